What follows belongs to an exercise in optimizing a design on an open flow for small area, a short achievable clock period and few clock cycles; a production flow would make more cautious choices.
In this exercise RTL edits were held to simulation tests only and were not proved equivalent to the original.
Order is by start time. A run may have started before the one above it ended, and the first run may already hold edits.
Not every run is shown, and edits may drop behaviour that the tests do not exercise.
No activity file was given, so power comes from the tool's default toggle rates.

==> design.v <==
`timescale 1ns/1ps
`default_nettype none
package exec_pkg;
	localparam int XLEN = 32;
	localparam int SEL_W = 4;
	localparam int LINK_STEP = 4;
	typedef logic [XLEN-1:0] word_t;
	typedef enum logic [5:0] {
		OP_ADD, OP_SUB, OP_SLL, OP_SLT, OP_SLTU,
		OP_XOR, OP_SRL, OP_SRA, OP_OR, OP_AND,
		OP_ADDI, OP_SLTI, OP_SLTIU, OP_XORI, OP_ORI,
		OP_ANDI, OP_SLLI, OP_SRLI, OP_SRAI,
		OP_LB, OP_LH, OP_LW, OP_LBU, OP_LHU,
		OP_SB, OP_SH, OP_SW,
		OP_BEQ, OP_BNE, OP_BLT, OP_BGE, OP_BLTU, OP_BGEU,
		OP_JAL, OP_JALR, OP_LUI, OP_AUIPC
	} exec_op_e;
	typedef enum logic [2:0] {
		CLS_ALU, CLS_BRANCH, CLS_JUMP, CLS_LOAD, CLS_STORE, CLS_UPPER
	} op_class_e;
	typedef struct packed {
		exec_op_e op;
		word_t rs1;
		word_t rs2;
		word_t imm;
		word_t pc;
	} exec_issue_t;
	typedef struct packed {
		logic rd_we;
		word_t rd_data;
		logic jump_taken;
		word_t jump_target;
	} exec_result_t;
	typedef struct packed {
		logic cyc;
		logic stb;
		logic we;
		word_t adr;
		logic [SEL_W-1:0] sel;
		word_t dat;
	} wb_m2s_t;
	typedef struct packed {
		logic ack;
		word_t dat;
	} wb_s2m_t;
	function automatic op_class_e op_class(exec_op_e op);
		case (op)
			exec_pkg::OP_LB, exec_pkg::OP_LH, exec_pkg::OP_LW, exec_pkg::OP_LBU, exec_pkg::OP_LHU: op_class = exec_pkg::CLS_LOAD;
			exec_pkg::OP_SB, exec_pkg::OP_SH, exec_pkg::OP_SW: op_class = exec_pkg::CLS_STORE;
			exec_pkg::OP_BEQ, exec_pkg::OP_BNE, exec_pkg::OP_BLT, exec_pkg::OP_BGE, exec_pkg::OP_BLTU, exec_pkg::OP_BGEU: op_class = exec_pkg::CLS_BRANCH;
			exec_pkg::OP_JAL, exec_pkg::OP_JALR: op_class = exec_pkg::CLS_JUMP;
			exec_pkg::OP_LUI, exec_pkg::OP_AUIPC: op_class = exec_pkg::CLS_UPPER;
			default: op_class = exec_pkg::CLS_ALU;  
		endcase
	endfunction
endpackage
`default_nettype wire
`timescale 1ns/1ps
`default_nettype none
module exec_alu (
	input  exec_pkg::exec_op_e op,
	input  exec_pkg::word_t    rs1,
	input  exec_pkg::word_t    rs2,
	input  exec_pkg::word_t    imm,
	output exec_pkg::word_t    y
);
	logic use_imm;
	exec_pkg::word_t opb;
	logic [4:0] shamt;
	always_comb begin
		case (op)
			exec_pkg::OP_ADDI, exec_pkg::OP_SLTI, exec_pkg::OP_SLTIU, exec_pkg::OP_XORI, exec_pkg::OP_ORI,
			exec_pkg::OP_ANDI, exec_pkg::OP_SLLI, exec_pkg::OP_SRLI, exec_pkg::OP_SRAI: use_imm = 1'b1;
			default: use_imm = 1'b0;
		endcase
	end
	assign opb = use_imm ? imm : rs2;
	assign shamt = opb[4:0];  
	always_comb begin
		case (op)
			exec_pkg::OP_ADD, exec_pkg::OP_ADDI: y = rs1 + opb;
			exec_pkg::OP_SUB: y = rs1 - opb;
			exec_pkg::OP_SLL, exec_pkg::OP_SLLI: y = rs1 << shamt;
			exec_pkg::OP_SLT, exec_pkg::OP_SLTI: begin
				y = {{(exec_pkg::XLEN-1){1'b0}}, $signed(rs1) < $signed(opb)};
			end
			exec_pkg::OP_SLTU, exec_pkg::OP_SLTIU: begin
				y = {{(exec_pkg::XLEN-1){1'b0}}, rs1 < opb};
			end
			exec_pkg::OP_XOR, exec_pkg::OP_XORI: y = rs1 ^ opb;
			exec_pkg::OP_SRL, exec_pkg::OP_SRLI: y = rs1 >> shamt;
			exec_pkg::OP_SRA, exec_pkg::OP_SRAI: y = exec_pkg::word_t'($signed(rs1) >>> shamt);
			exec_pkg::OP_OR, exec_pkg::OP_ORI: y = rs1 | opb;
			exec_pkg::OP_AND, exec_pkg::OP_ANDI: y = rs1 & opb;
			default: y = '0;  
		endcase
	end
endmodule
`default_nettype wire
`timescale 1ns/1ps
`default_nettype none
module branch_unit (
	input  exec_pkg::exec_op_e op,
	input  exec_pkg::word_t    rs1,
	input  exec_pkg::word_t    rs2,
	input  exec_pkg::word_t    imm,
	input  exec_pkg::word_t    pc,
	output logic     taken,
	output exec_pkg::word_t    target,
	output exec_pkg::word_t    link
);
	logic eq;
	logic lt_s;
	logic lt_u;
	exec_pkg::word_t reg_target;
	assign eq = rs1 == rs2;
	assign lt_s = $signed(rs1) < $signed(rs2);
	assign lt_u = rs1 < rs2;
	always_comb begin
		case (op)
			exec_pkg::OP_BEQ: taken = eq;
			exec_pkg::OP_BNE: taken = !eq;
			exec_pkg::OP_BLT: taken = lt_s;
			exec_pkg::OP_BGE: taken = !lt_s;
			exec_pkg::OP_BLTU: taken = lt_u;
			exec_pkg::OP_BGEU: taken = !lt_u;
			exec_pkg::OP_JAL, exec_pkg::OP_JALR: taken = 1'b1;  
			default: taken = 1'b0;
		endcase
	end
	assign reg_target = rs1 + imm;
	assign target = (op == exec_pkg::OP_JALR) ? {reg_target[exec_pkg::XLEN-1:1], 1'b0} : pc + imm;
	assign link = pc + exec_pkg::word_t'(exec_pkg::LINK_STEP);
endmodule
`default_nettype wire
`timescale 1ns/1ps
`default_nettype none
module lsu_wb (
	input  logic     clk,
	input  logic     rst,
	input  logic     start,
	input  exec_pkg::exec_op_e op,
	input  exec_pkg::word_t    rs1,
	input  exec_pkg::word_t    rs2,
	input  exec_pkg::word_t    imm,
	output logic     done,
	output exec_pkg::word_t    load_data,
	output exec_pkg::wb_m2s_t  wb_m,
	input  exec_pkg::wb_s2m_t  wb_s
);
	exec_pkg::word_t addr;
	logic [exec_pkg::SEL_W-1:0] sel_d;
	exec_pkg::word_t dat_d;
	logic cyc_q;
	logic we_q;
	exec_pkg::word_t adr_q;
	logic [exec_pkg::SEL_W-1:0] sel_q;
	exec_pkg::word_t dat_q;
	logic [1:0] ofs_q;
	exec_pkg::exec_op_e op_q;
	logic [7:0] rbyte;
	logic [15:0] rhalf;
	assign addr = rs1 + imm;
	always_comb begin
		case (op)
			exec_pkg::OP_LB, exec_pkg::OP_LBU, exec_pkg::OP_SB: begin
				sel_d = 4'b0001 << addr[1:0];
				dat_d = {4{rs2[7:0]}};
			end
			exec_pkg::OP_LH, exec_pkg::OP_LHU, exec_pkg::OP_SH: begin
				sel_d = addr[1] ? 4'b1100 : 4'b0011;
				dat_d = {2{rs2[15:0]}};
			end
			default: begin
				sel_d = {exec_pkg::SEL_W{1'b1}};
				dat_d = rs2;
			end
		endcase
	end
	always_ff @(posedge clk) begin
		if (rst) begin
			cyc_q <= 1'b0;
			we_q <= 1'b0;
		end else if (start) begin
			cyc_q <= 1'b1;
			we_q <= exec_pkg::op_class(op) == exec_pkg::CLS_STORE;
		end else if (done) begin
			cyc_q <= 1'b0;  
			we_q <= 1'b0;
		end
	end
	always_ff @(posedge clk) begin
		if (start) begin
			adr_q <= {addr[exec_pkg::XLEN-1:2], 2'b00};
			sel_q <= sel_d;
			dat_q <= dat_d;
			ofs_q <= addr[1:0];  
			op_q <= op;
		end
	end
	assign wb_m = {cyc_q, cyc_q, we_q, adr_q, sel_q, dat_q};  
	assign done = cyc_q & wb_s.ack;
	assign rbyte = wb_s.dat[ofs_q*8 +: 8];
	assign rhalf = ofs_q[1] ? wb_s.dat[31:16] : wb_s.dat[15:0];
	always_comb begin
		case (op_q)
			exec_pkg::OP_LB: load_data = {{(exec_pkg::XLEN-8){rbyte[7]}}, rbyte};
			exec_pkg::OP_LBU: load_data = {{(exec_pkg::XLEN-8){1'b0}}, rbyte};
			exec_pkg::OP_LH: load_data = {{(exec_pkg::XLEN-16){rhalf[15]}}, rhalf};
			exec_pkg::OP_LHU: load_data = {{(exec_pkg::XLEN-16){1'b0}}, rhalf};
			default: load_data = wb_s.dat;  
		endcase
	end
endmodule
`default_nettype wire
`timescale 1ns/1ps
`default_nettype none
module exec_unit (
	input  logic         clk,
	input  logic         rst,
	input  logic         issue_valid,
	output logic         issue_ready,
	input  exec_pkg::exec_issue_t  issue,
	output logic         result_valid,
	output exec_pkg::exec_result_t result,
	output exec_pkg::wb_m2s_t      wb_m,
	input  exec_pkg::wb_s2m_t      wb_s
);
	exec_pkg::op_class_e cls;
	logic accept;
	logic is_mem;
	logic mem_busy;
	logic mem_load_q;
	exec_pkg::word_t alu_y;
	logic br_taken;
	exec_pkg::word_t br_target;
	exec_pkg::word_t br_link;
	logic lsu_done;
	exec_pkg::word_t lsu_data;
	exec_pkg::exec_result_t nxt;
	assign cls = exec_pkg::op_class(issue.op);
	assign is_mem = (cls == exec_pkg::CLS_LOAD) || (cls == exec_pkg::CLS_STORE);
	assign issue_ready = !mem_busy;
	assign accept = issue_valid && issue_ready;
	exec_alu exec_alu_inst (
		.op  (issue.op),
		.rs1 (issue.rs1),
		.rs2 (issue.rs2),
		.imm (issue.imm),
		.y   (alu_y)
	);
	branch_unit branch_unit_inst (
		.op     (issue.op),
		.rs1    (issue.rs1),
		.rs2    (issue.rs2),
		.imm    (issue.imm),
		.pc     (issue.pc),
		.taken  (br_taken),
		.target (br_target),
		.link   (br_link)
	);
	lsu_wb lsu_wb_inst (
		.clk       (clk),
		.rst       (rst),
		.start     (accept && is_mem),
		.op        (issue.op),
		.rs1       (issue.rs1),
		.rs2       (issue.rs2),
		.imm       (issue.imm),
		.done      (lsu_done),
		.load_data (lsu_data),
		.wb_m      (wb_m),
		.wb_s      (wb_s)
	);
	always_comb begin
		nxt.rd_we = 1'b0;
		nxt.rd_data = '0;
		nxt.jump_taken = 1'b0;
		nxt.jump_target = br_target;
		case (cls)
			exec_pkg::CLS_ALU: begin
				nxt.rd_we = 1'b1;
				nxt.rd_data = alu_y;
			end
			exec_pkg::CLS_BRANCH: nxt.jump_taken = br_taken;
			exec_pkg::CLS_JUMP: begin
				nxt.rd_we = 1'b1;
				nxt.rd_data = br_link;
				nxt.jump_taken = br_taken;
			end
			exec_pkg::CLS_UPPER: begin
				nxt.rd_we = 1'b1;
				nxt.rd_data = (issue.op == exec_pkg::OP_LUI) ? issue.imm : issue.pc + issue.imm;
			end
			default: nxt.rd_we = 1'b0;  
		endcase
	end
	always_ff @(posedge clk) begin
		if (rst) begin
			mem_busy <= 1'b0;
			result_valid <= 1'b0;
		end else begin
			result_valid <= (accept && !is_mem) || lsu_done;
			if (accept && is_mem)
				mem_busy <= 1'b1;
			else if (lsu_done)
				mem_busy <= 1'b0;  
		end
	end
	always_ff @(posedge clk) begin
		if (accept && is_mem)
			mem_load_q <= cls == exec_pkg::CLS_LOAD;
		if (accept && !is_mem) begin
			result <= nxt;
		end else if (lsu_done) begin
			result.rd_we <= mem_load_q;
			result.rd_data <= mem_load_q ? lsu_data : '0;
			result.jump_taken <= 1'b0;
			result.jump_target <= '0;
		end
	end
endmodule
`default_nettype wire
`timescale 1ns/1ps
`default_nettype none
module exec_top (
	input  logic        clk,
	input  logic        rst,
	input  logic        issue_valid,
	output logic        issue_ready,
	input  logic [5:0]  issue_op,
	input  logic [31:0] issue_rs1,
	input  logic [31:0] issue_rs2,
	input  logic [31:0] issue_imm,
	input  logic [31:0] issue_pc,
	output logic        result_valid,
	output logic        result_rd_we,
	output logic [31:0] result_rd_data,
	output logic        result_jump_taken,
	output logic [31:0] result_jump_target,
	output logic        wb_cyc,
	output logic        wb_stb,
	output logic        wb_we,
	output logic [31:0] wb_adr,
	output logic [3:0]  wb_sel,
	output logic [31:0] wb_dat_o,
	input  logic        wb_ack,
	input  logic [31:0] wb_dat_i
);
	exec_pkg::exec_issue_t issue;
	exec_pkg::exec_result_t result;
	exec_pkg::wb_m2s_t wb_m;
	exec_pkg::wb_s2m_t wb_s;
	assign issue = {exec_pkg::exec_op_e'(issue_op), issue_rs1, issue_rs2, issue_imm, issue_pc};
	assign {result_rd_we, result_rd_data, result_jump_taken, result_jump_target} = result;
	assign {wb_cyc, wb_stb, wb_we, wb_adr, wb_sel, wb_dat_o} = wb_m;
	assign wb_s = {wb_ack, wb_dat_i};
	exec_unit exec_unit_inst (
		.clk          (clk),
		.rst          (rst),
		.issue_valid  (issue_valid),
		.issue_ready  (issue_ready),
		.issue        (issue),
		.result_valid (result_valid),
		.result       (result),
		.wb_m         (wb_m),
		.wb_s         (wb_s)
	);
endmodule
`default_nettype wire
==> run.sh <==
#!/bin/bash
# synth_recipe.tcl (not shown) runs the flow's synth.tcl, then flattens the netlist and writes it again
# the make line also repeats each setting of config.mk as NAME=value (left out here)
make -C /OpenROAD-flow-scripts/flow DESIGN_CONFIG=/design/flow/config.mk WORK_HOME=/design/flow/orfs CLKGATE_MAP_FILE= SYNTH_SCRIPT=/design/flow/synth_recipe.tcl finish
==> config.mk <==
export PLATFORM = sky130hd
export DESIGN_NAME = exec_top
export DESIGN_NICKNAME = exec_top
export VERILOG_FILES = /design/flow/design.v
export SDC_FILE = /design/flow/constraint.sdc
export NUM_CORES = 4
export LEC_CHECK = 0
export CAP_MARGIN = 20
export CORE_MARGIN = 2
export CORE_UTILIZATION = 40
export PLACE_DENSITY = 0.6
export SETUP_SLACK_MARGIN = 0.2
export SLEW_MARGIN = 20
==> constraint.sdc <==
create_clock -name core_clock -period 6.5 [get_ports {clk}]
set_input_delay 1.3000 -clock core_clock [delete_from_list [all_inputs] [get_ports {clk}]]
set_output_delay 1.3000 -clock core_clock [all_outputs]
set_load 0.01 [all_outputs]
==> flow_metrics.env, run 1 <==
export IMPL_hold_depth=2
export IMPL_drtIter0Drc=3969
export IMPL_final_antenna_net_count=0
export IMPL_cts_made_buffers=17
export IMPL_grt_util_all_layers_pct=45.7
export IMPL_post_place_ws_ps=-274
export IMPL_reg2reg_depth=9
export IMPL_synth_area_top_cells="edfxtp_1 20%, ha_1 11%, a21oi_1 5.9%"
export IMPL_dieHeight_microns=237
export IMPL_synth_top_area_share_pct=19.6
export IMPL_grt_overflow=0
export IMPL_die_w_microns=237
export IMPL_cts_sinks=144
export IMPL_ys_types=101
export IMPL_cts_root_buf="clkbuf_16"
export IMPL_holdCritPathClass="reg2reg"
export IMPL_cp_slowest_cell="or4_1"
export IMPL_fin_worst_skew_ps=19.4
export IMPL_synth_edff_count=141
export IMPL_drt_first_pass_iters=9
export IMPL_cts_tree="built"
export IMPL_setup_tns_final_ps=0
export IMPL_p_leak_nw=11.4
export IMPL_cts_hold_fix_buffers=0
export IMPL_die_area_sq_um=56000
export IMPL_mappedNetlistArea_sq_um=21600
export IMPL_cts_setup_buffers=0
export IMPL_max_stage_delay_ps=630
export IMPL_netlist_instances=2812
export IMPL_path_common_cell="buf_4"
export IMPL_wl_per_cell_microns=33.3
export IMPL_synth_top_cell_by_area="edfxtp_1"
export IMPL_fin_ws_ps=325
export IMPL_io_pins=309
export IMPL_path_clk_slew_ps=80
export IMPL_post_route_min_period_ps=6180
export IMPL_cts_max_level=4
export IMPL_drt_wl_total_microns=132000
export IMPL_clock_latency_ps=480
export IMPL_avgSynthCellArea_sq_um=7.69
export IMPL_crit_path_start_kind="input port"
export IMPL_grt_pass1_vias=25600
export IMPL_grt_pass1_wl_microns=185000
export IMPL_drv_slew=0
export IMPL_via_per_inst=6.89
export IMPL_ys_seq_area_share_pct=19.9
export IMPL_rows=85
export IMPL_placed_area_sq_um=27100
export IMPL_max_freq_mhz=162
export IMPL_layout_drive_gt1_share_pct=13.0
export IMPL_finalInstanceArea_sq_um=27800
export IMPL_path_class="in2reg"
export IMPL_portBuffers=306
export IMPL_nets=3618
export IMPL_gp_congestion=1.10
export IMPL_synthArstFlopShare_pct=0
export IMPL_ir_worst_vdd_v=0.000143
export IMPL_netlist_top_cells_count="274 x nand2_1, 254 x a21oi_1, 224 x nor2_1, 192 x ha_1, 170 x o21ai_0"
export IMPL_rsz0062_at_grt="yes"
export IMPL_ys_warn_count=4
export IMPL_crit_path_max_fanout=21
export IMPL_status="no timing/DRC/antenna violations"
export IMPL_vias=27300
export IMPL_grt_antenna_before_repair=6
export IMPL_drv_cap=0
export IMPL_fin_crit_sh_pct=95.0
export IMPL_route_detailed_drc=0
export IMPL_worst_slew_pin_transition_ps=1190
export IMPL_slew_headroom_pct=20.2
export IMPL_initial_core_util_pct=40.4
export IMPL_setup_violations=0
export IMPL_hpwl_microns=104000
export IMPL_clockBufferDepth=2
export IMPL_grt_max_degree=76
export IMPL_finalHoldViolCount=0
export IMPL_total_power_mw=4.68
export IMPL_synthFlopType="edfxtp_1"
export IMPL_worstPathArrival_ps=6390
export IMPL_area_delta_synth_final_pct=28.5
export IMPL_cp_required_ps=6710
export IMPL_synth_most_common_cell="nand2_1"
export IMPL_power_density_nw_per_um2=168
export IMPL_synth_seq_cells=144
export IMPL_core_sq_um=53600
export IMPL_cp_end_kind="flip-flop"
export IMPL_path_cells="clkdlybuf4s50_1 > ha_1 > or4b_4 > o21a_2 > buf_4 > nor2_4 > buf_12 > buf_12 > buf_12 > buf_4 > nor2_1 > a21o_1 > inv_1 > ha_1 > buf_4 > or4_1 > buf_4 > a21oi_1 > o31ai_1 > a21oi_2 > o211ai_1 > a211oi_2 > a21oi_1"
[metrics by stage]
stage	instances	utilization, %	hold WS, ps
detailed placement	3930	50.6	641
global route	3964	51.8	688
finish	3966	51.8	689
CTS	3962	51.8	671
global placement	3930	50.6	632
floorplan	2813	-	537
[cells in the final DEF, fill, tap and decap left out, types with 17 or more instances in the layout]
cell,synthesis,routed
and2_1,19,19
clkbuf_16,0,17
o21bai_1,29,29
and3_1,28,27
mux2_2,21,21
clkdlybuf4s50_1,0,305
nand2_1,274,273
edfxtp_1,141,141
buf_4,6,294
xor2_1,38,38
a221o_1,21,21
nor2_1,224,219
xnor2_1,71,71
a311oi_1,22,22
a22oi_1,23,23
nand4_1,32,32
inv_1,145,145
a221oi_1,31,31
mux2i_1,66,66
a31oi_1,30,30
nand2b_1,33,33
ha_1,192,192
o211ai_1,37,37
mux4_2,24,24
a21oi_1,254,251
nor3_1,85,85
o22ai_1,23,23
o21a_1,30,30
nor4_1,28,26
nand3_1,85,85
a21o_1,87,87
a211oi_1,71,70
o31ai_1,28,28
o21ai_0,170,168
o221ai_1,23,23
[cell families after synthesis]
group / count (synthesis) / synth area share, %
AOI/OAI and AO/OA: 1042 / 32.7
and+or+nand+nor: 873 / 18.8
buffers and inverters: 336 / 6.20
adders and majority gates: 195 / 11.4
DFF: 144 / 19.9
muxes: 112 / 6.70
xor gates and xnor gates: 109 / 4.41
other: 1 / 0.0173
[area by class of cell]
cell class,instances,area [sq um]
fillers,5214,25800
multi-input cells,2333,16100
repair buffers,604,5350
flip-flops and latches,144,4290
well taps,696,871
inverters,153,577
clock buffers,17,425
clock inverters,15,186
diodes,4,10.0
[what timing repair did]
action                                 CTS  global route
gates resized for setup                  0             7
setup endpoints to repair                0             9
endpoints found under the hold margin    0             0
[power breakdown]
group	internal, mW	switching [mW]
Sequential	1.10	0.0224
Clock	0.552	0.509
Combinational	0.941	1.55
[registers in the layout, summed over array words and instances (netlist names)]
signal and cells:
exec_unit_inst.lsu_wb_inst.adr_q 30, exec_unit_inst.lsu_wb_inst.dat_q 32, exec_unit_inst.lsu_wb_inst.ofs_q 2, exec_unit_inst.lsu_wb_inst.op_q 6
exec_unit_inst.lsu_wb_inst.sel_q 4, exec_unit_inst.lsu_wb_inst.we_q 1, exec_unit_inst.mem_busy 1, exec_unit_inst.mem_load_q 1
exec_unit_inst.result 66, exec_unit_inst.result_valid 1
[final timing paths]
path,startpoint,end,slack [ps]
setup reg to reg,exec_unit_inst.lsu_wb_inst.op_q[3],exec_unit_inst.result[60],2670
setup / recovery,issue_op[0],exec_unit_inst.result[58],320
hold / removal,exec_unit_inst.mem_load_q,exec_unit_inst.result[65],690
hold reg to reg,exec_unit_inst.mem_load_q,exec_unit_inst.result[65],690
[per-layer routing]
layer	vias up	track usage [%]	share of wire, %
li1	11600	-	-
met1	13000	58.1	37
met2	2315	67.8	42
met3	492	11.8	13
met4	2	31.7	8.3
met5	-	0	0.0098
[worst max-delay path, delay by kind of cell]
kind | cells | cell delay, ps
buffers and inverters | 9 | 1620
AND/OR/NAND/NOR | 4 | 1270
adder cells (fa/ha/maj) | 2 | 510
AO/OA/AOI/OAI | 8 | 1680
Testbench counts, summed over its fixed seeds: cycles 33,232.
==> run 2: changes to the inputs <==
==> design.v (replaced) <==
`timescale 1ns/1ps
`default_nettype none
package exec_pkg;
	localparam int XLEN = 32;
	localparam int SEL_W = 4;
	localparam int LINK_STEP = 4;
	typedef logic [XLEN-1:0] word_t;
	typedef enum logic [5:0] {
		OP_ADD, OP_SUB, OP_SLL, OP_SLT, OP_SLTU,
		OP_XOR, OP_SRL, OP_SRA, OP_OR, OP_AND,
		OP_ADDI, OP_SLTI, OP_SLTIU, OP_XORI, OP_ORI,
		OP_ANDI, OP_SLLI, OP_SRLI, OP_SRAI,
		OP_LB, OP_LH, OP_LW, OP_LBU, OP_LHU,
		OP_SB, OP_SH, OP_SW,
		OP_BEQ, OP_BNE, OP_BLT, OP_BGE, OP_BLTU, OP_BGEU,
		OP_JAL, OP_JALR, OP_LUI, OP_AUIPC
	} exec_op_e;
	typedef enum logic [2:0] {
		CLS_ALU, CLS_BRANCH, CLS_JUMP, CLS_LOAD, CLS_STORE, CLS_UPPER
	} op_class_e;
	typedef struct packed {
		exec_op_e op;
		word_t rs1;
		word_t rs2;
		word_t imm;
		word_t pc;
	} exec_issue_t;
	typedef struct packed {
		logic rd_we;
		word_t rd_data;
		logic jump_taken;
		word_t jump_target;
	} exec_result_t;
	typedef struct packed {
		logic cyc;
		logic stb;
		logic we;
		word_t adr;
		logic [SEL_W-1:0] sel;
		word_t dat;
	} wb_m2s_t;
	typedef struct packed {
		logic ack;
		word_t dat;
	} wb_s2m_t;
	function automatic op_class_e op_class(exec_op_e op);
		case (op)
			exec_pkg::OP_LB, exec_pkg::OP_LH, exec_pkg::OP_LW, exec_pkg::OP_LBU, exec_pkg::OP_LHU: op_class = exec_pkg::CLS_LOAD;
			exec_pkg::OP_SB, exec_pkg::OP_SH, exec_pkg::OP_SW: op_class = exec_pkg::CLS_STORE;
			exec_pkg::OP_BEQ, exec_pkg::OP_BNE, exec_pkg::OP_BLT, exec_pkg::OP_BGE, exec_pkg::OP_BLTU, exec_pkg::OP_BGEU: op_class = exec_pkg::CLS_BRANCH;
			exec_pkg::OP_JAL, exec_pkg::OP_JALR: op_class = exec_pkg::CLS_JUMP;
			exec_pkg::OP_LUI, exec_pkg::OP_AUIPC: op_class = exec_pkg::CLS_UPPER;
			default: op_class = exec_pkg::CLS_ALU;  
		endcase
	endfunction
endpackage
`default_nettype wire
`timescale 1ns/1ps
`default_nettype none
module exec_alu (
	input  exec_pkg::word_t rs1,
	input  exec_pkg::word_t opb,       
	input  logic            sub,       
	input  logic            sh_left,
	input  logic            sh_arith,
	output exec_pkg::word_t sum,       
	output logic            lt_u,      
	output logic            lt_s,      
	output exec_pkg::word_t sh_r,      
	output exec_pkg::word_t x_xor,
	output exec_pkg::word_t x_or,
	output exec_pkg::word_t x_and
);
	logic [32:0] s33;
	exec_pkg::word_t sh_in;
	exec_pkg::word_t s0, s1, s2, s3, s4;
	logic fill;
	assign s33 = {1'b0, rs1} + {1'b0, opb ^ {32{sub}}} + {32'd0, sub};
	assign sum = s33[31:0];
	assign lt_u = !s33[32];
	assign lt_s = lt_u ^ rs1[31] ^ opb[31];
	assign x_xor = rs1 ^ opb;
	assign x_or = rs1 | opb;
	assign x_and = rs1 & opb;
	always_comb begin
		for (int i = 0; i < 32; i++)
			sh_in[i] = sh_left ? rs1[31-i] : rs1[i];
	end
	assign fill = sh_arith & rs1[31];
	assign s0 = opb[0] ? {fill, sh_in[31:1]} : sh_in;
	assign s1 = opb[1] ? {{2{fill}}, s0[31:2]} : s0;
	assign s2 = opb[2] ? {{4{fill}}, s1[31:4]} : s1;
	assign s3 = opb[3] ? {{8{fill}}, s2[31:8]} : s2;
	assign s4 = opb[4] ? {{16{fill}}, s3[31:16]} : s3;
	assign sh_r = s4;
endmodule
`default_nettype wire
`timescale 1ns/1ps
`default_nettype none
module branch_unit (
	input  exec_pkg::word_t rs1,
	input  exec_pkg::word_t rs2,
	input  exec_pkg::word_t imm,
	input  exec_pkg::word_t pc,
	output logic            eq,
	output exec_pkg::word_t pc_imm,
	output exec_pkg::word_t link
);
	assign eq = rs1 == rs2;
	assign pc_imm = pc + imm;
	assign link = {pc[31:2] + 30'd1, pc[1:0]};
endmodule
`default_nettype wire
`timescale 1ns/1ps
`default_nettype none
module lsu_wb (
	input  logic [1:0]      size,      
	input  logic [1:0]      ea_lo,
	input  exec_pkg::word_t rs2,
	output logic [3:0]      sel,
	output exec_pkg::word_t dat,
	input  logic [3:0]      sel_q,
	input  logic            uns_q,
	input  exec_pkg::word_t wb_dat,
	output exec_pkg::word_t load_data
);
	always_comb begin
		case (size)
			2'd0: begin
				sel = 4'b0001 << ea_lo;
				dat = {4{rs2[7:0]}};
			end
			2'd1: begin
				sel = ea_lo[1] ? 4'b1100 : 4'b0011;
				dat = {2{rs2[15:0]}};
			end
			default: begin
				sel = 4'b1111;
				dat = rs2;
			end
		endcase
	end
	logic [7:0] b0, b1;
	logic byte_op, word_op, ext;
	assign byte_op = sel_q == 4'b0001 || sel_q == 4'b0010 || sel_q == 4'b0100 || sel_q == 4'b1000;
	assign word_op = sel_q[0] & sel_q[3];
	always_comb begin
		if (sel_q[0]) b0 = wb_dat[7:0];
		else if (sel_q[1]) b0 = wb_dat[15:8];
		else if (sel_q[2]) b0 = wb_dat[23:16];
		else b0 = wb_dat[31:24];
	end
	assign b1 = sel_q[0] ? wb_dat[15:8] : wb_dat[31:24];
	assign ext = !uns_q & (byte_op ? b0[7] : b1[7]);
	assign load_data[7:0] = b0;
	assign load_data[15:8] = byte_op ? {8{ext}} : b1;
	assign load_data[31:16] = word_op ? wb_dat[31:16] : {16{ext}};
endmodule
`default_nettype wire
`timescale 1ns/1ps
`default_nettype none
module exec_unit (
	input  logic         clk,
	input  logic         rst,
	input  logic         issue_valid,
	output logic         issue_ready,
	input  exec_pkg::exec_issue_t  issue,
	output logic         result_valid,
	output exec_pkg::exec_result_t result,
	output exec_pkg::wb_m2s_t      wb_m,
	input  exec_pkg::wb_s2m_t      wb_s
);
	logic use_imm, sub, sh_left, sh_arith;
	logic is_mem, is_store, is_branch, is_jump, uns;
	logic [1:0] size;
	logic r_add, r_slt, r_sltu, r_xor, r_or, r_and, r_shr, r_shl, r_link, r_lui, r_auipc;
	always_comb begin
		use_imm = 1'b0; sub = 1'b0; sh_left = 1'b0; sh_arith = 1'b0;
		is_mem = 1'b0; is_store = 1'b0; is_branch = 1'b0; is_jump = 1'b0; uns = 1'b0;
		size = 2'd2;
		r_add = 1'b0; r_slt = 1'b0; r_sltu = 1'b0; r_xor = 1'b0; r_or = 1'b0; r_and = 1'b0;
		r_shr = 1'b0; r_shl = 1'b0; r_link = 1'b0; r_lui = 1'b0; r_auipc = 1'b0;
		case (issue.op)
			exec_pkg::OP_ADD: r_add = 1'b1;
			exec_pkg::OP_SUB: begin sub = 1'b1; r_add = 1'b1; end
			exec_pkg::OP_SLL: begin sh_left = 1'b1; r_shl = 1'b1; end
			exec_pkg::OP_SLT: begin sub = 1'b1; r_slt = 1'b1; end
			exec_pkg::OP_SLTU: begin sub = 1'b1; r_sltu = 1'b1; end
			exec_pkg::OP_XOR: r_xor = 1'b1;
			exec_pkg::OP_SRL: r_shr = 1'b1;
			exec_pkg::OP_SRA: begin sh_arith = 1'b1; r_shr = 1'b1; end
			exec_pkg::OP_OR: r_or = 1'b1;
			exec_pkg::OP_AND: r_and = 1'b1;
			exec_pkg::OP_ADDI: begin use_imm = 1'b1; r_add = 1'b1; end
			exec_pkg::OP_SLTI: begin use_imm = 1'b1; sub = 1'b1; r_slt = 1'b1; end
			exec_pkg::OP_SLTIU: begin use_imm = 1'b1; sub = 1'b1; r_sltu = 1'b1; end
			exec_pkg::OP_XORI: begin use_imm = 1'b1; r_xor = 1'b1; end
			exec_pkg::OP_ORI: begin use_imm = 1'b1; r_or = 1'b1; end
			exec_pkg::OP_ANDI: begin use_imm = 1'b1; r_and = 1'b1; end
			exec_pkg::OP_SLLI: begin use_imm = 1'b1; sh_left = 1'b1; r_shl = 1'b1; end
			exec_pkg::OP_SRLI: begin use_imm = 1'b1; r_shr = 1'b1; end
			exec_pkg::OP_SRAI: begin use_imm = 1'b1; sh_arith = 1'b1; r_shr = 1'b1; end
			exec_pkg::OP_LB: begin use_imm = 1'b1; is_mem = 1'b1; size = 2'd0; end
			exec_pkg::OP_LH: begin use_imm = 1'b1; is_mem = 1'b1; size = 2'd1; end
			exec_pkg::OP_LW: begin use_imm = 1'b1; is_mem = 1'b1; end
			exec_pkg::OP_LBU: begin use_imm = 1'b1; is_mem = 1'b1; size = 2'd0; uns = 1'b1; end
			exec_pkg::OP_LHU: begin use_imm = 1'b1; is_mem = 1'b1; size = 2'd1; uns = 1'b1; end
			exec_pkg::OP_SB: begin use_imm = 1'b1; is_mem = 1'b1; is_store = 1'b1; size = 2'd0; end
			exec_pkg::OP_SH: begin use_imm = 1'b1; is_mem = 1'b1; is_store = 1'b1; size = 2'd1; end
			exec_pkg::OP_SW: begin use_imm = 1'b1; is_mem = 1'b1; is_store = 1'b1; end
			exec_pkg::OP_BEQ, exec_pkg::OP_BNE, exec_pkg::OP_BLT,
			exec_pkg::OP_BGE, exec_pkg::OP_BLTU, exec_pkg::OP_BGEU: begin sub = 1'b1; is_branch = 1'b1; end
			exec_pkg::OP_JAL: begin is_jump = 1'b1; r_link = 1'b1; end
			exec_pkg::OP_JALR: begin use_imm = 1'b1; is_jump = 1'b1; r_link = 1'b1; end
			exec_pkg::OP_LUI: r_lui = 1'b1;
			exec_pkg::OP_AUIPC: r_auipc = 1'b1;
			default: ;
		endcase
	end
	exec_pkg::word_t opb;
	exec_pkg::word_t sum, sh_r, x_xor, x_or, x_and, pc_imm, link, sh_l;
	logic lt_u, lt_s, eq;
	assign opb = use_imm ? issue.imm : issue.rs2;
	exec_alu exec_alu_inst (
		.rs1      (issue.rs1),
		.opb      (opb),
		.sub      (sub),
		.sh_left  (sh_left),
		.sh_arith (sh_arith),
		.sum      (sum),
		.lt_u     (lt_u),
		.lt_s     (lt_s),
		.sh_r     (sh_r),
		.x_xor    (x_xor),
		.x_or     (x_or),
		.x_and    (x_and)
	);
	branch_unit branch_unit_inst (
		.rs1    (issue.rs1),
		.rs2    (issue.rs2),
		.imm    (issue.imm),
		.pc     (issue.pc),
		.eq     (eq),
		.pc_imm (pc_imm),
		.link   (link)
	);
	always_comb begin
		for (int i = 0; i < 32; i++)
			sh_l[i] = sh_r[31-i];
	end
	logic [3:0] sel_d;
	exec_pkg::word_t dat_d;
	logic busy;
	logic [3:0] sel_q;
	logic xfl_q;          
	logic jt_q;           
	logic rv_q;
	exec_pkg::word_t r1_q;    
	exec_pkg::word_t r2_q;    
	exec_pkg::word_t load_data;
	lsu_wb lsu_wb_inst (
		.size      (size),
		.ea_lo     (sum[1:0]),
		.rs2       (issue.rs2),
		.sel       (sel_d),
		.dat       (dat_d),
		.sel_q     (sel_q),
		.uns_q     (jt_q),
		.wb_dat    (wb_s.dat),
		.load_data (load_data)
	);
	logic taken;
	logic br_cond;
	exec_pkg::word_t rd_d, r1_d, r2_d;
	always_comb begin
		case (issue.op)
			exec_pkg::OP_BEQ, exec_pkg::OP_BNE: br_cond = eq;
			exec_pkg::OP_BLT, exec_pkg::OP_BGE: br_cond = lt_s;
			default: br_cond = lt_u;
		endcase
		taken = is_jump | (is_branch & (br_cond ^ !issue.op[0]));
	end
	assign rd_d = ({32{r_add}} & sum)
		| {31'd0, (r_slt & lt_s) | (r_sltu & lt_u)}
		| ({32{r_xor}} & x_xor)
		| ({32{r_or}} & x_or)
		| ({32{r_and}} & x_and)
		| ({32{r_shr}} & sh_r)
		| ({32{r_shl}} & sh_l)
		| ({32{r_link}} & link)
		| ({32{r_lui}} & issue.imm)
		| ({32{r_auipc}} & pc_imm);
	logic jalr;
	assign jalr = issue.op == exec_pkg::OP_JALR;
	assign r1_d = is_mem ? dat_d : rd_d;
	assign r2_d = (is_mem | jalr) ? {sum[31:1], sum[0] & !jalr} : pc_imm;
	logic accept;
	logic done;
	assign done = busy & wb_s.ack;
	assign issue_ready = !busy | wb_s.ack;
	assign accept = issue_valid & issue_ready;
	always_ff @(posedge clk) begin
		if (rst) begin
			busy <= 1'b0;
			rv_q <= 1'b0;
		end else begin
			busy <= accept ? is_mem : (busy & !wb_s.ack);
			rv_q <= accept & !is_mem;
		end
	end
	always_ff @(posedge clk) begin
		if (issue_ready) begin
			r1_q <= r1_d;
			r2_q <= r2_d;
			sel_q <= sel_d;
			xfl_q <= is_mem ? is_store : !is_branch;
			jt_q <= is_mem ? uns : taken;
		end
	end
	assign result_valid = rv_q | done;
	assign result.rd_we = busy ? !xfl_q : xfl_q;
	assign result.rd_data = busy ? load_data : r1_q;
	assign result.jump_taken = jt_q & !busy;
	assign result.jump_target = r2_q;
	assign wb_m = {busy, busy, xfl_q, r2_q[31:2], 2'b00, sel_q, r1_q};  
endmodule
`default_nettype wire
`timescale 1ns/1ps
`default_nettype none
module exec_top (
	input  logic        clk,
	input  logic        rst,
	input  logic        issue_valid,
	output logic        issue_ready,
	input  logic [5:0]  issue_op,
	input  logic [31:0] issue_rs1,
	input  logic [31:0] issue_rs2,
	input  logic [31:0] issue_imm,
	input  logic [31:0] issue_pc,
	output logic        result_valid,
	output logic        result_rd_we,
	output logic [31:0] result_rd_data,
	output logic        result_jump_taken,
	output logic [31:0] result_jump_target,
	output logic        wb_cyc,
	output logic        wb_stb,
	output logic        wb_we,
	output logic [31:0] wb_adr,
	output logic [3:0]  wb_sel,
	output logic [31:0] wb_dat_o,
	input  logic        wb_ack,
	input  logic [31:0] wb_dat_i
);
	exec_pkg::exec_issue_t issue;
	exec_pkg::exec_result_t result;
	exec_pkg::wb_m2s_t wb_m;
	exec_pkg::wb_s2m_t wb_s;
	assign issue = {exec_pkg::exec_op_e'(issue_op), issue_rs1, issue_rs2, issue_imm, issue_pc};
	assign {result_rd_we, result_rd_data, result_jump_taken, result_jump_target} = result;
	assign {wb_cyc, wb_stb, wb_we, wb_adr, wb_sel, wb_dat_o} = wb_m;
	assign wb_s = {wb_ack, wb_dat_i};
	exec_unit exec_unit_inst (
		.clk          (clk),
		.rst          (rst),
		.issue_valid  (issue_valid),
		.issue_ready  (issue_ready),
		.issue        (issue),
		.result_valid (result_valid),
		.result       (result),
		.wb_m         (wb_m),
		.wb_s         (wb_s)
	);
endmodule
`default_nettype wire
==> run 2 against run 1 <==
Effect of this change: largest cell class unchanged; clock-buffer cell count fell by 7; fmax decreased by 0.71%; critical path type unchanged; synthesized cell count shrank 33%.
==> flow_metrics.env, run 2 <==
export IMPL_grt_max_degree=43
export IMPL_synth_area_top_cells="edfxtp_1 15%, mux2i_1 12%, ha_1 11%"
export IMPL_synth_edff_count=70
export IMPL_avgSynthCellArea_sq_um=7.66
export IMPL_cp_required_ps=6550
export IMPL_io_pins=309
export IMPL_path_class="in2reg"
export IMPL_fin_ws_ps=280
export IMPL_synth_top_area_share_pct=14.6
export IMPL_cts_root_buf="clkbuf_16"
export IMPL_die_area_sq_um=37600
export IMPL_wl_per_cell_microns=27.9
export IMPL_hpwl_microns=61900
export IMPL_grt_antenna_before_repair=5
export IMPL_cp_end_kind="flip-flop"
export IMPL_ys_types=88
export IMPL_slew_headroom_pct=16.0
export IMPL_met1_usage_pct=48.8
export IMPL_grt_overflow=0
export IMPL_crit_path_start_kind="input port"
export IMPL_cts_tree="built"
export IMPL_worstPathArrival_ps=6270
export IMPL_synthFlopType="edfxtp_1"
export IMPL_synth_seq_cells=72
export IMPL_cts_made_buffers=9
export IMPL_ys_warn_count=3
export IMPL_max_freq_mhz=161
export IMPL_grt_use_met2_pct=63.9
export IMPL_path_clk_slew_ps=70
export IMPL_grt_util_all_layers_pct=39.1
export IMPL_nets=2575
export IMPL_core_sq_um=35500
export IMPL_gp_congestion=1.04
export IMPL_busiest_layer="met2"
export IMPL_rows=69
export IMPL_final_cell_mix="306 x clkdlybuf4s50_1, 209 x buf_4, 194 x nand2_1"
export IMPL_cts_max_level=3
export IMPL_clockBufferDepth=2
export IMPL_final_util_pct=54.9
export IMPL_worst_hold_slack_ps=1110
export IMPL_top_regs="exec_unit_inst.r1_q (32), exec_unit_inst.r2_q (32), exec_unit_inst.sel_q (4)"
export IMPL_area_delta_synth_final_pct=35.1
export IMPL_portBuffers=306
export IMPL_fin_crit_sh_pct=95.7
export IMPL_drv_cap=0
export IMPL_mappedNetlistArea_sq_um=14400
export IMPL_grt_pass1_wl_microns=110000
export IMPL_placed_area_sq_um=19100
export IMPL_initial_core_util_pct=40.6
export IMPL_drv_slew=0
export IMPL_netlist_top_cells_count="194 x nand2_1, 171 x mux2i_1, 169 x a21oi_1, 157 x nor2_1, 132 x ha_1"
export IMPL_crit_path_max_fanout=7
export IMPL_via_per_inst=6.24
export IMPL_grt_pass1_vias=16900
export IMPL_setup_tns_final_ps=0
export IMPL_layout_drive_gt1_share_pct=13.4
export IMPL_final_antenna_net_count=0
export IMPL_fin_worst_skew_ps=20.6
export IMPL_die_w_microns=194
export IMPL_post_route_min_period_ps=6220
export IMPL_vias=17100
export IMPL_synth_most_common_cell="nand2_1"
export IMPL_clock_latency_ps=380
export IMPL_ys_seq_area_share_pct=14.9
export IMPL_cts_hold_fix_buffers=0
export IMPL_p_leak_nw=8.45
export IMPL_post_place_ws_ps=-277
export IMPL_finalInstanceArea_sq_um=19500
export IMPL_finalHoldViolCount=0
export IMPL_holdCritPathClass="reg2reg"
export IMPL_drtIter0Drc=1811
export IMPL_synth_top_cell_by_area="edfxtp_1"
export IMPL_dieHeight_microns=194
export IMPL_grtUsageMet3_pct=7.36
export IMPL_power_density_nw_per_um2=188
export IMPL_cts_sinks=72
export IMPL_drt_first_pass_iters=7
export IMPL_synthArstFlopShare_pct=0
export IMPL_rsz0062_at_grt="no"
export IMPL_ir_worst_vdd_v=0.000133
export IMPL_drt_wl_total_microns=76300
export IMPL_netlist_instances=1881
export IMPL_final_common_cell="clkdlybuf4s50_1"
export IMPL_worst_slew_pin_transition_ps=1250
export IMPL_status="no timing/DRC/antenna violations"
export IMPL_setup_violations=0
export IMPL_route_detailed_drc=0
## run 2: cell count changes in the layout (fill, tap and decap cells not counted), sizes merged, moves of 49 or more
cell / change
a211oi: -57
a21o: -60
a21oi: -87
buf: -85
edfxtp: -71
ha: -60
inv: -67
mux2i: +107
nand2: -82
nand3: -49
nor2: -68
nor3: -58
o21ai: -100
## run 2: timing repair
| action | in CTS | in global routing |
|---|---|---|
| setup buffers | 0 | 4 |
| pin swaps | 0 | 4 |
| setup endpoints to repair | 1 | 4 |
| hold endpoints to repair | 0 | 0 |
| gates resized for setup | 1 | 11 |
## run 2: worst paths after layout
| check | to | slack [ps] | start | cells past startpoint |
|---|---|---|---|---|
| hold reg to reg | exec_unit_inst.r2_q[30] | 1110 | exec_unit_inst.busy | 1 |
| hold / removal | exec_unit_inst.r2_q[30] | 1110 | exec_unit_inst.busy | 1 |
| setup reg to reg | exec_unit_inst.r2_q[0] | 4680 | exec_unit_inst.busy | 2 |
| setup / recovery | exec_unit_inst.jt_q | 280 | issue_op[0] | 23 |
## run 2: layout make-up
type	count	area, sq um
Antenna cell	1	2.50
Multi-Input combinational cell	1578	11400
Timing Repair Buffer	520	4720
Sequential cell	72	2140
Clock buffer	10	229
Inverter	90	338
Fill cell	3393	16000
Clock inverter	6	67.6
Tap cell	461	577
## run 2: where the power goes
| group | switching, mW | total [mW] | internal, mW |
|---|---|---|---|
| clock network | 0.272 | 0.572 | 0.301 |
| registers | 0.0614 | 0.679 | 0.618 |
| logic | 1.31 | 2.40 | 1.10 |
| total | 1.64 | 3.65 | 2.01 |
## run 2: logic make-up (layout without fill, tap and decap cells)
kind of cell	Yosys count	count (layout)	synth area share (%)
other	1	3	0.0260
multiplexers	199	199	14.2
AND/OR/NAND/NOR	544	544	17.4
buffers and inverters	232	626	7.08
flip-flops	72	72	14.9
AO/OA/AOI/OAI	550	550	25.7
adder cells (fa/ha/maj)	134	134	11.7
XOR/XNOR	149	149	9.06
## run 2: routing by layer
layer	part of all wire, %	vias to the layer above
li1	-	7710
met1	40	8141
met2	45	997
met3	8.5	241
met4	6.1	8
met5	0.059	-
## run 2: metrics by stage
step	total power, mW	cells
5_1_grt	3.82	2737
4_1_cts	3.59	2733
3_5_place_dp	3.00	2717
3_3_place_gp	3.00	2717
2_1_floorplan	1.92	1882
6_report	3.65	2738
## run 2: critical path, cell delays in order
cell and delay (ps):
clkdlybuf4s50_1 490, inv_1 60, ha_1 210, and4bb_2 240
a21oi_2 150, o22ai_4 120, buf_12 160, buf_4 140
mux2i_4 180, xnor2_1 280, fa_2 290, a21o_1 150
a21oi_2 70, o21ai_1 200, a41oi_2 250, o41ai_4 490
o2111ai_2 290, a211oi_2 410, buf_4 180, o21ai_0 120
nand3_2 140, mux2i_1 190, o311ai_0 130
Testbench counts for the RTL of run 2, summed over its fixed seeds: cycles 27,965.
==> run 3: changes to the inputs <==
--- a/design.v
+++ b/design.v
@@ -60,27 +60,27 @@
 module exec_alu (
 	input  exec_pkg::word_t rs1,
-	input  exec_pkg::word_t opb,       
-	input  logic            sub,       
+	input  exec_pkg::word_t rs2,
+	input  exec_pkg::word_t imm,
+	input  logic [4:0]      shamt,
+	input  logic            sub_r,     
 	input  logic            sh_left,
 	input  logic            sh_arith,
-	output exec_pkg::word_t sum,       
-	output logic            lt_u,      
-	output logic            lt_s,      
-	output exec_pkg::word_t sh_r,      
-	output exec_pkg::word_t x_xor,
-	output exec_pkg::word_t x_or,
-	output exec_pkg::word_t x_and
+	output exec_pkg::word_t sum_r,     
+	output exec_pkg::word_t sum_i,     
+	output logic            cout_r,    
+	output logic            ltu_i,     
+	output logic            lts_i,     
+	output exec_pkg::word_t sh_r       
 );
-	logic [32:0] s33;
+	logic [33:0] ar;
+	assign ar = {1'b0, rs1, 1'b1} + {1'b0, rs2 ^ {32{sub_r}}, sub_r};
+	assign sum_r = ar[32:1];
+	assign cout_r = ar[33];
+	assign sum_i = rs1 + imm;
+	assign ltu_i = rs1 < imm;
+	assign lts_i = $signed(rs1) < $signed(imm);
 	exec_pkg::word_t sh_in;
 	exec_pkg::word_t s0, s1, s2, s3, s4;
 	logic fill;
-	assign s33 = {1'b0, rs1} + {1'b0, opb ^ {32{sub}}} + {32'd0, sub};
-	assign sum = s33[31:0];
-	assign lt_u = !s33[32];
-	assign lt_s = lt_u ^ rs1[31] ^ opb[31];
-	assign x_xor = rs1 ^ opb;
-	assign x_or = rs1 | opb;
-	assign x_and = rs1 & opb;
 	always_comb begin
 		for (int i = 0; i < 32; i++)
@@ -88,9 +88,9 @@
 	end
 	assign fill = sh_arith & rs1[31];
-	assign s0 = opb[0] ? {fill, sh_in[31:1]} : sh_in;
-	assign s1 = opb[1] ? {{2{fill}}, s0[31:2]} : s0;
-	assign s2 = opb[2] ? {{4{fill}}, s1[31:4]} : s1;
-	assign s3 = opb[3] ? {{8{fill}}, s2[31:8]} : s2;
-	assign s4 = opb[4] ? {{16{fill}}, s3[31:16]} : s3;
+	assign s0 = shamt[0] ? {fill, sh_in[31:1]} : sh_in;
+	assign s1 = shamt[1] ? {{2{fill}}, s0[31:2]} : s0;
+	assign s2 = shamt[2] ? {{4{fill}}, s1[31:4]} : s1;
+	assign s3 = shamt[3] ? {{8{fill}}, s2[31:8]} : s2;
+	assign s4 = shamt[4] ? {{16{fill}}, s3[31:16]} : s3;
 	assign sh_r = s4;
 endmodule
@@ -171,73 +171,75 @@
 	input  exec_pkg::wb_s2m_t      wb_s
 );
-	logic use_imm, sub, sh_left, sh_arith;
-	logic is_mem, is_store, is_branch, is_jump, uns;
+	logic [5:0] op;
+	assign op = issue.op;
+	function automatic logic is_op(logic [5:0] o, exec_pkg::exec_op_e c);
+		is_op = o == 6'(c);
+	endfunction
+	logic imm_shift, sub_r, sh_left, sh_arith;
+	logic is_mem, is_store, is_branch, is_jump, jalr, uns;
 	logic [1:0] size;
-	logic r_add, r_slt, r_sltu, r_xor, r_or, r_and, r_shr, r_shl, r_link, r_lui, r_auipc;
+	assign imm_shift = op[4];    
+	assign sh_left = is_op(op, exec_pkg::OP_SLL) | is_op(op, exec_pkg::OP_SLLI);
+	assign sh_arith = is_op(op, exec_pkg::OP_SRA) | is_op(op, exec_pkg::OP_SRAI);
+	assign is_mem = op >= 6'(exec_pkg::OP_LB) && op <= 6'(exec_pkg::OP_SW);
+	assign is_store = op >= 6'(exec_pkg::OP_SB) && op <= 6'(exec_pkg::OP_SW);
+	assign is_branch = op >= 6'(exec_pkg::OP_BEQ) && op <= 6'(exec_pkg::OP_BGEU);
+	assign jalr = is_op(op, exec_pkg::OP_JALR);
+	assign is_jump = is_op(op, exec_pkg::OP_JAL) | jalr;
+	assign uns = is_op(op, exec_pkg::OP_LBU) | is_op(op, exec_pkg::OP_LHU);
 	always_comb begin
-		use_imm = 1'b0; sub = 1'b0; sh_left = 1'b0; sh_arith = 1'b0;
-		is_mem = 1'b0; is_store = 1'b0; is_branch = 1'b0; is_jump = 1'b0; uns = 1'b0;
-		size = 2'd2;
-		r_add = 1'b0; r_slt = 1'b0; r_sltu = 1'b0; r_xor = 1'b0; r_or = 1'b0; r_and = 1'b0;
-		r_shr = 1'b0; r_shl = 1'b0; r_link = 1'b0; r_lui = 1'b0; r_auipc = 1'b0;
-		case (issue.op)
-			exec_pkg::OP_ADD: r_add = 1'b1;
-			exec_pkg::OP_SUB: begin sub = 1'b1; r_add = 1'b1; end
-			exec_pkg::OP_SLL: begin sh_left = 1'b1; r_shl = 1'b1; end
-			exec_pkg::OP_SLT: begin sub = 1'b1; r_slt = 1'b1; end
-			exec_pkg::OP_SLTU: begin sub = 1'b1; r_sltu = 1'b1; end
-			exec_pkg::OP_XOR: r_xor = 1'b1;
-			exec_pkg::OP_SRL: r_shr = 1'b1;
-			exec_pkg::OP_SRA: begin sh_arith = 1'b1; r_shr = 1'b1; end
-			exec_pkg::OP_OR: r_or = 1'b1;
-			exec_pkg::OP_AND: r_and = 1'b1;
-			exec_pkg::OP_ADDI: begin use_imm = 1'b1; r_add = 1'b1; end
-			exec_pkg::OP_SLTI: begin use_imm = 1'b1; sub = 1'b1; r_slt = 1'b1; end
-			exec_pkg::OP_SLTIU: begin use_imm = 1'b1; sub = 1'b1; r_sltu = 1'b1; end
-			exec_pkg::OP_XORI: begin use_imm = 1'b1; r_xor = 1'b1; end
-			exec_pkg::OP_ORI: begin use_imm = 1'b1; r_or = 1'b1; end
-			exec_pkg::OP_ANDI: begin use_imm = 1'b1; r_and = 1'b1; end
-			exec_pkg::OP_SLLI: begin use_imm = 1'b1; sh_left = 1'b1; r_shl = 1'b1; end
-			exec_pkg::OP_SRLI: begin use_imm = 1'b1; r_shr = 1'b1; end
-			exec_pkg::OP_SRAI: begin use_imm = 1'b1; sh_arith = 1'b1; r_shr = 1'b1; end
-			exec_pkg::OP_LB: begin use_imm = 1'b1; is_mem = 1'b1; size = 2'd0; end
-			exec_pkg::OP_LH: begin use_imm = 1'b1; is_mem = 1'b1; size = 2'd1; end
-			exec_pkg::OP_LW: begin use_imm = 1'b1; is_mem = 1'b1; end
-			exec_pkg::OP_LBU: begin use_imm = 1'b1; is_mem = 1'b1; size = 2'd0; uns = 1'b1; end
-			exec_pkg::OP_LHU: begin use_imm = 1'b1; is_mem = 1'b1; size = 2'd1; uns = 1'b1; end
-			exec_pkg::OP_SB: begin use_imm = 1'b1; is_mem = 1'b1; is_store = 1'b1; size = 2'd0; end
-			exec_pkg::OP_SH: begin use_imm = 1'b1; is_mem = 1'b1; is_store = 1'b1; size = 2'd1; end
-			exec_pkg::OP_SW: begin use_imm = 1'b1; is_mem = 1'b1; is_store = 1'b1; end
-			exec_pkg::OP_BEQ, exec_pkg::OP_BNE, exec_pkg::OP_BLT,
-			exec_pkg::OP_BGE, exec_pkg::OP_BLTU, exec_pkg::OP_BGEU: begin sub = 1'b1; is_branch = 1'b1; end
-			exec_pkg::OP_JAL: begin is_jump = 1'b1; r_link = 1'b1; end
-			exec_pkg::OP_JALR: begin use_imm = 1'b1; is_jump = 1'b1; r_link = 1'b1; end
-			exec_pkg::OP_LUI: r_lui = 1'b1;
-			exec_pkg::OP_AUIPC: r_auipc = 1'b1;
-			default: ;
+		case (op)
+			6'(exec_pkg::OP_LB), 6'(exec_pkg::OP_LBU), 6'(exec_pkg::OP_SB): size = 2'd0;
+			6'(exec_pkg::OP_LH), 6'(exec_pkg::OP_LHU), 6'(exec_pkg::OP_SH): size = 2'd1;
+			default: size = 2'd2;
 		endcase
 	end
-	exec_pkg::word_t opb;
-	exec_pkg::word_t sum, sh_r, x_xor, x_or, x_and, pc_imm, link, sh_l;
-	logic lt_u, lt_s, eq;
-	assign opb = use_imm ? issue.imm : issue.rs2;
+	assign sub_r = op[0] | op[2] | op[5];
+	logic r_add, r_addi, r_slt, r_sltu, r_slti, r_sltiu;
+	logic r_xor, r_xori, r_or, r_ori, r_and, r_andi;
+	logic r_shr, r_shl, r_link, r_lui, r_auipc;
+	assign r_add = is_op(op, exec_pkg::OP_ADD) | is_op(op, exec_pkg::OP_SUB);
+	assign r_addi = is_op(op, exec_pkg::OP_ADDI);
+	assign r_slt = is_op(op, exec_pkg::OP_SLT);
+	assign r_sltu = is_op(op, exec_pkg::OP_SLTU);
+	assign r_slti = is_op(op, exec_pkg::OP_SLTI);
+	assign r_sltiu = is_op(op, exec_pkg::OP_SLTIU);
+	assign r_xor = is_op(op, exec_pkg::OP_XOR);
+	assign r_xori = is_op(op, exec_pkg::OP_XORI);
+	assign r_or = is_op(op, exec_pkg::OP_OR);
+	assign r_ori = is_op(op, exec_pkg::OP_ORI);
+	assign r_and = is_op(op, exec_pkg::OP_AND);
+	assign r_andi = is_op(op, exec_pkg::OP_ANDI);
+	assign r_shr = is_op(op, exec_pkg::OP_SRL) | is_op(op, exec_pkg::OP_SRA)
+		| is_op(op, exec_pkg::OP_SRLI) | is_op(op, exec_pkg::OP_SRAI);
+	assign r_shl = sh_left;
+	assign r_link = is_jump;
+	assign r_lui = is_op(op, exec_pkg::OP_LUI);
+	assign r_auipc = is_op(op, exec_pkg::OP_AUIPC);
+	exec_pkg::word_t rs1, rs2, imm;
+	assign rs1 = issue.rs1;
+	assign rs2 = issue.rs2;
+	assign imm = issue.imm;
+	exec_pkg::word_t sum_r, sum_i, sh_r, pc_imm, link, sh_l;
+	logic cout_r, ltu_i, lts_i, eq;
 	exec_alu exec_alu_inst (
-		.rs1      (issue.rs1),
-		.opb      (opb),
-		.sub      (sub),
+		.rs1      (rs1),
+		.rs2      (rs2),
+		.imm      (imm),
+		.shamt    (imm_shift ? imm[4:0] : rs2[4:0]),
+		.sub_r    (sub_r),
 		.sh_left  (sh_left),
 		.sh_arith (sh_arith),
-		.sum      (sum),
-		.lt_u     (lt_u),
-		.lt_s     (lt_s),
-		.sh_r     (sh_r),
-		.x_xor    (x_xor),
-		.x_or     (x_or),
-		.x_and    (x_and)
+		.sum_r    (sum_r),
+		.sum_i    (sum_i),
+		.cout_r   (cout_r),
+		.ltu_i    (ltu_i),
+		.lts_i    (lts_i),
+		.sh_r     (sh_r)
 	);
 	branch_unit branch_unit_inst (
-		.rs1    (issue.rs1),
-		.rs2    (issue.rs2),
-		.imm    (issue.imm),
+		.rs1    (rs1),
+		.rs2    (rs2),
+		.imm    (imm),
 		.pc     (issue.pc),
 		.eq     (eq),
@@ -261,6 +263,6 @@
 	lsu_wb lsu_wb_inst (
 		.size      (size),
-		.ea_lo     (sum[1:0]),
-		.rs2       (issue.rs2),
+		.ea_lo     (sum_i[1:0]),
+		.rs2       (rs2),
 		.sel       (sel_d),
 		.dat       (dat_d),
@@ -270,29 +272,33 @@
 		.load_data (load_data)
 	);
-	logic taken;
-	logic br_cond;
-	exec_pkg::word_t rd_d, r1_d, r2_d;
-	always_comb begin
-		case (issue.op)
-			exec_pkg::OP_BEQ, exec_pkg::OP_BNE: br_cond = eq;
-			exec_pkg::OP_BLT, exec_pkg::OP_BGE: br_cond = lt_s;
-			default: br_cond = lt_u;
-		endcase
-		taken = is_jump | (is_branch & (br_cond ^ !issue.op[0]));
-	end
-	assign rd_d = ({32{r_add}} & sum)
-		| {31'd0, (r_slt & lt_s) | (r_sltu & lt_u)}
-		| ({32{r_xor}} & x_xor)
-		| ({32{r_or}} & x_or)
-		| ({32{r_and}} & x_and)
+	logic lt_flip, br_eq, br_lt, br_inv;
+	assign lt_flip = (r_slt | is_op(op, exec_pkg::OP_BLT) | is_op(op, exec_pkg::OP_BGE)) & (rs1[31] ^ rs2[31]);
+	assign br_eq = is_op(op, exec_pkg::OP_BEQ) | is_op(op, exec_pkg::OP_BNE);
+	assign br_lt = is_branch & !br_eq;
+	assign br_inv = !op[0];
+	logic jt_d;
+	logic slt_bit;
+	exec_pkg::word_t early, r1_d, r2_d;
+	assign jt_d = (is_mem & uns) | is_jump | (br_eq & (eq ^ br_inv))
+		| (br_lt & (!cout_r ^ lt_flip ^ br_inv));
+	assign slt_bit = ((r_slt | r_sltu) & (!cout_r ^ lt_flip))
+		| (r_slti & lts_i) | (r_sltiu & ltu_i);
+	assign early = ({32{r_xor}} & (rs1 ^ rs2))
+		| ({32{r_xori}} & (rs1 ^ imm))
+		| ({32{r_or}} & (rs1 | rs2))
+		| ({32{r_ori}} & (rs1 | imm))
+		| ({32{r_and}} & (rs1 & rs2))
+		| ({32{r_andi}} & (rs1 & imm))
 		| ({32{r_shr}} & sh_r)
 		| ({32{r_shl}} & sh_l)
 		| ({32{r_link}} & link)
-		| ({32{r_lui}} & issue.imm)
-		| ({32{r_auipc}} & pc_imm);
-	logic jalr;
-	assign jalr = issue.op == exec_pkg::OP_JALR;
-	assign r1_d = is_mem ? dat_d : rd_d;
-	assign r2_d = (is_mem | jalr) ? {sum[31:1], sum[0] & !jalr} : pc_imm;
+		| ({32{r_lui}} & imm)
+		| ({32{r_auipc}} & pc_imm)
+		| ({32{is_mem}} & dat_d);
+	assign r1_d = early
+		| ({32{r_add}} & sum_r)
+		| ({32{r_addi}} & sum_i)
+		| {31'd0, slt_bit};
+	assign r2_d = (is_mem | jalr) ? {sum_i[31:1], sum_i[0] & !jalr} : pc_imm;
 	logic accept;
 	logic done;
@@ -315,5 +321,5 @@
 			sel_q <= sel_d;
 			xfl_q <= is_mem ? is_store : !is_branch;
-			jt_q <= is_mem ? uns : taken;
+			jt_q <= jt_d;
 		end
 	end
==> flow/run.sh (new file) <==
#!/bin/bash
# The standard layout, with two changes: the port buffers are buf_2 cells
# instead of the resizer's default pick, and the adders are left to ABC
# instead of being mapped to the library's half and full adder cells.
# Each step's full log is in orfs/logs/; make's own output is in standard.log.
set -euo pipefail
bash standard.sh "BUFFER_PORTS_ARGS=-buffer_cell sky130_fd_sc_hd__buf_2" "ADDER_MAP_FILE=" finish > standard.log 2>&1
==> standard.sh (new file) <==
#!/bin/bash
# synth_recipe.tcl (not shown) runs the flow's synth.tcl, then flattens the netlist and writes it again
# the make line also repeats each setting of config.mk as NAME=value (left out here)
make -C /OpenROAD-flow-scripts/flow DESIGN_CONFIG=/design/flow/config.mk WORK_HOME=/design/flow/orfs CLKGATE_MAP_FILE= SYNTH_SCRIPT=/design/flow/synth_recipe.tcl "${@:-finish}"
--- a/config.mk
+++ b/config.mk
@@ -6,8 +6,9 @@
 export NUM_CORES = 4
 export LEC_CHECK = 0
+export ABC_AREA = 1
 export CAP_MARGIN = 20
 export CORE_MARGIN = 2
 export CORE_UTILIZATION = 40
 export PLACE_DENSITY = 0.6
-export SETUP_SLACK_MARGIN = 0.2
+export SETUP_SLACK_MARGIN = 2.5
 export SLEW_MARGIN = 20
removed: run.sh
==> run 3 against run 2 <==
Effect of this change: total power decreased by 11%; global-route usage increased by 8.3 points; clock-buffer cell count decreased by 1; sequential cell count unchanged; combinational power decreased by 17%; clock skew decreased by 9.0 ps; synthesized cell count increased by 85%; core utilization decreased by 8.0 points; synthesized area increased by 25%; via count increased by 57%; final cell count increased by 57%; non-clock buffer count decreased by 145.
==> flow_metrics.env, run 3 <==
export IMPL_status="no timing/DRC/antenna violations"
export IMPL_drv_cap=0
export IMPL_holdCritPathClass="in2reg"
export IMPL_wl_per_cell_microns=27.1
export IMPL_worst_slew_pin_transition_ps=1230
export IMPL_rows=77
export IMPL_ys_warn_count=3
export IMPL_final_common_cell="nand2_1"
export IMPL_layout_drive_gt1_share_pct=15.8
export IMPL_synthFlopType="edfxtp_1"
export IMPL_p_sw_mw=1.74
export IMPL_r2r_slack_ps=3880
export IMPL_synth_top_cell_by_area="nand2_1"
export IMPL_setup_tns_final_ps=0
export IMPL_cp_slowest_cell="a21oi_1"
export IMPL_hpwl_microns=97600
export IMPL_cts_hold_fix_buffers=0
export IMPL_avgSynthCellArea_sq_um=5.18
export IMPL_rsz0062_at_grt="yes"
export IMPL_fin_crit_sh_pct=62.4
export IMPL_synth_top_area_share_pct=19.9
export IMPL_finalInstanceArea_sq_um=20700
export IMPL_cts_tree="built"
export IMPL_path_common_cell="nor2_1"
export IMPL_cts_made_buffers=9
export IMPL_combPwrFrac_pct=61.7
export IMPL_post_route_min_period_ps=4050
export IMPL_initial_core_util_pct=40.6
export IMPL_synth_edff_count=70
export IMPL_cp_end_kind="flip-flop"
export IMPL_p_leak_nw=10.8
export IMPL_worst_hold_slack_ps=1110
export IMPL_synth_seq_cells=72
export IMPL_clock_latency_ps=370
export IMPL_nets=3872
export IMPL_worstPathArrival_ps=4080
export IMPL_drt_first_pass_iters=11
export IMPL_drv_slew=0
export IMPL_fin_ws_ps=2450
export IMPL_layout_cells_non_filler=4302
export IMPL_gp_congestion=1.14
export IMPL_placed_area_sq_um=19700
export IMPL_hp_start="rst"
export IMPL_io_pins=309
export IMPL_crit_path_start_kind="input port"
export IMPL_grt_util_all_layers_pct=47.4
export IMPL_dieHeight_microns=216
export IMPL_reg2reg_depth=4
export IMPL_p_int_mw=1.50
export IMPL_grt_max_degree=62
export IMPL_area_delta_synth_final_pct=15.2
export IMPL_mappedNetlistArea_sq_um=18000
export IMPL_path_cells="buf_2 > or2_2 > nand2_1 > o21ai_0 > a21oi_1 > nand3_1 > xor2_1 > nor2_1 > nor2_1 > o2111ai_1"
export IMPL_path_clk_slew_ps=70
export IMPL_ir_worst_vdd_v=0.000171
export IMPL_drt_wl_total_microns=117000
export IMPL_power_share_sequential_pct=21.0
export IMPL_final_util_pct=46.8
export IMPL_cts_root_buf="clkbuf_16"
export IMPL_grt_pass1_wl_microns=161000
export IMPL_clkPwrFrac_pct=17.4
export IMPL_grt_pass1_vias=23200
export IMPL_top_regs="exec_unit_inst.r1_q (32), exec_unit_inst.r2_q (32), exec_unit_inst.sel_q (4)"
export IMPL_reg2reg_to="exec_unit_inst.r1_q[10]"
export IMPL_netlist_top_cells_count="954 x nand2_1, 598 x nand3_1, 391 x inv_1, 389 x nor2_1, 215 x a21oi_1"
export IMPL_total_power_mw=3.24
export IMPL_grt_overflow=0
export IMPL_vias=26900
export IMPL_ys_types=64
export IMPL_die_w_microns=216
export IMPL_synth_most_common_cell="nand2_1"
export IMPL_dp_cells=4239
export IMPL_finalHoldViolCount=0
export IMPL_p_sw_share_pct=53.8
export IMPL_synth_area_top_cells="nand2_1 20%, nand3_1 17%, edfxtp_1 12%"
export IMPL_path_class="in2reg"
export IMPL_hold_depth=2
export IMPL_final_antenna_net_count=0
export IMPL_core_sq_um=44300
export IMPL_max_stage_delay_ps=470
export IMPL_grt_antenna_before_repair=6
export IMPL_final_cell_mix="947 x nand2_1, 595 x nand3_1, 381 x inv_1"
export IMPL_synthArstFlopShare_pct=0
export IMPL_slew_headroom_pct=16.8
export IMPL_max_freq_mhz=247
export IMPL_die_area_sq_um=46700
export IMPL_clockBufferDepth=2
export IMPL_route_detailed_drc=0
export IMPL_drtIter0Drc=4281
export IMPL_cts_sinks=72
export IMPL_cts_max_level=3
export IMPL_crit_path_max_fanout=6
export IMPL_netlist_instances=3476
export IMPL_cp_required_ps=6530
export IMPL_fin_worst_skew_ps=11.6
export IMPL_ys_seq_area_share_pct=11.9
export IMPL_via_per_inst=6.25
export IMPL_hold_path_end="exec_unit_inst.busy"
export IMPL_post_place_ws_ps=1390
export IMPL_portBuffers=306
export IMPL_r2r_start="exec_unit_inst.busy"
export IMPL_setup_violations=0
export IMPL_power_density_nw_per_um2=156
[run 3: logic make-up (layout without fill, tap and decap cells)]
group                     count (synthesis)  after routing  synth area share (%)
muxes                                     1              1                0.0556
buffers and inverters                   596            820                  13.7
other                                     1              5                0.0208
AOI/OAI and AO/OA                       594            594                  19.0
and+or+nand+nor                        2153           2159                  52.4
xor gates and xnor gates                 59             59                  2.87
DFF                                      72             72                  11.9
[run 3: timing repair]
| action | 4_1_cts | 5_1_grt |
|---|---|---|
| resized for setup | 30 | 73 |
| setup buffers | 6 | 31 |
| endpoints found under the setup margin | 59 | 57 |
| gates cloned | 2 | 5 |
| pin swaps | 3 | 16 |
| hold endpoints to repair | 0 | 0 |
[run 3: critical path: cells and delay by family]
kind,cells,cell delay (ps)
xor gates and xnor gates,1,340
buffers and inverters,1,140
and+or+nand+nor,5,1280
AOI/OAI and AO/OA,3,1020
[run 3: layer usage]
metal	global-route usage [%]	wire length, microns
met1	63.1	45400
met2	63.7	43900
met3	18.6	18400
met4	28.3	8770
met5	0	39
[run 3: power groups by stage]
stage / Sequential [mW] / Combinational (mW) / Clock, mW
after CTS: 0.675 / 1.85 / 0.568
final: 0.678 / 2.00 / 0.563
after global routing: 0.681 / 2.10 / 0.586
after floorplan: 0.693 / 1.07 / 0
after detailed placement: 0.683 / 1.83 / 0
after global placement: 0.684 / 1.85 / 0
[run 3: worst max-delay path by stage]
stage                                    endpoint  cells after the start  slack (ps)    startpoint
after global routing      exec_unit_inst.r1_q[21]                     14        2420   issue_pc[3]
after global placement    exec_unit_inst.r1_q[28]                     15        1450   issue_op[0]
after detailed placement  exec_unit_inst.r1_q[29]                     15        1390   issue_op[0]
after CTS                 exec_unit_inst.r1_q[21]                     16        2490   issue_op[0]
final                     exec_unit_inst.r1_q[13]                     10        2450  issue_pc[12]
after floorplan                result_rd_data[21]                      9        2780  wb_dat_i[23]
[run 3: area by class of cell]
class                   instances  area, sq um
diodes                          3         7.51
repair buffers                375         2120
flip-flops and latches         72         2150
fillers                      5096        23600
multi-input cells            2815        13800
repair inverters                1         7.51
inverters                     428         1650
well taps                     592          741
clock buffers                   9          225
clock inverters                 7          101
Testbench counts for the RTL of run 3, summed over its fixed seeds: cycles 27,965.
==> run 4: changes to the inputs <==
--- a/design.v
+++ b/design.v
@@ -117,9 +117,9 @@
 	input  logic [1:0]      size,      
 	input  logic [1:0]      ea_lo,
-	input  exec_pkg::word_t rs2,
 	output logic [3:0]      sel,
-	output exec_pkg::word_t dat,
 	input  logic [3:0]      sel_q,
 	input  logic            uns_q,
+	input  exec_pkg::word_t st_q,      
+	output exec_pkg::word_t dat_o,     
 	input  exec_pkg::word_t wb_dat,
 	output exec_pkg::word_t load_data
@@ -127,22 +127,19 @@
 	always_comb begin
 		case (size)
-			2'd0: begin
-				sel = 4'b0001 << ea_lo;
-				dat = {4{rs2[7:0]}};
-			end
-			2'd1: begin
-				sel = ea_lo[1] ? 4'b1100 : 4'b0011;
-				dat = {2{rs2[15:0]}};
-			end
-			default: begin
-				sel = 4'b1111;
-				dat = rs2;
-			end
+			2'd0: sel = 4'b0001 << ea_lo;
+			2'd1: sel = ea_lo[1] ? 4'b1100 : 4'b0011;
+			default: sel = 4'b1111;
 		endcase
 	end
-	logic [7:0] b0, b1;
-	logic byte_op, word_op, ext;
-	assign byte_op = sel_q == 4'b0001 || sel_q == 4'b0010 || sel_q == 4'b0100 || sel_q == 4'b1000;
+	logic byte_op, half_op, word_op;
 	assign word_op = sel_q[0] & sel_q[3];
+	assign half_op = (sel_q[0] & sel_q[1] & !sel_q[3]) | (sel_q[3] & sel_q[2] & !sel_q[0]);
+	assign byte_op = !word_op & !half_op;
+	assign dat_o[7:0] = st_q[7:0];
+	assign dat_o[15:8] = byte_op ? st_q[7:0] : st_q[15:8];
+	assign dat_o[23:16] = word_op ? st_q[23:16] : st_q[7:0];
+	assign dat_o[31:24] = word_op ? st_q[31:24] : (half_op ? st_q[15:8] : st_q[7:0]);
+	logic [7:0] b0, b1;
+	logic ext;
 	always_comb begin
 		if (sel_q[0]) b0 = wb_dat[7:0];
@@ -197,6 +194,5 @@
 	assign sub_r = op[0] | op[2] | op[5];
 	logic r_add, r_addi, r_slt, r_sltu, r_slti, r_sltiu;
-	logic r_xor, r_xori, r_or, r_ori, r_and, r_andi;
-	logic r_shr, r_shl, r_link, r_lui, r_auipc;
+	logic r_logic, r_shr, r_shl, r_link, r_auipc;
 	assign r_add = is_op(op, exec_pkg::OP_ADD) | is_op(op, exec_pkg::OP_SUB);
 	assign r_addi = is_op(op, exec_pkg::OP_ADDI);
@@ -205,16 +201,16 @@
 	assign r_slti = is_op(op, exec_pkg::OP_SLTI);
 	assign r_sltiu = is_op(op, exec_pkg::OP_SLTIU);
-	assign r_xor = is_op(op, exec_pkg::OP_XOR);
-	assign r_xori = is_op(op, exec_pkg::OP_XORI);
-	assign r_or = is_op(op, exec_pkg::OP_OR);
-	assign r_ori = is_op(op, exec_pkg::OP_ORI);
-	assign r_and = is_op(op, exec_pkg::OP_AND);
-	assign r_andi = is_op(op, exec_pkg::OP_ANDI);
 	assign r_shr = is_op(op, exec_pkg::OP_SRL) | is_op(op, exec_pkg::OP_SRA)
 		| is_op(op, exec_pkg::OP_SRLI) | is_op(op, exec_pkg::OP_SRAI);
 	assign r_shl = sh_left;
 	assign r_link = is_jump;
-	assign r_lui = is_op(op, exec_pkg::OP_LUI);
 	assign r_auipc = is_op(op, exec_pkg::OP_AUIPC);
+	logic l_imm, l_pass, l_xor, l_and;
+	assign l_xor = is_op(op, exec_pkg::OP_XOR) | is_op(op, exec_pkg::OP_XORI);
+	assign l_and = is_op(op, exec_pkg::OP_AND) | is_op(op, exec_pkg::OP_ANDI);
+	assign l_pass = is_op(op, exec_pkg::OP_LUI) | is_store;
+	assign l_imm = is_op(op, exec_pkg::OP_XORI) | is_op(op, exec_pkg::OP_ORI)
+		| is_op(op, exec_pkg::OP_ANDI) | is_op(op, exec_pkg::OP_LUI);
+	assign r_logic = l_xor | l_and | l_pass | is_op(op, exec_pkg::OP_OR) | is_op(op, exec_pkg::OP_ORI);
 	exec_pkg::word_t rs1, rs2, imm;
 	assign rs1 = issue.rs1;
@@ -252,5 +248,4 @@
 	end
 	logic [3:0] sel_d;
-	exec_pkg::word_t dat_d;
 	logic busy;
 	logic [3:0] sel_q;
@@ -261,12 +256,13 @@
 	exec_pkg::word_t r2_q;    
 	exec_pkg::word_t load_data;
+	exec_pkg::word_t dat_o;
 	lsu_wb lsu_wb_inst (
 		.size      (size),
 		.ea_lo     (sum_i[1:0]),
-		.rs2       (rs2),
 		.sel       (sel_d),
-		.dat       (dat_d),
 		.sel_q     (sel_q),
 		.uns_q     (jt_q),
+		.st_q      (r1_q),
+		.dat_o     (dat_o),
 		.wb_dat    (wb_s.dat),
 		.load_data (load_data)
@@ -284,16 +280,13 @@
 	assign slt_bit = ((r_slt | r_sltu) & (!cout_r ^ lt_flip))
 		| (r_slti & lts_i) | (r_sltiu & ltu_i);
-	assign early = ({32{r_xor}} & (rs1 ^ rs2))
-		| ({32{r_xori}} & (rs1 ^ imm))
-		| ({32{r_or}} & (rs1 | rs2))
-		| ({32{r_ori}} & (rs1 | imm))
-		| ({32{r_and}} & (rs1 & rs2))
-		| ({32{r_andi}} & (rs1 & imm))
+	exec_pkg::word_t la, lb, lres;
+	assign la = l_pass ? '0 : rs1;
+	assign lb = l_imm ? imm : rs2;
+	assign lres = l_xor ? (la ^ lb) : (l_and ? (la & lb) : (la | lb));
+	assign early = ({32{r_logic}} & lres)
 		| ({32{r_shr}} & sh_r)
 		| ({32{r_shl}} & sh_l)
 		| ({32{r_link}} & link)
-		| ({32{r_lui}} & imm)
-		| ({32{r_auipc}} & pc_imm)
-		| ({32{is_mem}} & dat_d);
+		| ({32{r_auipc}} & pc_imm);
 	assign r1_d = early
 		| ({32{r_add}} & sum_r)
@@ -329,5 +322,5 @@
 	assign result.jump_taken = jt_q & !busy;
 	assign result.jump_target = r2_q;
-	assign wb_m = {busy, busy, xfl_q, r2_q[31:2], 2'b00, sel_q, r1_q};  
+	assign wb_m = {busy, busy, xfl_q, r2_q[31:2], 2'b00, sel_q, dat_o};  
 endmodule
 `default_nettype wire
==> flow/run.sh (replaced) <==
#!/bin/bash
# The standard layout, with three changes:
# - synthesis is the standard flow's script, except that ABC maps the logic with
#   flow/abc_map.script (delay-targeted map with area recovery) instead of
#   ORFS's script; registers are mapped before ABC and are unchanged;
# - the adders are left to ABC instead of the library's adder cells;
# - the port buffers are buf_2 cells.
# Each step's full log is in orfs/logs/; make's own output is in standard.log.
set -euo pipefail
here=$(pwd)
{
  head -n 1 synth_recipe.tcl
  cat <<EOT
proc abc {args} {
  set out {}
  set skip 0
  foreach a \$args {
    if { \$skip } { set skip 0; continue }
    if { \$a eq "-script" } { set skip 1; continue }
    lappend out \$a
  }
  yosys abc -script $here/flow/abc_map.script {*}\$out
}
EOT
  tail -n +2 synth_recipe.tcl
} > synth_custom.tcl
bash standard.sh "SYNTH_SCRIPT=$here/synth_custom.tcl" "ADDER_MAP_FILE=" \
  "BUFFER_PORTS_ARGS=-buffer_cell sky130_fd_sc_hd__buf_2" finish > standard.log 2>&1
==> flow/abc_map.script (new file) <==
strash
dch
map -D 2000
topo
stime -c
buffer -c
upsize -D 2000 -c
dnsize -D 2000 -c
--- a/config.mk
+++ b/config.mk
@@ -6,5 +6,4 @@
 export NUM_CORES = 4
 export LEC_CHECK = 0
-export ABC_AREA = 1
 export CAP_MARGIN = 20
 export CORE_MARGIN = 2
==> run 4 against run 3 <==
Effect of this change: highest routed layer is now met4; still clean on timing, DRC and antenna; clock power about the same; fmax fell by 1.4%; total power rose by 3.0%; critical path type unchanged; via count shrank 19%.
==> flow_metrics.env, run 4 <==
export IMPL_status="no timing/DRC/antenna violations"
export IMPL_p_sw_mw=1.73
export IMPL_wl_per_cell_microns=25.2
export IMPL_p_leak_nw=9.42
export IMPL_io_pins=309
export IMPL_die_w_microns=201
export IMPL_via_per_inst=6.01
export IMPL_setup_tns_final_ps=0
export IMPL_layout_drive_gt1_share_pct=25.7
export IMPL_cp_required_ps=6600
export IMPL_netlist_top_cells_count="498 x nand2_1, 479 x nor2_1, 390 x inv_1, 285 x o21ai_0, 242 x a21oi_1"
export IMPL_core_sq_um=38400
export IMPL_drv_cap=0
export IMPL_hold_depth=2
export IMPL_r2r_start="exec_unit_inst.busy"
export IMPL_max_freq_mhz=243
export IMPL_synth_top_area_share_pct=13.6
export IMPL_synth_area_top_cells="edfxtp_1 14%, nand2_1 12%, nor2_1 12%"
export IMPL_power_density_nw_per_um2=166
export IMPL_max_stage_delay_ps=300
export IMPL_worstPathArrival_ps=4210
export IMPL_hold_path_end="exec_unit_inst.busy"
export IMPL_critPathBufInv=4
export IMPL_path_cells="buf_12 > nor3_4 > buf_6 > buf_12 > xor2_2 > inv_1 > nor2_2 > nor2_2 > a21oi_1 > o21ai_1 > a21oi_2 > o21ai_4 > a21oi_4 > o221ai_4 > xor2_2 > a21oi_1 > o21ai_0 > o2111ai_1"
export IMPL_grt_pass1_vias=19900
export IMPL_grt_pass1_wl_microns=129000
export IMPL_gp_congestion=1.08
export IMPL_path_clk_slew_ps=60
export IMPL_grt_util_all_layers_pct=43.0
export IMPL_hpwl_microns=71400
export IMPL_cts_made_buffers=9
export IMPL_netlist_instances=2764
export IMPL_worst_slew_pin_transition_ps=1160
export IMPL_grt_max_degree=45
export IMPL_ir_worst_vdd_v=0.000132
export IMPL_power_share_sequential_pct=20.5
export IMPL_holdCritPathClass="in2reg"
export IMPL_drt_first_pass_iters=6
export IMPL_nets=3264
export IMPL_synthFlopType="edfxtp_1"
export IMPL_initial_core_util_pct=40.3
export IMPL_hp_start="rst"
export IMPL_finalHoldViolCount=0
export IMPL_rows=72
export IMPL_slew_headroom_pct=22.9
export IMPL_cts_sinks=72
export IMPL_fin_worst_skew_ps=28.7
export IMPL_synth_seq_cells=72
export IMPL_p_sw_share_pct=51.9
export IMPL_crit_path_max_fanout=7
export IMPL_avgSynthCellArea_sq_um=5.59
export IMPL_fin_crit_sh_pct=63.2
export IMPL_ys_types=81
export IMPL_cts_root_buf="clkbuf_16"
export IMPL_ys_warn_count=3
export IMPL_cts_hold_fix_buffers=0
export IMPL_top_regs="exec_unit_inst.r1_q (32), exec_unit_inst.r2_q (32), exec_unit_inst.sel_q (4)"
export IMPL_final_antenna_net_count=0
export IMPL_grt_antenna_before_repair=4
export IMPL_rsz0062_at_grt="yes"
export IMPL_synthArstFlopShare_pct=0
export IMPL_cts_tree="built"
export IMPL_cts_max_level=3
export IMPL_vias=21800
export IMPL_grt_overflow=0
export IMPL_combPwrFrac_pct=62.6
export IMPL_post_route_min_period_ps=4110
export IMPL_synth_top_cell_by_area="edfxtp_1"
export IMPL_clock_latency_ps=410
export IMPL_portBuffers=306
export IMPL_final_common_cell="nand2_1"
export IMPL_drtIter0Drc=2600
export IMPL_die_area_sq_um=40200
export IMPL_cp_slowest_cell="a21oi_1"
export IMPL_path_class="in2reg"
export IMPL_clockBufferDepth=2
export IMPL_reg2reg_to="exec_unit_inst.r1_q[25]"
export IMPL_setup_violations=0
export IMPL_synth_most_common_cell="nand2_1"
export IMPL_critPathTopFamily="compound AO/OA/AOI/OAI gates"
export IMPL_synth_edff_count=70
export IMPL_clkPwrFrac_pct=16.9
export IMPL_crit_path_start_kind="input port"
export IMPL_route_detailed_drc=0
export IMPL_reg2reg_depth=6
export IMPL_p_int_mw=1.60
export IMPL_drt_wl_total_microns=91400
export IMPL_ys_seq_area_share_pct=13.9
export IMPL_cp_end_kind="flip-flop"
export IMPL_final_cell_mix="477 x nand2_1, 432 x nor2_1, 370 x inv_1"
export IMPL_area_delta_synth_final_pct=30.1
export IMPL_mappedNetlistArea_sq_um=15500
export IMPL_dieHeight_microns=201
export IMPL_r2r_slack_ps=4210
export IMPL_total_power_mw=3.33
export IMPL_drv_slew=0
[run 4: worst max-delay path by stage]
| stage | endpoint | from | slack (ps) | cells past startpoint |
|---|---|---|---|---|
| floorplan | exec_unit_inst.r1_q[29] | issue_rs1[2] | 2670 | 17 |
| global placement | exec_unit_inst.r1_q[27] | issue_op[2] | 510 | 20 |
| detailed placement | exec_unit_inst.r1_q[27] | issue_op[2] | 390 | 20 |
| CTS | exec_unit_inst.r1_q[27] | issue_op[2] | 2400 | 18 |
| global route | exec_unit_inst.jt_q | issue_op[5] | 2210 | 18 |
| finish | exec_unit_inst.jt_q | issue_op[5] | 2390 | 18 |
[run 4: timing repair]
action | 4_1_cts | 5_1_grt
setup endpoints to repair | 69 | 76
pin swaps | 27 | 102
gates cloned | 4 | 2
gates resized for setup | 160 | 278
setup buffers | 24 | 76
[run 4: cell families (layout without fill, tap and decap cells)]
group / count (synthesis) / in the layout / synth area share, %
AOI/OAI and AO/OA: 821 / 821 / 31.7
other: 1 / 4 / 0.0243
muxes: 13 / 13 / 0.842
buffers and inverters: 568 / 898 / 15.2
and+or+nand+nor: 1170 / 1174 / 31.4
DFF: 72 / 72 / 13.9
xor gates and xnor gates: 119 / 119 / 6.94
[run 4: layout make-up]
| class | instances | area, sq um |
|---|---|---|
| sequential | 72 | 2140 |
| multi-input combinational | 2129 | 12400 |
| inverter | 413 | 1580 |
| clock inverter | 6 | 60.1 |
| timing repair buffer | 469 | 3030 |
| antenna | 2 | 5.00 |
| fill | 4007 | 18300 |
| tap | 518 | 648 |
| clock buffer | 10 | 229 |
[run 4: layer usage]
| layer | GRT usage [%] | vias to the layer above | wire length, microns | share of wire [%] |
|---|---|---|---|---|
| li1 | - | 9898 | - | - |
| met1 | 53.6 | 10000 | 34600 | 38 |
| met2 | 67.8 | 1532 | 39600 | 43 |
| met3 | 9.25 | 316 | 10200 | 11 |
| met4 | 26.7 | 0 | 6920 | 7.6 |
| met5 | 0 | - | 0 | 0 |
[run 4: stage by stage]
step	setup WS (ps)	utilization, %	std cells	cell area (sq um)	hold slack [ps]
3_5_place_dp	392	45.2	3495	17300	1480
6_report	2390	52.4	3619	20100	1090
2_1_floorplan	2670	-	2765	15500	1370
5_1_grt	2210	52.4	3617	20100	1100
4_1_cts	2400	48.2	3539	18500	1080
3_3_place_gp	508	45.2	3495	17300	1450
[run 4: worst reg2reg max path, delay by kind of cell (launching register included)]
kind	cells	cell delay, ps
flops	1	300
buf+inv	5	1550
simple gates	1	60
[run 4: power by group through the flow]
stage / clock network [mW] / logic [mW] / registers, mW
after floorplan: 0 / 1.06 / 0.682
after global placement: 0 / 1.73 / 0.689
after detailed placement: 0 / 1.73 / 0.689
after CTS: 0.564 / 1.83 / 0.682
after global routing: 0.572 / 2.21 / 0.690
final: 0.562 / 2.09 / 0.685
Testbench counts for the RTL of run 4, summed over its fixed seeds: cycles 27,965.
==> run 5: changes to the inputs <==
--- a/design.v
+++ b/design.v
@@ -140,17 +140,25 @@
 	assign dat_o[23:16] = word_op ? st_q[23:16] : st_q[7:0];
 	assign dat_o[31:24] = word_op ? st_q[31:24] : (half_op ? st_q[15:8] : st_q[7:0]);
-	logic [7:0] b0, b1;
-	logic ext;
-	always_comb begin
-		if (sel_q[0]) b0 = wb_dat[7:0];
-		else if (sel_q[1]) b0 = wb_dat[15:8];
-		else if (sel_q[2]) b0 = wb_dat[23:16];
-		else b0 = wb_dat[31:24];
-	end
-	assign b1 = sel_q[0] ? wb_dat[15:8] : wb_dat[31:24];
-	assign ext = !uns_q & (byte_op ? b0[7] : b1[7]);
-	assign load_data[7:0] = b0;
-	assign load_data[15:8] = byte_op ? {8{ext}} : b1;
-	assign load_data[31:16] = word_op ? wb_dat[31:16] : {16{ext}};
+	logic [3:0] b0_sel;       
+	logic b1_lo, b1_hi;       
+	logic [3:0] sgn_sel;      
+	logic hi_data;            
+	exec_pkg::word_t ext;
+	assign b0_sel = {sel_q[3] & !sel_q[2], sel_q[2] & !sel_q[1], sel_q[1] & !sel_q[0], sel_q[0]};
+	assign b1_lo = !byte_op & sel_q[0];
+	assign b1_hi = !byte_op & !sel_q[0];
+	assign sgn_sel = uns_q ? 4'b0000
+		: byte_op ? sel_q
+		: half_op ? {sel_q[3], 1'b0, sel_q[1], 1'b0}
+		: 4'b0000;
+	assign hi_data = word_op;
+	logic sign;
+	assign sign = |(sgn_sel & {wb_dat[31], wb_dat[23], wb_dat[15], wb_dat[7]});
+	assign ext = {32{sign}};
+	assign load_data[7:0] = ({8{b0_sel[0]}} & wb_dat[7:0]) | ({8{b0_sel[1]}} & wb_dat[15:8])
+		| ({8{b0_sel[2]}} & wb_dat[23:16]) | ({8{b0_sel[3]}} & wb_dat[31:24]);
+	assign load_data[15:8] = ({8{b1_lo}} & wb_dat[15:8]) | ({8{b1_hi}} & wb_dat[31:24])
+		| ({8{byte_op}} & ext[15:8]);
+	assign load_data[31:16] = ({16{hi_data}} & wb_dat[31:16]) | ({16{!hi_data}} & ext[31:16]);
 endmodule
 `default_nettype wire
--- a/flow/run.sh
+++ b/flow/run.sh
@@ -5,5 +5,7 @@
 #   ORFS's script; registers are mapped before ABC and are unchanged;
 # - the adders are left to ABC instead of the library's adder cells;
-# - the port buffers are buf_2 cells.
+# - the port buffers are buf_2 cells;
+# - after clock tree synthesis, timing repair works only on the worst 5% of
+#   the failing endpoints (TNS_END_PERCENT 5) to keep the area down.
 # Each step's full log is in orfs/logs/; make's own output is in standard.log.
 set -euo pipefail
@@ -25,4 +27,6 @@
   tail -n +2 synth_recipe.tcl
 } > synth_custom.tcl
-bash standard.sh "SYNTH_SCRIPT=$here/synth_custom.tcl" "ADDER_MAP_FILE=" \
-  "BUFFER_PORTS_ARGS=-buffer_cell sky130_fd_sc_hd__buf_2" finish > standard.log 2>&1
+args=("SYNTH_SCRIPT=$here/synth_custom.tcl" "ADDER_MAP_FILE="
+  "BUFFER_PORTS_ARGS=-buffer_cell sky130_fd_sc_hd__buf_2")
+bash standard.sh "${args[@]}" cts > standard.log 2>&1
+bash standard.sh "${args[@]}" "TNS_END_PERCENT=5" finish >> standard.log 2>&1
==> flow/abc_map.script (replaced) <==
strash
dch
map -D 1700
topo
stime -c
buffer -c
upsize -D 1700 -c
dnsize -D 1700 -c
--- a/config.mk
+++ b/config.mk
@@ -10,4 +10,4 @@
 export CORE_UTILIZATION = 40
 export PLACE_DENSITY = 0.6
-export SETUP_SLACK_MARGIN = 2.5
+export SETUP_SLACK_MARGIN = 2.75
 export SLEW_MARGIN = 20
==> run 5 against run 4 <==
Effect of this change: still clean on timing, DRC and antenna; total power grew 1.6%; synthesized cell count grew 2.2%; sequential share of layout area shrank 0.065 points; die area grew 2.3%; largest cell class unchanged; largest power group unchanged.
==> flow_metrics.env, run 5 <==
export IMPL_rsz0062_at_grt="yes"
export IMPL_ir_worst_vdd_v=0.000136
export IMPL_rows=72
export IMPL_cts_hold_fix_buffers=0
export IMPL_cp_required_ps=6610
export IMPL_avgSynthCellArea_sq_um=5.60
export IMPL_power_density_nw_per_um2=167
export IMPL_initial_core_util_pct=40.8
export IMPL_cp_end_kind="flip-flop"
export IMPL_netlist_top_cells_count="566 x nand2_1, 445 x nor2_1, 365 x inv_1, 260 x o21ai_0, 234 x a21oi_1"
export IMPL_dieHeight_microns=203
export IMPL_cts_max_level=3
export IMPL_cts_tree="built"
export IMPL_status="no timing/DRC/antenna violations"
export IMPL_worst_slew_pin_transition_ps=903
export IMPL_final_common_cell="nand2_1"
export IMPL_synth_seq_cells=72
export IMPL_cts_sinks=72
export IMPL_max_freq_mhz=257
export IMPL_area_delta_synth_final_pct=27.9
export IMPL_p_leak_nw=9.27
export IMPL_max_stage_delay_ps=750
export IMPL_clock_latency_ps=410
export IMPL_synthFlopType="edfxtp_1"
export IMPL_io_pins=309
export IMPL_met2_length_microns=39500
export IMPL_die_area_sq_um=41200
export IMPL_worstPathArrival_ps=4000
export IMPL_path_cells="buf_2 > xor2_1 > inv_1 > nand4_1 > or4_1 > nor3_1 > a21oi_1 > o21ai_0 > nand4_1"
export IMPL_grt_antenna_before_repair=10
export IMPL_setup_tns_final_ps=0
export IMPL_final_cell_mix="531 x nand2_1, 394 x nor2_1, 339 x inv_1"
export IMPL_gp_congestion=1.09
export IMPL_grt_overflow=0
export IMPL_final_antenna_net_count=0
export IMPL_wl_per_cell_microns=25.8
export IMPL_finalHoldViolCount=0
export IMPL_grt_pass1_wl_microns=135000
export IMPL_layout_cells_non_filler=3638
export IMPL_netlist_instances=2825
export IMPL_worst_hold_slack_ps=1100
export IMPL_hpwl_microns=73900
export IMPL_drv_cap=0
export IMPL_drt_first_pass_iters=9
export IMPL_clockBufferDepth=2
export IMPL_ys_types=77
export IMPL_grt_pass1_vias=20700
export IMPL_drt_wl_total_microns=93900
export IMPL_portBuffers=306
export IMPL_cp_slowest_cell="or4_1"
export IMPL_via_per_inst=6.14
export IMPL_top_regs="exec_unit_inst.r1_q (32), exec_unit_inst.r2_q (32), exec_unit_inst.sel_q (4)"
export IMPL_fin_worst_skew_ps=28.0
export IMPL_path_common_cell="nand4_1"
export IMPL_wl_met3_microns=10200
export IMPL_layout_drive_gt1_share_pct=24.7
export IMPL_critPathBufInv=2
export IMPL_synth_edff_count=70
export IMPL_cts_root_buf="clkbuf_16"
export IMPL_total_power_mw=3.39
export IMPL_route_detailed_drc=0
export IMPL_grt_util_all_layers_pct=44.2
export IMPL_drtIter0Drc=2437
export IMPL_dp_cells=3540
export IMPL_drv_slew=0
export IMPL_crit_path_max_fanout=6
export IMPL_nets=3282
export IMPL_synth_most_common_cell="nand2_1"
export IMPL_ys_seq_area_share_pct=13.5
export IMPL_crit_path_start_kind="input port"
export IMPL_holdCritPathClass="in2reg"
export IMPL_path_class="in2reg"
export IMPL_die_w_microns=203
export IMPL_top_layer_used="met5"
export IMPL_cts_made_buffers=9
export IMPL_mappedNetlistArea_sq_um=15800
export IMPL_fillCellCount=4065
export IMPL_synth_top_cell_by_area="nand2_1"
export IMPL_vias=22300
export IMPL_synth_area_top_cells="nand2_1 13%, edfxtp_1 13%, nor2_1 11%"
export IMPL_fin_crit_sh_pct=59.9
export IMPL_synthArstFlopShare_pct=0
export IMPL_critPathTopFamily="simple AND/OR/NAND/NOR gates"
export IMPL_synth_top_area_share_pct=13.4
export IMPL_setup_violations=0
export IMPL_post_route_min_period_ps=3890
export IMPL_wl_met1_microns=36400
export IMPL_core_sq_um=38800
export IMPL_ys_warn_count=3
export IMPL_path_clk_slew_ps=60
export IMPL_grt_max_degree=53
export IMPL_slew_headroom_pct=39.2
run 5: cell count changes after synthesis, moves of 11 or more:
cell and change:
nand2_1 +68, nand3_1 +41, nor2_1 -34, inv_1 -25, o21ai_0 -25, nand4_1 +23, a22oi_1 +13, nor3_1 +11
xor2_1 -11
run 5: final timing paths:
kind	end	slack, ps	startpoint	depth (start not counted)
worst max register to register	exec_unit_inst.r2_q[29]	4170	exec_unit_inst.busy	4
worst min register to register	exec_unit_inst.busy	1410	exec_unit_inst.busy	4
worst max-delay path	exec_unit_inst.jt_q	2610	issue_rs1[31]	9
worst min-delay path	exec_unit_inst.rv_q	1100	rst	2
run 5: area by class of cell:
class | instances | area [sq um] | area share, %
multi-input combinational | 2223 | 12900 | 63.9
timing repair buffer | 426 | 2710 | 13.4
sequential | 72 | 2140 | 10.6
inverter | 380 | 1500 | 7.41
tap | 518 | 648 | 3.20
clock buffer | 10 | 229 | 1.13
clock inverter | 6 | 68.8 | 0.340
antenna | 3 | 7.51 | 0.0371
run 5: report_power, final:
part | leakage (nW) | switching, mW | internal, mW | total, mW
logic | 8.36 | 1.42 | 0.682 | 2.11
registers | 0.769 | 0.0759 | 0.619 | 0.695
clock network | 0.143 | 0.283 | 0.301 | 0.584
total | 9.27 | 1.78 | 1.60 | 3.39
run 5: kinds of logic after synthesis:
logic type             after synthesis  synth area share [%]
XOR/XNOR                           118                  6.81
buffers and inverters              534                  14.2
AO/OA/AOI/OAI                      802                  30.7
multiplexers                        12                 0.759
other                                1                0.0237
flip-flops                          72                  13.5
AND/OR/NAND/NOR                   1286                  33.9
run 5: what timing repair did:
action | in CTS | in global routing
gates cloned | 6 | 1
gates resized for setup | 269 | 175
pin swaps | 55 | 57
setup buffers | 60 | 12
setup endpoints to repair | 89 | 66
run 5: metrics by stage:
step	util, %	setup WS (ps)	area (sq um)
2_1_floorplan	-	2820	15800
3_3_place_gp	45.3	759	17600
3_5_place_dp	45.3	871	17600
4_1_cts	50.2	2740	19500
5_1_grt	52.1	2560	20200
6_report	52.1	2610	20200
run 5: layer usage:
| metal | vias up | global-route usage [%] |
|---|---|---|
| li1 | 10100 | - |
| met1 | 10300 | 55.9 |
| met2 | 1501 | 67.6 |
| met3 | 372 | 9.29 |
| met4 | 10 | 29.7 |
| met5 | - | 0 |
Testbench counts for the RTL of run 5, summed over its fixed seeds: cycles 27,965.
==> run 6: changes to the inputs <==
--- a/design.v
+++ b/design.v
@@ -68,5 +68,6 @@
 	output exec_pkg::word_t sum_r,     
 	output exec_pkg::word_t sum_i,     
-	output logic            cout_r,    
+	output logic            ltu_r,     
+	output logic            lts_r,     
 	output logic            ltu_i,     
 	output logic            lts_i,     
@@ -76,5 +77,6 @@
 	assign ar = {1'b0, rs1, 1'b1} + {1'b0, rs2 ^ {32{sub_r}}, sub_r};
 	assign sum_r = ar[32:1];
-	assign cout_r = ar[33];
+	assign ltu_r = rs1 < rs2;
+	assign lts_r = $signed(rs1) < $signed(rs2);
 	assign sum_i = rs1 + imm;
 	assign ltu_i = rs1 < imm;
@@ -117,7 +119,13 @@
 	input  logic [1:0]      size,      
 	input  logic [1:0]      ea_lo,
+	input  logic            uns,
 	output logic [3:0]      sel,
+	output logic [3:0]      sgn,       
+	output logic            byte_op,
+	output logic            word_op,
 	input  logic [3:0]      sel_q,
-	input  logic            uns_q,
+	input  logic [3:0]      sgn_q,
+	input  logic            byte_q,
+	input  logic            word_q,
 	input  exec_pkg::word_t st_q,      
 	output exec_pkg::word_t dat_o,     
@@ -132,33 +140,29 @@
 		endcase
 	end
-	logic byte_op, half_op, word_op;
-	assign word_op = sel_q[0] & sel_q[3];
-	assign half_op = (sel_q[0] & sel_q[1] & !sel_q[3]) | (sel_q[3] & sel_q[2] & !sel_q[0]);
-	assign byte_op = !word_op & !half_op;
+	assign byte_op = size == 2'd0;
+	assign word_op = size == 2'd2;
+	always_comb begin
+		sgn = 4'b0000;
+		if (!uns) begin
+			if (byte_op) sgn = sel;
+			else if (!word_op) sgn = ea_lo[1] ? 4'b1000 : 4'b0010;
+		end
+	end
 	assign dat_o[7:0] = st_q[7:0];
-	assign dat_o[15:8] = byte_op ? st_q[7:0] : st_q[15:8];
-	assign dat_o[23:16] = word_op ? st_q[23:16] : st_q[7:0];
-	assign dat_o[31:24] = word_op ? st_q[31:24] : (half_op ? st_q[15:8] : st_q[7:0]);
+	assign dat_o[15:8] = byte_q ? st_q[7:0] : st_q[15:8];
+	assign dat_o[23:16] = word_q ? st_q[23:16] : st_q[7:0];
+	assign dat_o[31:24] = word_q ? st_q[31:24] : (byte_q ? st_q[7:0] : st_q[15:8]);
 	logic [3:0] b0_sel;       
 	logic b1_lo, b1_hi;       
-	logic [3:0] sgn_sel;      
-	logic hi_data;            
-	exec_pkg::word_t ext;
-	assign b0_sel = {sel_q[3] & !sel_q[2], sel_q[2] & !sel_q[1], sel_q[1] & !sel_q[0], sel_q[0]};
-	assign b1_lo = !byte_op & sel_q[0];
-	assign b1_hi = !byte_op & !sel_q[0];
-	assign sgn_sel = uns_q ? 4'b0000
-		: byte_op ? sel_q
-		: half_op ? {sel_q[3], 1'b0, sel_q[1], 1'b0}
-		: 4'b0000;
-	assign hi_data = word_op;
 	logic sign;
-	assign sign = |(sgn_sel & {wb_dat[31], wb_dat[23], wb_dat[15], wb_dat[7]});
-	assign ext = {32{sign}};
+	assign b0_sel = {sel_q[3] & !sel_q[2], sel_q[2] & !sel_q[1], sel_q[1] & !sel_q[0], sel_q[0]};
+	assign b1_lo = !byte_q & sel_q[0];
+	assign b1_hi = !byte_q & !sel_q[0];
+	assign sign = |(sgn_q & {wb_dat[31], wb_dat[23], wb_dat[15], wb_dat[7]});
 	assign load_data[7:0] = ({8{b0_sel[0]}} & wb_dat[7:0]) | ({8{b0_sel[1]}} & wb_dat[15:8])
 		| ({8{b0_sel[2]}} & wb_dat[23:16]) | ({8{b0_sel[3]}} & wb_dat[31:24]);
 	assign load_data[15:8] = ({8{b1_lo}} & wb_dat[15:8]) | ({8{b1_hi}} & wb_dat[31:24])
-		| ({8{byte_op}} & ext[15:8]);
-	assign load_data[31:16] = ({16{hi_data}} & wb_dat[31:16]) | ({16{!hi_data}} & ext[31:16]);
+		| ({8{byte_q & sign}});
+	assign load_data[31:16] = word_q ? wb_dat[31:16] : {16{sign}};
 endmodule
 `default_nettype wire
@@ -200,5 +204,5 @@
 		endcase
 	end
-	assign sub_r = op[0] | op[2] | op[5];
+	assign sub_r = op[0];
 	logic r_add, r_addi, r_slt, r_sltu, r_slti, r_sltiu;
 	logic r_logic, r_shr, r_shl, r_link, r_auipc;
@@ -226,5 +230,5 @@
 	assign imm = issue.imm;
 	exec_pkg::word_t sum_r, sum_i, sh_r, pc_imm, link, sh_l;
-	logic cout_r, ltu_i, lts_i, eq;
+	logic ltu_r, lts_r, ltu_i, lts_i, eq;
 	exec_alu exec_alu_inst (
 		.rs1      (rs1),
@@ -237,5 +241,6 @@
 		.sum_r    (sum_r),
 		.sum_i    (sum_i),
-		.cout_r   (cout_r),
+		.ltu_r    (ltu_r),
+		.lts_r    (lts_r),
 		.ltu_i    (ltu_i),
 		.lts_i    (lts_i),
@@ -256,4 +261,6 @@
 	end
 	logic [3:0] sel_d;
+	logic [3:0] sgn_d, sgn_q;    
+	logic byte_d, byte_q, word_d, word_q;
 	logic busy;
 	logic [3:0] sel_q;
@@ -268,7 +275,13 @@
 		.size      (size),
 		.ea_lo     (sum_i[1:0]),
+		.uns       (uns),
 		.sel       (sel_d),
+		.sgn       (sgn_d),
+		.byte_op   (byte_d),
+		.word_op   (word_d),
 		.sel_q     (sel_q),
-		.uns_q     (jt_q),
+		.sgn_q     (sgn_q),
+		.byte_q    (byte_q),
+		.word_q    (word_q),
 		.st_q      (r1_q),
 		.dat_o     (dat_o),
@@ -276,8 +289,8 @@
 		.load_data (load_data)
 	);
-	logic lt_flip, br_eq, br_lt, br_inv;
-	assign lt_flip = (r_slt | is_op(op, exec_pkg::OP_BLT) | is_op(op, exec_pkg::OP_BGE)) & (rs1[31] ^ rs2[31]);
+	logic br_eq, br_lts, br_ltu, br_inv;
 	assign br_eq = is_op(op, exec_pkg::OP_BEQ) | is_op(op, exec_pkg::OP_BNE);
-	assign br_lt = is_branch & !br_eq;
+	assign br_lts = is_op(op, exec_pkg::OP_BLT) | is_op(op, exec_pkg::OP_BGE);
+	assign br_ltu = is_op(op, exec_pkg::OP_BLTU) | is_op(op, exec_pkg::OP_BGEU);
 	assign br_inv = !op[0];
 	logic jt_d;
@@ -285,7 +298,6 @@
 	exec_pkg::word_t early, r1_d, r2_d;
 	assign jt_d = (is_mem & uns) | is_jump | (br_eq & (eq ^ br_inv))
-		| (br_lt & (!cout_r ^ lt_flip ^ br_inv));
-	assign slt_bit = ((r_slt | r_sltu) & (!cout_r ^ lt_flip))
-		| (r_slti & lts_i) | (r_sltiu & ltu_i);
+		| (br_lts & (lts_r ^ br_inv)) | (br_ltu & (ltu_r ^ br_inv));
+	assign slt_bit = (r_slt & lts_r) | (r_sltu & ltu_r) | (r_slti & lts_i) | (r_sltiu & ltu_i);
 	exec_pkg::word_t la, lb, lres;
 	assign la = l_pass ? '0 : rs1;
@@ -321,4 +333,7 @@
 			r2_q <= r2_d;
 			sel_q <= sel_d;
+			sgn_q <= sgn_d;
+			byte_q <= byte_d;
+			word_q <= word_d;
 			xfl_q <= is_mem ? is_store : !is_branch;
 			jt_q <= jt_d;
--- a/flow/run.sh
+++ b/flow/run.sh
@@ -1,4 +1,4 @@
 #!/bin/bash
-# The standard layout, with three changes:
+# The standard layout, with these changes:
 # - synthesis is the standard flow's script, except that ABC maps the logic with
 #   flow/abc_map.script (delay-targeted map with area recovery) instead of
--- a/config.mk
+++ b/config.mk
@@ -10,4 +10,4 @@
 export CORE_UTILIZATION = 40
 export PLACE_DENSITY = 0.6
-export SETUP_SLACK_MARGIN = 2.75
+export SETUP_SLACK_MARGIN = 2.5
 export SLEW_MARGIN = 20
==> run 6 against run 5 <==
Effect of this change: still clean; fmax shrank 4.5%; clock-buffer cell count grew 2; first-iteration DRC count grew 7.9%; critical path type unchanged; critical endpoint is now exec_unit_inst.r1_q[24]; highest routed layer is now met4.
==> flow_metrics.env, run 6 <==
export IMPL_top_regs="exec_unit_inst.r1_q (32), exec_unit_inst.r2_q (32)"
export IMPL_holdCritPathClass="in2reg"
export IMPL_drv_cap=0
export IMPL_area_delta_synth_final_pct=19.1
export IMPL_grt_pass1_wl_microns=128000
export IMPL_grt_pass1_vias=20300
export IMPL_cts_sinks=78
export IMPL_synthFlopType="edfxtp_1"
export IMPL_cts_made_buffers=9
export IMPL_drv_slew=0
export IMPL_crit_path_start_kind="input port"
export IMPL_slew_headroom_pct=33.1
export IMPL_final_antenna_net_count=0
export IMPL_netlist_instances=2848
export IMPL_total_power_mw=3.23
export IMPL_synthMuxAreaShare_pct=0.696
export IMPL_rsz0062_at_grt="yes"
export IMPL_fin_crit_sh_pct=62.7
export IMPL_synth_adder_area_share_pct=0
export IMPL_die_w_microns=203
export IMPL_seq_area_sq_um=2320
export IMPL_cts_max_level=3
export IMPL_power_share_sequential_pct=23.0
export IMPL_via_per_inst=6.11
export IMPL_netlist_top_cells_count="627 x nand2_1, 461 x nor2_1, 335 x inv_1, 241 x o21ai_0, 229 x a21oi_1"
export IMPL_path_class="in2reg"
export IMPL_cts_root_buf="clkbuf_16"
export IMPL_ys_types=75
export IMPL_finalHoldViolCount=0
export IMPL_io_pins=309
export IMPL_mappedNetlistArea_sq_um=15800
export IMPL_wl_per_cell_microns=24.7
export IMPL_multi_input_comb_area_sq_um=12000
export IMPL_synth_most_common_cell="nand2_1"
export IMPL_synth_xor_xnor_area_share_pct=5.04
export IMPL_p_sw_share_pct=51.0
export IMPL_p_sw_mw=1.65
export IMPL_grt_antenna_before_repair=2
export IMPL_ys_warn_count=3
export IMPL_p_int_mw=1.58
export IMPL_drtIter0Drc=2629
export IMPL_grt_max_degree=50
export IMPL_max_freq_mhz=245
export IMPL_status="no timing/DRC/antenna violations"
export IMPL_cp_required_ps=6570
export IMPL_synthArstFlopShare_pct=0
export IMPL_clkPwrFrac_pct=18.8
export IMPL_path_clk_slew_ps=70
export IMPL_power_density_nw_per_um2=171
export IMPL_synth_seq_cells=78
export IMPL_initial_core_util_pct=40.8
export IMPL_cts_tree="built"
export IMPL_layout_cells_non_filler=3627
export IMPL_fillCellCount=4209
export IMPL_synth_comb_area_leader="simple AND/OR/NAND/NOR gates"
export IMPL_synth_area_top_cells="nand2_1 15%, edfxtp_1 14%, nor2_1 11%"
export IMPL_combPwrFrac_pct=58.2
export IMPL_clockBufferDepth=2
export IMPL_synth_edff_count=76
export IMPL_worstPathArrival_ps=4140
export IMPL_setup_tns_final_ps=0
export IMPL_post_route_min_period_ps=4070
export IMPL_hpwl_microns=71400
export IMPL_p_leak_nw=8.76
export IMPL_core_sq_um=38800
export IMPL_die_area_sq_um=41200
export IMPL_synth_top_cell_by_area="nand2_1"
export IMPL_ys_seq_area_share_pct=14.7
export IMPL_final_cell_mix="622 x nand2_1, 440 x nor2_1, 328 x inv_1"
export IMPL_crit_path_max_fanout=5
export IMPL_setup_violations=0
export IMPL_final_common_cell="nand2_1"
export IMPL_rows=72
export IMPL_synth_top_area_share_pct=14.9
export IMPL_grt_overflow=0
export IMPL_cp_end_kind="flip-flop"
export IMPL_drt_first_pass_iters=6
export IMPL_layout_drive_gt1_share_pct=18.7
export IMPL_route_detailed_drc=0
export IMPL_portBuffers=306
export IMPL_ir_worst_vdd_v=0.000151
export IMPL_grt_util_all_layers_pct=42.0
export IMPL_dp_cells=3564
export IMPL_nets=3272
export IMPL_yosys_area_share_simple_pct=34.6
export IMPL_cts_hold_fix_buffers=0
export IMPL_gp_congestion=1.02
export IMPL_worst_slew_pin_transition_ps=996
export IMPL_drt_wl_total_microns=89700
export IMPL_vias=22200
export IMPL_dieHeight_microns=203
export IMPL_clock_latency_ps=400
export IMPL_fin_worst_skew_ps=14.1
export IMPL_synth_compound_area_share_pct=31.4
export IMPL_avgSynthCellArea_sq_um=5.56
==> run 6: power groups by stage <==
stage / clock network (mW) / registers, mW / logic, mW
after floorplan: 0 / 0.726 / 1.08
after global placement: 0 / 0.747 / 1.71
after detailed placement: 0 / 0.749 / 1.71
after CTS: 0.611 / 0.740 / 1.77
after global routing: 0.619 / 0.749 / 2.01
final: 0.606 / 0.744 / 1.88
==> run 6: worst paths after layout <==
path                       startpoint                 endpoint  slack [ps]  depth (start not counted)
hold / removal                    rst      exec_unit_inst.rv_q        1090                          2
setup / recovery         issue_imm[3]  exec_unit_inst.r1_q[24]        2430                         14
hold reg to reg   exec_unit_inst.busy      exec_unit_inst.busy        1830                          5
setup reg to reg  exec_unit_inst.busy   exec_unit_inst.r1_q[0]        3150                          6
==> run 6: per-layer routing <==
layer | global-route usage, % | part of all wire, %
met1 | 51.7 | 38
met2 | 67.2 | 44
met3 | 8.81 | 11
met4 | 25.5 | 6.9
met5 | 0 | 0
==> run 6: critical path, cell delays in order <==
cell       delay, ps
buf_2            120
inv_1            170
nor2_1            90
nor2_1           210
nand2_1          150
o221ai_4         290
a31oi_1          220
o21ai_2          180
buf_4            170
a21oi_2          100
o21ai_1          300
xor2_1           210
a221oi_1         330
o2111ai_1        300
==> run 6: metrics by stage <==
stage / utilization (%) / hold slack [ps] / area, sq um / worst slack (ps)
6_report: 48.5 / 1090 / 18800 / 2430
5_1_grt: 48.5 / 1090 / 18800 / 2350
3_3_place_gp: 45.1 / 1470 / 17500 / 1190
3_5_place_dp: 45.1 / 1490 / 17500 / 1210
4_1_cts: 47.4 / 1080 / 18400 / 2480
2_1_floorplan: - / 1370 / 15800 / 2760
==> run 6: repair_timing <==
| item | in CTS | in global routing |
|---|---|---|
| pin swaps | 16 | 18 |
| setup endpoints to repair | 43 | 39 |
| setup buffers | 30 | 13 |
| resized for setup | 82 | 78 |
| cloned | 2 | 0 |
| endpoints found under the hold margin | 0 | 0 |
==> run 6: logic make-up after synthesis <==
group / count (synthesis)
AND/OR/NAND/NOR: 1330
AO/OA/AOI/OAI: 835
buffers and inverters: 502
XOR/XNOR: 91
flip-flops: 78
multiplexers: 11
other: 1
==> run 6: layout make-up <==
type / count / share of cell area [%]
antenna: 2 / 0.0266
clock buffer: 12 / 1.25
clock inverter: 4 / 0.392
inverter: 357 / 7.26
multi-input combinational: 2270 / 63.4
sequential: 78 / 12.3
tap: 518 / 3.44
timing repair buffer: 385 / 11.8
timing repair inverter: 1 / 0.0398
Testbench counts for the RTL of run 6, summed over its fixed seeds: cycles 27,965.
==> run 7: changes to the inputs <==
--- a/design.v
+++ b/design.v
@@ -189,6 +189,6 @@
 	logic [1:0] size;
 	assign imm_shift = op[4];    
-	assign sh_left = is_op(op, exec_pkg::OP_SLL) | is_op(op, exec_pkg::OP_SLLI);
-	assign sh_arith = is_op(op, exec_pkg::OP_SRA) | is_op(op, exec_pkg::OP_SRAI);
+	assign sh_left = !op[2] & !op[0] & (op[1] ^ op[4]);
+	assign sh_arith = op[4] ? op[1] : op[0];
 	assign is_mem = op >= 6'(exec_pkg::OP_LB) && op <= 6'(exec_pkg::OP_SW);
 	assign is_store = op >= 6'(exec_pkg::OP_SB) && op <= 6'(exec_pkg::OP_SW);
@@ -215,14 +215,16 @@
 	assign r_shr = is_op(op, exec_pkg::OP_SRL) | is_op(op, exec_pkg::OP_SRA)
 		| is_op(op, exec_pkg::OP_SRLI) | is_op(op, exec_pkg::OP_SRAI);
-	assign r_shl = sh_left;
+	assign r_shl = is_op(op, exec_pkg::OP_SLL) | is_op(op, exec_pkg::OP_SLLI);
 	assign r_link = is_jump;
 	assign r_auipc = is_op(op, exec_pkg::OP_AUIPC);
 	logic l_imm, l_pass, l_xor, l_and;
-	assign l_xor = is_op(op, exec_pkg::OP_XOR) | is_op(op, exec_pkg::OP_XORI);
-	assign l_and = is_op(op, exec_pkg::OP_AND) | is_op(op, exec_pkg::OP_ANDI);
-	assign l_pass = is_op(op, exec_pkg::OP_LUI) | is_store;
-	assign l_imm = is_op(op, exec_pkg::OP_XORI) | is_op(op, exec_pkg::OP_ORI)
-		| is_op(op, exec_pkg::OP_ANDI) | is_op(op, exec_pkg::OP_LUI);
-	assign r_logic = l_xor | l_and | l_pass | is_op(op, exec_pkg::OP_OR) | is_op(op, exec_pkg::OP_ORI);
+	assign l_xor = op[2] & op[0] & !op[1];
+	assign l_and = !op[4] & op[3] & op[0] & (op[2] ~^ op[1]);
+	assign l_pass = op[5] | (op[4] & op[3]);
+	assign l_imm = (op[3] & op[2]) | op[5];
+	assign r_logic = is_op(op, exec_pkg::OP_XOR) | is_op(op, exec_pkg::OP_XORI)
+		| is_op(op, exec_pkg::OP_OR) | is_op(op, exec_pkg::OP_ORI)
+		| is_op(op, exec_pkg::OP_AND) | is_op(op, exec_pkg::OP_ANDI)
+		| is_op(op, exec_pkg::OP_LUI) | is_store;
 	exec_pkg::word_t rs1, rs2, imm;
 	assign rs1 = issue.rs1;
@@ -268,4 +270,5 @@
 	logic jt_q;           
 	logic rv_q;
+	logic r2rd_q;             
 	exec_pkg::word_t r1_q;    
 	exec_pkg::word_t r2_q;    
@@ -296,5 +299,5 @@
 	logic jt_d;
 	logic slt_bit;
-	exec_pkg::word_t early, r1_d, r2_d;
+	exec_pkg::word_t r1_d, r2_d;
 	assign jt_d = (is_mem & uns) | is_jump | (br_eq & (eq ^ br_inv))
 		| (br_lts & (lts_r ^ br_inv)) | (br_ltu & (ltu_r ^ br_inv));
@@ -304,14 +307,14 @@
 	assign lb = l_imm ? imm : rs2;
 	assign lres = l_xor ? (la ^ lb) : (l_and ? (la & lb) : (la | lb));
-	assign early = ({32{r_logic}} & lres)
+	logic rd_r2;
+	assign rd_r2 = r_add | r_addi | r_auipc | r_slt | r_sltu | r_slti | r_sltiu;
+	assign r1_d = ({32{r_logic}} & lres)
 		| ({32{r_shr}} & sh_r)
 		| ({32{r_shl}} & sh_l)
-		| ({32{r_link}} & link)
-		| ({32{r_auipc}} & pc_imm);
-	assign r1_d = early
-		| ({32{r_add}} & sum_r)
-		| ({32{r_addi}} & sum_i)
+		| ({32{r_link}} & link);
+	assign r2_d = ({32{r_add}} & sum_r)
+		| ({32{r_addi | is_mem | jalr}} & {sum_i[31:1], sum_i[0] & !jalr})
+		| ({32{r_auipc | is_branch | is_op(op, exec_pkg::OP_JAL)}} & pc_imm)
 		| {31'd0, slt_bit};
-	assign r2_d = (is_mem | jalr) ? {sum_i[31:1], sum_i[0] & !jalr} : pc_imm;
 	logic accept;
 	logic done;
@@ -337,4 +340,5 @@
 			word_q <= word_d;
 			xfl_q <= is_mem ? is_store : !is_branch;
+			r2rd_q <= rd_r2;
 			jt_q <= jt_d;
 		end
@@ -342,5 +346,5 @@
 	assign result_valid = rv_q | done;
 	assign result.rd_we = busy ? !xfl_q : xfl_q;
-	assign result.rd_data = busy ? load_data : r1_q;
+	assign result.rd_data = busy ? load_data : (r2rd_q ? r2_q : r1_q);
 	assign result.jump_taken = jt_q & !busy;
 	assign result.jump_target = r2_q;
--- a/config.mk
+++ b/config.mk
@@ -10,4 +10,4 @@
 export CORE_UTILIZATION = 40
 export PLACE_DENSITY = 0.6
-export SETUP_SLACK_MARGIN = 2.5
+export SETUP_SLACK_MARGIN = 2.75
 export SLEW_MARGIN = 20
==> run 7 against run 6 <==
Effect of this change: design area up 3.8%; combinational power rose by about 10%; final cell count rose by 2.2%; clock power down 5.0%; via count rose by 3.7%.
==> flow_metrics.env, run 7 <==
export IMPL_worst_hold_slack_ps=1100
export IMPL_cts_tree="built"
export IMPL_clock_latency_ps=370
export IMPL_rows=72
export IMPL_worst_slew_pin_transition_ps=1040
export IMPL_p_leak_nw=9.06
export IMPL_synthMuxAreaShare_pct=0.893
export IMPL_post_place_ws_ps=1430
export IMPL_power_density_nw_per_um2=174
export IMPL_path_class="in2reg"
export IMPL_wl_per_cell_microns=26.4
export IMPL_status="no timing/DRC/antenna violations"
export IMPL_clockBufferDepth=2
export IMPL_cp_slowest_cell="nor2_4"
export IMPL_setup_violations=0
export IMPL_p_sw_mw=1.77
export IMPL_cts_root_buf="clkbuf_16"
export IMPL_fin_worst_skew_ps=16.1
export IMPL_netlist_instances=2886
export IMPL_final_common_cell="nand2_1"
export IMPL_synth_most_common_cell="nand2_1"
export IMPL_top_regs="exec_unit_inst.r1_q (32), exec_unit_inst.r2_q (32)"
export IMPL_die_area_sq_um=40800
export IMPL_netlist_top_cells_count="561 x nand2_1, 524 x nor2_1, 381 x inv_1, 335 x o21ai_0, 293 x a21oi_1"
export IMPL_grt_pass1_wl_microns=138000
export IMPL_fin_crit_sh_pct=60.3
export IMPL_path_clk_slew_ps=80
export IMPL_drtIter0Drc=3519
export IMPL_synth_adder_area_share_pct=0
export IMPL_synth_xor_xnor_area_share_pct=3.35
export IMPL_dp_cells=3607
export IMPL_r2r_slack_ps=3960
export IMPL_holdCritPathClass="in2reg"
export IMPL_max_freq_mhz=255
export IMPL_avgSynthCellArea_sq_um=5.44
export IMPL_final_antenna_net_count=0
export IMPL_critPathBufInv=5
export IMPL_die_w_microns=202
export IMPL_cp_end_kind="flip-flop"
export IMPL_fillCellCount=4163
export IMPL_total_power_mw=3.41
export IMPL_cp_required_ps=6480
export IMPL_r2r_start="exec_unit_inst.busy"
export IMPL_area_delta_synth_final_pct=24.6
export IMPL_crit_start="issue_op[2]"
export IMPL_ys_types=59
export IMPL_synthArstFlopShare_pct=0
export IMPL_rsz0062_at_grt="yes"
export IMPL_crit_path_max_fanout=14
export IMPL_crit_path_start_kind="input port"
export IMPL_yosys_area_share_simple_pct=33.9
export IMPL_fin_ws_ps=2580
export IMPL_hp_start="rst"
export IMPL_finalHoldViolCount=0
export IMPL_core_sq_um=38600
export IMPL_synth_top_area_share_pct=14.7
export IMPL_layout_drive_gt1_share_pct=19.7
export IMPL_power_share_sequential_pct=22.3
export IMPL_synth_edff_count=77
export IMPL_portBuffers=306
export IMPL_final_cell_mix="550 x nand2_1, 495 x nor2_1, 367 x inv_1"
export IMPL_cts_made_buffers=9
export IMPL_grt_max_degree=60
export IMPL_nets=3351
export IMPL_layout_cells_non_filler=3708
export IMPL_ir_worst_vdd_v=0.000119
export IMPL_worstPathArrival_ps=3900
export IMPL_slew_headroom_pct=29.6
export IMPL_grt_pass1_vias=21000
export IMPL_synthFlopType="edfxtp_1"
export IMPL_initial_core_util_pct=40.6
export IMPL_synth_compound_area_share_pct=33.1
export IMPL_cts_sinks=79
export IMPL_max_stage_delay_ps=360
export IMPL_io_pins=309
export IMPL_post_route_min_period_ps=3920
export IMPL_cts_hold_fix_buffers=0
export IMPL_mappedNetlistArea_sq_um=15700
export IMPL_p_int_mw=1.64
export IMPL_hpwl_microns=79000
export IMPL_grt_util_all_layers_pct=45.8
export IMPL_cts_max_level=3
export IMPL_p_sw_share_pct=51.9
export IMPL_synth_seq_cells=79
export IMPL_clkPwrFrac_pct=16.9
export IMPL_grt_overflow=0
export IMPL_synth_top_cell_by_area="edfxtp_1"
export IMPL_path_cells="buf_2 > inv_1 > nor2_2 > nor2_4 > o22ai_1 > inv_1 > nor2_2 > a31oi_1 > buf_4 > nand2_4 > buf_4 > nand2_1 > o221ai_1"
export IMPL_via_per_inst=6.20
export IMPL_dieHeight_microns=202
export IMPL_vias=23000
export IMPL_drv_slew=0
export IMPL_setup_tns_final_ps=0
export IMPL_route_detailed_drc=0
export IMPL_drt_wl_total_microns=97800
export IMPL_critPathTopFamily="buffers and inverters"
export IMPL_grt_antenna_before_repair=4
export IMPL_synth_area_top_cells="edfxtp_1 15%, nand2_1 13%, nor2_1 13%"
export IMPL_drv_cap=0
export IMPL_gp_congestion=1.12
export IMPL_ys_seq_area_share_pct=15.0
export IMPL_combPwrFrac_pct=60.8
export IMPL_drt_first_pass_iters=7
export IMPL_ys_warn_count=3
export IMPL_synth_comb_area_leader="simple AND/OR/NAND/NOR gates"
run 7: cell count changes after synthesis, moves of 46 or more:
| cell | previous run | this run |
|---|---|---|
| o21ai_1 | 99 | 4 |
| o21ai_0 | 241 | 335 |
| nand2_1 | 627 | 561 |
| a21oi_1 | 229 | 293 |
| nor2_1 | 461 | 524 |
| a22oi_1 | 12 | 73 |
| inv_1 | 335 | 381 |
run 7: final cells by class:
| class | instances | area, sq um | area share (%) |
|---|---|---|---|
| multi-input combinational | 2280 | 12100 | 61.8 |
| timing repair buffer | 419 | 2620 | 13.4 |
| sequential | 79 | 2350 | 12.0 |
| inverter | 390 | 1510 | 7.73 |
| tap | 518 | 648 | 3.31 |
| clock buffer | 10 | 229 | 1.17 |
| clock inverter | 6 | 92.6 | 0.474 |
| timing repair inverter | 2 | 12.5 | 0.0640 |
| antenna | 4 | 10.0 | 0.0512 |
run 7: metrics by stage:
stage	util [%]	instance area [sq um]
6_report	50.6	19600
5_1_grt	50.6	19500
4_1_cts	48.3	18700
3_5_place_dp	45.3	17500
3_3_place_gp	45.3	17500
2_1_floorplan	-	15700
run 7: layer usage:
metal | vias up | part of all wire (%) | global-route usage, %
met2 | 1870 | 40 | 68.4
li1 | 10300 | - | -
met1 | 10400 | 38 | 58.3
met4 | 0 | 7.8 | 28.0
met5 | - | 0 | 0.357
met3 | 357 | 14 | 12.9
run 7: final timing paths:
check,endpoint,depth (start not counted)
hold reg to reg,exec_unit_inst.r2_q[17],6
hold / removal,exec_unit_inst.rv_q,2
setup reg to reg,exec_unit_inst.r1_q[10],7
setup / recovery,exec_unit_inst.r2_q[14],13
run 7: kinds of logic after synthesis:
kind of cell	count (synthesis)
flip-flops	79
other	1
AND/OR/NAND/NOR	1308
XOR/XNOR	60
buffers and inverters	531
multiplexers	14
AO/OA/AOI/OAI	893
run 7: power by group through the flow:
| stage | combinational [mW] | sequential, mW | clock (mW) |
|---|---|---|---|
| floorplan | 1.08 | 0.728 | 0 |
| global placement | 1.79 | 0.764 | 0 |
| detailed placement | 1.79 | 0.766 | 0 |
| CTS | 1.88 | 0.755 | 0.578 |
| global route | 2.18 | 0.762 | 0.592 |
| finish | 2.07 | 0.760 | 0.576 |
run 7: timing repair:
action / in CTS / in global routing
gates cloned: 6 / 3
setup buffers: 31 / 41
gates resized for setup: 168 / 142
pin swaps: 25 / 31
setup endpoints to repair: 81 / 71
Testbench counts for the RTL of run 7, summed over its fixed seeds: cycles 27,965.
==> run 8: changes to the inputs <==
--- a/design.v
+++ b/design.v
@@ -309,11 +309,22 @@
 	logic rd_r2;
 	assign rd_r2 = r_add | r_addi | r_auipc | r_slt | r_sltu | r_slti | r_sltiu;
-	assign r1_d = ({32{r_logic}} & lres)
-		| ({32{r_shr}} & sh_r)
-		| ({32{r_shl}} & sh_l)
-		| ({32{r_link}} & link);
-	assign r2_d = ({32{r_add}} & sum_r)
-		| ({32{r_addi | is_mem | jalr}} & {sum_i[31:1], sum_i[0] & !jalr})
-		| ({32{r_auipc | is_branch | is_op(op, exec_pkg::OP_JAL)}} & pc_imm)
+	logic s1_logic, s1_shr, s1_shl, s1_link;
+	assign s1_logic = op[3] | (op[2] & !op[1] & !op[4] & !op[5]) | (op[5] & op[1] & op[0]);
+	assign s1_shr = !op[5] & !op[3] & (op[4] ? (op[1] ^ op[0]) : (op[2] & op[1]));
+	assign s1_shl = !op[5] & !op[3] & !op[2] & !op[0] & (op[1] ^ op[4]);
+	assign s1_link = op[5] & !(op[1] & op[0]);
+	logic s2_sum_r, s2_sum_i, s2_pc;
+	assign s2_sum_r = !op[5] & !op[4] & !op[3] & !op[2] & !op[1];
+	assign s2_sum_i = op[5] ? op[1]
+		: op[4] ? !(op[3] & (op[2] | (op[1] & op[0])))
+		: (op[3] & op[1] & !op[0] & !op[2]);
+	assign s2_pc = op[5] ? !op[1] : (op[4] & op[3] & (op[2] | (op[1] & op[0])));
+	assign r1_d = ({32{s1_logic}} & lres)
+		| ({32{s1_shr}} & sh_r)
+		| ({32{s1_shl}} & sh_l)
+		| ({32{s1_link}} & link);
+	assign r2_d = ({32{s2_sum_r}} & sum_r)
+		| ({32{s2_sum_i}} & {sum_i[31:1], sum_i[0] & !op[5]})
+		| ({32{s2_pc}} & pc_imm)
 		| {31'd0, slt_bit};
 	logic accept;
==> run 8 against run 7 <==
Effect of this change: still clean; die area decreased by 1.5%; total power is 0.61% higher; fmax decreased by 0.56%; synthesized area is 1.5% lower; via count down 2.3%; core utilization shrank 1.1 points; critical path depth did not move; global-route usage shrank 2.6 points; register-to-register slack about the same; design area fell by 4.1%; largest cell class unchanged.
==> flow_metrics.env, run 8 <==
export IMPL_status="no timing/DRC/antenna violations"
export IMPL_grt_pass1_vias=20100
export IMPL_max_freq_mhz=254
export IMPL_drt_wl_total_microns=91600
export IMPL_power_density_nw_per_um2=183
export IMPL_layout_drive_gt1_share_pct=19.5
export IMPL_cts_root_buf="clkbuf_16"
export IMPL_io_pins=309
export IMPL_synth_most_common_cell="nand2_1"
export IMPL_fin_ws_ps=2560
export IMPL_rsz0062_at_grt="yes"
export IMPL_synth_edff_count=77
export IMPL_p_sw_mw=1.81
export IMPL_hp_start="rst"
export IMPL_cts_max_level=3
export IMPL_cp_end_kind="flip-flop"
export IMPL_p_leak_nw=8.37
export IMPL_ir_worst_vdd_v=0.000116
export IMPL_slew_headroom_pct=14.1
export IMPL_worst_slew_pin_transition_ps=1280
export IMPL_r2r_slack_ps=3960
export IMPL_wl_per_cell_microns=25.7
export IMPL_layout_cells_non_filler=3569
export IMPL_synthFlopType="edfxtp_1"
export IMPL_rows=71
export IMPL_final_cell_mix="533 x nand2_1, 437 x nor2_1, 324 x a21oi_1"
export IMPL_dp_cells=3508
export IMPL_die_area_sq_um=40200
export IMPL_grt_util_all_layers_pct=43.2
export IMPL_p_int_mw=1.62
export IMPL_reg2reg_to="exec_unit_inst.r2_q[15]"
export IMPL_drt_first_pass_iters=7
export IMPL_portBuffers=306
export IMPL_reg2reg_depth=6
export IMPL_drtIter0Drc=3290
export IMPL_finalInstanceArea_sq_um=18700
export IMPL_ys_seq_area_share_pct=15.2
export IMPL_cts_made_buffers=9
export IMPL_dieHeight_microns=201
export IMPL_power_share_sequential_pct=22.9
export IMPL_via_per_inst=6.30
export IMPL_synth_top_cell_by_area="edfxtp_1"
export IMPL_placed_area_sq_um=17100
export IMPL_initial_core_util_pct=40.8
export IMPL_netlist_instances=2810
export IMPL_grt_antenna_before_repair=3
export IMPL_clock_latency_ps=380
export IMPL_post_route_min_period_ps=3940
export IMPL_gp_congestion=1.14
export IMPL_drv_cap=0
export IMPL_grt_overflow=0
export IMPL_path_clk_slew_ps=70
export IMPL_drv_slew=0
export IMPL_final_util_pct=49.5
export IMPL_die_w_microns=201
export IMPL_worstSetupEndpoint="exec_unit_inst.r2_q[25]"
export IMPL_avgSynthCellArea_sq_um=5.50
export IMPL_fin_worst_skew_ps=15.0
export IMPL_clockBufferDepth=2
export IMPL_synthArstFlopShare_pct=0
export IMPL_crit_path_start_kind="input port"
export IMPL_holdCritPathClass="in2reg"
export IMPL_grt_max_degree=80
export IMPL_final_common_cell="nand2_1"
export IMPL_synth_top_area_share_pct=15.0
export IMPL_mappedNetlistArea_sq_um=15400
export IMPL_worstPathArrival_ps=4000
export IMPL_p_sw_share_pct=52.8
export IMPL_hpwl_microns=73900
export IMPL_nets=3220
export IMPL_ys_types=62
export IMPL_fin_crit_sh_pct=60.6
export IMPL_combPwrFrac_pct=58.8
export IMPL_worst_hold_slack_ps=1110
export IMPL_netlist_top_cells_count="539 x nand2_1, 470 x nor2_1, 352 x o21ai_0, 339 x a21oi_1, 332 x inv_1"
export IMPL_post_place_ws_ps=1390
export IMPL_crit_path_max_fanout=6
export IMPL_crit_start="issue_imm[1]"
export IMPL_core_sq_um=37800
export IMPL_finalHoldViolCount=0
export IMPL_r2r_start="exec_unit_inst.busy"
export IMPL_total_power_mw=3.43
export IMPL_clkPwrFrac_pct=18.3
export IMPL_vias=22500
export IMPL_setup_violations=0
export IMPL_final_antenna_net_count=0
export IMPL_ys_warn_count=3
export IMPL_cts_sinks=79
export IMPL_cts_hold_fix_buffers=0
export IMPL_cts_tree="built"
export IMPL_synth_area_top_cells="edfxtp_1 15%, nand2_1 13%, nor2_1 11%"
export IMPL_synth_seq_cells=79
export IMPL_grt_pass1_wl_microns=130000
export IMPL_path_class="in2reg"
export IMPL_area_delta_synth_final_pct=21.3
export IMPL_setup_tns_final_ps=0
export IMPL_top_regs="exec_unit_inst.r1_q (32), exec_unit_inst.r2_q (32)"
export IMPL_route_detailed_drc=0
export IMPL_cp_required_ps=6560
[run 8: cell types whose count changed after synthesis, sizes merged, moves of 5 or more]
cell / previous run / this run
nor3: 57 / 69
a32oi: 21 / 26
o21ai: 339 / 371
a211oi: 11 / 28
or2: 10 / 16
nand2: 565 / 541
and2: 3 / 8
nand4: 14 / 21
a21oi: 294 / 339
inv: 382 / 336
nand3: 114 / 71
o211ai: 33 / 43
nor2: 525 / 471
a22oi: 73 / 30
[run 8: cell type report]
| cell class | instances | area (sq um) |
|---|---|---|
| fillers | 4193 | 19100 |
| diodes | 3 | 7.51 |
| repair buffers | 369 | 2160 |
| inverters | 345 | 1350 |
| clock inverters | 7 | 109 |
| clock buffers | 9 | 225 |
| repair inverters | 3 | 22.5 |
| well taps | 511 | 639 |
| flip-flops and latches | 79 | 2350 |
| multi-input cells | 2243 | 11900 |
[run 8: kinds of logic (layout without fill, tap and decap cells)]
| kind of cell | after synthesis | after routing | synth area share (%) |
|---|---|---|---|
| flops | 79 | 79 | 15.2 |
| compound gates | 953 | 953 | 35.3 |
| xor+xnor | 63 | 63 | 3.57 |
| mux | 12 | 12 | 0.777 |
| simple gates | 1213 | 1213 | 32.2 |
| buf+inv | 489 | 733 | 13.0 |
| other cells | 1 | 5 | 0.0243 |
[run 8: layer usage]
metal / GRT usage [%] / wire length [microns] / up-vias
met2: 64.1 / 37500 / 1716
met4: 25.2 / 6490 / 2
li1: - / - / 10100
met1: 54.7 / 34700 / 10400
met3: 13.8 / 12800 / 312
met5: 0 / 13 / -
[run 8: repair_timing]
action / 4_1_cts / 5_1_grt
gates resized for setup: 176 / 134
pin swaps: 29 / 36
hold endpoints to repair: 0 / 0
endpoints found under the setup margin: 82 / 80
gates cloned: 3 / 2
setup buffers: 23 / 14
[run 8: worst min-delay path by stage]
stage	to	slack, ps	depth (start not counted)
finish	exec_unit_inst.busy	1110	2
global route	exec_unit_inst.rv_q	1110	2
CTS	exec_unit_inst.busy	1100	2
detailed placement	exec_unit_inst.busy	1490	2
global placement	exec_unit_inst.rv_q	1480	2
floorplan	exec_unit_inst.busy	1370	1
[run 8: critical path, stage by stage]
cell      delay [ps]
buf_2            140
or2_2            310
nand4_1          190
a31oi_4          160
a31o_2           260
nand3_1           70
nand3_1          140
inv_1            310
o21ai_4          120
a21oi_1          240
o21ai_0          130
o21ai_0          350
o211ai_1         270
[run 8: power groups by stage]
stage	clock (mW)	sequential, mW	combinational, mW
detailed placement	0	0.788	1.77
floorplan	0	0.726	1.08
CTS	0.625	0.776	1.85
global route	0.643	0.786	2.12
global placement	0	0.785	1.77
finish	0.628	0.784	2.01
Testbench counts for the RTL of run 8, summed over its fixed seeds: cycles 27,965.
==> run 9: changes to the inputs <==
--- a/design.v
+++ b/design.v
@@ -189,5 +189,5 @@
 	logic [1:0] size;
 	assign imm_shift = op[4];    
-	assign sh_left = !op[2] & !op[0] & (op[1] ^ op[4]);
+	assign sh_left = !(op[2] | op[0] | (op[1] & op[4]));
 	assign sh_arith = op[4] ? op[1] : op[0];
 	assign is_mem = op >= 6'(exec_pkg::OP_LB) && op <= 6'(exec_pkg::OP_SW);
--- a/config.mk
+++ b/config.mk
@@ -10,4 +10,4 @@
 export CORE_UTILIZATION = 40
 export PLACE_DENSITY = 0.6
-export SETUP_SLACK_MARGIN = 2.75
+export SETUP_SLACK_MARGIN = 2.6
 export SLEW_MARGIN = 20
==> run 9 against run 8 <==
Effect of this change: design area shrank 2.3%; clock-buffer cell count grew 1; sequential power shrank 3.4%; worst setup slack lost 87 ps; sequential cell count is the same; non-clock buffer count shrank 7; clock skew shrank 5.5 ps; global-route usage grew 0.32 points; highest routed layer unchanged; sequential share of layout area grew 0.29 points; die area grew 0.64%; hold slack gained 8.2 ps; core utilization shrank 1.9 points.
==> flow_metrics.env, run 9 <==
export IMPL_mappedNetlistArea_sq_um=15600
export IMPL_p_leak_nw=8.44
export IMPL_post_place_ws_ps=1370
export IMPL_worst_slew_pin_transition_ps=1140
export IMPL_rsz0062_at_grt="yes"
export IMPL_worstPathArrival_ps=4150
export IMPL_avgSynthCellArea_sq_um=5.48
export IMPL_synthFlopType="edfxtp_1"
export IMPL_layout_drive_gt1_share_pct=16.4
export IMPL_max_freq_mhz=248
export IMPL_ys_seq_area_share_pct=15.1
export IMPL_cts_sinks=79
export IMPL_setup_tns_final_ps=0
export IMPL_slew_headroom_pct=23.9
export IMPL_finalHoldViolCount=0
export IMPL_drv_cap=0
export IMPL_hpwl_microns=76700
export IMPL_fin_crit_sh_pct=62.0
export IMPL_status="no timing/DRC/antenna violations"
export IMPL_drt_wl_total_microns=92400
export IMPL_drtIter0Drc=3750
export IMPL_rows=72
export IMPL_dieHeight_microns=201
export IMPL_fin_ws_ps=2470
export IMPL_clockBufferDepth=2
export IMPL_route_detailed_drc=0
export IMPL_synth_seq_cells=79
export IMPL_netlist_instances=2837
export IMPL_path_clk_slew_ps=60
export IMPL_drv_slew=0
export IMPL_synthArstFlopShare_pct=0
export IMPL_cts_tree="built"
export IMPL_die_w_microns=201
export IMPL_final_antenna_net_count=0
export IMPL_cp_required_ps=6630
export IMPL_synth_top_cell_by_area="edfxtp_1"
export IMPL_ys_types=66
export IMPL_drt_first_pass_iters=6
export IMPL_dp_cells=3541
export IMPL_wl_per_cell_microns=25.7
export IMPL_vias=22100
export IMPL_fin_worst_skew_ps=9.51
export IMPL_final_util_pct=47.6
export IMPL_gp_congestion=1.11
export IMPL_portBuffers=306
export IMPL_setup_violations=0
export IMPL_crit_path_max_fanout=28
export IMPL_grt_pass1_wl_microns=130000
export IMPL_ir_worst_vdd_v=0.000112
export IMPL_synth_edff_count=77
export IMPL_cts_max_level=3
export IMPL_clock_latency_ps=360
export IMPL_holdCritPathClass="in2reg"
export IMPL_die_area_sq_um=40500
export IMPL_synth_area_top_cells="edfxtp_1 15%, nand2_1 14%, nor2_1 12%"
export IMPL_ys_warn_count=3
export IMPL_final_common_cell="nand2_1"
export IMPL_layout_cells_non_filler=3595
export IMPL_power_density_nw_per_um2=179
export IMPL_initial_core_util_pct=40.4
export IMPL_via_per_inst=6.15
export IMPL_grt_pass1_vias=19900
export IMPL_grt_max_degree=67
export IMPL_core_sq_um=38500
export IMPL_area_delta_synth_final_pct=17.8
export IMPL_cts_made_buffers=9
export IMPL_crit_path_start_kind="input port"
export IMPL_post_route_min_period_ps=4030
export IMPL_cts_root_buf="clkbuf_16"
export IMPL_grt_overflow=0
export IMPL_netlist_top_cells_count="565 x nand2_1, 494 x nor2_1, 350 x o21ai_0, 342 x inv_1, 338 x a21oi_1"
export IMPL_io_pins=309
export IMPL_top_regs="exec_unit_inst.r1_q (32), exec_unit_inst.r2_q (32)"
export IMPL_final_cell_mix="561 x nand2_1, 471 x nor2_1, 332 x inv_1"
export IMPL_grt_antenna_before_repair=5
export IMPL_path_class="in2reg"
export IMPL_grt_util_all_layers_pct=43.5
export IMPL_synth_top_area_share_pct=14.9
export IMPL_nets=3240
export IMPL_cp_end_kind="flip-flop"
export IMPL_synth_most_common_cell="nand2_1"
==> run 9: metrics by stage <==
stage | hold slack [ps] | total power, mW | area, sq um
floorplan | 1370 | 1.81 | 15600
global placement | 1480 | 2.56 | 17300
detailed placement | 1480 | 2.56 | 17300
CTS | 1120 | 3.15 | 17900
global route | 1120 | 3.42 | 18300
finish | 1120 | 3.29 | 18300
==> run 9: layer usage <==
layer	share of wire, %	vias to the layer above	wire [microns]	track usage, %
li1	-	10100	-	-
met1	40	10100	36600	58.0
met2	42	1672	38500	66.2
met3	13	249	12200	10.8
met4	5.5	2	5080	19.7
met5	0.014	-	13	0
==> run 9: final timing paths <==
kind	from	end	slack, ps	cells after the start
setup / recovery	issue_op[0]	exec_unit_inst.r1_q[19]	2470	13
hold / removal	rst	exec_unit_inst.busy	1120	2
setup reg to reg	exec_unit_inst.busy	exec_unit_inst.r2_q[25]	3770	4
hold reg to reg	exec_unit_inst.busy	exec_unit_inst.busy	1590	4
==> run 9: worst max-delay path, stage by stage <==
cell	delay, ps
clkbuf_4	220
clkinvlp_4	140
buf_12	160
nor2_4	170
nor2_1	60
buf_4	250
a22oi_1	190
buf_4	340
clkinvlp_4	250
buf_4	210
a211oi_1	520
a21oi_1	100
o211ai_1	210
==> run 9: where the power goes <==
group	switching (mW)	internal [mW]
Sequential	0.0978	0.659
Clock	0.222	0.335
Combinational	1.39	0.586
==> run 9: area by class of cell <==
type,count,area (sq um)
diodes,2,5.00
clock buffers,10,229
clock inverters,6,85.1
fillers,4274,20100
inverters,353,1360
multi-input cells,2262,11600
flip-flops and latches,79,2350
well taps,518,648
repair buffers,362,2040
repair inverters,3,20.0
==> run 9: repair_timing <==
action | in CTS | in global routing
pin swaps | 5 | 11
setup endpoints to repair | 59 | 67
setup buffers | 11 | 18
hold buffers | 0 | 0
gates cloned | 4 | 3
gates resized for setup | 72 | 75
==> run 9: cell families after synthesis <==
| logic type | count (synthesis) | synth area share [%] |
|---|---|---|
| buffers and inverters | 499 | 13.1 |
| other | 1 | 0.0241 |
| AND/OR/NAND/NOR | 1248 | 32.8 |
| AO/OA/AOI/OAI | 941 | 34.9 |
| flip-flops | 79 | 15.1 |
| multiplexers | 9 | 0.579 |
| XOR/XNOR | 60 | 3.38 |
Testbench counts for the RTL of run 9, summed over its fixed seeds: cycles 27,965.
==> run 10: changes to the inputs <==
--- a/design.v
+++ b/design.v
@@ -189,5 +189,5 @@
 	logic [1:0] size;
 	assign imm_shift = op[4];    
-	assign sh_left = !(op[2] | op[0] | (op[1] & op[4]));
+	assign sh_left = !op[2] & !op[0] & (op[1] ^ op[4]);
 	assign sh_arith = op[4] ? op[1] : op[0];
 	assign is_mem = op >= 6'(exec_pkg::OP_LB) && op <= 6'(exec_pkg::OP_SW);
==> run 10 against run 9 <==
Effect of this change: die area down 0.64%; highest routed layer unchanged; critical path type unchanged; still clean; sequential power rose by 3.6%; core utilization rose by 0.30 points; largest power group unchanged; fmax rose by 0.21%.
==> flow_metrics.env, run 10 <==
export IMPL_status="no timing/DRC/antenna violations"
export IMPL_cts_sinks=79
export IMPL_path_class="in2reg"
export IMPL_worstPathArrival_ps=4100
export IMPL_vias=22200
export IMPL_clock_latency_ps=380
export IMPL_hold_depth=2
export IMPL_crit_path_max_fanout=6
export IMPL_synth_seq_cells=79
export IMPL_post_route_min_period_ps=4020
export IMPL_post_place_ws_ps=1390
export IMPL_avgSynthCellArea_sq_um=5.50
export IMPL_setup_violations=0
export IMPL_synth_top_cell_by_area="edfxtp_1"
export IMPL_synthArstFlopShare_pct=0
export IMPL_die_area_sq_um=40200
export IMPL_netlist_instances=2810
export IMPL_ys_seq_area_share_pct=15.2
export IMPL_total_power_mw=3.36
export IMPL_fin_ws_ps=2480
export IMPL_max_freq_mhz=249
export IMPL_crit_start="issue_imm[1]"
export IMPL_portBuffers=306
export IMPL_wl_per_cell_microns=25.5
export IMPL_nets=3201
export IMPL_mappedNetlistArea_sq_um=15400
export IMPL_r2r_start="exec_unit_inst.busy"
export IMPL_reg2reg_depth=6
export IMPL_drv_cap=0
export IMPL_gp_congestion=1.14
export IMPL_layout_drive_gt1_share_pct=16.3
export IMPL_cp_end_kind="flip-flop"
export IMPL_synth_edff_count=77
export IMPL_hp_start="rst"
export IMPL_hpwl_microns=73900
export IMPL_crit_path_start_kind="input port"
export IMPL_synth_area_top_cells="edfxtp_1 15%, nand2_1 13%, nor2_1 11%"
export IMPL_ys_warn_count=3
export IMPL_grt_max_degree=80
export IMPL_rsz0062_at_grt="yes"
export IMPL_area_delta_synth_final_pct=17.4
export IMPL_placed_area_sq_um=17100
export IMPL_drt_first_pass_iters=8
export IMPL_p_leak_nw=8.18
export IMPL_power_density_nw_per_um2=185
export IMPL_top_regs="exec_unit_inst.r1_q (32), exec_unit_inst.r2_q (32)"
export IMPL_cts_hold_fix_buffers=0
export IMPL_core_sq_um=37800
export IMPL_die_w_microns=201
export IMPL_worst_slew_pin_transition_ps=1250
export IMPL_dieHeight_microns=201
export IMPL_drtIter0Drc=3422
export IMPL_grt_overflow=0
export IMPL_rows=71
export IMPL_cts_root_buf="clkbuf_16"
export IMPL_path_clk_slew_ps=80
export IMPL_drv_slew=0
export IMPL_slew_headroom_pct=16.5
export IMPL_grt_antenna_before_repair=4
export IMPL_cts_tree="built"
export IMPL_setup_tns_final_ps=0
export IMPL_cp_required_ps=6580
export IMPL_cts_max_level=3
export IMPL_grt_pass1_wl_microns=129000
export IMPL_finalHoldViolCount=0
export IMPL_ys_types=62
export IMPL_fin_crit_sh_pct=61.8
export IMPL_final_antenna_net_count=0
export IMPL_fillCellCount=4235
export IMPL_cts_made_buffers=9
export IMPL_initial_core_util_pct=40.8
export IMPL_synth_most_common_cell="nand2_1"
export IMPL_ir_worst_vdd_v=0.000115
export IMPL_final_util_pct=47.9
export IMPL_netlist_top_cells_count="539 x nand2_1, 470 x nor2_1, 352 x o21ai_0, 339 x a21oi_1, 332 x inv_1"
export IMPL_route_detailed_drc=0
export IMPL_fin_worst_skew_ps=15.9
export IMPL_final_cell_mix="537 x nand2_1, 449 x nor2_1, 332 x a21oi_1"
export IMPL_via_per_inst=6.25
export IMPL_seq_area_sq_um=2350
export IMPL_synth_top_area_share_pct=15.0
export IMPL_holdCritPathClass="in2reg"
export IMPL_finalInstanceArea_sq_um=18100
export IMPL_grt_util_all_layers_pct=42.9
export IMPL_final_common_cell="nand2_1"
export IMPL_io_pins=309
export IMPL_multi_input_comb_area_sq_um=11500
export IMPL_clockBufferDepth=2
export IMPL_drt_wl_total_microns=90500
export IMPL_synthFlopType="edfxtp_1"
export IMPL_grt_pass1_vias=20000
## run 10: changes by cell type in the layout (fill, tap and decap cells not counted), moves of 12 or more
cell,delta
o21ai_0,-24
o21ai_1,+33
nor2_1,-22
o211ai_1,+12
nand2_1,-24
## run 10: per-stage QoR
| stage | cells | hold WS (ps) |
|---|---|---|
| floorplan | 2811 | 1370 |
| global placement | 3508 | 1480 |
| detailed placement | 3508 | 1490 |
| CTS | 3544 | 1100 |
| global route | 3547 | 1110 |
| finish | 3549 | 1100 |
## run 10: path summary, 6_finish.rpt
check                                                to  slack, ps
worst max register to register  exec_unit_inst.r2_q[13]       3960
worst min register to register  exec_unit_inst.sel_q[2]       2250
worst min-delay path                exec_unit_inst.busy       1100
worst max-delay path            exec_unit_inst.r2_q[26]       2480
## run 10: kinds of logic (layout without fill, tap and decap cells)
group / Yosys count / in the layout / share of synthesized area (%)
other: 1 / 4 / 0.0243
and+or+nand+nor: 1213 / 1213 / 32.2
DFF: 79 / 79 / 15.2
buffers and inverters: 489 / 714 / 13.0
xor gates and xnor gates: 63 / 63 / 3.57
muxes: 12 / 12 / 0.777
AOI/OAI and AO/OA: 953 / 953 / 35.3
## run 10: critical path: stages
cell	delay, ps
buf_2	140
nand2_1	170
nand4_1	220
nand2_1	160
nand3_1	100
o211ai_1	150
a31oi_2	170
inv_1	130
a21oi_1	80
buf_4	170
o21ai_1	460
a21boi_2	150
o21ai_0	250
a21oi_1	90
o21ai_0	130
o211ai_1	200
## run 10: report_power, final
part	internal [mW]	switching, mW
clock	0.347	0.285
sequential	0.658	0.125
combinational	0.581	1.36
total	1.59	1.77
## run 10: what timing repair did
item                       in CTS  in global routing
gates resized for setup        80                 99
setup endpoints to repair      63                 58
pin swaps                      20                 13
hold endpoints to repair        0                  0
gates cloned                    3                  0
setup buffers                  17                  3
## run 10: area by class of cell
cell class                      count  area share [%]
Inverter                          345            7.27
Timing Repair inverter              2          0.0828
Timing Repair Buffer              351            10.8
Sequential cell                    79            13.0
Antenna cell                        2          0.0276
Clock buffer                        9            1.24
Tap cell                          511            3.52
Clock inverter                      7           0.600
Multi-Input combinational cell   2243            63.4
## run 10: metal layers
metal	wire [microns]	global-route usage [%]	share of wire, %	vias to the layer above
li1	-	-	-	10000
met1	34200	54.6	38	10200
met2	36900	63.6	41	1669
met3	12900	13.9	14	292
met4	6450	24.8	7.1	4
met5	73	0	0.081	-
Testbench counts for the RTL of run 10, summed over its fixed seeds: cycles 27,965.

static timing again, ports no longer ideal:
The flow's constraints put no driver on any port. The routed layouts listed below were extracted and timed again, unchanged, in two steps. Step 1, drivers: a clkbuf_16 drives clk and a buf_2 each remaining input, both assumed. Step 2 adds t to the input delays and takes it off the output delays; t is the mean of the earliest and latest rising clock arrival at the registers after step 1. Input paths then give back, and output paths get back, about the clock's delay inside the block. Slacks: no drivers / after step 1 / after step 2; pairs: no drivers / after step 1.
run | shift t [ns] | setup WS [ns] | slew at the worst register clock pin (ns) | pins driven straight from the clock port
run 1 | 0.531 | 0.325 / 0.359 / -0.172 | 0.08 / 0.08 | 1
run 2 | 0.426 | 0.280 / 0.306 / -0.120 | 0.09 / 0.09 | 1
run 3 | 0.417 | 2.447 / 2.473 / 2.056 | 0.07 / 0.07 | 1
run 4 | 0.458 | 2.391 / 2.403 / 1.945 | 0.09 / 0.09 | 1
run 5 | 0.454 | 2.608 / 2.636 / 2.183 | 0.09 / 0.09 | 1
run 6 | 0.452 | 2.426 / 2.460 / 2.008 | 0.08 / 0.08 | 1
run 7 | 0.412 | 2.581 / 2.610 / 2.197 | 0.08 / 0.08 | 1
run 8 | 0.419 | 2.559 / 2.592 / 2.173 | 0.09 / 0.09 | 1
run 9 | 0.408 | 2.472 / 2.491 / 2.083 | 0.07 / 0.07 | 1
run 10 | 0.423 | 2.480 / 2.514 / 2.091 | 0.09 / 0.09 | 1
With both steps, setup timing fails in run 1 and run 2, where it was met with ideal ports. The setup slack of run 1, which loses most, moves by +0.034 ns with the drivers and by -0.497 ns with both steps.
